Context: an optimization exercise on an open-source flow, tuned for small area, a short achievable clock period and few clock cycles per item. The choices shown serve that exercise and are no tape-out recipe. RTL that was checked went through simulation tests only; none was proved equivalent to the original. The runs stand in the order in which they began. Some may have run side by side, so a run need not build on the results above it, and the first need not be the original design. Some runs may be left out. An edit can pass the tests and still lose a function that they never use. Function not checked in runs 1 and 2: the RTL went through the layout flow alone. No activity file was given, so power comes from the tool's default toggle rates.

==> design/flow/design.v <==
`timescale 1ns/1ps
module aes_sbox (
	input  logic [7:0] a,
	output logic [7:0] y
);
	logic u0, u1, u2, u3, u4, u5, u6, u7;
	logic t1, t2, t3, t4, t5, t6, t7, t8, t9, t10, t11, t12, t13, t14;
	logic t15, t16, t17, t18, t19, t20, t21, t22, t23, t24, t25, t26, t27;
	logic m1, m2, m3, m4, m5, m6, m7, m8, m9, m10, m11, m12, m13, m14, m15, m16;
	logic m17, m18, m19, m20, m21, m22, m23, m24, m25, m26, m27, m28, m29, m30, m31, m32;
	logic m33, m34, m35, m36, m37, m38, m39, m40, m41, m42, m43, m44, m45, m46, m47, m48;
	logic m49, m50, m51, m52, m53, m54, m55, m56, m57, m58, m59, m60, m61, m62, m63;
	logic l0, l1, l2, l3, l4, l5, l6, l7, l8, l9, l10, l11, l12, l13, l14;
	logic l15, l16, l17, l18, l19, l20, l21, l22, l23, l24, l25, l26, l27, l28, l29;
	assign {u0, u1, u2, u3, u4, u5, u6, u7} = a;
	assign t1 = u0 ^ u3;
	assign t2 = u0 ^ u5;
	assign t3 = u0 ^ u6;
	assign t4 = u3 ^ u5;
	assign t5 = u4 ^ u6;
	assign t6 = t1 ^ t5;
	assign t7 = u1 ^ u2;
	assign t8 = u7 ^ t6;
	assign t9 = u7 ^ t7;
	assign t10 = t6 ^ t7;
	assign t11 = u1 ^ u5;
	assign t12 = u2 ^ u5;
	assign t13 = t3 ^ t4;
	assign t14 = t6 ^ t11;
	assign t15 = t5 ^ t11;
	assign t16 = t5 ^ t12;
	assign t17 = t9 ^ t16;
	assign t18 = u3 ^ u7;
	assign t19 = t7 ^ t18;
	assign t20 = t1 ^ t19;
	assign t21 = u6 ^ u7;
	assign t22 = t7 ^ t21;
	assign t23 = t2 ^ t22;
	assign t24 = t2 ^ t10;
	assign t25 = t20 ^ t17;
	assign t26 = t3 ^ t16;
	assign t27 = t1 ^ t12;
	assign m1 = t13 & t6;
	assign m2 = t23 & t8;
	assign m3 = t14 ^ m1;
	assign m4 = t19 & u7;
	assign m5 = m4 ^ m1;
	assign m6 = t3 & t16;
	assign m7 = t22 & t9;
	assign m8 = t26 ^ m6;
	assign m9 = t20 & t17;
	assign m10 = m9 ^ m6;
	assign m11 = t1 & t15;
	assign m12 = t4 & t27;
	assign m13 = m12 ^ m11;
	assign m14 = t2 & t10;
	assign m15 = m14 ^ m11;
	assign m16 = m3 ^ m2;
	assign m17 = m5 ^ t24;
	assign m18 = m8 ^ m7;
	assign m19 = m10 ^ m15;
	assign m20 = m16 ^ m13;
	assign m21 = m17 ^ m15;
	assign m22 = m18 ^ m13;
	assign m23 = m19 ^ t25;
	assign m24 = m22 ^ m23;
	assign m25 = m22 & m20;
	assign m26 = m21 ^ m25;
	assign m27 = m20 ^ m21;
	assign m28 = m23 ^ m25;
	assign m29 = m28 & m27;
	assign m30 = m26 & m24;
	assign m31 = m20 & m23;
	assign m32 = m27 & m31;
	assign m33 = m27 ^ m25;
	assign m34 = m21 & m22;
	assign m35 = m24 & m34;
	assign m36 = m24 ^ m25;
	assign m37 = m21 ^ m29;
	assign m38 = m32 ^ m33;
	assign m39 = m23 ^ m30;
	assign m40 = m35 ^ m36;
	assign m41 = m38 ^ m40;
	assign m42 = m37 ^ m39;
	assign m43 = m37 ^ m38;
	assign m44 = m39 ^ m40;
	assign m45 = m42 ^ m41;
	assign m46 = m44 & t6;
	assign m47 = m40 & t8;
	assign m48 = m39 & u7;
	assign m49 = m43 & t16;
	assign m50 = m38 & t9;
	assign m51 = m37 & t17;
	assign m52 = m42 & t15;
	assign m53 = m45 & t27;
	assign m54 = m41 & t10;
	assign m55 = m44 & t13;
	assign m56 = m40 & t23;
	assign m57 = m39 & t19;
	assign m58 = m43 & t3;
	assign m59 = m38 & t22;
	assign m60 = m37 & t20;
	assign m61 = m42 & t1;
	assign m62 = m45 & t4;
	assign m63 = m41 & t2;
	assign l0 = m61 ^ m62;
	assign l1 = m50 ^ m56;
	assign l2 = m46 ^ m48;
	assign l3 = m47 ^ m55;
	assign l4 = m54 ^ m58;
	assign l5 = m49 ^ m61;
	assign l6 = m62 ^ l5;
	assign l7 = m46 ^ l3;
	assign l8 = m51 ^ m59;
	assign l9 = m52 ^ m53;
	assign l10 = m53 ^ l4;
	assign l11 = m60 ^ l2;
	assign l12 = m48 ^ m51;
	assign l13 = m50 ^ l0;
	assign l14 = m52 ^ m61;
	assign l15 = m55 ^ l1;
	assign l16 = m56 ^ l0;
	assign l17 = m57 ^ l1;
	assign l18 = m58 ^ l8;
	assign l19 = m63 ^ l4;
	assign l20 = l0 ^ l1;
	assign l21 = l1 ^ l7;
	assign l22 = l3 ^ l12;
	assign l23 = l18 ^ l2;
	assign l24 = l15 ^ l9;
	assign l25 = l6 ^ l10;
	assign l26 = l7 ^ l9;
	assign l27 = l8 ^ l10;
	assign l28 = l11 ^ l14;
	assign l29 = l11 ^ l17;
	assign y[7] = l6 ^ l24;
	assign y[6] = ~(l16 ^ l26);
	assign y[5] = ~(l19 ^ l28);
	assign y[4] = l6 ^ l21;
	assign y[3] = l20 ^ l22;
	assign y[2] = l25 ^ l29;
	assign y[1] = ~(l13 ^ l27);
	assign y[0] = ~(l6 ^ l23);
endmodule
`timescale 1ns/1ps
module aes_axil (
	input  logic        clk,
	input  logic        reset,
	input  logic [7:0]  s_awaddr,
	input  logic        s_awvalid,
	output logic        s_awready,
	input  logic [31:0] s_wdata,
	input  logic [3:0]  s_wstrb,
	input  logic        s_wvalid,
	output logic        s_wready,
	output logic [1:0]  s_bresp,
	output logic        s_bvalid,
	input  logic        s_bready,
	input  logic [7:0]  s_araddr,
	input  logic        s_arvalid,
	output logic        s_arready,
	output logic [31:0] s_rdata,
	output logic [1:0]  s_rresp,
	output logic        s_rvalid,
	input  logic        s_rready
);
	logic         wr_fire;
	logic         rd_fire;
	logic         bvalid;
	logic         rvalid;
	logic [1:0]   bresp;
	logic [1:0]   rresp;
	logic [31:0]  rdata;
	logic [31:0]  rd_val;
	logic [127:0] key_q;      
	logic [127:0] pt_q;       
	logic [127:0] kl;         
	logic [127:0] rk;         
	logic [127:0] st;         
	logic [127:0] nk;         
	logic [127:0] sb;         
	logic [127:0] mc;         
	logic [31:0]  kt;         
	logic [3:0]   rnd;        
	logic [7:0]   rc;
	logic         key_ready;
	logic         busy;
	logic         done;
	logic         last;
	logic         wa_ctrl;
	logic         do_load;
	logic         do_start;
	function automatic logic is_mapped(input logic [7:0] a);
		is_mapped = (a == 8'h00) || (a == 8'h04) ||
			(a[7:6] == 2'b00 && a[5:4] != 2'b00 && a[1:0] == 2'b00);
	endfunction
	function automatic logic [7:0] xt(input logic [7:0] b);
		xt = {b[6:0], 1'b0} ^ (b[7] ? 8'h1b : 8'h00);
	endfunction
	assign wr_fire = s_awvalid & s_wvalid & ~bvalid;
	assign rd_fire = s_arvalid & ~rvalid;
	assign wa_ctrl = s_awaddr == 8'h00;
	assign do_load = wr_fire & wa_ctrl & s_wdata[0] & ~busy;
	assign do_start = wr_fire & wa_ctrl & s_wdata[1] & ~s_wdata[0] & key_ready & ~busy;
	always_ff @(posedge clk) begin
		if (wr_fire && s_awaddr[7:4] == 4'h1 && s_awaddr[1:0] == 2'b00)
			key_q[32*(3 - s_awaddr[3:2]) +: 32] <= s_wdata;
		if (wr_fire && s_awaddr[7:4] == 4'h2 && s_awaddr[1:0] == 2'b00)
			pt_q[32*(3 - s_awaddr[3:2]) +: 32] <= s_wdata;
	end
	always_comb begin
		rd_val = 32'd0;
		if (s_araddr == 8'h04)
			rd_val = {29'd0, done | (busy & last), busy & ~last, key_ready};
		else if (s_araddr[7:6] == 2'b00 && s_araddr[1:0] == 2'b00) begin
			case (s_araddr[5:4])
				2'b01: rd_val = key_q[32*(3 - s_araddr[3:2]) +: 32];
				2'b10: rd_val = pt_q[32*(3 - s_araddr[3:2]) +: 32];
				2'b11: rd_val = st[32*(3 - s_araddr[3:2]) +: 32];
				default: ;
			endcase
		end
	end
	always_ff @(posedge clk) begin
		if (reset) begin
			bvalid <= 1'b0;
			rvalid <= 1'b0;
		end else begin
			if (bvalid && s_bready)
				bvalid <= 1'b0;
			if (wr_fire)
				bvalid <= 1'b1;
			if (rvalid && s_rready)
				rvalid <= 1'b0;
			if (rd_fire)
				rvalid <= 1'b1;
		end
	end
	always_ff @(posedge clk) begin
		if (wr_fire)
			bresp <= is_mapped(s_awaddr) ? 2'b00 : 2'b10;
		if (rd_fire) begin
			rdata <= rd_val;
			rresp <= is_mapped(s_araddr) ? 2'b00 : 2'b10;
		end
	end
	assign s_awready = s_wvalid & ~bvalid;
	assign s_wready = s_awvalid & ~bvalid;
	assign s_bresp = bresp;
	assign s_bvalid = bvalid;
	assign s_arready = ~rvalid;
	assign s_rdata = rdata;
	assign s_rresp = rresp;
	assign s_rvalid = rvalid;
	always_comb begin
		case (rnd)
			4'd1: rc = 8'h01;
			4'd2: rc = 8'h02;
			4'd3: rc = 8'h04;
			4'd4: rc = 8'h08;
			4'd5: rc = 8'h10;
			4'd6: rc = 8'h20;
			4'd7: rc = 8'h40;
			4'd8: rc = 8'h80;
			4'd9: rc = 8'h1b;
			default: rc = 8'h36;
		endcase
	end
	assign last = rnd == 4'd10;
	aes_sbox i_ks0 (.a(rk[23:16]), .y(kt[31:24]));
	aes_sbox i_ks1 (.a(rk[15:8]),  .y(kt[23:16]));
	aes_sbox i_ks2 (.a(rk[7:0]),   .y(kt[15:8]));
	aes_sbox i_ks3 (.a(rk[31:24]), .y(kt[7:0]));
	assign nk[127:96] = rk[127:96] ^ kt ^ {rc, 24'd0};
	assign nk[95:64] = rk[95:64] ^ nk[127:96];
	assign nk[63:32] = rk[63:32] ^ nk[95:64];
	assign nk[31:0] = rk[31:0] ^ nk[63:32];
	for (genvar c = 0; c < 4; c++) begin : g_col
		for (genvar r = 0; r < 4; r++) begin : g_row
			aes_sbox i_sb (
				.a(st[127 - 8*(4*((c + r) % 4) + r) -: 8]),
				.y(sb[127 - 8*(4*c + r) -: 8])
			);
		end
		logic [7:0] b0, b1, b2, b3;
		assign b0 = sb[127 - 32*c -: 8];
		assign b1 = sb[119 - 32*c -: 8];
		assign b2 = sb[111 - 32*c -: 8];
		assign b3 = sb[103 - 32*c -: 8];
		assign mc[127 - 32*c -: 8] = xt(b0) ^ xt(b1) ^ b1 ^ b2 ^ b3;
		assign mc[119 - 32*c -: 8] = b0 ^ xt(b1) ^ xt(b2) ^ b2 ^ b3;
		assign mc[111 - 32*c -: 8] = b0 ^ b1 ^ xt(b2) ^ xt(b3) ^ b3;
		assign mc[103 - 32*c -: 8] = xt(b0) ^ b0 ^ b1 ^ b2 ^ xt(b3);
	end
	always_ff @(posedge clk) begin
		if (reset) begin
			key_ready <= 1'b0;
			busy <= 1'b0;
			done <= 1'b0;
		end else if (do_load) begin
			key_ready <= 1'b1;    
			done <= 1'b0;
		end else if (do_start) begin
			busy <= 1'b1;
			done <= 1'b0;
		end else if (busy && last) begin
			busy <= 1'b0;
			done <= 1'b1;
		end
	end
	always_ff @(posedge clk) begin
		if (do_load)
			kl <= key_q;
		if (do_start) begin
			st <= pt_q ^ kl;
			rk <= kl;
			rnd <= 4'd1;
		end else if (busy) begin
			st <= (last ? sb : mc) ^ nk;
			rk <= nk;
			rnd <= rnd + 4'd1;
		end
	end
endmodule
==> design/flow/run.sh <==
#!/bin/bash
# synth_recipe.tcl (not shown) runs the flow's synth.tcl, then flattens the netlist and writes it again
# the make line also repeats each setting of config.mk as NAME=value (left out here)
make -C /OpenROAD-flow-scripts/flow DESIGN_CONFIG=/design/flow/config.mk WORK_HOME=/design/flow/orfs CLKGATE_MAP_FILE= SYNTH_SCRIPT=/design/flow/synth_recipe.tcl finish
==> design/flow/config.mk <==
export PLATFORM = sky130hd
export DESIGN_NAME = aes_axil
export DESIGN_NICKNAME = aes_axil
export VERILOG_FILES = /design/flow/design.v
export SDC_FILE = /design/flow/constraint.sdc
export NUM_CORES = 8
export LEC_CHECK = 0
export CAP_MARGIN = 20
export CORE_MARGIN = 2
export CORE_UTILIZATION = 25
export GPL_ROUTABILITY_DRIVEN = 1
export PLACE_DENSITY = 0.4
export SLEW_MARGIN = 20
==> design/flow/constraint.sdc <==
create_clock -name core_clock -period 10.0 [get_ports {clk}]
set_input_delay 2.0000 -clock core_clock [delete_from_list [all_inputs] [get_ports {clk}]]
set_output_delay 2.0000 -clock core_clock [all_outputs]
set_load 0.01 [all_outputs]
==> flow_metrics.env, run 1 <==
export IMPL_grt_pass1_wl_mm=471
export IMPL_cp_common_cell="xnor2_1"
export IMPL_drc=0
export IMPL_cts_resized=0
export IMPL_yosys_warnings=1
export IMPL_h_tree_depth=3
export IMPL_grt_max_degree=115
export IMPL_cp_cell_sequence="xor2_2 > xnor2_1 > xnor2_1 > ha_1 > xnor2_1 > xnor2_2 > xor3_1 > xnor3_1 > mux2_2 > a21oi_1 > nor4_1 > xnor3_1 > xor2_1 > xnor2_1 > xnor2_1 > o21ai_0 > xor2_1 > a21oi_1"
export IMPL_final_setup_viol_count=0
export IMPL_dp_hpwl_mm=241
export IMPL_r2r_start="st[121]"
export IMPL_slowest_delay_ns=1.08
export IMPL_fmax_mhz=116
export IMPL_synthCells=8724
export IMPL_clkSinkCount=691
export IMPL_cts_hold_buf=0
export IMPL_netlist_area_um2=78200
export IMPL_coreArea_um2=312000
export IMPL_grtUsageMet3_pct=1.84
export IMPL_yosys_area_top_type="edfxtp_1"
export IMPL_finalHoldViolCount=0
export IMPL_critPathKind="reg -> reg"
export IMPL_yosysMostFrequentCell="xnor2_1"
export IMPL_p_leak_nw=31.6
export IMPL_met1_usage_pct=27.7
export IMPL_yosysSeqAreaShare_pct=26.3
export IMPL_fin_tns_setup_ns=0
export IMPL_ys_top_cells_by_area="edfxtp_1 (26%), xnor2_1 (13%), xor2_1 (7.2%)"
export IMPL_cp_start_kind="register"
export IMPL_async_flop_share_pct=0
export IMPL_grt_antenna_before_repair=8
export IMPL_die_w_um=563
export IMPL_met2_usage_pct=32.9
export IMPL_busiest_layer="met2"
export IMPL_place_port_buffers=93
export IMPL_num_vias=67400
export IMPL_synth_seq_cells=691
export IMPL_cp_end_kind="register"
export IMPL_fin_crit_ns=8.65
export IMPL_io_pins=100
export IMPL_yosysUniqueCellTypes=126
export IMPL_min_from="key_q[7]"
export IMPL_finClkSkew_ns=0.0659
export IMPL_slowest_stage="xor2_1"
export IMPL_worst_pin_slew_ns=1.41
export IMPL_synth_top_area_share_pct=25.9
export IMPL_synth_flop_cell="edfxtp_1"
export IMPL_numCtsBuffers=86
export IMPL_status="no timing/DRC/antenna violations"
export IMPL_finalNonFillerCells=12800
export IMPL_fin_crit_sh_pct=86.5
export IMPL_cts_clk_slew_worst_paths_ns=0.06
export IMPL_ir_drop_v=0.000122
export IMPL_areaGrowthSynthToFinish_pct=10.8
export IMPL_placed_area_um2=83900
export IMPL_ant_nets=0
export IMPL_cp_max_fo=13
export IMPL_cts_root_buf="clkbuf_16"
export IMPL_initial_utilization_pct=25.1
export IMPL_design_die_area_um2=317000
export IMPL_routed_wl_mm=328
export IMPL_crit_required_ns=10.47
export IMPL_slew_violations=0
export IMPL_place_inst=12600
export IMPL_overflow=0
export IMPL_cp_startpoint="st[121]"
export IMPL_grt_usage_pct=20.0
export IMPL_dr_pass1_iters=6
export IMPL_finalWeightedCongestion=0.912
export IMPL_p_per_area_nw_per_um2=78.4
export IMPL_worstPathArrival_ns=9.13
export IMPL_synth_edff_count=674
export IMPL_fin_area_um2=86700
export IMPL_die_h_um=563
export IMPL_rsz0062_at_grt="no"
export IMPL_syn_mean_instance_area_um2=8.97
export IMPL_cts_setup_buffers=0
export IMPL_clockBufferDepth=3
export IMPL_relSlewSlack_pct=5.67
export IMPL_drv_cap=0
export IMPL_rows=205
export IMPL_hold_class="reg -> reg"
export IMPL_synthTopCellsByCount="xnor2_1 (1135), nand2_1 (737), o21ai_0 (693)"
export IMPL_avgViaCountPerCell=5.27
export IMPL_layout_nets=8679
export IMPL_wl_per_cell_um=25.7
export IMPL_drt_iter0_markers=6727
export IMPL_clk_latency_ns=0.76
export IMPL_first_global_vias=64600
export IMPL_drive_gt1_share_pct=8.12
export IMPL_cts_tree="done"
[routing by layer]
layer	share of wire, %	up-vias
met5	0	-
met4	2.8	0
met3	5.2	295
met2	47	2296
met1	45	33800
li1	-	31100
[power by group]
part / switching (mW) / leakage, nW / total, mW / internal (mW)
logic: 0.283 / 24.1 / 0.438 / 0.155
clock network: 1.44 / 1.30 / 3.17 / 1.72
registers: 0.00925 / 6.24 / 3.19 / 3.18
total: 1.74 / 31.6 / 6.79 / 5.06
[cell usage in the layout (no fill, tap or decap), drive strengths merged, types with 48 or more instances in the layout]
cell,n
a211oi,191
a21oi,540
a22oi,52
a31oi,79
and2,55
buf,243
clkbuf,108
clkdlybuf4s50,89
edfxtp,674
ha,50
inv,349
mux2i,252
nand2,737
nand2b,51
nand3,170
nor2,691
nor2b,53
nor3,189
nor4,48
o211ai,68
o21ai,744
o221ai,54
o22ai,105
xnor2,1218
xnor3,239
xor2,680
xor3,49
[through the flow]
step	total power, mW	hold WS [ns]	util [%]	worst slack, ns
6_report	6.79	0.420	27.8	1.35
5_1_grt	6.98	0.428	27.8	1.09
4_1_cts	6.87	0.416	27.8	1.53
3_5_place_dp	3.69	0.434	26.9	1.58
3_3_place_gp	3.69	0.430	26.9	1.63
2_1_floorplan	3.48	0.426	-	-2.63
[kinds of logic (layout without fill, tap and decap cells)]
family          count (synthesis)  in the layout  synth area share (%)
mux                           311            311                  4.60
compound gates               2355           2355                  19.6
buf+inv                       919            831                  4.90
flops                         691            691                  26.3
other cells                     1              8               0.00479
fa+ha+maj                      64             64                 0.980
simple gates                 2197           2197                  12.7
xor+xnor                     2186           2186                  31.0
[registers in the layout (all words and copies together) (netlist names), 4 cells and up]
register  cells
rc            8
st          128
rnd           4
pt_q        128
key_q       128
kl          128
rk          128
rdata        32
[path summary, 6_finish.rpt]
| kind | depth (start not counted) | slack [ns] | end |
|---|---|---|---|
| worst min-delay path | 0 | 0.42 | kl[7] |
| worst min register to register | 0 | 0.42 | kl[7] |
| worst max register to register | 18 | 1.35 | st[97] |
| worst max-delay path | 18 | 1.35 | st[97] |
[worst max-delay path: cells and delay by family, from the launching register on]
family	cells	cell delay [ns]
muxes	1	0.24
DFF	1	0.79
AOI/OAI and AO/OA	3	0.95
xor gates and xnor gates	12	5.19
and+or+nand+nor	1	0.81
adders and majority gates	1	0.38
[area by class of cell]
type | count | area, um^2
diodes | 6 | 15.0
clock buffers | 108 | 2270
clock inverters | 47 | 448
fillers | 33200 | 225000
inverters | 344 | 1300
multi-input cells | 7115 | 54100
flip-flops and latches | 691 | 20600
well taps | 4140 | 5180
repair buffers | 332 | 2830
==> run 2: changes to the inputs <==
--- a/design/flow/design.v
+++ b/design/flow/design.v
@@ -172,24 +172,37 @@
 	logic [1:0]   rresp;
 	logic [31:0]  rdata;
 	logic [31:0]  rd_val;
+	logic         wr_key;
+	logic         wr_pt;
+	logic         wr_ctrl;
 	logic [127:0] key_q;      
 	logic [127:0] pt_q;       
+	logic [127:0] ct_q;       
 	logic [127:0] kl;         
 	logic [127:0] rk;         
 	logic [127:0] st;         
 	logic [127:0] nk;         
 	logic [127:0] sb;         
 	logic [127:0] mc;         
+	logic [127:0] fo;         
 	logic [31:0]  kt;         
 	logic [3:0]   rnd;        
 	logic [7:0]   rc;
+	logic         ph;         
+	logic         run;        
+	logic         fresh;      
+	logic         ok;         
+	logic         pending;    
+	logic         start_q;    
+	logic         load_q;     
 	logic         key_ready;
-	logic         busy;
 	logic         done;
-	logic         last;
-	logic         wa_ctrl;
-	logic         do_load;
-	logic         do_start;
+	logic         fin;        
+	logic         restart;
+	logic         deliver;    
+	logic         pending_nx;
+	logic         done_nx;
+	logic         key_ready_nx;
 	function automatic logic is_mapped(input logic [7:0] a);
 		is_mapped = (a == 8'h00) || (a == 8'h04) ||
 			(a[7:6] == 2'b00 && a[5:4] != 2'b00 && a[1:0] == 2'b00);
@@ -199,24 +212,24 @@
 	endfunction
 	assign wr_fire = s_awvalid & s_wvalid & ~bvalid;
 	assign rd_fire = s_arvalid & ~rvalid;
-	assign wa_ctrl = s_awaddr == 8'h00;
-	assign do_load = wr_fire & wa_ctrl & s_wdata[0] & ~busy;
-	assign do_start = wr_fire & wa_ctrl & s_wdata[1] & ~s_wdata[0] & key_ready & ~busy;
+	assign wr_key = wr_fire && s_awaddr[7:4] == 4'h1 && s_awaddr[1:0] == 2'b00;
+	assign wr_pt = wr_fire && s_awaddr[7:4] == 4'h2 && s_awaddr[1:0] == 2'b00;
+	assign wr_ctrl = wr_fire && s_awaddr == 8'h00;
 	always_ff @(posedge clk) begin
-		if (wr_fire && s_awaddr[7:4] == 4'h1 && s_awaddr[1:0] == 2'b00)
+		if (wr_key)
 			key_q[32*(3 - s_awaddr[3:2]) +: 32] <= s_wdata;
-		if (wr_fire && s_awaddr[7:4] == 4'h2 && s_awaddr[1:0] == 2'b00)
+		if (wr_pt)
 			pt_q[32*(3 - s_awaddr[3:2]) +: 32] <= s_wdata;
 	end
 	always_comb begin
 		rd_val = 32'd0;
 		if (s_araddr == 8'h04)
-			rd_val = {29'd0, done | (busy & last), busy & ~last, key_ready};
+			rd_val = {29'd0, done_nx, pending_nx, key_ready_nx};
 		else if (s_araddr[7:6] == 2'b00 && s_araddr[1:0] == 2'b00) begin
 			case (s_araddr[5:4])
 				2'b01: rd_val = key_q[32*(3 - s_araddr[3:2]) +: 32];
 				2'b10: rd_val = pt_q[32*(3 - s_araddr[3:2]) +: 32];
-				2'b11: rd_val = st[32*(3 - s_araddr[3:2]) +: 32];
+				2'b11: rd_val = ct_q[32*(3 - s_araddr[3:2]) +: 32];
 				default: ;
 			endcase
 		end
@@ -266,7 +279,6 @@
 			default: rc = 8'h36;
 		endcase
 	end
-	assign last = rnd == 4'd10;
 	aes_sbox i_ks0 (.a(rk[23:16]), .y(kt[31:24]));
 	aes_sbox i_ks1 (.a(rk[15:8]),  .y(kt[23:16]));
 	aes_sbox i_ks2 (.a(rk[7:0]),   .y(kt[15:8]));
@@ -283,42 +295,75 @@
 			);
 		end
 		logic [7:0] b0, b1, b2, b3;
-		assign b0 = sb[127 - 32*c -: 8];
-		assign b1 = sb[119 - 32*c -: 8];
-		assign b2 = sb[111 - 32*c -: 8];
-		assign b3 = sb[103 - 32*c -: 8];
+		assign b0 = st[127 - 32*c -: 8];
+		assign b1 = st[119 - 32*c -: 8];
+		assign b2 = st[111 - 32*c -: 8];
+		assign b3 = st[103 - 32*c -: 8];
 		assign mc[127 - 32*c -: 8] = xt(b0) ^ xt(b1) ^ b1 ^ b2 ^ b3;
 		assign mc[119 - 32*c -: 8] = b0 ^ xt(b1) ^ xt(b2) ^ b2 ^ b3;
 		assign mc[111 - 32*c -: 8] = b0 ^ b1 ^ xt(b2) ^ xt(b3) ^ b3;
 		assign mc[103 - 32*c -: 8] = xt(b0) ^ b0 ^ b1 ^ b2 ^ xt(b3);
 	end
+	assign fo = (rnd == 4'd10 ? st : mc) ^ rk;
+	assign fin = run & ph & (rnd == 4'd10);
+	assign restart = ~fresh & key_ready & ~load_q & (~run | ~pending | fin);
+	assign deliver = (pending & (fin | ok)) | (start_q & fresh & ok);
+	assign pending_nx = (pending | start_q) & ~deliver;
+	assign done_nx = (done & ~start_q) | deliver;
+	assign key_ready_nx = key_ready | load_q;
 	always_ff @(posedge clk) begin
 		if (reset) begin
+			start_q <= 1'b0;
+			load_q <= 1'b0;
 			key_ready <= 1'b0;
-			busy <= 1'b0;
 			done <= 1'b0;
-		end else if (do_load) begin
-			key_ready <= 1'b1;    
-			done <= 1'b0;
-		end else if (do_start) begin
-			busy <= 1'b1;
-			done <= 1'b0;
-		end else if (busy && last) begin
-			busy <= 1'b0;
-			done <= 1'b1;
+			pending <= 1'b0;
+			run <= 1'b0;
+			fresh <= 1'b0;
+			ok <= 1'b0;
+		end else begin
+			start_q <= wr_ctrl & s_wdata[1] & ~s_wdata[0] & key_ready & ~pending & ~start_q;
+			load_q <= wr_ctrl & s_wdata[0] & ~pending & ~start_q;
+			if (load_q) begin
+				key_ready <= 1'b1;
+				done <= 1'b0;
+				pending <= 1'b0;
+			end else begin
+				done <= done_nx;
+				pending <= pending_nx;
+			end
+			if (restart) begin
+				run <= 1'b1;
+				ok <= 1'b0;
+			end else if (fin) begin
+				run <= 1'b0;
+				ok <= 1'b1;
+			end
+			if (wr_pt || load_q)
+				fresh <= 1'b0;
+			else if (restart)
+				fresh <= 1'b1;
 		end
 	end
 	always_ff @(posedge clk) begin
-		if (do_load)
+		if (load_q)
 			kl <= key_q;
-		if (do_start) begin
+		if (deliver)
+			ct_q <= fin ? fo : st;
+		if (restart) begin
 			st <= pt_q ^ kl;
 			rk <= kl;
 			rnd <= 4'd1;
-		end else if (busy) begin
-			st <= (last ? sb : mc) ^ nk;
-			rk <= nk;
-			rnd <= rnd + 4'd1;
+			ph <= 1'b0;
+		end else if (run) begin
+			ph <= ~ph;
+			if (!ph) begin
+				st <= sb;
+				rk <= nk;
+			end else begin
+				st <= fo;
+				rnd <= rnd + 4'd1;
+			end
 		end
 	end
 endmodule
==> run 2 against run 1 <==
  * Still clean
  * Combinational power grew to 2.8 times the previous value
  * First-iteration DRC count rose by 2.8%
  * Non-clock buffer count increased by 56
  * Core utilization rose by 0.15 points
  * Clock power rose by 18%
  * Cell count grew 6.6%
  * Global-route usage up 1.2 points
  * Sequential cell count up 134
  * Count of clock-buffer cells in the layout grew 23
  * Via count is 5.8% higher
  * Register-to-register slack better by 1.2 ns
  * Critical path depth down 2
==> flow_metrics.env, run 2 <==
export IMPL_place_inst=13400
export IMPL_cp_common_cell="xnor2_1"
export IMPL_ys_top_cells_by_area="edfxtp_1 (29%), xnor2_1 (15%), xor2_1 (6.2%)"
export IMPL_cp_max_fo=20
export IMPL_yosysMostFrequentCell="xnor2_1"
export IMPL_grt_usage_pct=21.2
export IMPL_die_h_um=578
export IMPL_fillers=34900
export IMPL_fin_tns_setup_ns=0
export IMPL_yosys_area_top_type="edfxtp_1"
export IMPL_status="no timing/DRC/antenna violations"
export IMPL_combPwrFrac_pct=13.7
export IMPL_rows=210
export IMPL_drive_gt1_share_pct=8.05
export IMPL_yosysUniqueCellTypes=116
export IMPL_io_pins=100
export IMPL_wl_per_cell_um=26.9
export IMPL_sequentialPowerShare_pct=43.9
export IMPL_cp_cell_sequence="xnor2_1 > xor2_1 > xnor2_1 > ha_1 > xnor3_1 > xnor3_1 > nand2_1 > and3_1 > a211o_1 > a211o_1 > xor2_1 > xor2_1 > xnor2_1 > xnor3_1 > xnor2_1 > o21ai_1"
export IMPL_p_leak_nw=31.8
export IMPL_routed_wl_mm=366
export IMPL_cp_start_kind="register"
export IMPL_finClkSkew_ns=0.0769
export IMPL_async_flop_share_pct=0
export IMPL_slowest_stage="xor2_1"
export IMPL_design_die_area_um2=334000
export IMPL_dp_hpwl_mm=267
export IMPL_hold_class="reg -> reg"
export IMPL_clockBufferDepth=3
export IMPL_cp_end_kind="register"
export IMPL_synth_flop_cell="edfxtp_1"
export IMPL_netSwitchingFraction_pct=28.9
export IMPL_critPathKind="reg -> reg"
export IMPL_yosysSeqAreaShare_pct=29.8
export IMPL_cts_root_buf="clkbuf_16"
export IMPL_synthCells=9393
export IMPL_fin_crit_sh_pct=74.2
export IMPL_place_ws_ns=2.72
export IMPL_clockPowerShare_pct=42.4
export IMPL_relSlewSlack_pct=13.2
export IMPL_synth_seq_cells=825
export IMPL_synth_edff_count=802
export IMPL_layout_nets=9298
export IMPL_finalNonFillerCells=13600
export IMPL_layout_common_cells="xnor2_1 (1405), nand2_1 (956), o21ai_0 (833), edfxtp_1 (802), nor2_1 (706)"
export IMPL_power_internal_mw=6.28
export IMPL_grt_pass1_wl_mm=518
export IMPL_synth_top_area_share_pct=29.3
export IMPL_fmax_mhz=135
export IMPL_power_mw=8.84
export IMPL_drc=0
export IMPL_drv_cap=0
export IMPL_rsz0062_at_grt="no"
export IMPL_drt_iter0_markers=6913
export IMPL_worstPathArrival_ns=7.93
export IMPL_cts_setup_buffers=0
export IMPL_cts_clk_slew_worst_paths_ns=0.06
export IMPL_crit_required_ns=10.51
export IMPL_yosys_warnings=1
export IMPL_worst_pin_slew_ns=1.29
export IMPL_avgViaCountPerCell=5.24
export IMPL_numCtsBuffers=101
export IMPL_clkSinkCount=825
export IMPL_areaGrowthSynthToFinish_pct=11.3
export IMPL_setup_slack_ns=2.58
export IMPL_h_tree_depth=3
export IMPL_finalHoldViolCount=0
export IMPL_coreArea_um2=327000
export IMPL_grt_max_degree=140
export IMPL_initial_utilization_pct=25.1
export IMPL_place_port_buffers=93
export IMPL_p_sw_mw=2.55
export IMPL_finalWeightedCongestion=0.898
export IMPL_num_vias=71300
export IMPL_final_common_cell="xnor2_1"
export IMPL_slowest_delay_ns=1.00
export IMPL_clk_latency_ns=0.79
export IMPL_fin_crit_ns=7.42
export IMPL_grt_antenna_before_repair=15
export IMPL_syn_mean_instance_area_um2=8.76
export IMPL_ant_nets=0
export IMPL_cts_tree="done"
export IMPL_die_w_um=578
export IMPL_post_route_util_pct=28.0
export IMPL_dr_pass1_iters=6
export IMPL_overflow=0
export IMPL_final_setup_viol_count=0
export IMPL_first_global_vias=69100
export IMPL_slew_violations=0
export IMPL_cts_hold_buf=0
export IMPL_synthTopCellsByCount="xnor2_1 (1414), nand2_1 (958), o21ai_0 (836)"
export IMPL_netlist_area_um2=82300
export IMPL_p_per_area_nw_per_um2=96.6
export IMPL_ir_drop_v=0.000140
export IMPL_cts_resized=0
[run 2: cell types whose count changed after synthesis, moves of 28 or more]
cell,change
nand2_1,+221
nor2_1,+34
edfxtp_1,+128
clkbuf_1,+103
xnor2_2,-28
o22ai_1,+41
buf_2,-46
xnor2_1,+279
xnor3_1,-110
xor2_1,-59
buf_1,+63
o21ai_0,+143
[run 2: worst paths after layout]
| path | startpoint | to | slack, ns | cells after the start |
|---|---|---|---|---|
| max | rk[15] | rk[20] | 2.58 | 16 |
| min reg2reg | key_q[80] | kl[80] | 0.45 | 0 |
| min | key_q[80] | kl[80] | 0.45 | 0 |
| max reg2reg | rk[15] | rk[20] | 2.58 | 16 |
[run 2: cells by family (layout without fill, tap and decap cells)]
kind of cell / Yosys count / in the layout / synth area share (%)
fa+ha+maj: 72 / 72 / 1.03
buf+inv: 1063 / 940 / 5.27
compound gates: 2470 / 2470 / 18.9
other cells: 1 / 8 / 0.00456
mux: 290 / 290 / 4.15
xor+xnor: 2242 / 2242 / 27.7
simple gates: 2430 / 2430 / 13.2
flops: 825 / 825 / 29.8
[run 2: power groups by stage]
stage	clock (mW)	combinational (mW)	sequential (mW)
2_1_floorplan	0	0.672	3.94
3_3_place_gp	0	1.20	3.95
3_5_place_dp	0	1.20	3.95
4_1_cts	3.83	1.21	3.88
5_1_grt	3.93	1.29	3.88
6_report	3.75	1.21	3.88
[run 2: area by class of cell]
class	instances	area [um^2]	share of cell area (%)
diodes	6	15.0	0.0164
clock buffers	131	2670	2.92
clock inverters	54	568	0.621
inverters	367	1380	1.50
multi-input cells	7506	53700	58.6
flip-flops and latches	825	24600	26.8
well taps	4346	5440	5.94
repair buffers	388	3240	3.54
[run 2: worst max-delay path: cells and delay by family (launching register included)]
family	cells	cell delay [ns]
simple gates	2	0.64
flops	1	0.69
fa+ha+maj	1	0.32
xor+xnor	10	4.86
compound gates	3	0.66
[run 2: metal layers]
metal  part of all wire (%)  vias up  global-route usage, %  wire length, um
li1                       -    32900                      -                -
met1                     44    35700                   28.5           162000
met2                     46     2365                   34.9           170000
met3                    5.2      400                   2.25            18900
met4                    4.1        4                   7.93            14900
met5                 0.0093        -                      0               34
[run 2: metrics by stage]
step / instance area (um^2) / hold slack [ns]
global placement: 88300 / 0.431
finish: 91500 / 0.445
floorplan: 82300 / 0.426
CTS: 91500 / 0.447
global route: 91500 / 0.456
detailed placement: 88300 / 0.434
==> run 3: changes to the inputs <==
--- a/design/flow/design.v
+++ b/design/flow/design.v
@@ -164,7 +164,16 @@
 	output logic        s_rvalid,
 	input  logic        s_rready
 );
-	logic         wr_fire;
+	logic         aw_take;    
+	logic         w_take;     
+	logic         aw_full;    
+	logic         w_full;     
+	logic         wr_in;      
+	logic         wr_exec;    
+	logic [7:0]   aw_q;
+	logic [31:0]  w_q;
+	logic         do_start;
+	logic         do_load;
 	logic         rd_fire;
 	logic         bvalid;
 	logic         rvalid;
@@ -182,6 +191,7 @@
 	logic [127:0] rk;         
 	logic [127:0] st;         
 	logic [127:0] nk;         
+	logic [127:0] kp;         
 	logic [127:0] sb;         
 	logic [127:0] mc;         
 	logic [127:0] fo;         
@@ -193,8 +203,6 @@
 	logic         fresh;      
 	logic         ok;         
 	logic         pending;    
-	logic         start_q;    
-	logic         load_q;     
 	logic         key_ready;
 	logic         done;
 	logic         fin;        
@@ -210,16 +218,25 @@
 	function automatic logic [7:0] xt(input logic [7:0] b);
 		xt = {b[6:0], 1'b0} ^ (b[7] ? 8'h1b : 8'h00);
 	endfunction
-	assign wr_fire = s_awvalid & s_wvalid & ~bvalid;
+	assign aw_take = s_awvalid & ~aw_full & ~bvalid;
+	assign w_take = s_wvalid & ~w_full & ~bvalid;
+	assign wr_in = (aw_full | aw_take) & (w_full | w_take);
+	assign wr_exec = aw_full & w_full;
 	assign rd_fire = s_arvalid & ~rvalid;
-	assign wr_key = wr_fire && s_awaddr[7:4] == 4'h1 && s_awaddr[1:0] == 2'b00;
-	assign wr_pt = wr_fire && s_awaddr[7:4] == 4'h2 && s_awaddr[1:0] == 2'b00;
-	assign wr_ctrl = wr_fire && s_awaddr == 8'h00;
+	assign wr_key = wr_exec && aw_q[7:4] == 4'h1 && aw_q[1:0] == 2'b00;
+	assign wr_pt = wr_exec && aw_q[7:4] == 4'h2 && aw_q[1:0] == 2'b00;
+	assign wr_ctrl = wr_exec && aw_q == 8'h00;
+	assign do_start = wr_ctrl & w_q[1] & ~w_q[0] & key_ready & ~pending;
+	assign do_load = wr_ctrl & w_q[0] & ~pending;
 	always_ff @(posedge clk) begin
+		if (aw_take)
+			aw_q <= s_awaddr;
+		if (w_take)
+			w_q <= s_wdata;
 		if (wr_key)
-			key_q[32*(3 - s_awaddr[3:2]) +: 32] <= s_wdata;
+			key_q[32*(3 - aw_q[3:2]) +: 32] <= w_q;
 		if (wr_pt)
-			pt_q[32*(3 - s_awaddr[3:2]) +: 32] <= s_wdata;
+			pt_q[32*(3 - aw_q[3:2]) +: 32] <= w_q;
 	end
 	always_comb begin
 		rd_val = 32'd0;
@@ -236,12 +253,23 @@
 	end
 	always_ff @(posedge clk) begin
 		if (reset) begin
+			aw_full <= 1'b0;
+			w_full <= 1'b0;
 			bvalid <= 1'b0;
 			rvalid <= 1'b0;
 		end else begin
+			if (wr_exec) begin
+				aw_full <= 1'b0;
+				w_full <= 1'b0;
+			end else begin
+				if (aw_take)
+					aw_full <= 1'b1;
+				if (w_take)
+					w_full <= 1'b1;
+			end
 			if (bvalid && s_bready)
 				bvalid <= 1'b0;
-			if (wr_fire)
+			if (wr_in && !wr_exec)
 				bvalid <= 1'b1;
 			if (rvalid && s_rready)
 				rvalid <= 1'b0;
@@ -250,15 +278,15 @@
 		end
 	end
 	always_ff @(posedge clk) begin
-		if (wr_fire)
-			bresp <= is_mapped(s_awaddr) ? 2'b00 : 2'b10;
+		if (wr_in && !wr_exec)
+			bresp <= is_mapped(aw_full ? aw_q : s_awaddr) ? 2'b00 : 2'b10;
 		if (rd_fire) begin
 			rdata <= rd_val;
 			rresp <= is_mapped(s_araddr) ? 2'b00 : 2'b10;
 		end
 	end
-	assign s_awready = s_wvalid & ~bvalid;
-	assign s_wready = s_awvalid & ~bvalid;
+	assign s_awready = ~aw_full & ~bvalid;
+	assign s_wready = ~w_full & ~bvalid;
 	assign s_bresp = bresp;
 	assign s_bvalid = bvalid;
 	assign s_arready = ~rvalid;
@@ -283,10 +311,11 @@
 	aes_sbox i_ks1 (.a(rk[15:8]),  .y(kt[23:16]));
 	aes_sbox i_ks2 (.a(rk[7:0]),   .y(kt[15:8]));
 	aes_sbox i_ks3 (.a(rk[31:24]), .y(kt[7:0]));
-	assign nk[127:96] = rk[127:96] ^ kt ^ {rc, 24'd0};
-	assign nk[95:64] = rk[95:64] ^ nk[127:96];
-	assign nk[63:32] = rk[63:32] ^ nk[95:64];
-	assign nk[31:0] = rk[31:0] ^ nk[63:32];
+	assign kp[127:96] = rk[127:96] ^ {rc, 24'd0};
+	assign kp[95:64] = kp[127:96] ^ rk[95:64];
+	assign kp[63:32] = kp[95:64] ^ rk[63:32];
+	assign kp[31:0] = kp[63:32] ^ rk[31:0];
+	assign nk = kp ^ {4{kt}};
 	for (genvar c = 0; c < 4; c++) begin : g_col
 		for (genvar r = 0; r < 4; r++) begin : g_row
 			aes_sbox i_sb (
@@ -306,15 +335,13 @@
 	end
 	assign fo = (rnd == 4'd10 ? st : mc) ^ rk;
 	assign fin = run & ph & (rnd == 4'd10);
-	assign restart = ~fresh & key_ready & ~load_q & (~run | ~pending | fin);
-	assign deliver = (pending & (fin | ok)) | (start_q & fresh & ok);
-	assign pending_nx = (pending | start_q) & ~deliver;
-	assign done_nx = (done & ~start_q) | deliver;
-	assign key_ready_nx = key_ready | load_q;
+	assign restart = ~fresh & key_ready & ~do_load & (~run | ~pending | fin);
+	assign deliver = (pending & (fin | ok)) | (do_start & fresh & ok);
+	assign pending_nx = (pending | do_start) & ~deliver;
+	assign done_nx = (done & ~do_start) | deliver;
+	assign key_ready_nx = key_ready | do_load;
 	always_ff @(posedge clk) begin
 		if (reset) begin
-			start_q <= 1'b0;
-			load_q <= 1'b0;
 			key_ready <= 1'b0;
 			done <= 1'b0;
 			pending <= 1'b0;
@@ -322,9 +349,7 @@
 			fresh <= 1'b0;
 			ok <= 1'b0;
 		end else begin
-			start_q <= wr_ctrl & s_wdata[1] & ~s_wdata[0] & key_ready & ~pending & ~start_q;
-			load_q <= wr_ctrl & s_wdata[0] & ~pending & ~start_q;
-			if (load_q) begin
+			if (do_load) begin
 				key_ready <= 1'b1;
 				done <= 1'b0;
 				pending <= 1'b0;
@@ -339,14 +364,14 @@
 				run <= 1'b0;
 				ok <= 1'b1;
 			end
-			if (wr_pt || load_q)
+			if (wr_pt || do_load)
 				fresh <= 1'b0;
 			else if (restart)
 				fresh <= 1'b1;
 		end
 	end
 	always_ff @(posedge clk) begin
-		if (load_q)
+		if (do_load)
 			kl <= key_q;
 		if (deliver)
 			ct_q <= fin ? fo : st;
--- a/design/flow/config.mk
+++ b/design/flow/config.mk
@@ -10,4 +10,5 @@
 export CORE_UTILIZATION = 25
 export GPL_ROUTABILITY_DRIVEN = 1
 export PLACE_DENSITY = 0.4
+export SETUP_SLACK_MARGIN = 5
 export SLEW_MARGIN = 20
==> run 3 against run 2 <==
  * Worst hold slack lost 0.033 ns
  * Synthesized area shrank 1.9%
  * Core utilization grew 3.8 points
  * Highest routed layer unchanged
  * Register-to-register slack gained 2.4 ns
  * Critical path type unchanged
  * Worst setup slack gained 2.4 ns
==> flow_metrics.env, run 3 <==
export IMPL_h_tree_depth=3
export IMPL_rows=208
export IMPL_fillers=33300
export IMPL_slew_violations=0
export IMPL_first_global_vias=67700
export IMPL_avgViaCountPerCell=5.17
export IMPL_synth_edff_count=842
export IMPL_status="no timing/DRC/antenna violations"
export IMPL_rsz0062_at_grt="yes"
export IMPL_yosysSeqAreaShare_pct=31.9
export IMPL_cts_tree="done"
export IMPL_layout_common_cells="xnor2_1 (1156), nand2_1 (1017), edfxtp_1 (842), o21ai_0 (802), buf_4 (755)"
export IMPL_fin_crit_sh_pct=49.8
export IMPL_cp_max_fo=7
export IMPL_layout_nets=9612
export IMPL_grt_usage_pct=21.4
export IMPL_drc=0
export IMPL_clockBufferDepth=3
export IMPL_min_from="key_q[87]"
export IMPL_overflow=0
export IMPL_routed_wl_mm=364
export IMPL_p_leak_nw=37.1
export IMPL_fmax_mhz=201
export IMPL_synthCells=9061
export IMPL_place_port_buffers=93
export IMPL_yosysMostFrequentCell="xnor2_1"
export IMPL_cp_cell_sequence="buf_12 > xnor3_2 > xor2_4 > xnor2_4 > inv_4 > ha_4 > xor2_2 > xnor2_2 > buf_6 > xor2_4 > buf_6 > nand4_1 > nand3_1 > a221o_1 > a211o_4 > xnor3_2 > xnor2_2 > xnor3_1 > mux2_4"
export IMPL_wl_per_cell_um=26.2
export IMPL_relSlewSlack_pct=19.5
export IMPL_areaGrowthSynthToFinish_pct=26.6
export IMPL_worstRegToRegCells=19
export IMPL_synthTopCellsByCount="xnor2_1 (1429), nand2_1 (1038), edfxtp_1 (842), o21ai_0 (842), nor2_1 (660)"
export IMPL_grt_max_degree=93
export IMPL_cts_root_buf="clkbuf_16"
export IMPL_ant_nets=0
export IMPL_fin_tns_setup_ns=0
export IMPL_synth_top_area_share_pct=31.3
export IMPL_critPathKind="reg -> reg"
export IMPL_num_vias=71900
export IMPL_hold_depth=0
export IMPL_yosys_area_top_type="edfxtp_1"
export IMPL_ir_drop_v=0.000121
export IMPL_hold_class="reg -> reg"
export IMPL_die_w_um=572
export IMPL_finClkSkew_ns=0.0453
export IMPL_synth_flop_cell="edfxtp_1"
export IMPL_yosysUniqueCellTypes=112
export IMPL_rrSetupSlack_ns=5.02
export IMPL_cts_hold_buf=0
export IMPL_slowest_stage="xnor3_2"
export IMPL_drv_cap=0
export IMPL_cp_start_kind="register"
export IMPL_fin_crit_ns=4.98
export IMPL_cts_clk_slew_worst_paths_ns=0.06
export IMPL_drt_iter0_markers=7666
export IMPL_worst_pin_slew_ns=1.19
export IMPL_numCtsBuffers=105
export IMPL_place_ws_ns=3.06
export IMPL_synth_seq_cells=865
export IMPL_finalHoldViolCount=0
export IMPL_r2r_start="rk[17]"
export IMPL_design_die_area_um2=327000
export IMPL_post_route_util_pct=31.8
export IMPL_coreArea_um2=321000
export IMPL_clk_latency_ns=0.77
export IMPL_yosys_warnings=1
export IMPL_finalWeightedCongestion=0.905
export IMPL_io_pins=100
export IMPL_final_setup_viol_count=0
export IMPL_clkSinkCount=865
export IMPL_ys_top_cells_by_area="edfxtp_1 (31%), xnor2_1 (16%), xor2_1 (6.4%)"
export IMPL_grt_pass1_wl_mm=508
export IMPL_r2r_end="rk[31]"
export IMPL_syn_mean_instance_area_um2=8.90
export IMPL_worstHoldEndpoint="kl[87]"
export IMPL_worstPathArrival_ns=5.47
export IMPL_dp_hpwl_mm=257
export IMPL_dr_pass1_iters=6
export IMPL_drive_gt1_share_pct=20.6
export IMPL_netlist_area_um2=80700
export IMPL_async_flop_share_pct=0
export IMPL_cp_end_kind="register"
export IMPL_final_common_cell="xnor2_1"
export IMPL_grt_antenna_before_repair=27
export IMPL_die_h_um=572
export IMPL_setup_slack_ns=5.02
export IMPL_slowest_delay_ns=0.52
export IMPL_p_per_area_nw_per_um2=91.0
export IMPL_crit_required_ns=10.49
export IMPL_power_mw=9.29
export IMPL_initial_utilization_pct=25.1
[run 3: cell types whose count changed in the layout (fill, tap and decap cells not counted), moves of 58 or more]
cell | previous run | this run
nor2_1 | 706 | 632
buf_4 | 289 | 755
buf_6 | 2 | 71
nand2_1 | 956 | 1017
xnor2_4 | 17 | 141
xor2_4 | 4 | 62
xor2_1 | 584 | 470
nor3_1 | 171 | 93
a21oi_1 | 546 | 448
xnor2_1 | 1405 | 1156
xnor2_2 | 52 | 194
xor2_2 | 18 | 76
[run 3: logic make-up after synthesis]
family	count (synthesis)	synth area share, %
muxes	324	4.79
adders and majority gates	59	0.887
AOI/OAI and AO/OA	2271	17.5
and+or+nand+nor	2301	12.4
xor gates and xnor gates	2234	27.5
buffers and inverters	1006	4.92
other	1	0.00465
DFF	865	31.9
[run 3: worst max path at each step]
stage | slack [ns] | depth (start not counted) | to | from
after floorplan | 3.35 | 12 | rk[0] | aw_q[2]
after CTS | 4.98 | 18 | rk[21] | rk[11]
after global placement | 3.08 | 17 | rk[20] | rk[12]
after detailed placement | 3.06 | 17 | rk[20] | rk[12]
final | 5.02 | 19 | rk[31] | rk[17]
after global routing | 4.85 | 22 | rk[6] | rk[26]
[run 3: metal layers]
| layer | routed length (um) | global-route usage, % | vias up |
|---|---|---|---|
| met3 | 23400 | 2.73 | 407 |
| met4 | 12700 | 6.32 | 2 |
| li1 | - | - | 32700 |
| met2 | 165000 | 34.2 | 2664 |
| met1 | 163000 | 29.9 | 36100 |
| met5 | 20 | 0 | - |
[run 3: layout make-up]
| class | count | area, um^2 | area share (%) |
|---|---|---|---|
| Multi-Input combinational cell | 7197 | 57900 | 56.7 |
| Sequential cell | 865 | 25700 | 25.2 |
| Timing Repair Buffer | 969 | 8350 | 8.17 |
| Tap cell | 4305 | 5390 | 5.27 |
| Clock buffer | 147 | 2890 | 2.83 |
| Inverter | 365 | 1390 | 1.36 |
| Clock inverter | 44 | 455 | 0.446 |
| Antenna cell | 3 | 7.51 | 0.00735 |
[run 3: critical path: cells and delay by family (launching register included)]
family,cells,cell delay (ns)
DFF,1,0.42
AOI/OAI and AO/OA,2,0.74
buffers and inverters,4,0.53
and+or+nand+nor,2,0.22
xor gates and xnor gates,9,2.28
muxes,1,0.26
adders and majority gates,1,0.22
[run 3: what timing repair did]
action	in CTS	in global routing
gates resized for setup	594	476
hold endpoints to repair	0	0
setup buffers	299	289
gates cloned	7	5
pin swaps	156	283
endpoints found under the setup margin	256	215
[run 3: per-stage QoR]
| step | std cells | cell area [um^2] | hold WS (ns) |
|---|---|---|---|
| after floorplan | 9062 | 80800 | 0.426 |
| after global placement | 13100 | 86800 | 0.429 |
| after detailed placement | 13100 | 86800 | 0.433 |
| after CTS | 13600 | 96800 | 0.415 |
| after global routing | 13900 | 102000 | 0.450 |
| final | 13900 | 102000 | 0.412 |
[run 3: power by group]
| group | leakage, nW | switching [mW] | internal [mW] |
|---|---|---|---|
| combinational | 27.6 | 0.837 | 0.432 |
| clock | 1.61 | 1.72 | 2.17 |
| sequential | 7.81 | 0.0777 | 4.06 |
Testbench counts for the RTL of run 3, summed over its fixed seeds: cycles 11,200, blocks 512.
==> run 4: changes to the inputs <==
--- a/design/flow/design.v
+++ b/design/flow/design.v
@@ -1,6 +1,8 @@
 `timescale 1ns/1ps
 module aes_sbox (
 	input  logic [7:0] a,
+	output logic [3:0] inv_o,
+	input  logic [3:0] inv_i,
 	output logic [7:0] y
 );
 	logic u0, u1, u2, u3, u4, u5, u6, u7;
@@ -80,26 +82,29 @@
 	assign m38 = m32 ^ m33;
 	assign m39 = m23 ^ m30;
 	assign m40 = m35 ^ m36;
-	assign m41 = m38 ^ m40;
-	assign m42 = m37 ^ m39;
-	assign m43 = m37 ^ m38;
-	assign m44 = m39 ^ m40;
+	logic n37, n38, n39, n40;    
+	assign inv_o = {m37, m38, m39, m40};
+	assign {n37, n38, n39, n40} = inv_i;
+	assign m41 = n38 ^ n40;
+	assign m42 = n37 ^ n39;
+	assign m43 = n37 ^ n38;
+	assign m44 = n39 ^ n40;
 	assign m45 = m42 ^ m41;
 	assign m46 = m44 & t6;
-	assign m47 = m40 & t8;
-	assign m48 = m39 & u7;
+	assign m47 = n40 & t8;
+	assign m48 = n39 & u7;
 	assign m49 = m43 & t16;
-	assign m50 = m38 & t9;
-	assign m51 = m37 & t17;
+	assign m50 = n38 & t9;
+	assign m51 = n37 & t17;
 	assign m52 = m42 & t15;
 	assign m53 = m45 & t27;
 	assign m54 = m41 & t10;
 	assign m55 = m44 & t13;
-	assign m56 = m40 & t23;
-	assign m57 = m39 & t19;
+	assign m56 = n40 & t23;
+	assign m57 = n39 & t19;
 	assign m58 = m43 & t3;
-	assign m59 = m38 & t22;
-	assign m60 = m37 & t20;
+	assign m59 = n38 & t22;
+	assign m60 = n37 & t20;
 	assign m61 = m42 & t1;
 	assign m62 = m45 & t4;
 	assign m63 = m41 & t2;
@@ -195,13 +200,16 @@
 	logic [127:0] sb;         
 	logic [127:0] mc;         
 	logic [127:0] fo;         
+	logic [63:0]  sinv_d;     
+	logic [63:0]  sinv_q;
+	logic [15:0]  kinv_d;     
+	logic [15:0]  kinv_q;
 	logic [31:0]  kt;         
 	logic [3:0]   rnd;        
 	logic [7:0]   rc;
 	logic         ph;         
 	logic         run;        
 	logic         fresh;      
-	logic         ok;         
 	logic         pending;    
 	logic         key_ready;
 	logic         done;
@@ -307,10 +315,10 @@
 			default: rc = 8'h36;
 		endcase
 	end
-	aes_sbox i_ks0 (.a(rk[23:16]), .y(kt[31:24]));
-	aes_sbox i_ks1 (.a(rk[15:8]),  .y(kt[23:16]));
-	aes_sbox i_ks2 (.a(rk[7:0]),   .y(kt[15:8]));
-	aes_sbox i_ks3 (.a(rk[31:24]), .y(kt[7:0]));
+	aes_sbox i_ks0 (.a(rk[23:16]), .inv_o(kinv_d[15:12]), .inv_i(kinv_q[15:12]), .y(kt[31:24]));
+	aes_sbox i_ks1 (.a(rk[15:8]),  .inv_o(kinv_d[11:8]),  .inv_i(kinv_q[11:8]),  .y(kt[23:16]));
+	aes_sbox i_ks2 (.a(rk[7:0]),   .inv_o(kinv_d[7:4]),   .inv_i(kinv_q[7:4]),   .y(kt[15:8]));
+	aes_sbox i_ks3 (.a(rk[31:24]), .inv_o(kinv_d[3:0]),   .inv_i(kinv_q[3:0]),   .y(kt[7:0]));
 	assign kp[127:96] = rk[127:96] ^ {rc, 24'd0};
 	assign kp[95:64] = kp[127:96] ^ rk[95:64];
 	assign kp[63:32] = kp[95:64] ^ rk[63:32];
@@ -320,23 +328,30 @@
 		for (genvar r = 0; r < 4; r++) begin : g_row
 			aes_sbox i_sb (
 				.a(st[127 - 8*(4*((c + r) % 4) + r) -: 8]),
+				.inv_o(sinv_d[63 - 4*(4*c + r) -: 4]),
+				.inv_i(sinv_q[63 - 4*(4*c + r) -: 4]),
 				.y(sb[127 - 8*(4*c + r) -: 8])
 			);
 		end
 		logic [7:0] b0, b1, b2, b3;
-		assign b0 = st[127 - 32*c -: 8];
-		assign b1 = st[119 - 32*c -: 8];
-		assign b2 = st[111 - 32*c -: 8];
-		assign b3 = st[103 - 32*c -: 8];
+		assign b0 = sb[127 - 32*c -: 8];
+		assign b1 = sb[119 - 32*c -: 8];
+		assign b2 = sb[111 - 32*c -: 8];
+		assign b3 = sb[103 - 32*c -: 8];
 		assign mc[127 - 32*c -: 8] = xt(b0) ^ xt(b1) ^ b1 ^ b2 ^ b3;
 		assign mc[119 - 32*c -: 8] = b0 ^ xt(b1) ^ xt(b2) ^ b2 ^ b3;
 		assign mc[111 - 32*c -: 8] = b0 ^ b1 ^ xt(b2) ^ xt(b3) ^ b3;
 		assign mc[103 - 32*c -: 8] = xt(b0) ^ b0 ^ b1 ^ b2 ^ xt(b3);
 	end
-	assign fo = (rnd == 4'd10 ? st : mc) ^ rk;
+	assign fo = (rnd == 4'd10 ? sb : mc) ^ nk;
+	always_ff @(posedge clk) begin
+		sinv_q <= sinv_d;
+		kinv_q <= kinv_d;
+	end
 	assign fin = run & ph & (rnd == 4'd10);
-	assign restart = ~fresh & key_ready & ~do_load & (~run | ~pending | fin);
-	assign deliver = (pending & (fin | ok)) | (do_start & fresh & ok);
+	assign restart = key_ready & ~do_load &
+		((~fresh & (~run | ~pending | fin)) | (do_start & ~run));
+	assign deliver = fin & (pending | (do_start & fresh));
 	assign pending_nx = (pending | do_start) & ~deliver;
 	assign done_nx = (done & ~do_start) | deliver;
 	assign key_ready_nx = key_ready | do_load;
@@ -347,7 +362,6 @@
 			pending <= 1'b0;
 			run <= 1'b0;
 			fresh <= 1'b0;
-			ok <= 1'b0;
 		end else begin
 			if (do_load) begin
 				key_ready <= 1'b1;
@@ -357,13 +371,10 @@
 				done <= done_nx;
 				pending <= pending_nx;
 			end
-			if (restart) begin
+			if (restart)
 				run <= 1'b1;
-				ok <= 1'b0;
-			end else if (fin) begin
+			else if (fin)
 				run <= 1'b0;
-				ok <= 1'b1;
-			end
 			if (wr_pt || do_load)
 				fresh <= 1'b0;
 			else if (restart)
@@ -374,7 +385,7 @@
 		if (do_load)
 			kl <= key_q;
 		if (deliver)
-			ct_q <= fin ? fo : st;
+			ct_q <= fo;
 		if (restart) begin
 			st <= pt_q ^ kl;
 			rk <= kl;
@@ -382,11 +393,9 @@
 			ph <= 1'b0;
 		end else if (run) begin
 			ph <= ~ph;
-			if (!ph) begin
-				st <= sb;
-				rk <= nk;
-			end else begin
+			if (ph) begin
 				st <= fo;
+				rk <= nk;
 				rnd <= rnd + 4'd1;
 			end
 		end
==> design/flow/flow/run.sh (new file) <==
#!/bin/bash
# Layout flow: the standard flow (standard.sh) with two changes.
#  - Synthesis maps the logic with ABC for area (flow/abc_area_map.script
#    stands in for ORFS's abc_speed.script); every other synthesis step is
#    ORFS's own, so the registers are those of the standard synthesis.
#  - Timing repair aims at 6 ns of setup slack (SETUP_SLACK_MARGIN=6).
# Each step's full output goes to a log file in the work folder, next to
# ORFS's own logs under orfs/logs.
set -euo pipefail
cd "$(dirname "$0")/.."
W=$PWD
rm -rf "$W/scripts_area"
cp -r "$FLOW_HOME/scripts" "$W/scripts_area"
cp "$W/flow/abc_area_map.script" "$W/scripts_area/abc_speed.script"
bash standard.sh SCRIPTS_DIR="$W/scripts_area" synth > "$W/synth.log" 2>&1
bash standard.sh SETUP_SLACK_MARGIN=6 finish > "$W/layout.log" 2>&1
==> design/flow/flow/abc_area_map.script (new file) <==
strash
dch
map -a
==> design/flow/standard.sh (new file) <==
#!/bin/bash
# synth_recipe.tcl (not shown) runs the flow's synth.tcl, then flattens the netlist and writes it again
# the make line also repeats each setting of config.mk as NAME=value (left out here)
make -C /OpenROAD-flow-scripts/flow DESIGN_CONFIG=/design/flow/config.mk WORK_HOME=/design/flow/orfs CLKGATE_MAP_FILE= SYNTH_SCRIPT=/design/flow/synth_recipe.tcl "${@:-finish}"
--- a/design/flow/config.mk
+++ b/design/flow/config.mk
@@ -7,8 +7,7 @@
 export LEC_CHECK = 0
 export CAP_MARGIN = 20
 export CORE_MARGIN = 2
-export CORE_UTILIZATION = 25
+export CORE_UTILIZATION = 50
 export GPL_ROUTABILITY_DRIVEN = 1
-export PLACE_DENSITY = 0.4
-export SETUP_SLACK_MARGIN = 5
+export PLACE_DENSITY = 0.65
 export SLEW_MARGIN = 20
removed: design/flow/run.sh
==> run 4 against run 3 <==
  * Still clean
  * Sequential share of layout area up 4.8 points
  * First-iteration DRC count fell by 10%
  * Non-clock buffer count down 51
  * Die area is 59% lower
  * Clock skew down 0.0082 ns
  * Power up 22%
  * Largest cell class unchanged
==> flow_metrics.env, run 4 <==
export IMPL_status="no timing/DRC/antenna violations"
export IMPL_die_w_um=364
export IMPL_cts_clk_slew_worst_paths_ns=0.06
export IMPL_clockBufferDepth=3
export IMPL_wl_per_cell_um=24.9
export IMPL_post_route_util_pct=70.6
export IMPL_slew_violations=0
export IMPL_rsz0062_at_grt="yes"
export IMPL_finalHoldViolCount=0
export IMPL_drv_cap=0
export IMPL_h_tree_depth=3
export IMPL_p_per_area_nw_per_um2=124
export IMPL_dr_pass1_iters=8
export IMPL_grt_usage_pct=34.4
export IMPL_design_die_area_um2=133000
export IMPL_synth_flop_cell="edfxtp_1"
export IMPL_ant_nets=0
export IMPL_yosys_warnings=1
export IMPL_grt_pass1_wl_mm=340
export IMPL_finalWeightedCongestion=0.981
export IMPL_placed_area_um2=69200
export IMPL_dp_hpwl_mm=152
export IMPL_yosysUniqueCellTypes=37
export IMPL_ir_drop_v=0.000161
export IMPL_fin_crit_ns=4.44
export IMPL_ys_top_cells_by_area="edfxtp_1 (39%), xor2_1 (16%), xnor2_1 (11%)"
export IMPL_grt_antenna_before_repair=8
export IMPL_multi_input_area_um2=46900
export IMPL_coreArea_um2=129000
export IMPL_relSlewSlack_pct=16.2
export IMPL_worstPathArrival_ns=4.92
export IMPL_place_port_buffers=93
export IMPL_diodes=0
export IMPL_fin_tns_setup_ns=0
export IMPL_final_setup_viol_count=0
export IMPL_areaGrowthSynthToFinish_pct=40.3
export IMPL_clkSinkCount=944
export IMPL_crit_required_ns=10.48
export IMPL_grt_max_degree=151
export IMPL_layout_common_cells="nand2_1 (1203), edfxtp_1 (842), buf_4 (698), clkinv_1 (696), xor2_1 (695)"
export IMPL_yosysMostFrequentCell="nand2_1"
export IMPL_setup_slack_ns=5.56
export IMPL_synthTopCellsByCount="nand2_1 (1643), xor2_1 (1206), edfxtp_1 (842)"
export IMPL_seq_area_um2=27400
export IMPL_first_global_vias=54700
export IMPL_cts_tree="done"
export IMPL_async_flop_share_pct=0
export IMPL_drt_iter0_markers=6899
export IMPL_final_common_cell="nand2_1"
export IMPL_power_mw=11.3
export IMPL_avgViaCountPerCell=5.84
export IMPL_cp_start_kind="register"
export IMPL_cp_end_kind="register"
export IMPL_hold_class="reg -> reg"
export IMPL_fin_area_um2=91100
export IMPL_synth_seq_cells=944
export IMPL_layout_nets=8543
export IMPL_rows=132
export IMPL_die_h_um=364
export IMPL_synth_top_area_share_pct=38.9
export IMPL_io_pins=100
export IMPL_fmax_mhz=225
export IMPL_overflow=0
export IMPL_yosys_area_top_type="edfxtp_1"
export IMPL_place_ws_ns=4.41
export IMPL_p_leak_nw=34.7
export IMPL_fin_crit_sh_pct=44.4
export IMPL_numCtsBuffers=108
export IMPL_routed_wl_mm=256
export IMPL_num_vias=59900
export IMPL_syn_mean_instance_area_um2=8.77
export IMPL_worst_pin_slew_ns=1.26
export IMPL_yosysSeqAreaShare_pct=42.1
export IMPL_cp_max_fo=4
export IMPL_initial_utilization_pct=50.3
export IMPL_critPathKind="reg -> reg"
export IMPL_synthCells=7401
export IMPL_clk_latency_ns=0.79
export IMPL_drive_gt1_share_pct=33.3
export IMPL_drc=0
export IMPL_fillers=8788
export IMPL_netlist_area_um2=64900
export IMPL_finClkSkew_ns=0.0370
export IMPL_synth_edff_count=842
export IMPL_cts_root_buf="clkbuf_16"
## run 4: cell types whose count changed after synthesis, moves of 181 or more
| cell | before | now |
|---|---|---|
| o21ai_0 | 842 | 661 |
| inv_1 | 355 | 0 |
| mux2i_1 | 251 | 9 |
| a21oi_1 | 465 | 138 |
| nand2_1 | 1038 | 1643 |
| xor2_1 | 593 | 1206 |
| clkinv_1 | 10 | 828 |
| nor2_1 | 660 | 427 |
| clkbuf_1 | 417 | 0 |
| xnor2_1 | 1429 | 786 |
## run 4: final timing paths
kind,start,end,slack (ns),depth (start not counted)
worst max-delay path,st[114],st[18],5.56,20
worst min register to register,key_q[28],kl[28],0.46,0
worst min-delay path,key_q[28],kl[28],0.46,0
worst max register to register,st[114],st[18],5.56,20
## run 4: cell families after synthesis
group / count (synthesis) / synth area share [%]
buf+inv: 832 / 4.82
flops: 944 / 42.1
mux: 9 / 0.139
other cells: 1 / 0.00578
compound gates: 1129 / 9.84
fa+ha+maj: 50 / 0.964
simple gates: 2444 / 15.3
xor+xnor: 1992 / 26.9
## run 4: routing by layer
metal | wire length [um] | GRT usage (%)
met5 | 103 | 0
met4 | 19700 | 15.8
met3 | 30600 | 7.34
met2 | 115000 | 54.8
met1 | 90900 | 45.1
## run 4: per-stage QoR
stage | hold slack (ns) | std cells
floorplan | 0.435 | 7402
global placement | 0.437 | 9308
detailed placement | 0.444 | 9309
CTS | 0.441 | 9940
global route | 0.462 | 10300
finish | 0.457 | 10300
## run 4: what timing repair did
action,in CTS,in global routing
endpoints found under the hold margin,0,0
cloned,9,0
hold buffers,0,0
resized for setup,1272,1089
setup buffers,421,327
endpoints found under the setup margin,738,312
pin swaps,366,539
## run 4: cell type report
type,count,share of cell area (%)
multi-input combinational,5632,51.5
sequential,944,30.0
timing repair buffer,918,8.81
inverter,828,3.61
clock buffer,141,3.11
tap,1742,2.39
clock inverter,60,0.509
timing repair inverter,2,0.0275
## run 4: power breakdown
part / switching (mW) / internal [mW] / leakage, nW / total, mW
registers: 0.0593 / 4.46 / 8.47 / 4.52
clock network: 1.78 / 2.09 / 1.60 / 3.86
logic: 1.83 / 1.09 / 24.6 / 2.92
total: 3.67 / 7.64 / 34.7 / 11.3
## run 4: critical path, cell delays in order (launching register included)
cell      delay, ns
edfxtp_1       0.57
inv_2          0.16
nand2_1        0.07
nand2_1        0.13
clkinv_1       0.12
nand2_1        0.11
nand2_2        0.12
xnor2_2        0.19
nand2_2        0.14
xnor2_4        0.30
xor2_4         0.27
xor2_4         0.21
buf_12         0.16
buf_4          0.15
xnor2_2        0.15
xor2_1         0.25
xor2_1         0.15
o21ai_4        0.49
xnor2_2        0.12
nand2_1        0.11
o21ai_1        0.13
Testbench counts for the RTL of run 4, summed over its fixed seeds: cycles 11,200, blocks 512.
==> run 5: changes to the inputs <==
--- a/design/flow/design.v
+++ b/design/flow/design.v
@@ -1,9 +1,9 @@
 `timescale 1ns/1ps
 module aes_sbox (
-	input  logic [7:0] a,
-	output logic [3:0] inv_o,
-	input  logic [3:0] inv_i,
-	output logic [7:0] y
+	input  logic [7:0]  a,
+	output logic [17:0] cut_o,
+	input  logic [17:0] cut_i,
+	output logic [7:0]  y
 );
 	logic u0, u1, u2, u3, u4, u5, u6, u7;
 	logic t1, t2, t3, t4, t5, t6, t7, t8, t9, t10, t11, t12, t13, t14;
@@ -82,31 +82,33 @@
 	assign m38 = m32 ^ m33;
 	assign m39 = m23 ^ m30;
 	assign m40 = m35 ^ m36;
-	logic n37, n38, n39, n40;    
-	assign inv_o = {m37, m38, m39, m40};
-	assign {n37, n38, n39, n40} = inv_i;
-	assign m41 = n38 ^ n40;
-	assign m42 = n37 ^ n39;
-	assign m43 = n37 ^ n38;
-	assign m44 = n39 ^ n40;
-	assign m45 = m42 ^ m41;
-	assign m46 = m44 & t6;
-	assign m47 = n40 & t8;
-	assign m48 = n39 & u7;
-	assign m49 = m43 & t16;
-	assign m50 = n38 & t9;
-	assign m51 = n37 & t17;
-	assign m52 = m42 & t15;
-	assign m53 = m45 & t27;
-	assign m54 = m41 & t10;
-	assign m55 = m44 & t13;
-	assign m56 = n40 & t23;
-	assign m57 = n39 & t19;
+	logic q37, q38, q39, q40, q45;
+	logic q6, q8, q9, q10, q13, q15, q16, q17, q19, q20, q22, q23, q27;
+	assign cut_o = {m37, m38, m39, m40, m37 ^ m38 ^ m39 ^ m40,
+		t6, t8, t9, t10, t13, t15, t16, t17, t19, t20, t22, t23, t27};
+	assign {q37, q38, q39, q40, q45,
+		q6, q8, q9, q10, q13, q15, q16, q17, q19, q20, q22, q23, q27} = cut_i;
+	assign m41 = q38 ^ q40;
+	assign m42 = q37 ^ q39;
+	assign m43 = q37 ^ q38;
+	assign m44 = q39 ^ q40;
+	assign m46 = m44 & q6;
+	assign m47 = q40 & q8;
+	assign m48 = q39 & u7;
+	assign m49 = m43 & q16;
+	assign m50 = q38 & q9;
+	assign m51 = q37 & q17;
+	assign m52 = m42 & q15;
+	assign m53 = q45 & q27;
+	assign m54 = m41 & q10;
+	assign m55 = m44 & q13;
+	assign m56 = q40 & q23;
+	assign m57 = q39 & q19;
 	assign m58 = m43 & t3;
-	assign m59 = n38 & t22;
-	assign m60 = n37 & t20;
+	assign m59 = q38 & q22;
+	assign m60 = q37 & q20;
 	assign m61 = m42 & t1;
-	assign m62 = m45 & t4;
+	assign m62 = q45 & t4;
 	assign m63 = m41 & t2;
 	assign l0 = m61 ^ m62;
 	assign l1 = m50 ^ m56;
@@ -200,10 +202,10 @@
 	logic [127:0] sb;         
 	logic [127:0] mc;         
 	logic [127:0] fo;         
-	logic [63:0]  sinv_d;     
-	logic [63:0]  sinv_q;
-	logic [15:0]  kinv_d;     
-	logic [15:0]  kinv_q;
+	logic [287:0] sinv_d;     
+	logic [287:0] sinv_q;
+	logic [71:0]  kinv_d;     
+	logic [71:0]  kinv_q;
 	logic [31:0]  kt;         
 	logic [3:0]   rnd;        
 	logic [7:0]   rc;
@@ -315,10 +317,10 @@
 			default: rc = 8'h36;
 		endcase
 	end
-	aes_sbox i_ks0 (.a(rk[23:16]), .inv_o(kinv_d[15:12]), .inv_i(kinv_q[15:12]), .y(kt[31:24]));
-	aes_sbox i_ks1 (.a(rk[15:8]),  .inv_o(kinv_d[11:8]),  .inv_i(kinv_q[11:8]),  .y(kt[23:16]));
-	aes_sbox i_ks2 (.a(rk[7:0]),   .inv_o(kinv_d[7:4]),   .inv_i(kinv_q[7:4]),   .y(kt[15:8]));
-	aes_sbox i_ks3 (.a(rk[31:24]), .inv_o(kinv_d[3:0]),   .inv_i(kinv_q[3:0]),   .y(kt[7:0]));
+	aes_sbox i_ks0 (.a(rk[23:16]), .cut_o(kinv_d[71:54]), .cut_i(kinv_q[71:54]), .y(kt[31:24]));
+	aes_sbox i_ks1 (.a(rk[15:8]),  .cut_o(kinv_d[53:36]), .cut_i(kinv_q[53:36]), .y(kt[23:16]));
+	aes_sbox i_ks2 (.a(rk[7:0]),   .cut_o(kinv_d[35:18]), .cut_i(kinv_q[35:18]), .y(kt[15:8]));
+	aes_sbox i_ks3 (.a(rk[31:24]), .cut_o(kinv_d[17:0]),  .cut_i(kinv_q[17:0]),  .y(kt[7:0]));
 	assign kp[127:96] = rk[127:96] ^ {rc, 24'd0};
 	assign kp[95:64] = kp[127:96] ^ rk[95:64];
 	assign kp[63:32] = kp[95:64] ^ rk[63:32];
@@ -328,8 +330,8 @@
 		for (genvar r = 0; r < 4; r++) begin : g_row
 			aes_sbox i_sb (
 				.a(st[127 - 8*(4*((c + r) % 4) + r) -: 8]),
-				.inv_o(sinv_d[63 - 4*(4*c + r) -: 4]),
-				.inv_i(sinv_q[63 - 4*(4*c + r) -: 4]),
+				.cut_o(sinv_d[287 - 18*(4*c + r) -: 18]),
+				.cut_i(sinv_q[287 - 18*(4*c + r) -: 18]),
 				.y(sb[127 - 8*(4*c + r) -: 8])
 			);
 		end
==> design/flow/flow/run.sh (replaced) <==
#!/bin/bash
# Layout flow: the standard flow (standard.sh) with two changes.
#  - Synthesis maps the logic with ABC for area (flow/abc_area_map.script
#    stands in for ORFS's abc_speed.script); every other synthesis step is
#    ORFS's own, so the registers are those of the standard synthesis.
#  - Timing repair aims at 6.5 ns of setup slack (SETUP_SLACK_MARGIN=6.5).
# Each step's full output goes to a log file in the work folder, next to
# ORFS's own logs under orfs/logs.
set -euo pipefail
cd "$(dirname "$0")/.."
W=$PWD
rm -rf "$W/scripts_area"
cp -r "$FLOW_HOME/scripts" "$W/scripts_area"
cp "$W/flow/abc_area_map.script" "$W/scripts_area/abc_speed.script"
bash standard.sh SCRIPTS_DIR="$W/scripts_area" synth > "$W/synth.log" 2>&1
bash standard.sh SETUP_SLACK_MARGIN=6.5 finish > "$W/layout.log" 2>&1
==> run 5 against run 4 <==
  * Core utilization fell by 2.5 points
  * Synthesized area is 7.9% higher
  * Worst setup slack improved by 0.52 ns
  * Sequential share of layout area rose by 4.8 points
  * Via count is 2.2% lower
  * Routed wire length is 0.60% higher
  * Sequential power up 25%
  * Critical path depth is 4 lower
  * Register-to-register slack improved by 0.52 ns
  * Largest power group unchanged
  * Highest routed layer unchanged
==> flow_metrics.env, run 5 <==
export IMPL_worstRegToRegCells=16
export IMPL_numCtsBuffers=140
export IMPL_rows=137
export IMPL_post_route_util_pct=68.1
export IMPL_clk_latency_ns=0.82
export IMPL_layout_common_cells="nand2_1 (1167), xor2_1 (892), edfxtp_1 (842), clkinv_1 (629), xnor2_1 (616)"
export IMPL_syn_mean_instance_area_um2=9.61
export IMPL_synthCells=7293
export IMPL_cp_max_fo=3
export IMPL_yosysUniqueCellTypes=32
export IMPL_grt_antenna_before_repair=6
export IMPL_wl_per_cell_um=25.3
export IMPL_clockPowerShare_pct=39.0
export IMPL_relSlewSlack_pct=19.1
export IMPL_sequentialPowerShare_pct=40.6
export IMPL_finClkSkew_ns=0.0468
export IMPL_coreArea_um2=139000
export IMPL_netlist_area_um2=70100
export IMPL_design_die_area_um2=143000
export IMPL_areaGrowthSynthToFinish_pct=35.3
export IMPL_layout_nets=8312
export IMPL_worst_pin_slew_ns=1.21
export IMPL_slew_violations=0
export IMPL_power_internal_mw=9.78
export IMPL_ant_nets=0
export IMPL_ys_top_cells_by_area="edfxtp_1 (36%), xor2_1 (17%), dfxtp_1 (11%)"
export IMPL_yosysMostFrequentCell="nand2_1"
export IMPL_synth_flop_cell="edfxtp_1"
export IMPL_drive_gt1_share_pct=28.9
export IMPL_synth_edff_count=842
export IMPL_largest_reg_flops=288
export IMPL_clockBufferDepth=3
export IMPL_setup_slack_ns=6.08
export IMPL_rsz0062_at_grt="yes"
export IMPL_place_port_buffers=93
export IMPL_synth_top_area_share_pct=36.1
export IMPL_avgViaCountPerCell=5.74
export IMPL_cp_start_kind="register"
export IMPL_overflow=0
export IMPL_p_sw_mw=4.10
export IMPL_grt_max_degree=85
export IMPL_final_common_cell="nand2_1"
export IMPL_worstHoldEndpoint="kl[34]"
export IMPL_num_vias=58600
export IMPL_fmax_mhz=255
export IMPL_min_from="key_q[34]"
export IMPL_netSwitchingFraction_pct=29.5
export IMPL_hold_depth=0
export IMPL_dp_hpwl_mm=154
export IMPL_first_global_vias=55500
export IMPL_r2r_start="st[103]"
export IMPL_cts_clk_slew_worst_paths_ns=0.06
export IMPL_yosys_area_top_type="edfxtp_1"
export IMPL_place_ws_ns=4.64
export IMPL_combPwrFrac_pct=20.4
export IMPL_rrSetupSlack_ns=6.08
export IMPL_p_leak_nw=35.5
export IMPL_r2r_end="st[66]"
export IMPL_drt_iter0_markers=6796
export IMPL_cts_tree="done"
export IMPL_yosysSeqAreaShare_pct=47.0
export IMPL_grt_usage_pct=33.3
export IMPL_die_h_um=378
export IMPL_busiest_layer="met2"
export IMPL_met2_usage_pct=52.2
export IMPL_critPathKind="reg -> reg"
export IMPL_finalHoldViolCount=0
export IMPL_crit_required_ns=10.64
export IMPL_finalWeightedCongestion=0.953
export IMPL_fin_crit_sh_pct=39.2
export IMPL_met1_usage_pct=42.5
export IMPL_grtUsageMet3_pct=8.22
export IMPL_async_flop_share_pct=0
export IMPL_synthTopCellsByCount="nand2_1 (1468), xor2_1 (1333), xnor2_1 (853)"
export IMPL_grt_pass1_wl_mm=350
export IMPL_fillers=9622
export IMPL_io_pins=100
export IMPL_drc=0
export IMPL_cp_end_kind="register"
export IMPL_worstPathArrival_ns=4.56
export IMPL_top_register="sinv_q"
export IMPL_hold_class="reg -> reg"
export IMPL_ir_drop_v=0.000140
export IMPL_seq_area_um2=33000
export IMPL_h_tree_depth=4
export IMPL_yosys_warnings=1
export IMPL_multi_input_area_um2=45200
export IMPL_cts_root_buf="clkbuf_16"
export IMPL_synth_seq_cells=1224
export IMPL_routed_wl_mm=258
export IMPL_dr_pass1_iters=7
export IMPL_die_w_um=378
export IMPL_p_per_area_nw_per_um2=146
export IMPL_final_setup_viol_count=0
export IMPL_fin_tns_setup_ns=0
export IMPL_initial_utilization_pct=50.3
export IMPL_clkSinkCount=1224
export IMPL_status="no timing/DRC/antenna violations"
export IMPL_fin_crit_ns=3.92
export IMPL_drv_cap=0
run 5: stage by stage:
stage,power (mW),instances,hold slack (ns),cell area (um^2)
after global routing,14.2,10200,0.461,94800
after global placement,7.63,9343,0.437,74600
after floorplan,6.79,7294,0.435,70600
final,13.9,10200,0.447,94800
after detailed placement,7.65,9343,0.441,74600
after CTS,13.4,9969,0.436,88100
run 5: critical path, stage by stage, from the launching register on:
cell and delay (ns):
edfxtp_1 0.48, buf_6 0.18, xor2_4 0.17, nand2_2 0.10
xnor2_2 0.16, or2_4 0.24, nand2_4 0.10, xor2_4 0.21
xor2_4 0.28, buf_6 0.16, clkinvlp_4 0.13, xor2_2 0.21
xor2_1 0.21, o21ai_2 0.53, xor2_1 0.31, nand2_1 0.10
o21ai_1 0.17
run 5: cell type report:
cell class | count | share of cell area (%)
antenna | 3 | 0.00792
clock buffer | 199 | 4.21
clock inverter | 61 | 0.805
inverter | 683 | 2.89
multi-input combinational | 5387 | 47.6
sequential | 1224 | 34.8
tap | 1876 | 2.48
timing repair buffer | 764 | 7.15
timing repair inverter | 3 | 0.0356
run 5: timing repair:
action | 4_1_cts | 5_1_grt
pin swaps | 306 | 426
gates cloned | 9 | 0
hold buffers | 0 | 0
resized for setup | 1263 | 817
setup endpoints to repair | 1113 | 532
setup buffers | 357 | 228
run 5: metal layers:
metal,vias to the layer above,share of wire (%)
li1,25800,-
met1,28400,36
met2,3510,45
met3,915,12
met4,2,7.4
met5,-,0.0050
run 5: worst max-delay path by stage:
stage               cells past startpoint        start        end
floorplan                               7      aw_q[0]      rk[0]
global placement                        9  s_araddr[5]  rdata[13]
detailed placement                      9  s_araddr[5]  rdata[13]
CTS                                    13       rk[16]     st[29]
global route                           16      st[103]     st[66]
finish                                 16      st[103]     st[66]
run 5: power groups by stage:
| stage | Combinational [mW] | Clock [mW] | Sequential, mW |
|---|---|---|---|
| 6_report | 2.83 | 5.41 | 5.64 |
| 5_1_grt | 2.91 | 5.61 | 5.64 |
| 4_1_cts | 2.32 | 5.41 | 5.63 |
| 3_5_place_dp | 1.91 | 0 | 5.74 |
| 3_3_place_gp | 1.89 | 0 | 5.74 |
| 2_1_floorplan | 1.07 | 0 | 5.71 |
run 5: cells by family after synthesis:
group	after synthesis	share of synthesized area, %
AOI/OAI and AO/OA	1147	9.31
DFF	1224	47.0
buffers and inverters	687	3.69
and+or+nand+nor	1994	11.7
xor gates and xnor gates	2186	27.3
adders and majority gates	50	0.893
muxes	4	0.0571
other	1	0.00535
Testbench counts for the RTL of run 5, summed over its fixed seeds: cycles 11,200, blocks 512.
==> run 6: changes to the inputs <==
--- a/design/flow/design.v
+++ b/design/flow/design.v
@@ -185,7 +185,7 @@
 	logic         bvalid;
 	logic         rvalid;
 	logic [1:0]   bresp;
-	logic [1:0]   rresp;
+	logic         rd_bad;     
 	logic [31:0]  rdata;
 	logic [31:0]  rd_val;
 	logic         wr_key;
@@ -202,6 +202,8 @@
 	logic [127:0] sb;         
 	logic [127:0] mc;         
 	logic [127:0] fo;         
+	logic [127:0] fx;
+	logic [127:0] fk;         
 	logic [287:0] sinv_d;     
 	logic [287:0] sinv_q;
 	logic [71:0]  kinv_d;     
@@ -221,6 +223,10 @@
 	logic         pending_nx;
 	logic         done_nx;
 	logic         key_ready_nx;
+	logic         fin_n1;     
+	logic         done_n1;    
+	logic         pending_n1;
+	logic [2:0]   status_q;   
 	function automatic logic is_mapped(input logic [7:0] a);
 		is_mapped = (a == 8'h00) || (a == 8'h04) ||
 			(a[7:6] == 2'b00 && a[5:4] != 2'b00 && a[1:0] == 2'b00);
@@ -249,17 +255,18 @@
 			pt_q[32*(3 - aw_q[3:2]) +: 32] <= w_q;
 	end
 	always_comb begin
-		rd_val = 32'd0;
-		if (s_araddr == 8'h04)
-			rd_val = {29'd0, done_nx, pending_nx, key_ready_nx};
-		else if (s_araddr[7:6] == 2'b00 && s_araddr[1:0] == 2'b00) begin
-			case (s_araddr[5:4])
-				2'b01: rd_val = key_q[32*(3 - s_araddr[3:2]) +: 32];
-				2'b10: rd_val = pt_q[32*(3 - s_araddr[3:2]) +: 32];
-				2'b11: rd_val = ct_q[32*(3 - s_araddr[3:2]) +: 32];
-				default: ;
-			endcase
-		end
+		case (s_araddr[3:2])
+			2'd0: rd_val = key_q[127:96];
+			2'd1: rd_val = key_q[95:64];
+			2'd2: rd_val = key_q[63:32];
+			default: rd_val = key_q[31:0];
+		endcase
+		case (s_araddr[5:4])
+			2'd0: rd_val = (s_araddr[3:2] == 2'd1) ? {29'd0, status_q} : 32'd0;
+			2'd1: ;
+			2'd2: rd_val = pt_q[32*(3 - s_araddr[3:2]) +: 32];
+			default: rd_val = ct_q[32*(3 - s_araddr[3:2]) +: 32];
+		endcase
 	end
 	always_ff @(posedge clk) begin
 		if (reset) begin
@@ -290,9 +297,9 @@
 	always_ff @(posedge clk) begin
 		if (wr_in && !wr_exec)
 			bresp <= is_mapped(aw_full ? aw_q : s_awaddr) ? 2'b00 : 2'b10;
-		if (rd_fire) begin
+		if (!rvalid) begin
 			rdata <= rd_val;
-			rresp <= is_mapped(s_araddr) ? 2'b00 : 2'b10;
+			rd_bad <= !is_mapped(s_araddr);
 		end
 	end
 	assign s_awready = ~aw_full & ~bvalid;
@@ -300,8 +307,8 @@
 	assign s_bresp = bresp;
 	assign s_bvalid = bvalid;
 	assign s_arready = ~rvalid;
-	assign s_rdata = rdata;
-	assign s_rresp = rresp;
+	assign s_rdata = rd_bad ? 32'd0 : rdata;
+	assign s_rresp = {rd_bad, 1'b0};
 	assign s_rvalid = rvalid;
 	always_comb begin
 		case (rnd)
@@ -345,7 +352,9 @@
 		assign mc[111 - 32*c -: 8] = b0 ^ b1 ^ xt(b2) ^ xt(b3) ^ b3;
 		assign mc[103 - 32*c -: 8] = xt(b0) ^ b0 ^ b1 ^ b2 ^ xt(b3);
 	end
-	assign fo = (rnd == 4'd10 ? sb : mc) ^ nk;
+	assign fx = restart ? pt_q : (rnd == 4'd10 ? sb : mc);
+	assign fk = restart ? kl : nk;
+	assign fo = fx ^ fk;
 	always_ff @(posedge clk) begin
 		sinv_q <= sinv_d;
 		kinv_q <= kinv_d;
@@ -357,6 +366,15 @@
 	assign pending_nx = (pending | do_start) & ~deliver;
 	assign done_nx = (done & ~do_start) | deliver;
 	assign key_ready_nx = key_ready | do_load;
+	assign fin_n1 = ~restart & run & ~ph & (rnd == 4'd10);
+	assign done_n1 = ~do_load & done_nx;
+	assign pending_n1 = ~do_load & pending_nx;
+	always_ff @(posedge clk) begin
+		if (reset)
+			status_q <= 3'd0;
+		else
+			status_q <= {done_n1 | (fin_n1 & pending_n1), pending_n1 & ~fin_n1, key_ready_nx};
+	end
 	always_ff @(posedge clk) begin
 		if (reset) begin
 			key_ready <= 1'b0;
@@ -387,17 +405,17 @@
 		if (do_load)
 			kl <= key_q;
 		if (deliver)
-			ct_q <= fo;
+			ct_q <= sb ^ nk;    
 		if (restart) begin
-			st <= pt_q ^ kl;
-			rk <= kl;
+			st <= fo;
+			rk <= fk;
 			rnd <= 4'd1;
 			ph <= 1'b0;
 		end else if (run) begin
 			ph <= ~ph;
 			if (ph) begin
 				st <= fo;
-				rk <= nk;
+				rk <= fk;
 				rnd <= rnd + 4'd1;
 			end
 		end
==> design/flow/flow/run.sh (replaced) <==
#!/bin/bash
# Layout flow: the standard flow (standard.sh) with three changes.
#  - Synthesis maps the logic with ABC for area (flow/abc_area_map.script
#    stands in for ORFS's abc_speed.script); every other synthesis step is
#    ORFS's own, so the registers are those of the standard synthesis.
#  - Timing repair aims at 6.5 ns of setup slack (SETUP_SLACK_MARGIN=6.5).
#  - The port buffers are buf_4 cells rather than the ones buffer_ports
#    picks by itself (BUFFER_PORTS_ARGS).
# Each step's full output goes to a log file in the work folder, next to
# ORFS's own logs under orfs/logs.
set -euo pipefail
cd "$(dirname "$0")/.."
W=$PWD
rm -rf "$W/scripts_area"
cp -r "$FLOW_HOME/scripts" "$W/scripts_area"
cp "$W/flow/abc_area_map.script" "$W/scripts_area/abc_speed.script"
bash standard.sh SCRIPTS_DIR="$W/scripts_area" synth > "$W/synth.log" 2>&1
bash standard.sh SETUP_SLACK_MARGIN=6.5 \
	"BUFFER_PORTS_ARGS=-buffer_cell sky130_fd_sc_hd__buf_4" finish > "$W/layout.log" 2>&1
==> run 6 against run 5 <==
  * Via count grew 4.6%
  * Clock skew shrank 0.0053 ns
  * Core utilization shrank 1.8 points
  * Register-to-register slack lost 0.27 ns
  * Worst hold slack lost 0.00061 ns
  * Clock power shrank 4.6%
  * Global-route usage grew 0.57 points
  * Largest power group unchanged
  * Cell count grew 3.3%
  * Critical endpoint is now st[100]
==> flow_metrics.env, run 6 <==
export IMPL_status="no timing/DRC/antenna violations"
export IMPL_cts_root_buf="clkbuf_16"
export IMPL_yosys_warnings=1
export IMPL_cts_hold_buf=0
export IMPL_route_met3_wl_mm=39.5
export IMPL_slowest_stage="xnor2_2"
export IMPL_clk_latency_ns=0.82
export IMPL_hold_depth=0
export IMPL_grt_pass1_wl_mm=364
export IMPL_synth_comb_area_leader="XOR/XNOR gates"
export IMPL_clkSinkCount=1227
export IMPL_initial_utilization_pct=50.4
export IMPL_cp_common_cell="xnor2_2"
export IMPL_synth_top_area_share_pct=35.4
export IMPL_num_vias=61300
export IMPL_synth_compound_area_share_pct=10.2
export IMPL_synthMuxAreaShare_pct=0.0842
export IMPL_numCtsBuffers=139
export IMPL_drive_gt1_share_pct=26.0
export IMPL_wl_per_cell_um=25.9
export IMPL_cts_tree="done"
export IMPL_fin_tns_setup_ns=0
export IMPL_wl_met1_mm=92.5
export IMPL_yosysUniqueCellTypes=34
export IMPL_syn_mean_instance_area_um2=9.32
export IMPL_power_mw=13.4
export IMPL_finalHoldViolCount=0
export IMPL_drt_iter0_markers=8311
export IMPL_finalWeightedCongestion=0.984
export IMPL_netlist_area_um2=71300
export IMPL_async_flop_share_pct=0
export IMPL_timing_hold_ws_ns=0.447
export IMPL_ant_nets=0
export IMPL_critical_path_depth=16
export IMPL_yosysMostFrequentCell="xor2_1"
export IMPL_routed_top_layer="met5"
export IMPL_yosysSeqAreaShare_pct=46.2
export IMPL_relSlewSlack_pct=12.2
export IMPL_crit_required_ns=10.56
export IMPL_slew_violations=0
export IMPL_synth_seq_cells=1227
export IMPL_cp_max_fo=4
export IMPL_hold_class="reg -> reg"
export IMPL_worst_pin_slew_ns=1.32
export IMPL_fin_crit_ns=4.19
export IMPL_grt_antenna_before_repair=20
export IMPL_largest_reg_flops=288
export IMPL_setup_slack_ns=5.81
export IMPL_fin_area_um2=93800
export IMPL_cp_cell_sequence="buf_4 > xnor2_2 > inv_2 > nand2_1 > o21ai_1 > nand2_2 > xor2_1 > xor2_1 > buf_4 > xor2_4 > xnor2_2 > xor2_2 > xnor2_2 > o21ai_0 > o21ai_1 > xor2_2"
export IMPL_worstPathArrival_ns=4.75
export IMPL_avgViaCountPerCell=5.82
export IMPL_drc=0
export IMPL_synth_edff_count=842
export IMPL_die_w_um=382
export IMPL_p_leak_nw=35.8
export IMPL_dp_hpwl_mm=163
export IMPL_synth_flop_cell="edfxtp_1"
export IMPL_critPathBufInv=3
export IMPL_rows=138
export IMPL_ys_top_cells_by_area="edfxtp_1 (35%), xor2_1 (17%), dfxtp_1 (11%)"
export IMPL_rsz0062_at_grt="yes"
export IMPL_coreArea_um2=142000
export IMPL_top_register="sinv_q"
export IMPL_cp_start_kind="register"
export IMPL_routed_wl_mm=272
export IMPL_synthCells=7655
export IMPL_fin_crit_sh_pct=41.9
export IMPL_design_die_area_um2=146000
export IMPL_areaGrowthSynthToFinish_pct=31.4
export IMPL_final_common_cell="nand2_1"
export IMPL_fmax_mhz=239
export IMPL_layout_nets=8641
export IMPL_grt_max_degree=130
export IMPL_placed_area_um2=75800
export IMPL_place_ws_ns=4.55
export IMPL_cp_top_family="XOR/XNOR gates"
export IMPL_cts_clk_slew_worst_paths_ns=0.06
export IMPL_p_per_area_nw_per_um2=142
export IMPL_slowest_delay_ns=0.67
export IMPL_io_pins=100
export IMPL_h_tree_depth=4
export IMPL_synth_simple_area_share_pct=12.0
export IMPL_final_setup_viol_count=0
export IMPL_layout_common_cells="nand2_1 (1063), xor2_1 (1024), clkinv_1 (851), edfxtp_1 (842), buf_4 (609)"
export IMPL_finClkSkew_ns=0.0415
export IMPL_drv_cap=0
export IMPL_cp_end_kind="register"
export IMPL_clockBufferDepth=3
export IMPL_synth_fa_ha_area_share_pct=0.877
export IMPL_critPathKind="reg -> reg"
export IMPL_first_global_vias=57000
export IMPL_place_port_buffers=93
export IMPL_grt_usage_pct=33.8
export IMPL_worstRegToRegCells=16
export IMPL_wl_met2_mm=117
export IMPL_synthTopCellsByCount="xor2_1 (1385), nand2_1 (1247), clkinv_1 (904)"
export IMPL_synth_xor_area_share_pct=25.8
export IMPL_overflow=0
export IMPL_die_h_um=382
export IMPL_yosys_area_top_type="edfxtp_1"
export IMPL_ir_drop_v=0.000147
export IMPL_dr_pass1_iters=7
run 6: cell count changes in the layout (fill, tap and decap cells not counted), sizes merged, moves of 44 or more:
cell / change
o21a: +52
xnor2: -135
clkdlybuf4s50: -50
a21oi: +148
nand3: +107
nand2: -222
a22oi: -118
nand4: -56
nor2: +250
clkinv: +219
o22ai: +44
xor2: +52
run 6: layout make-up:
class                   instances  area (um^2)
diodes                          9         22.5
clock buffers                 184         3940
fillers                     10400        47800
multi-input cells            5523        43700
clock inverters                63          562
inverters                     904         3540
flip-flops and latches       1227        33000
well taps                    1890         2360
repair buffers                733         6530
repair inverters                4         75.1
run 6: worst paths after layout:
check                 end  startpoint  slack, ns
setup / recovery  st[100]       st[2]       5.81
setup reg to reg  st[100]       st[2]       5.81
hold / removal     kl[34]   key_q[34]       0.45
hold reg to reg    kl[34]   key_q[34]       0.45
run 6: kinds of logic (layout without fill, tap and decap cells):
family,after synthesis,in the layout
muxes,6,6
AOI/OAI and AO/OA,1276,1276
buffers and inverters,910,1888
DFF,1227,1227
xor gates and xnor gates,2103,2103
other,1,11
and+or+nand+nor,2082,2086
adders and majority gates,50,50
run 6: metal layers:
metal | GRT usage [%] | up-vias
met1 | 41.6 | 28900
li1 | - | 26700
met5 | 0 | -
met4 | 20.9 | 16
met2 | 52.1 | 4325
met3 | 10.1 | 1345
run 6: what timing repair did:
item,in CTS,in global routing
gates cloned,14,6
pin swaps,178,357
resized for setup,899,775
setup buffers,239,287
setup endpoints to repair,873,404
run 6: power breakdown:
part / total (mW) / internal (mW) / switching, mW
clock network: 5.16 / 2.96 / 2.20
logic: 2.57 / 0.897 / 1.68
registers: 5.62 / 5.55 / 0.0665
total: 13.4 / 9.41 / 3.95
run 6: metrics by stage:
step | std cells | utilization, %
final | 10500 | 66.2
after global routing | 10500 | 66.2
after CTS | 10200 | 61.5
after detailed placement | 9735 | 53.5
after global placement | 9735 | 53.5
after floorplan | 7656 | -
Testbench counts for the RTL of run 6, summed over its fixed seeds: cycles 11,200, blocks 512.
==> run 7: changes to the inputs <==
--- a/design/flow/design.v
+++ b/design/flow/design.v
@@ -202,8 +202,6 @@
 	logic [127:0] sb;         
 	logic [127:0] mc;         
 	logic [127:0] fo;         
-	logic [127:0] fx;
-	logic [127:0] fk;         
 	logic [287:0] sinv_d;     
 	logic [287:0] sinv_q;
 	logic [71:0]  kinv_d;     
@@ -352,9 +350,7 @@
 		assign mc[111 - 32*c -: 8] = b0 ^ b1 ^ xt(b2) ^ xt(b3) ^ b3;
 		assign mc[103 - 32*c -: 8] = xt(b0) ^ b0 ^ b1 ^ b2 ^ xt(b3);
 	end
-	assign fx = restart ? pt_q : (rnd == 4'd10 ? sb : mc);
-	assign fk = restart ? kl : nk;
-	assign fo = fx ^ fk;
+	assign fo = (rnd == 4'd10 ? sb : mc) ^ nk;
 	always_ff @(posedge clk) begin
 		sinv_q <= sinv_d;
 		kinv_q <= kinv_d;
@@ -405,17 +401,17 @@
 		if (do_load)
 			kl <= key_q;
 		if (deliver)
-			ct_q <= sb ^ nk;    
+			ct_q <= fo;
 		if (restart) begin
-			st <= fo;
-			rk <= fk;
+			st <= pt_q ^ kl;
+			rk <= kl;
 			rnd <= 4'd1;
 			ph <= 1'b0;
 		end else if (run) begin
 			ph <= ~ph;
 			if (ph) begin
 				st <= fo;
-				rk <= fk;
+				rk <= nk;
 				rnd <= rnd + 4'd1;
 			end
 		end
==> run 7 against run 6 <==
  * Sequential share of layout area fell by 0.68 points
  * Clock power barely moved
  * Core utilization rose by 2.2 points
  * Non-clock buffer count rose by 26
  * Power rose by 2.3%
  * Sequential cell count did not move
  * Via count fell by 3.0%
  * Cell count fell by 1.2%
  * Highest routed layer unchanged
  * Critical path type is now reg -> out
==> flow_metrics.env, run 7 <==
export IMPL_status="no timing/DRC/antenna violations"
export IMPL_grt_antenna_before_repair=7
export IMPL_dr_pass1_iters=9
export IMPL_grt_usage_pct=32.9
export IMPL_drv_cap=0
export IMPL_finClkSkew_ns=0.0472
export IMPL_coreArea_um2=140000
export IMPL_placed_area_um2=74900
export IMPL_yosysUniqueCellTypes=35
export IMPL_p_sw_mw=4.08
export IMPL_place_inst=9559
export IMPL_io_pins=100
export IMPL_async_flop_share_pct=0
export IMPL_power_mw=13.7
export IMPL_finalWeightedCongestion=0.938
export IMPL_setup_slack_ns=6.10
export IMPL_synthTopCellsByCount="nand2_1 (1492), xor2_1 (1309), xnor2_1 (855)"
export IMPL_synth_flop_cell="edfxtp_1"
export IMPL_cp_top_family="buffers and inverters"
export IMPL_worstPathArrival_ns=1.90
export IMPL_cts_clk_slew_worst_paths_ns=0.06
export IMPL_finalNonFillerCells=10400
export IMPL_layout_nets=8524
export IMPL_netSwitchingFraction_pct=29.9
export IMPL_final_common_cell="nand2_1"
export IMPL_ir_drop_v=0.000185
export IMPL_slowest_delay_ns=0.42
export IMPL_design_die_area_um2=144000
export IMPL_synthCells=7512
export IMPL_synth_edff_count=842
export IMPL_areaGrowthSynthToFinish_pct=35.4
export IMPL_combPwrFrac_pct=20.9
export IMPL_crit_required_ns=8.00
export IMPL_netlist_area_um2=70700
export IMPL_fmax_mhz=256
export IMPL_die_h_um=380
export IMPL_rows=137
export IMPL_slowest_stage="edfxtp_1"
export IMPL_hold_class="reg -> reg"
export IMPL_initial_utilization_pct=50.5
export IMPL_power_internal_mw=9.57
export IMPL_final_setup_viol_count=0
export IMPL_relSlewSlack_pct=22.6
export IMPL_cts_root_buf="clkbuf_16"
export IMPL_yosysSeqAreaShare_pct=46.7
export IMPL_clkSinkCount=1227
export IMPL_largest_reg_flops=288
export IMPL_place_ws_ns=4.49
export IMPL_cts_tree="done"
export IMPL_drt_iter0_markers=6718
export IMPL_critPathKind="reg -> out"
export IMPL_r2r_start="st[108]"
export IMPL_cp_start_kind="register"
export IMPL_p_leak_nw=36.1
export IMPL_first_global_vias=55700
export IMPL_clockBufferDepth=3
export IMPL_top_register="sinv_q"
export IMPL_numCtsBuffers=141
export IMPL_sequentialPowerShare_pct=41.3
export IMPL_drive_gt1_share_pct=30.2
export IMPL_ys_top_cells_by_area="edfxtp_1 (36%), xor2_1 (16%), dfxtp_1 (11%)"
export IMPL_syn_mean_instance_area_um2=9.41
export IMPL_cp_max_fo=13
export IMPL_die_w_um=380
export IMPL_min_from="key_q[83]"
export IMPL_drc=0
export IMPL_ant_nets=0
export IMPL_fin_area_um2=95700
export IMPL_cp_end_kind="output pin"
export IMPL_clk_latency_ns=0.82
export IMPL_layout_common_cells="nand2_1 (1223), xor2_1 (869), edfxtp_1 (842), clkinv_1 (647), xnor2_1 (621)"
export IMPL_slew_violations=0
export IMPL_fin_tns_setup_ns=0
export IMPL_rsz0062_at_grt="yes"
export IMPL_finalHoldViolCount=0
export IMPL_cts_hold_buf=0
export IMPL_yosysMostFrequentCell="nand2_1"
export IMPL_critPathBufInv=3
export IMPL_num_vias=59400
export IMPL_wl_per_cell_um=25.1
export IMPL_cp_cell_sequence="buf_6 > buf_12 > nor2_4 > buf_4"
export IMPL_grt_max_degree=121
export IMPL_fin_crit_ns=3.90
export IMPL_yosys_warnings=1
export IMPL_routed_wl_mm=262
export IMPL_synth_top_area_share_pct=35.8
export IMPL_synth_seq_cells=1227
export IMPL_place_port_buffers=93
export IMPL_cp_startpoint="rd_bad"
export IMPL_worst_pin_slew_ns=1.16
export IMPL_clockPowerShare_pct=37.8
export IMPL_yosys_area_top_type="edfxtp_1"
export IMPL_grt_pass1_wl_mm=354
export IMPL_avgViaCountPerCell=5.71
export IMPL_dp_hpwl_mm=159
export IMPL_h_tree_depth=4
export IMPL_overflow=0
export IMPL_fin_crit_sh_pct=39.0
export IMPL_p_per_area_nw_per_um2=143
[run 7: changes by cell type after synthesis, moves of 9 or more]
cell	change
o22ai_1	-41
xor2_1	-76
a22oi_1	-14
o21a_1	-52
xnor2_1	+137
nand2_1	+245
o211ai_1	-24
nor2_1	-140
nand3_1	+9
a21oi_1	-81
clkinv_1	-191
o21ai_0	+96
[run 7: timing repair]
action                                  in CTS  in global routing
endpoints found under the setup margin    1092                637
cloned                                       7                  7
gates resized for setup                   1115               1043
pin swaps                                  263                509
setup buffers                              304                271
[run 7: final timing paths]
path                               endpoint  slack, ns  cells after the start
worst min-delay path                 kl[83]       0.45                      0
worst max register to register       st[51]       6.17                     18
worst max-delay path            s_rdata[14]       6.10                      4
worst min register to register       kl[83]       0.45                      0
[run 7: routing by layer]
layer / up-vias / wire [um] / track usage [%] / part of all wire (%)
li1: 26300 / - / - / -
met1: 28700 / 95900 / 42.3 / 37
met2: 3521 / 118000 / 52.4 / 45
met3: 925 / 29700 / 7.22 / 11
met4: 4 / 18100 / 16.6 / 6.9
met5: - / 27 / 0 / 0.010
[run 7: cell type report]
type	instances	area, um^2
multi-input combinational	5572	45900
inverter	713	2860
tap	1876	2350
sequential	1227	33100
fill	9926	44200
clock inverter	75	719
antenna	4	10.0
timing repair buffer	759	6900
clock buffer	182	3800
timing repair inverter	1	20.0
[run 7: power groups by stage]
stage                     sequential, mW  clock [mW]  combinational (mW)
after floorplan                     5.73           0                1.05
after global placement              5.75           0                1.87
after detailed placement            5.75           0                1.90
after CTS                           5.64        5.18                2.30
after global routing                5.64        5.37                2.93
final                               5.64        5.16                2.85
[run 7: per-stage QoR]
| step | hold WS [ns] | utilization (%) |
|---|---|---|
| 3_5_place_dp | 0.440 | 53.5 |
| 6_report | 0.452 | 68.4 |
| 3_3_place_gp | 0.437 | 53.5 |
| 2_1_floorplan | 0.435 | - |
| 4_1_cts | 0.453 | 62.7 |
| 5_1_grt | 0.457 | 68.4 |
[run 7: worst register-to-register path, cell delays in order, from the launching register on]
cell      delay, ns
edfxtp_1       0.47
buf_6          0.18
xnor2_4        0.23
clkinv_2       0.14
nand3_4        0.10
nand2_4        0.09
nand2_4        0.10
nand2_4        0.07
buf_12         0.14
xor2_4         0.16
xnor2_2        0.21
buf_6          0.23
xnor2_4        0.18
xor2_2         0.22
xor2_2         0.43
mux2i_4        0.22
xor2_2         0.25
nand2_1        0.09
o21ai_2        0.06
[run 7: kinds of logic (layout without fill, tap and decap cells)]
kind of cell / Yosys count / in the layout / share of synthesized area, %
other cells: 1 / 6 / 0.00531
xor+xnor: 2164 / 2164 / 26.8
flops: 1227 / 1227 / 46.7
buf+inv: 719 / 1730 / 3.83
fa+ha+maj: 50 / 50 / 0.885
simple gates: 2183 / 2188 / 12.6
mux: 5 / 5 / 0.0708
compound gates: 1163 / 1163 / 9.10
Testbench counts for the RTL of run 7, summed over its fixed seeds: cycles 11,200, blocks 512.
==> run 8: changes to the inputs <==
--- a/design/flow/design.v
+++ b/design/flow/design.v
@@ -149,6 +149,154 @@
 	assign y[1] = ~(l13 ^ l27);
 	assign y[0] = ~(l6 ^ l23);
 endmodule
+module aes_sbox_k (
+	input  logic [7:0] a,
+	output logic [3:0] inv_o,
+	input  logic [3:0] inv_i,
+	output logic [7:0] y
+);
+	logic u0, u1, u2, u3, u4, u5, u6, u7;
+	logic t1, t2, t3, t4, t5, t6, t7, t8, t9, t10, t11, t12, t13, t14;
+	logic t15, t16, t17, t18, t19, t20, t21, t22, t23, t24, t25, t26, t27;
+	logic m1, m2, m3, m4, m5, m6, m7, m8, m9, m10, m11, m12, m13, m14, m15, m16;
+	logic m17, m18, m19, m20, m21, m22, m23, m24, m25, m26, m27, m28, m29, m30, m31, m32;
+	logic m33, m34, m35, m36, m37, m38, m39, m40, m41, m42, m43, m44, m45, m46, m47, m48;
+	logic m49, m50, m51, m52, m53, m54, m55, m56, m57, m58, m59, m60, m61, m62, m63;
+	logic l0, l1, l2, l3, l4, l5, l6, l7, l8, l9, l10, l11, l12, l13, l14;
+	logic l15, l16, l17, l18, l19, l20, l21, l22, l23, l24, l25, l26, l27, l28, l29;
+	assign {u0, u1, u2, u3, u4, u5, u6, u7} = a;
+	assign t1 = u0 ^ u3;
+	assign t2 = u0 ^ u5;
+	assign t3 = u0 ^ u6;
+	assign t4 = u3 ^ u5;
+	assign t5 = u4 ^ u6;
+	assign t6 = t1 ^ t5;
+	assign t7 = u1 ^ u2;
+	assign t8 = u7 ^ t6;
+	assign t9 = u7 ^ t7;
+	assign t10 = t6 ^ t7;
+	assign t11 = u1 ^ u5;
+	assign t12 = u2 ^ u5;
+	assign t13 = t3 ^ t4;
+	assign t14 = t6 ^ t11;
+	assign t15 = t5 ^ t11;
+	assign t16 = t5 ^ t12;
+	assign t17 = t9 ^ t16;
+	assign t18 = u3 ^ u7;
+	assign t19 = t7 ^ t18;
+	assign t20 = t1 ^ t19;
+	assign t21 = u6 ^ u7;
+	assign t22 = t7 ^ t21;
+	assign t23 = t2 ^ t22;
+	assign t24 = t2 ^ t10;
+	assign t25 = t20 ^ t17;
+	assign t26 = t3 ^ t16;
+	assign t27 = t1 ^ t12;
+	assign m1 = t13 & t6;
+	assign m2 = t23 & t8;
+	assign m3 = t14 ^ m1;
+	assign m4 = t19 & u7;
+	assign m5 = m4 ^ m1;
+	assign m6 = t3 & t16;
+	assign m7 = t22 & t9;
+	assign m8 = t26 ^ m6;
+	assign m9 = t20 & t17;
+	assign m10 = m9 ^ m6;
+	assign m11 = t1 & t15;
+	assign m12 = t4 & t27;
+	assign m13 = m12 ^ m11;
+	assign m14 = t2 & t10;
+	assign m15 = m14 ^ m11;
+	assign m16 = m3 ^ m2;
+	assign m17 = m5 ^ t24;
+	assign m18 = m8 ^ m7;
+	assign m19 = m10 ^ m15;
+	assign m20 = m16 ^ m13;
+	assign m21 = m17 ^ m15;
+	assign m22 = m18 ^ m13;
+	assign m23 = m19 ^ t25;
+	assign m24 = m22 ^ m23;
+	assign m25 = m22 & m20;
+	assign m26 = m21 ^ m25;
+	assign m27 = m20 ^ m21;
+	assign m28 = m23 ^ m25;
+	assign m29 = m28 & m27;
+	assign m30 = m26 & m24;
+	assign m31 = m20 & m23;
+	assign m32 = m27 & m31;
+	assign m33 = m27 ^ m25;
+	assign m34 = m21 & m22;
+	assign m35 = m24 & m34;
+	assign m36 = m24 ^ m25;
+	assign m37 = m21 ^ m29;
+	assign m38 = m32 ^ m33;
+	assign m39 = m23 ^ m30;
+	assign m40 = m35 ^ m36;
+	logic n37, n38, n39, n40;    
+	assign inv_o = {m37, m38, m39, m40};
+	assign {n37, n38, n39, n40} = inv_i;
+	assign m41 = n38 ^ n40;
+	assign m42 = n37 ^ n39;
+	assign m43 = n37 ^ n38;
+	assign m44 = n39 ^ n40;
+	assign m45 = m42 ^ m41;
+	assign m46 = m44 & t6;
+	assign m47 = n40 & t8;
+	assign m48 = n39 & u7;
+	assign m49 = m43 & t16;
+	assign m50 = n38 & t9;
+	assign m51 = n37 & t17;
+	assign m52 = m42 & t15;
+	assign m53 = m45 & t27;
+	assign m54 = m41 & t10;
+	assign m55 = m44 & t13;
+	assign m56 = n40 & t23;
+	assign m57 = n39 & t19;
+	assign m58 = m43 & t3;
+	assign m59 = n38 & t22;
+	assign m60 = n37 & t20;
+	assign m61 = m42 & t1;
+	assign m62 = m45 & t4;
+	assign m63 = m41 & t2;
+	assign l0 = m61 ^ m62;
+	assign l1 = m50 ^ m56;
+	assign l2 = m46 ^ m48;
+	assign l3 = m47 ^ m55;
+	assign l4 = m54 ^ m58;
+	assign l5 = m49 ^ m61;
+	assign l6 = m62 ^ l5;
+	assign l7 = m46 ^ l3;
+	assign l8 = m51 ^ m59;
+	assign l9 = m52 ^ m53;
+	assign l10 = m53 ^ l4;
+	assign l11 = m60 ^ l2;
+	assign l12 = m48 ^ m51;
+	assign l13 = m50 ^ l0;
+	assign l14 = m52 ^ m61;
+	assign l15 = m55 ^ l1;
+	assign l16 = m56 ^ l0;
+	assign l17 = m57 ^ l1;
+	assign l18 = m58 ^ l8;
+	assign l19 = m63 ^ l4;
+	assign l20 = l0 ^ l1;
+	assign l21 = l1 ^ l7;
+	assign l22 = l3 ^ l12;
+	assign l23 = l18 ^ l2;
+	assign l24 = l15 ^ l9;
+	assign l25 = l6 ^ l10;
+	assign l26 = l7 ^ l9;
+	assign l27 = l8 ^ l10;
+	assign l28 = l11 ^ l14;
+	assign l29 = l11 ^ l17;
+	assign y[7] = l6 ^ l24;
+	assign y[6] = ~(l16 ^ l26);
+	assign y[5] = ~(l19 ^ l28);
+	assign y[4] = l6 ^ l21;
+	assign y[3] = l20 ^ l22;
+	assign y[2] = l25 ^ l29;
+	assign y[1] = ~(l13 ^ l27);
+	assign y[0] = ~(l6 ^ l23);
+endmodule
 `timescale 1ns/1ps
 module aes_axil (
 	input  logic        clk,
@@ -202,12 +350,15 @@
 	logic [127:0] sb;         
 	logic [127:0] mc;         
 	logic [127:0] fo;         
+	logic [127:0] fx;
+	logic [127:0] fk;         
 	logic [287:0] sinv_d;     
 	logic [287:0] sinv_q;
-	logic [71:0]  kinv_d;     
-	logic [71:0]  kinv_q;
+	logic [15:0]  kinv_d;     
+	logic [15:0]  kinv_q;
 	logic [31:0]  kt;         
 	logic [3:0]   rnd;        
+	logic         last;       
 	logic [7:0]   rc;
 	logic         ph;         
 	logic         run;        
@@ -322,10 +473,10 @@
 			default: rc = 8'h36;
 		endcase
 	end
-	aes_sbox i_ks0 (.a(rk[23:16]), .cut_o(kinv_d[71:54]), .cut_i(kinv_q[71:54]), .y(kt[31:24]));
-	aes_sbox i_ks1 (.a(rk[15:8]),  .cut_o(kinv_d[53:36]), .cut_i(kinv_q[53:36]), .y(kt[23:16]));
-	aes_sbox i_ks2 (.a(rk[7:0]),   .cut_o(kinv_d[35:18]), .cut_i(kinv_q[35:18]), .y(kt[15:8]));
-	aes_sbox i_ks3 (.a(rk[31:24]), .cut_o(kinv_d[17:0]),  .cut_i(kinv_q[17:0]),  .y(kt[7:0]));
+	aes_sbox_k i_ks0 (.a(rk[23:16]), .inv_o(kinv_d[15:12]), .inv_i(kinv_q[15:12]), .y(kt[31:24]));
+	aes_sbox_k i_ks1 (.a(rk[15:8]),  .inv_o(kinv_d[11:8]),  .inv_i(kinv_q[11:8]),  .y(kt[23:16]));
+	aes_sbox_k i_ks2 (.a(rk[7:0]),   .inv_o(kinv_d[7:4]),   .inv_i(kinv_q[7:4]),   .y(kt[15:8]));
+	aes_sbox_k i_ks3 (.a(rk[31:24]), .inv_o(kinv_d[3:0]),   .inv_i(kinv_q[3:0]),   .y(kt[7:0]));
 	assign kp[127:96] = rk[127:96] ^ {rc, 24'd0};
 	assign kp[95:64] = kp[127:96] ^ rk[95:64];
 	assign kp[63:32] = kp[95:64] ^ rk[63:32];
@@ -350,19 +501,21 @@
 		assign mc[111 - 32*c -: 8] = b0 ^ b1 ^ xt(b2) ^ xt(b3) ^ b3;
 		assign mc[103 - 32*c -: 8] = xt(b0) ^ b0 ^ b1 ^ b2 ^ xt(b3);
 	end
-	assign fo = (rnd == 4'd10 ? sb : mc) ^ nk;
+	assign fx = restart ? pt_q : (last ? sb : mc);
+	assign fk = restart ? kl : nk;
+	assign fo = fx ^ fk;
 	always_ff @(posedge clk) begin
 		sinv_q <= sinv_d;
 		kinv_q <= kinv_d;
 	end
-	assign fin = run & ph & (rnd == 4'd10);
+	assign fin = run & ph & last;
 	assign restart = key_ready & ~do_load &
 		((~fresh & (~run | ~pending | fin)) | (do_start & ~run));
 	assign deliver = fin & (pending | (do_start & fresh));
 	assign pending_nx = (pending | do_start) & ~deliver;
 	assign done_nx = (done & ~do_start) | deliver;
 	assign key_ready_nx = key_ready | do_load;
-	assign fin_n1 = ~restart & run & ~ph & (rnd == 4'd10);
+	assign fin_n1 = ~restart & run & ~ph & last;
 	assign done_n1 = ~do_load & done_nx;
 	assign pending_n1 = ~do_load & pending_nx;
 	always_ff @(posedge clk) begin
@@ -401,18 +554,20 @@
 		if (do_load)
 			kl <= key_q;
 		if (deliver)
-			ct_q <= fo;
+			ct_q <= sb ^ nk;    
 		if (restart) begin
-			st <= pt_q ^ kl;
-			rk <= kl;
+			st <= fo;
+			rk <= fk;
 			rnd <= 4'd1;
+			last <= 1'b0;
 			ph <= 1'b0;
 		end else if (run) begin
 			ph <= ~ph;
 			if (ph) begin
 				st <= fo;
-				rk <= nk;
+				rk <= fk;
 				rnd <= rnd + 4'd1;
+				last <= rnd == 4'd9;
 			end
 		end
 	end
==> run 8 against run 7 <==
  * The layout now fails its checks (capacitance limit, slew limit)
  * Design area rose by 3.0%
  * Die area fell by 0.57%
  * Power fell by 0.52%
  * Worst hold slack improved by 0.0044 ns
  * Synthesized cell count rose by 2.9%
  * Non-clock buffer count rose by 212
  * Maximum frequency fell by 14%
  * Critical path type is now reg -> reg
  * Critical endpoint is now st[66]
  * Largest power group unchanged
  * Highest routed layer unchanged
==> flow_metrics.env, run 8 <==
export IMPL_yosys_warnings=1
export IMPL_rows=137
export IMPL_overflow=0
export IMPL_synth_top_area_share_pct=36.0
export IMPL_fillers=9290
export IMPL_async_flop_share_pct=0
export IMPL_finClkSkew_ns=0.0430
export IMPL_sequentialPowerShare_pct=39.9
export IMPL_place_port_buffers=93
export IMPL_drc=0
export IMPL_ir_drop_v=0.000142
export IMPL_fin_crit_ns=4.52
export IMPL_synth_fa_ha_area_share_pct=0.890
export IMPL_combPwrFrac_pct=23.5
export IMPL_cp_end_kind="register"
export IMPL_p_leak_nw=38.1
export IMPL_die_h_um=379
export IMPL_layout_common_cells="nand2_1 (1097), xor2_1 (904), edfxtp_1 (842), clkinv_1 (804), buf_4 (756)"
export IMPL_hold_class="reg -> reg"
export IMPL_p_per_area_nw_per_um2=138
export IMPL_avgViaCountPerCell=5.98
export IMPL_num_vias=64800
export IMPL_io_pins=100
export IMPL_first_global_vias=59300
export IMPL_clockBufferDepth=3
export IMPL_ys_top_cells_by_area="edfxtp_1 (36%), xor2_1 (17%), dfxtp_1 (9.4%)"
export IMPL_ant_nets=0
export IMPL_route_met3_wl_mm=45.9
export IMPL_fmax_mhz=221
export IMPL_drv_cap=2
export IMPL_wl_per_cell_um=27.3
export IMPL_crit_required_ns=10.63
export IMPL_clockPowerShare_pct=36.6
export IMPL_grt_usage_pct=36.1
export IMPL_design_die_area_um2=144000
export IMPL_wl_met1_mm=95.8
export IMPL_synth_comb_area_leader="XOR/XNOR gates"
export IMPL_rrSetupSlack_ns=5.48
export IMPL_cp_max_fo=4
export IMPL_worst_pin_slew_ns=1.63
export IMPL_check_faults="capacitance limit, slew limit"
export IMPL_fin_tns_setup_ns=0
export IMPL_coreArea_um2=140000
export IMPL_cts_clk_slew_worst_paths_ns=0.06
export IMPL_drt_iter0_markers=9142
export IMPL_worstPathArrival_ns=5.15
export IMPL_layout_nets=8949
export IMPL_largest_reg_flops=288
export IMPL_rsz0062_at_grt="yes"
export IMPL_syn_mean_instance_area_um2=9.09
export IMPL_relSlewSlack_pct=-9.02
export IMPL_dp_hpwl_mm=166
export IMPL_dr_pass1_iters=11
export IMPL_grt_antenna_before_repair=22
export IMPL_cp_start_kind="register"
export IMPL_synthTopCellsByCount="nand2_1 (1377), xor2_1 (1338), clkinv_1 (919)"
export IMPL_power_internal_mw=9.28
export IMPL_finalWeightedCongestion=0.968
export IMPL_cts_tree="done"
export IMPL_seq_area_um2=31900
export IMPL_synth_xor_area_share_pct=25.4
export IMPL_initial_utilization_pct=50.4
export IMPL_top_register="sinv_q"
export IMPL_cts_hold_buf=0
export IMPL_status="finished with violations"
export IMPL_synthMuxAreaShare_pct=0
export IMPL_synth_compound_area_share_pct=9.72
export IMPL_h_tree_depth=4
export IMPL_finalHoldViolCount=0
export IMPL_fin_crit_sh_pct=45.2
export IMPL_p_sw_mw=4.30
export IMPL_synth_seq_cells=1172
export IMPL_drive_gt1_share_pct=33.1
export IMPL_power_mw=13.6
export IMPL_slew_violations=8
export IMPL_netlist_area_um2=70300
export IMPL_synthCells=7731
export IMPL_synth_simple_area_share_pct=13.7
export IMPL_yosysSeqAreaShare_pct=45.4
export IMPL_synth_flop_cell="edfxtp_1"
export IMPL_timing_hold_ws_ns=0.456
export IMPL_grt_max_degree=129
export IMPL_grt_pass1_wl_mm=379
export IMPL_areaGrowthSynthToFinish_pct=40.2
export IMPL_synth_edff_count=842
export IMPL_critPathKind="reg -> reg"
export IMPL_wl_met2_mm=124
export IMPL_routed_wl_mm=295
export IMPL_final_common_cell="nand2_1"
export IMPL_yosysMostFrequentCell="nand2_1"
export IMPL_multi_input_area_um2=47300
export IMPL_die_w_um=379
export IMPL_clk_latency_ns=0.82
export IMPL_routed_top_layer="met5"
export IMPL_yosys_area_top_type="edfxtp_1"
export IMPL_netSwitchingFraction_pct=31.7
export IMPL_clkSinkCount=1172
export IMPL_numCtsBuffers=133
export IMPL_final_setup_viol_count=0
export IMPL_cts_root_buf="clkbuf_16"
export IMPL_yosysUniqueCellTypes=36
[run 8: layout make-up]
| type | instances | area share, % |
|---|---|---|
| Inverter | 919 | 3.76 |
| Tap cell | 1876 | 2.38 |
| Antenna cell | 9 | 0.0229 |
| Multi-Input combinational cell | 5640 | 48.0 |
| Clock inverter | 64 | 0.524 |
| Sequential cell | 1172 | 32.4 |
| Timing Repair inverter | 3 | 0.0724 |
| Clock buffer | 181 | 3.83 |
| Timing Repair Buffer | 971 | 8.96 |
[run 8: power by group through the flow]
| stage | clock, mW | sequential, mW | combinational (mW) |
|---|---|---|---|
| floorplan | 0 | 5.50 | 1.12 |
| global placement | 0 | 5.51 | 1.96 |
| detailed placement | 0 | 5.51 | 1.98 |
| CTS | 4.94 | 5.41 | 2.51 |
| global route | 5.14 | 5.42 | 3.19 |
| finish | 4.97 | 5.42 | 3.20 |
[run 8: critical path, stage by stage, from the launching register on]
cell,delay [ns]
edfxtp_1,0.46
buf_6,0.16
or2_4,0.23
nand3_4,0.11
xnor2_4,0.13
xor2_1,0.16
buf_4,0.17
xor2_2,0.16
xor2_1,0.24
buf_6,0.24
xnor2_2,0.16
xor2_1,0.20
xor2_1,1.26
nor2_1,0.15
o22ai_2,0.26
xor2_2,0.23
[run 8: final timing paths]
check | from | to | depth (start not counted)
max reg2reg | st[55] | st[66] | 15
max | st[55] | st[66] | 15
min reg2reg | key_q[50] | kl[50] | 0
min | key_q[50] | kl[50] | 0
[run 8: cells by family after synthesis]
| group | count (synthesis) |
|---|---|
| AO/OA/AOI/OAI | 1209 |
| XOR/XNOR | 2035 |
| AND/OR/NAND/NOR | 2339 |
| adder cells (fa/ha/maj) | 50 |
| buffers and inverters | 925 |
| flip-flops | 1172 |
| other | 1 |
[run 8: metrics by stage]
| step | setup WS (ns) | cells | utilization [%] | area (um^2) |
|---|---|---|---|---|
| 4_1_cts | 6.10 | 10500 | 64.6 | 90100 |
| 5_1_grt | 5.70 | 10800 | 70.6 | 98500 |
| 3_5_place_dp | 4.46 | 9784 | 53.7 | 74900 |
| 6_report | 5.48 | 10800 | 70.6 | 98500 |
| 3_3_place_gp | 4.57 | 9784 | 53.7 | 74900 |
| 2_1_floorplan | 3.61 | 7732 | - | 71000 |
[run 8: metal layers]
metal	up-vias	track usage (%)
li1	27300	-
met1	30800	44.5
met4	30	24.1
met3	1704	10.7
met2	4999	54.8
met5	-	0.961
[run 8: timing repair]
item | 4_1_cts | 5_1_grt
gates cloned | 16 | 3
pin swaps | 353 | 533
setup endpoints to repair | 851 | 674
setup buffers | 461 | 317
resized for setup | 1257 | 1084
Testbench counts for the RTL of run 8, summed over its fixed seeds: cycles 11,200, blocks 512.
==> run 9: changes to the inputs <==
--- a/design/flow/design.v
+++ b/design/flow/design.v
@@ -350,8 +350,6 @@
 	logic [127:0] sb;         
 	logic [127:0] mc;         
 	logic [127:0] fo;         
-	logic [127:0] fx;
-	logic [127:0] fk;         
 	logic [287:0] sinv_d;     
 	logic [287:0] sinv_q;
 	logic [15:0]  kinv_d;     
@@ -447,7 +445,7 @@
 		if (wr_in && !wr_exec)
 			bresp <= is_mapped(aw_full ? aw_q : s_awaddr) ? 2'b00 : 2'b10;
 		if (!rvalid) begin
-			rdata <= rd_val;
+			rdata <= is_mapped(s_araddr) ? rd_val : 32'd0;
 			rd_bad <= !is_mapped(s_araddr);
 		end
 	end
@@ -456,7 +454,7 @@
 	assign s_bresp = bresp;
 	assign s_bvalid = bvalid;
 	assign s_arready = ~rvalid;
-	assign s_rdata = rd_bad ? 32'd0 : rdata;
+	assign s_rdata = rdata;
 	assign s_rresp = {rd_bad, 1'b0};
 	assign s_rvalid = rvalid;
 	always_comb begin
@@ -501,9 +499,7 @@
 		assign mc[111 - 32*c -: 8] = b0 ^ b1 ^ xt(b2) ^ xt(b3) ^ b3;
 		assign mc[103 - 32*c -: 8] = xt(b0) ^ b0 ^ b1 ^ b2 ^ xt(b3);
 	end
-	assign fx = restart ? pt_q : (last ? sb : mc);
-	assign fk = restart ? kl : nk;
-	assign fo = fx ^ fk;
+	assign fo = (last ? sb : mc) ^ nk;
 	always_ff @(posedge clk) begin
 		sinv_q <= sinv_d;
 		kinv_q <= kinv_d;
@@ -554,10 +550,10 @@
 		if (do_load)
 			kl <= key_q;
 		if (deliver)
-			ct_q <= sb ^ nk;    
+			ct_q <= fo;
 		if (restart) begin
-			st <= fo;
-			rk <= fk;
+			st <= pt_q ^ kl;
+			rk <= kl;
 			rnd <= 4'd1;
 			last <= 1'b0;
 			ph <= 1'b0;
@@ -565,7 +561,7 @@
 			ph <= ~ph;
 			if (ph) begin
 				st <= fo;
-				rk <= fk;
+				rk <= nk;
 				rnd <= rnd + 4'd1;
 				last <= rnd == 4'd9;
 			end
==> run 9 against run 8 <==
  * The run now finishes clean
  * Synthesized cell count decreased by 3.6%
  * First-iteration DRC count is 10% lower
  * Critical path depth up 1
  * Critical endpoint is now st[21]
  * Largest power group unchanged
  * Highest routed layer unchanged
==> flow_metrics.env, run 9 <==
export IMPL_grt_max_degree=129
export IMPL_crit_required_ns=10.55
export IMPL_synthMuxAreaShare_pct=0.0434
export IMPL_synth_top_area_share_pct=36.5
export IMPL_synth_compound_area_share_pct=9.10
export IMPL_slew_violations=0
export IMPL_cts_clk_slew_worst_paths_ns=0.07
export IMPL_synth_comb_area_leader="XOR/XNOR gates"
export IMPL_finClkSkew_ns=0.0389
export IMPL_yosys_area_top_type="edfxtp_1"
export IMPL_critPathKind="reg -> reg"
export IMPL_cp_common_cell="xor2_2"
export IMPL_worstPathArrival_ns=4.55
export IMPL_numCtsBuffers=134
export IMPL_layout_common_cells="nand2_1 (1252), edfxtp_1 (842), xor2_1 (800), buf_4 (766), clkinv_1 (577)"
export IMPL_cp_start_kind="register"
export IMPL_initial_utilization_pct=50.3
export IMPL_synth_seq_cells=1172
export IMPL_h_tree_depth=4
export IMPL_ant_nets=0
export IMPL_status="no timing/DRC/antenna violations"
export IMPL_drv_cap=0
export IMPL_grt_pass1_wl_mm=353
export IMPL_p_leak_nw=37.3
export IMPL_async_flop_share_pct=0
export IMPL_clkSinkCount=1172
export IMPL_yosysSeqAreaShare_pct=46.1
export IMPL_final_setup_viol_count=0
export IMPL_fin_crit_sh_pct=40.0
export IMPL_slowest_delay_ns=0.56
export IMPL_post_route_util_pct=70.5
export IMPL_synth_edff_count=842
export IMPL_first_global_vias=56800
export IMPL_synth_xor_area_share_pct=26.4
export IMPL_synthCells=7452
export IMPL_clk_latency_ns=0.81
export IMPL_overflow=0
export IMPL_place_inst=9408
export IMPL_seq_area_um2=32000
export IMPL_cp_end_kind="register"
export IMPL_fin_tns_setup_ns=0
export IMPL_die_h_um=376
export IMPL_grt_antenna_before_repair=17
export IMPL_multi_input_area_um2=46600
export IMPL_p_per_area_nw_per_um2=141
export IMPL_num_vias=61300
export IMPL_yosysMostFrequentCell="nand2_1"
export IMPL_hold_class="reg -> reg"
export IMPL_routed_wl_mm=268
export IMPL_relSlewSlack_pct=16.1
export IMPL_grt_usage_pct=33.6
export IMPL_yosys_warnings=1
export IMPL_largest_reg_flops=288
export IMPL_ys_top_cells_by_area="edfxtp_1 (37%), xor2_1 (17%), xnor2_1 (9.8%)"
export IMPL_drive_gt1_share_pct=33.5
export IMPL_netlist_area_um2=69200
export IMPL_dr_pass1_iters=9
export IMPL_final_common_cell="nand2_1"
export IMPL_fin_crit_ns=4.00
export IMPL_rows=136
export IMPL_cp_top_family="XOR/XNOR gates"
export IMPL_synth_fa_ha_area_share_pct=0.904
export IMPL_finalNonFillerCells=10500
export IMPL_drc=0
export IMPL_rsz0062_at_grt="yes"
export IMPL_areaGrowthSynthToFinish_pct=40.0
export IMPL_cts_tree="done"
export IMPL_synth_simple_area_share_pct=13.6
export IMPL_design_die_area_um2=141000
export IMPL_drt_iter0_markers=8190
export IMPL_synth_flop_cell="edfxtp_1"
export IMPL_cts_hold_buf=0
export IMPL_synthTopCellsByCount="nand2_1 (1558), xor2_1 (1313), edfxtp_1 (842)"
export IMPL_fmax_mhz=250
export IMPL_clockBufferDepth=3
export IMPL_die_w_um=376
export IMPL_wl_per_cell_um=25.6
export IMPL_io_pins=100
export IMPL_finalHoldViolCount=0
export IMPL_critPathBufInv=2
export IMPL_syn_mean_instance_area_um2=9.29
export IMPL_ir_drop_v=0.000156
export IMPL_finalWeightedCongestion=0.956
export IMPL_place_port_buffers=93
export IMPL_layout_nets=8686
export IMPL_worst_pin_slew_ns=1.26
export IMPL_cts_root_buf="clkbuf_16"
export IMPL_yosysUniqueCellTypes=37
export IMPL_avgViaCountPerCell=5.85
export IMPL_fillers=9035
export IMPL_dp_hpwl_mm=153
export IMPL_top_register="sinv_q"
export IMPL_slowest_stage="edfxtp_1"
export IMPL_coreArea_um2=137000
export IMPL_placed_area_um2=73100
export IMPL_cp_max_fo=4
export IMPL_cp_cell_sequence="clkinv_2 > xor2_4 > xor2_2 > xor2_1 > nand2_1 > xnor2_2 > xor2_2 > xor2_4 > xor2_2 > xor2_1 > buf_4 > xnor2_4 > xor2_2 > xor2_1 > nand2_1 > o21ai_2"
export IMPL_fin_area_um2=96900
-- run 9: per-stage QoR --
| step | hold WS [ns] | power [mW] | setup slack [ns] |
|---|---|---|---|
| CTS | 0.453 | 13.0 | 6.23 |
| detailed placement | 0.443 | 7.55 | 4.68 |
| finish | 0.452 | 13.7 | 6.00 |
| global placement | 0.439 | 7.52 | 4.74 |
| global route | 0.457 | 13.9 | 5.96 |
| floorplan | 0.435 | 6.65 | 3.31 |
-- run 9: metal layers --
layer  part of all wire, %  GRT usage, %  vias to the layer above
li1                      -             -                    26500
met1                    35          43.0                    29400
met2                    44          52.8                     4203
met3                    13          7.56                     1268
met4                   8.5          19.0                       12
met5                 0.033             0                        -
-- run 9: kinds of logic (layout without fill, tap and decap cells) --
| kind of cell | after synthesis | in the layout |
|---|---|---|
| AOI/OAI and AO/OA | 1121 | 1121 |
| xor gates and xnor gates | 2090 | 2090 |
| adders and majority gates | 50 | 50 |
| buffers and inverters | 694 | 1924 |
| DFF | 1172 | 1172 |
| muxes | 3 | 3 |
| other | 1 | 10 |
| and+or+nand+nor | 2321 | 2325 |
-- run 9: worst paths after layout --
| check | from | end | slack [ns] | cells after the start |
|---|---|---|---|---|
| hold / removal | key_q[106] | kl[106] | 0.45 | 0 |
| setup / recovery | rk[8] | st[21] | 6.00 | 16 |
| hold reg to reg | key_q[106] | kl[106] | 0.45 | 0 |
| setup reg to reg | rk[8] | st[21] | 6.00 | 16 |
-- run 9: layout make-up --
cell class | count | share of cell area, %
multi-input cells | 5591 | 48.1
flip-flops and latches | 1172 | 33.0
repair buffers | 989 | 9.24
clock buffers | 182 | 3.84
inverters | 688 | 2.90
well taps | 1794 | 2.32
clock inverters | 64 | 0.626
diodes | 8 | 0.0207
repair inverters | 1 | 0.0168
-- run 9: worst reg2reg max path, delay by kind of cell (launching register included) --
family	cells	cell delay [ns]
XOR/XNOR	11	2.50
AND/OR/NAND/NOR	2	0.26
flip-flops	1	0.56
AO/OA/AOI/OAI	1	0.06
buffers and inverters	2	0.38
-- run 9: timing repair --
item / 4_1_cts / 5_1_grt
setup buffers: 496 / 316
pin swaps: 415 / 538
gates cloned: 8 / 7
resized for setup: 1417 / 1033
endpoints found under the setup margin: 996 / 550
-- run 9: power breakdown --
| group | internal (mW) | switching [mW] | leakage [nW] |
|---|---|---|---|
| registers | 5.38 | 0.0603 | 10.4 |
| logic | 1.19 | 2.03 | 24.8 |
| clock network | 2.85 | 2.14 | 2.11 |
| total | 9.43 | 4.23 | 37.3 |
Testbench counts for the RTL of run 9, summed over its fixed seeds: cycles 11,200, blocks 512.
==> run 10: changes to the inputs <==
--- a/design/flow/design.v
+++ b/design/flow/design.v
@@ -1,8 +1,8 @@
 `timescale 1ns/1ps
 module aes_sbox (
 	input  logic [7:0]  a,
-	output logic [17:0] cut_o,
-	input  logic [17:0] cut_i,
+	output logic [22:0] cut_o,
+	input  logic [22:0] cut_i,
 	output logic [7:0]  y
 );
 	logic u0, u1, u2, u3, u4, u5, u6, u7;
@@ -84,17 +84,20 @@
 	assign m40 = m35 ^ m36;
 	logic q37, q38, q39, q40, q45;
 	logic q6, q8, q9, q10, q13, q15, q16, q17, q19, q20, q22, q23, q27;
+	logic q1, q2, q3, q4, qu7;
 	assign cut_o = {m37, m38, m39, m40, m37 ^ m38 ^ m39 ^ m40,
-		t6, t8, t9, t10, t13, t15, t16, t17, t19, t20, t22, t23, t27};
+		t6, t8, t9, t10, t13, t15, t16, t17, t19, t20, t22, t23, t27,
+		t1, t2, t3, t4, u7};
 	assign {q37, q38, q39, q40, q45,
-		q6, q8, q9, q10, q13, q15, q16, q17, q19, q20, q22, q23, q27} = cut_i;
+		q6, q8, q9, q10, q13, q15, q16, q17, q19, q20, q22, q23, q27,
+		q1, q2, q3, q4, qu7} = cut_i;
 	assign m41 = q38 ^ q40;
 	assign m42 = q37 ^ q39;
 	assign m43 = q37 ^ q38;
 	assign m44 = q39 ^ q40;
 	assign m46 = m44 & q6;
 	assign m47 = q40 & q8;
-	assign m48 = q39 & u7;
+	assign m48 = q39 & qu7;
 	assign m49 = m43 & q16;
 	assign m50 = q38 & q9;
 	assign m51 = q37 & q17;
@@ -104,12 +107,12 @@
 	assign m55 = m44 & q13;
 	assign m56 = q40 & q23;
 	assign m57 = q39 & q19;
-	assign m58 = m43 & t3;
+	assign m58 = m43 & q3;
 	assign m59 = q38 & q22;
 	assign m60 = q37 & q20;
-	assign m61 = m42 & t1;
-	assign m62 = q45 & t4;
-	assign m63 = m41 & t2;
+	assign m61 = m42 & q1;
+	assign m62 = q45 & q4;
+	assign m63 = m41 & q2;
 	assign l0 = m61 ^ m62;
 	assign l1 = m50 ^ m56;
 	assign l2 = m46 ^ m48;
@@ -350,8 +353,8 @@
 	logic [127:0] sb;         
 	logic [127:0] mc;         
 	logic [127:0] fo;         
-	logic [287:0] sinv_d;     
-	logic [287:0] sinv_q;
+	logic [367:0] sinv_d;     
+	logic [367:0] sinv_q;
 	logic [15:0]  kinv_d;     
 	logic [15:0]  kinv_q;
 	logic [31:0]  kt;         
@@ -484,8 +487,8 @@
 		for (genvar r = 0; r < 4; r++) begin : g_row
 			aes_sbox i_sb (
 				.a(st[127 - 8*(4*((c + r) % 4) + r) -: 8]),
-				.cut_o(sinv_d[287 - 18*(4*c + r) -: 18]),
-				.cut_i(sinv_q[287 - 18*(4*c + r) -: 18]),
+				.cut_o(sinv_d[367 - 23*(4*c + r) -: 23]),
+				.cut_i(sinv_q[367 - 23*(4*c + r) -: 23]),
 				.y(sb[127 - 8*(4*c + r) -: 8])
 			);
 		end
@@ -551,8 +554,8 @@
 			kl <= key_q;
 		if (deliver)
 			ct_q <= fo;
+		st <= restart ? pt_q ^ kl : fo;
 		if (restart) begin
-			st <= pt_q ^ kl;
 			rk <= kl;
 			rnd <= 4'd1;
 			last <= 1'b0;
@@ -560,7 +563,6 @@
 		end else if (run) begin
 			ph <= ~ph;
 			if (ph) begin
-				st <= fo;
 				rk <= nk;
 				rnd <= rnd + 4'd1;
 				last <= rnd == 4'd9;
--- a/design/flow/config.mk
+++ b/design/flow/config.mk
@@ -5,9 +5,9 @@
 export SDC_FILE = /design/flow/constraint.sdc
 export NUM_CORES = 8
 export LEC_CHECK = 0
-export CAP_MARGIN = 20
+export CAP_MARGIN = 40
 export CORE_MARGIN = 2
 export CORE_UTILIZATION = 50
 export GPL_ROUTABILITY_DRIVEN = 1
 export PLACE_DENSITY = 0.65
-export SLEW_MARGIN = 20
+export SLEW_MARGIN = 40
==> run 10 against run 9 <==
  * Still clean
  * Critical path depth grew 2
  * Clock skew up 0.0011 ns
  * First-iteration DRC count down 12%
  * Count of clock-buffer cells in the layout up 9
  * Register-to-register slack improved by 0.19 ns
  * Routed wire length decreased by 6.7%
  * Non-clock buffer count fell by 326
  * Sequential share of layout area increased by 2.7 points
  * Synthesized cell count is 0.31% lower
  * Cell count shrank 3.2%
  * Core utilization is 4.7 points lower
  * Die area rose by 0.22%
  * Critical path type unchanged
  * Largest cell class unchanged
==> flow_metrics.env, run 10 <==
export IMPL_areaGrowthSynthToFinish_pct=30.6
export IMPL_yosysSeqAreaShare_pct=46.4
export IMPL_synth_comb_area_leader="XOR/XNOR gates"
export IMPL_hold_class="reg -> reg"
export IMPL_place_inst=9393
export IMPL_drv_cap=0
export IMPL_initial_utilization_pct=50.4
export IMPL_grt_max_degree=95
export IMPL_cts_root_buf="clkbuf_16"
export IMPL_synth_edff_count=714
export IMPL_worstPathArrival_ns=4.57
export IMPL_grt_usage_pct=32.9
export IMPL_ant_nets=0
export IMPL_finClkSkew_ns=0.0400
export IMPL_clk_latency_ns=0.83
export IMPL_top_register="sinv_q"
export IMPL_avgViaCountPerCell=5.69
export IMPL_io_pins=100
export IMPL_place_port_buffers=93
export IMPL_yosysUniqueCellTypes=37
export IMPL_synth_seq_cells=1252
export IMPL_relSlewSlack_pct=36.4
export IMPL_coreArea_um2=138000
export IMPL_cp_start_kind="register"
export IMPL_wl_per_cell_um=24.7
export IMPL_grt_antenna_before_repair=15
export IMPL_fin_crit_ns=3.81
export IMPL_synthCells=7429
export IMPL_num_vias=57700
export IMPL_clockBufferDepth=3
export IMPL_critPathKind="reg -> reg"
export IMPL_h_tree_depth=4
export IMPL_synthMuxAreaShare_pct=0.115
export IMPL_slew_violations=0
export IMPL_yosysMostFrequentCell="nand2_1"
export IMPL_synth_flop_cell="edfxtp_1"
export IMPL_drt_iter0_markers=7206
export IMPL_syn_mean_instance_area_um2=9.34
export IMPL_cp_max_fo=4
export IMPL_largest_reg_flops=368
export IMPL_layout_nets=8342
export IMPL_numCtsBuffers=139
export IMPL_grt_pass1_wl_mm=343
export IMPL_finalWeightedCongestion=0.933
export IMPL_finalNonFillerCells=10100
export IMPL_first_global_vias=53600
export IMPL_fin_tns_setup_ns=0
export IMPL_final_common_cell="nand2_1"
export IMPL_cts_tree="done"
export IMPL_drive_gt1_share_pct=24.7
export IMPL_routed_wl_mm=251
export IMPL_ys_top_cells_by_area="edfxtp_1 (31%), xor2_1 (16%), dfxtp_1 (16%)"
export IMPL_final_setup_viol_count=0
export IMPL_yosys_area_top_type="edfxtp_1"
export IMPL_die_h_um=376
export IMPL_rows=136
export IMPL_cp_end_kind="register"
export IMPL_synth_fa_ha_area_share_pct=0.902
export IMPL_fin_crit_sh_pct=38.1
export IMPL_clkSinkCount=1252
export IMPL_design_die_area_um2=142000
export IMPL_overflow=0
export IMPL_crit_required_ns=10.75
export IMPL_die_w_um=376
export IMPL_fmax_mhz=262
export IMPL_status="no timing/DRC/antenna violations"
export IMPL_dp_hpwl_mm=156
export IMPL_async_flop_share_pct=0
export IMPL_finalHoldViolCount=0
export IMPL_synth_simple_area_share_pct=13.0
export IMPL_netlist_area_um2=69400
export IMPL_worst_pin_slew_ns=0.955
export IMPL_synthTopCellsByCount="nand2_1 (1489), xor2_1 (1284), xnor2_1 (862)"
export IMPL_cts_clk_slew_worst_paths_ns=0.07
export IMPL_synth_xor_area_share_pct=27.1
export IMPL_rsz0062_at_grt="yes"
export IMPL_drc=0
export IMPL_layout_common_cells="nand2_1 (1313), xor2_1 (921), edfxtp_1 (714), xnor2_1 (688), clkinv_1 (603)"
export IMPL_synth_compound_area_share_pct=8.83
export IMPL_dr_pass1_iters=6
export IMPL_yosys_warnings=1
export IMPL_synth_top_area_share_pct=30.9
## run 10: cell count changes after synthesis, moves of 11 or more
cell      before   now
xnor2_1      777   862
edfxtp_1     842   714
or2_2        129   112
dfxtp_1      330   538
a21oi_1      159   148
nor2_1       339   323
nand2_1     1558  1489
xor2_1      1313  1284
o21ai_0      729   711
clkinv_1     688   664
## run 10: cells by family after synthesis
logic type               after synthesis
multiplexers                           8
flip-flops                          1252
AO/OA/AOI/OAI                       1087
XOR/XNOR                            2146
buffers and inverters                670
other                                  1
AND/OR/NAND/NOR                     2215
adder cells (fa/ha/maj)               50
## run 10: critical path, cell delays in order (launching register included)
cell and delay (ns):
edfxtp_1 0.54, clkinv_2 0.14, nand2_4 0.09, nand2_4 0.07, xor2_4 0.27, buf_6 0.14, buf_6 0.10, xor2_4 0.18
xor2_2 0.21, nand2_2 0.14, xnor2_4 0.22, xor2_2 0.20, xor2_2 0.28, xor2_2 0.29, xnor2_2 0.19, xor2_1 0.26
xor2_1 0.25, nand2_1 0.08, o21ai_1 0.09
## run 10: repair_timing
| action | CTS | global route |
|---|---|---|
| gates cloned | 7 | 5 |
| setup buffers | 246 | 234 |
| endpoints found under the setup margin | 768 | 595 |
| resized for setup | 814 | 758 |
| pin swaps | 205 | 302 |
| hold buffers | 0 | 0 |
## run 10: cell type report
class                           instances  area (um^2)
Multi-Input combinational cell       5512        42600
Timing Repair inverter                  1         16.3
Antenna cell                            6         15.0
Inverter                              664         2660
Clock inverter                         66          807
Tap cell                             1794         2240
Sequential cell                      1252        32300
Timing Repair Buffer                  663         5990
Fill cell                           10200        47100
Clock buffer                          191         3930
## run 10: final timing paths
check / start / endpoint / slack [ns] / cells after the start
worst max-delay path: rk[21] / st[29] / 6.19 / 18
worst min-delay path: st[0] / sinv_q[276] / 0.38 / 0
worst max register to register: rk[21] / st[29] / 6.19 / 18
worst min register to register: st[0] / sinv_q[276] / 0.38 / 0
## run 10: per-stage QoR
| stage | instance area [um^2] | hold slack [ns] | util, % | setup slack, ns |
|---|---|---|---|---|
| after floorplan | 69500 | 0.338 | - | 3.31 |
| final | 90600 | 0.378 | 65.8 | 6.19 |
| after detailed placement | 73500 | 0.368 | 53.4 | 4.66 |
| after global placement | 73200 | 0.366 | 53.2 | 4.62 |
| after CTS | 84600 | 0.377 | 61.4 | 6.33 |
| after global routing | 90600 | 0.391 | 65.8 | 6.05 |
## run 10: metal layers
layer	up-vias	routed length [um]	track usage, %
met1	27500	90000	42.6
met4	6	17100	16.6
met2	3562	111000	51.3
met3	889	32400	8.29
met5	-	38	0
li1	25800	-	-
Testbench counts for the RTL of run 10, summed over its fixed seeds: cycles 11,200, blocks 512.
Power of run 10 is left out: the tool's default activity adds up to more than one toggle a clock period on the data nets, which glitch-free logic cannot reach.
==> run 11: changes to the inputs <==
--- a/design/flow/design.v
+++ b/design/flow/design.v
@@ -152,154 +152,6 @@
 	assign y[1] = ~(l13 ^ l27);
 	assign y[0] = ~(l6 ^ l23);
 endmodule
-module aes_sbox_k (
-	input  logic [7:0] a,
-	output logic [3:0] inv_o,
-	input  logic [3:0] inv_i,
-	output logic [7:0] y
-);
-	logic u0, u1, u2, u3, u4, u5, u6, u7;
-	logic t1, t2, t3, t4, t5, t6, t7, t8, t9, t10, t11, t12, t13, t14;
-	logic t15, t16, t17, t18, t19, t20, t21, t22, t23, t24, t25, t26, t27;
-	logic m1, m2, m3, m4, m5, m6, m7, m8, m9, m10, m11, m12, m13, m14, m15, m16;
-	logic m17, m18, m19, m20, m21, m22, m23, m24, m25, m26, m27, m28, m29, m30, m31, m32;
-	logic m33, m34, m35, m36, m37, m38, m39, m40, m41, m42, m43, m44, m45, m46, m47, m48;
-	logic m49, m50, m51, m52, m53, m54, m55, m56, m57, m58, m59, m60, m61, m62, m63;
-	logic l0, l1, l2, l3, l4, l5, l6, l7, l8, l9, l10, l11, l12, l13, l14;
-	logic l15, l16, l17, l18, l19, l20, l21, l22, l23, l24, l25, l26, l27, l28, l29;
-	assign {u0, u1, u2, u3, u4, u5, u6, u7} = a;
-	assign t1 = u0 ^ u3;
-	assign t2 = u0 ^ u5;
-	assign t3 = u0 ^ u6;
-	assign t4 = u3 ^ u5;
-	assign t5 = u4 ^ u6;
-	assign t6 = t1 ^ t5;
-	assign t7 = u1 ^ u2;
-	assign t8 = u7 ^ t6;
-	assign t9 = u7 ^ t7;
-	assign t10 = t6 ^ t7;
-	assign t11 = u1 ^ u5;
-	assign t12 = u2 ^ u5;
-	assign t13 = t3 ^ t4;
-	assign t14 = t6 ^ t11;
-	assign t15 = t5 ^ t11;
-	assign t16 = t5 ^ t12;
-	assign t17 = t9 ^ t16;
-	assign t18 = u3 ^ u7;
-	assign t19 = t7 ^ t18;
-	assign t20 = t1 ^ t19;
-	assign t21 = u6 ^ u7;
-	assign t22 = t7 ^ t21;
-	assign t23 = t2 ^ t22;
-	assign t24 = t2 ^ t10;
-	assign t25 = t20 ^ t17;
-	assign t26 = t3 ^ t16;
-	assign t27 = t1 ^ t12;
-	assign m1 = t13 & t6;
-	assign m2 = t23 & t8;
-	assign m3 = t14 ^ m1;
-	assign m4 = t19 & u7;
-	assign m5 = m4 ^ m1;
-	assign m6 = t3 & t16;
-	assign m7 = t22 & t9;
-	assign m8 = t26 ^ m6;
-	assign m9 = t20 & t17;
-	assign m10 = m9 ^ m6;
-	assign m11 = t1 & t15;
-	assign m12 = t4 & t27;
-	assign m13 = m12 ^ m11;
-	assign m14 = t2 & t10;
-	assign m15 = m14 ^ m11;
-	assign m16 = m3 ^ m2;
-	assign m17 = m5 ^ t24;
-	assign m18 = m8 ^ m7;
-	assign m19 = m10 ^ m15;
-	assign m20 = m16 ^ m13;
-	assign m21 = m17 ^ m15;
-	assign m22 = m18 ^ m13;
-	assign m23 = m19 ^ t25;
-	assign m24 = m22 ^ m23;
-	assign m25 = m22 & m20;
-	assign m26 = m21 ^ m25;
-	assign m27 = m20 ^ m21;
-	assign m28 = m23 ^ m25;
-	assign m29 = m28 & m27;
-	assign m30 = m26 & m24;
-	assign m31 = m20 & m23;
-	assign m32 = m27 & m31;
-	assign m33 = m27 ^ m25;
-	assign m34 = m21 & m22;
-	assign m35 = m24 & m34;
-	assign m36 = m24 ^ m25;
-	assign m37 = m21 ^ m29;
-	assign m38 = m32 ^ m33;
-	assign m39 = m23 ^ m30;
-	assign m40 = m35 ^ m36;
-	logic n37, n38, n39, n40;    
-	assign inv_o = {m37, m38, m39, m40};
-	assign {n37, n38, n39, n40} = inv_i;
-	assign m41 = n38 ^ n40;
-	assign m42 = n37 ^ n39;
-	assign m43 = n37 ^ n38;
-	assign m44 = n39 ^ n40;
-	assign m45 = m42 ^ m41;
-	assign m46 = m44 & t6;
-	assign m47 = n40 & t8;
-	assign m48 = n39 & u7;
-	assign m49 = m43 & t16;
-	assign m50 = n38 & t9;
-	assign m51 = n37 & t17;
-	assign m52 = m42 & t15;
-	assign m53 = m45 & t27;
-	assign m54 = m41 & t10;
-	assign m55 = m44 & t13;
-	assign m56 = n40 & t23;
-	assign m57 = n39 & t19;
-	assign m58 = m43 & t3;
-	assign m59 = n38 & t22;
-	assign m60 = n37 & t20;
-	assign m61 = m42 & t1;
-	assign m62 = m45 & t4;
-	assign m63 = m41 & t2;
-	assign l0 = m61 ^ m62;
-	assign l1 = m50 ^ m56;
-	assign l2 = m46 ^ m48;
-	assign l3 = m47 ^ m55;
-	assign l4 = m54 ^ m58;
-	assign l5 = m49 ^ m61;
-	assign l6 = m62 ^ l5;
-	assign l7 = m46 ^ l3;
-	assign l8 = m51 ^ m59;
-	assign l9 = m52 ^ m53;
-	assign l10 = m53 ^ l4;
-	assign l11 = m60 ^ l2;
-	assign l12 = m48 ^ m51;
-	assign l13 = m50 ^ l0;
-	assign l14 = m52 ^ m61;
-	assign l15 = m55 ^ l1;
-	assign l16 = m56 ^ l0;
-	assign l17 = m57 ^ l1;
-	assign l18 = m58 ^ l8;
-	assign l19 = m63 ^ l4;
-	assign l20 = l0 ^ l1;
-	assign l21 = l1 ^ l7;
-	assign l22 = l3 ^ l12;
-	assign l23 = l18 ^ l2;
-	assign l24 = l15 ^ l9;
-	assign l25 = l6 ^ l10;
-	assign l26 = l7 ^ l9;
-	assign l27 = l8 ^ l10;
-	assign l28 = l11 ^ l14;
-	assign l29 = l11 ^ l17;
-	assign y[7] = l6 ^ l24;
-	assign y[6] = ~(l16 ^ l26);
-	assign y[5] = ~(l19 ^ l28);
-	assign y[4] = l6 ^ l21;
-	assign y[3] = l20 ^ l22;
-	assign y[2] = l25 ^ l29;
-	assign y[1] = ~(l13 ^ l27);
-	assign y[0] = ~(l6 ^ l23);
-endmodule
 `timescale 1ns/1ps
 module aes_axil (
 	input  logic        clk,
@@ -355,8 +207,8 @@
 	logic [127:0] fo;         
 	logic [367:0] sinv_d;     
 	logic [367:0] sinv_q;
-	logic [15:0]  kinv_d;     
-	logic [15:0]  kinv_q;
+	logic [91:0]  kinv_d;     
+	logic [91:0]  kinv_q;
 	logic [31:0]  kt;         
 	logic [3:0]   rnd;        
 	logic         last;       
@@ -474,10 +326,10 @@
 			default: rc = 8'h36;
 		endcase
 	end
-	aes_sbox_k i_ks0 (.a(rk[23:16]), .inv_o(kinv_d[15:12]), .inv_i(kinv_q[15:12]), .y(kt[31:24]));
-	aes_sbox_k i_ks1 (.a(rk[15:8]),  .inv_o(kinv_d[11:8]),  .inv_i(kinv_q[11:8]),  .y(kt[23:16]));
-	aes_sbox_k i_ks2 (.a(rk[7:0]),   .inv_o(kinv_d[7:4]),   .inv_i(kinv_q[7:4]),   .y(kt[15:8]));
-	aes_sbox_k i_ks3 (.a(rk[31:24]), .inv_o(kinv_d[3:0]),   .inv_i(kinv_q[3:0]),   .y(kt[7:0]));
+	aes_sbox i_ks0 (.a(rk[23:16]), .cut_o(kinv_d[91:69]), .cut_i(kinv_q[91:69]), .y(kt[31:24]));
+	aes_sbox i_ks1 (.a(rk[15:8]),  .cut_o(kinv_d[68:46]), .cut_i(kinv_q[68:46]), .y(kt[23:16]));
+	aes_sbox i_ks2 (.a(rk[7:0]),   .cut_o(kinv_d[45:23]), .cut_i(kinv_q[45:23]), .y(kt[15:8]));
+	aes_sbox i_ks3 (.a(rk[31:24]), .cut_o(kinv_d[22:0]),  .cut_i(kinv_q[22:0]),  .y(kt[7:0]));
 	assign kp[127:96] = rk[127:96] ^ {rc, 24'd0};
 	assign kp[95:64] = kp[127:96] ^ rk[95:64];
 	assign kp[63:32] = kp[95:64] ^ rk[63:32];
@@ -553,7 +405,7 @@
 		if (do_load)
 			kl <= key_q;
 		if (deliver)
-			ct_q <= fo;
+			ct_q <= sb ^ nk;    
 		st <= restart ? pt_q ^ kl : fo;
 		if (restart) begin
 			rk <= kl;
==> run 11 against run 10 <==
  * Sequential cell count is 76 higher
  * Global-route usage decreased by 0.59 points
  * Routed wire length is 1.6% lower
  * Clock skew is 0.0040 ns lower
  * Maximum frequency increased by 7.8%
  * Largest cell class unchanged
  * First-iteration DRC count grew 2.4%
  * Via count is 0.21% lower
  * Critical path type is now in -> reg
  * Count of clock-buffer cells in the layout increased by 30
  * Cell count is 0.68% higher
==> flow_metrics.env, run 11 <==
export IMPL_yosysUniqueCellTypes=37
export IMPL_met1_usage_pct=40.9
export IMPL_drive_gt1_share_pct=15.7
export IMPL_largest_reg_flops=368
export IMPL_synth_seq_cells=1328
export IMPL_yosysSeqAreaShare_pct=46.7
export IMPL_design_die_area_um2=148000
export IMPL_r2r_start="last"
export IMPL_avgViaCountPerCell=5.64
export IMPL_cp_cell_sequence="buf_4 > nor2_4 > buf_8 > o21ai_0 > a21oi_1 > or3_2 > a22oi_1 > nor2_1"
export IMPL_rows=139
export IMPL_cp_max_fo=52
export IMPL_overflow=0
export IMPL_layout_common_cells="nand2_1 (1297), xor2_1 (1163), xnor2_1 (763), edfxtp_1 (714), clkinv_1 (711)"
export IMPL_synth_flop_cell="edfxtp_1"
export IMPL_worst_pin_slew_ns=0.959
export IMPL_wl_per_cell_um=24.1
export IMPL_crit_required_ns=10.66
export IMPL_slew_violations=0
export IMPL_grt_max_degree=101
export IMPL_synth_edff_count=714
export IMPL_finalWeightedCongestion=0.959
export IMPL_clk_latency_ns=0.82
export IMPL_routed_wl_mm=247
export IMPL_cp_end_kind="register"
export IMPL_final_setup_viol_count=0
export IMPL_grt_antenna_before_repair=10
export IMPL_yosys_area_top_type="edfxtp_1"
export IMPL_die_h_um=384
export IMPL_relSlewSlack_pct=35.9
export IMPL_drv_cap=0
export IMPL_fin_crit_ns=3.54
export IMPL_yosys_warnings=1
export IMPL_layout_nets=8294
export IMPL_coreArea_um2=144000
export IMPL_hold_depth=0
export IMPL_clockBufferDepth=3
export IMPL_grt_pass1_wl_mm=351
export IMPL_worstRegToRegCells=9
export IMPL_ys_top_cells_by_area="edfxtp_1 (30%), dfxtp_1 (17%), xor2_1 (17%)"
export IMPL_place_port_buffers=93
export IMPL_slowest_stage="buf_8"
export IMPL_busiest_layer="met2"
export IMPL_met2_usage_pct=50.5
export IMPL_ant_nets=0
export IMPL_netlist_area_um2=72300
export IMPL_dr_pass1_iters=19
export IMPL_grt_usage_pct=32.3
export IMPL_slowest_delay_ns=0.56
export IMPL_fin_tns_setup_ns=0
export IMPL_first_global_vias=54900
export IMPL_final_common_cell="nand2_1"
export IMPL_cp_start_kind="input port"
export IMPL_synthTopCellsByCount="nand2_1 (1369), xor2_1 (1367), xnor2_1 (861)"
export IMPL_cp_startpoint="s_araddr[2]"
export IMPL_cts_root_buf="clkbuf_16"
export IMPL_areaGrowthSynthToFinish_pct=20.9
export IMPL_clkSinkCount=1328
export IMPL_cts_hold_buf=0
export IMPL_h_tree_depth=4
export IMPL_io_pins=100
export IMPL_cts_clk_slew_worst_paths_ns=0.06
export IMPL_num_vias=57600
export IMPL_finalHoldViolCount=0
export IMPL_hold_class="reg -> reg"
export IMPL_drt_iter0_markers=7378
export IMPL_fin_crit_sh_pct=35.4
export IMPL_synthCells=7688
export IMPL_yosysMostFrequentCell="nand2_1"
export IMPL_synth_top_area_share_pct=29.7
export IMPL_fillers=11900
export IMPL_worstHoldEndpoint="sinv_q[322]"
export IMPL_worstPathArrival_ns=4.20
export IMPL_timing_hold_ws_ns=0.374
export IMPL_drc=0
export IMPL_dp_hpwl_mm=165
export IMPL_r2r_end="st[124]"
export IMPL_rsz0062_at_grt="yes"
export IMPL_status="no timing/DRC/antenna violations"
export IMPL_initial_utilization_pct=50.3
export IMPL_async_flop_share_pct=0
export IMPL_finClkSkew_ns=0.0360
export IMPL_cts_tree="done"
export IMPL_numCtsBuffers=145
export IMPL_top_register="sinv_q"
export IMPL_rrSetupSlack_ns=6.48
export IMPL_syn_mean_instance_area_um2=9.41
export IMPL_min_from="st[80]"
export IMPL_fmax_mhz=283
export IMPL_critPathKind="in -> reg"
export IMPL_grtUsageMet3_pct=7.98
export IMPL_die_w_um=384
[run 11: metal layers]
| metal | wire [um] | vias up |
|---|---|---|
| met5 | 27 | - |
| met2 | 110000 | 3375 |
| met1 | 89200 | 27100 |
| met4 | 16800 | 4 |
| met3 | 31000 | 787 |
| li1 | - | 26300 |
[run 11: kinds of logic (layout without fill, tap and decap cells)]
kind of cell | Yosys count | after routing | share of synthesized area, %
other cells | 1 | 10 | 0.00519
flops | 1328 | 1328 | 46.7
xor+xnor | 2228 | 2228 | 27.0
mux | 10 | 10 | 0.140
fa+ha+maj | 50 | 50 | 0.865
compound gates | 1199 | 1199 | 9.30
buf+inv | 740 | 1354 | 3.86
simple gates | 2132 | 2136 | 12.2
[run 11: worst max-delay path, delay by kind of cell]
kind | cells | cell delay, ns
buffers and inverters | 2 | 0.70
AND/OR/NAND/NOR | 3 | 0.76
AO/OA/AOI/OAI | 3 | 0.65
[run 11: worst max path at each step]
stage / slack [ns] / cells past startpoint / end
CTS: 6.42 / 14 / st[0]
floorplan: 1.78 / 7 / rk[0]
finish: 6.46 / 8 / rdata[23]
detailed placement: 4.69 / 9 / rdata[7]
global route: 6.36 / 14 / st[125]
global placement: 4.73 / 10 / rk[46]
[run 11: layout make-up]
class                      count  area, um^2  share of cell area, %
multi-input combinational   5625       40100                   45.9
sequential                  1328       33800                   38.7
clock buffer                 221        4290                   4.91
timing repair buffer         346        3330                   3.82
inverter                     734        2840                   3.25
tap                         1903        2380                   2.72
clock inverter                48         523                  0.598
timing repair inverter         5        66.3                 0.0759
antenna                        8        20.0                 0.0229
[run 11: timing repair]
item                       4_1_cts  5_1_grt
gates resized for setup        440      385
pin swaps                       44       85
setup buffers                   55       73
cloned                          13        3
setup endpoints to repair      534      305
[run 11: stage by stage]
stage	setup WS [ns]	utilization [%]	cell area (um^2)	cells
floorplan	1.78	-	72500	7689
global placement	4.73	53.3	76500	9789
detailed placement	4.69	53.5	76800	9796
CTS	6.42	58.8	84500	10100
global route	6.36	60.8	87400	10200
finish	6.46	60.8	87400	10200
Testbench counts for the RTL of run 11, summed over its fixed seeds: cycles 11,200, blocks 512.
Power of run 11 is left out for the same reason.
==> run 12: changes to the inputs <==
--- a/design/flow/design.v
+++ b/design/flow/design.v
@@ -1,8 +1,8 @@
 `timescale 1ns/1ps
 module aes_sbox (
 	input  logic [7:0]  a,
-	output logic [22:0] cut_o,
-	input  logic [22:0] cut_i,
+	output logic [26:0] cut_o,
+	input  logic [26:0] cut_i,
 	output logic [7:0]  y
 );
 	logic u0, u1, u2, u3, u4, u5, u6, u7;
@@ -82,37 +82,38 @@
 	assign m38 = m32 ^ m33;
 	assign m39 = m23 ^ m30;
 	assign m40 = m35 ^ m36;
-	logic q37, q38, q39, q40, q45;
+	logic q37, q38, q39, q40, q41, q42, q43, q44, q45;
 	logic q6, q8, q9, q10, q13, q15, q16, q17, q19, q20, q22, q23, q27;
 	logic q1, q2, q3, q4, qu7;
-	assign cut_o = {m37, m38, m39, m40, m37 ^ m38 ^ m39 ^ m40,
+	assign m41 = m38 ^ m40;
+	assign m42 = m37 ^ m39;
+	assign m43 = m37 ^ m38;
+	assign m44 = m39 ^ m40;
+	assign m45 = m42 ^ m41;
+	assign cut_o = {m37, m38, m39, m40, m41, m42, m43, m44, m45,
 		t6, t8, t9, t10, t13, t15, t16, t17, t19, t20, t22, t23, t27,
 		t1, t2, t3, t4, u7};
-	assign {q37, q38, q39, q40, q45,
+	assign {q37, q38, q39, q40, q41, q42, q43, q44, q45,
 		q6, q8, q9, q10, q13, q15, q16, q17, q19, q20, q22, q23, q27,
 		q1, q2, q3, q4, qu7} = cut_i;
-	assign m41 = q38 ^ q40;
-	assign m42 = q37 ^ q39;
-	assign m43 = q37 ^ q38;
-	assign m44 = q39 ^ q40;
-	assign m46 = m44 & q6;
+	assign m46 = q44 & q6;
 	assign m47 = q40 & q8;
 	assign m48 = q39 & qu7;
-	assign m49 = m43 & q16;
+	assign m49 = q43 & q16;
 	assign m50 = q38 & q9;
 	assign m51 = q37 & q17;
-	assign m52 = m42 & q15;
+	assign m52 = q42 & q15;
 	assign m53 = q45 & q27;
-	assign m54 = m41 & q10;
-	assign m55 = m44 & q13;
+	assign m54 = q41 & q10;
+	assign m55 = q44 & q13;
 	assign m56 = q40 & q23;
 	assign m57 = q39 & q19;
-	assign m58 = m43 & q3;
+	assign m58 = q43 & q3;
 	assign m59 = q38 & q22;
 	assign m60 = q37 & q20;
-	assign m61 = m42 & q1;
+	assign m61 = q42 & q1;
 	assign m62 = q45 & q4;
-	assign m63 = m41 & q2;
+	assign m63 = q41 & q2;
 	assign l0 = m61 ^ m62;
 	assign l1 = m50 ^ m56;
 	assign l2 = m46 ^ m48;
@@ -205,10 +206,11 @@
 	logic [127:0] sb;         
 	logic [127:0] mc;         
 	logic [127:0] fo;         
-	logic [367:0] sinv_d;     
-	logic [367:0] sinv_q;
-	logic [91:0]  kinv_d;     
-	logic [91:0]  kinv_q;
+	logic [127:0] lo;         
+	logic [431:0] sinv_d;     
+	logic [431:0] sinv_q;
+	logic [107:0] kinv_d;     
+	logic [107:0] kinv_q;
 	logic [31:0]  kt;         
 	logic [3:0]   rnd;        
 	logic         last;       
@@ -326,10 +328,10 @@
 			default: rc = 8'h36;
 		endcase
 	end
-	aes_sbox i_ks0 (.a(rk[23:16]), .cut_o(kinv_d[91:69]), .cut_i(kinv_q[91:69]), .y(kt[31:24]));
-	aes_sbox i_ks1 (.a(rk[15:8]),  .cut_o(kinv_d[68:46]), .cut_i(kinv_q[68:46]), .y(kt[23:16]));
-	aes_sbox i_ks2 (.a(rk[7:0]),   .cut_o(kinv_d[45:23]), .cut_i(kinv_q[45:23]), .y(kt[15:8]));
-	aes_sbox i_ks3 (.a(rk[31:24]), .cut_o(kinv_d[22:0]),  .cut_i(kinv_q[22:0]),  .y(kt[7:0]));
+	aes_sbox i_ks0 (.a(rk[23:16]), .cut_o(kinv_d[107:81]), .cut_i(kinv_q[107:81]), .y(kt[31:24]));
+	aes_sbox i_ks1 (.a(rk[15:8]),  .cut_o(kinv_d[80:54]),  .cut_i(kinv_q[80:54]),  .y(kt[23:16]));
+	aes_sbox i_ks2 (.a(rk[7:0]),   .cut_o(kinv_d[53:27]),  .cut_i(kinv_q[53:27]),  .y(kt[15:8]));
+	aes_sbox i_ks3 (.a(rk[31:24]), .cut_o(kinv_d[26:0]),   .cut_i(kinv_q[26:0]),   .y(kt[7:0]));
 	assign kp[127:96] = rk[127:96] ^ {rc, 24'd0};
 	assign kp[95:64] = kp[127:96] ^ rk[95:64];
 	assign kp[63:32] = kp[95:64] ^ rk[63:32];
@@ -339,8 +341,8 @@
 		for (genvar r = 0; r < 4; r++) begin : g_row
 			aes_sbox i_sb (
 				.a(st[127 - 8*(4*((c + r) % 4) + r) -: 8]),
-				.cut_o(sinv_d[367 - 23*(4*c + r) -: 23]),
-				.cut_i(sinv_q[367 - 23*(4*c + r) -: 23]),
+				.cut_o(sinv_d[431 - 27*(4*c + r) -: 27]),
+				.cut_i(sinv_q[431 - 27*(4*c + r) -: 27]),
 				.y(sb[127 - 8*(4*c + r) -: 8])
 			);
 		end
@@ -354,7 +356,8 @@
 		assign mc[111 - 32*c -: 8] = b0 ^ b1 ^ xt(b2) ^ xt(b3) ^ b3;
 		assign mc[103 - 32*c -: 8] = xt(b0) ^ b0 ^ b1 ^ b2 ^ xt(b3);
 	end
-	assign fo = (last ? sb : mc) ^ nk;
+	assign lo = sb ^ nk;
+	assign fo = last ? lo : mc ^ nk;
 	always_ff @(posedge clk) begin
 		sinv_q <= sinv_d;
 		kinv_q <= kinv_d;
@@ -405,7 +408,7 @@
 		if (do_load)
 			kl <= key_q;
 		if (deliver)
-			ct_q <= sb ^ nk;    
+			ct_q <= lo;
 		st <= restart ? pt_q ^ kl : fo;
 		if (restart) begin
 			rk <= kl;
==> run 12 against run 11 <==
  * Still clean
  * Synthesized cell count is 1.0% higher
  * Sequential cell count is 80 higher
  * Count of clock-buffer cells in the layout is 13 lower
  * Maximum frequency is 5.2% lower
  * Critical endpoint is now st[5]
  * Clock skew is 0.010 ns higher
  * Non-clock buffer count is 6 higher
  * Critical path depth is 1 lower
  * Critical path type is now reg -> reg
  * Core utilization is 0.64 points lower
==> flow_metrics.env, run 12 <==
export IMPL_overflow=0
export IMPL_io_pins=100
export IMPL_grt_pass1_wl_mm=376
export IMPL_hold_class="reg -> reg"
export IMPL_critPathBufInv=3
export IMPL_synth_flop_cell="edfxtp_1"
export IMPL_cp_end_kind="register"
export IMPL_synth_edff_count=714
export IMPL_yosys_area_top_type="edfxtp_1"
export IMPL_routed_wl_mm=266
export IMPL_yosysUniqueCellTypes=36
export IMPL_rsz0062_at_grt="yes"
export IMPL_cp_cell_sequence="buf_4 > buf_6 > buf_4 > a21oi_1 > o21ai_0 > nand2_1 > o22ai_1"
export IMPL_ys_top_cells_by_area="edfxtp_1 (29%), dfxtp_1 (19%), xor2_1 (16%)"
export IMPL_placed_area_um2=79100
export IMPL_finalWeightedCongestion=0.992
export IMPL_first_global_vias=56700
export IMPL_fmax_mhz=268
export IMPL_drc=0
export IMPL_multi_input_area_um2=39400
export IMPL_fillers=12200
export IMPL_h_tree_depth=4
export IMPL_cts_tree="done"
export IMPL_syn_mean_instance_area_um2=9.54
export IMPL_cp_top_family="buffers and inverters"
export IMPL_num_vias=59300
export IMPL_clkSinkCount=1408
export IMPL_drive_gt1_share_pct=15.2
export IMPL_synth_top_area_share_pct=28.9
export IMPL_clockBufferDepth=3
export IMPL_cp_max_fo=62
export IMPL_initial_utilization_pct=50.2
export IMPL_finClkSkew_ns=0.0463
export IMPL_async_flop_share_pct=0
export IMPL_die_h_um=389
export IMPL_dr_pass1_iters=7
export IMPL_cts_root_buf="clkbuf_16"
export IMPL_worstPathArrival_ns=4.39
export IMPL_synth_seq_cells=1408
export IMPL_drv_cap=0
export IMPL_dp_hpwl_mm=179
export IMPL_slowest_delay_ns=0.67
export IMPL_cts_clk_slew_worst_paths_ns=0.06
export IMPL_finalHoldViolCount=0
export IMPL_cp_common_cell="buf_4"
export IMPL_cp_start_kind="register"
export IMPL_areaGrowthSynthToFinish_pct=19.9
export IMPL_drt_iter0_markers=7330
export IMPL_coreArea_um2=147000
export IMPL_fin_crit_sh_pct=37.3
export IMPL_design_die_area_um2=151000
export IMPL_grt_max_degree=102
export IMPL_cts_hold_buf=0
export IMPL_yosysMostFrequentCell="xor2_1"
export IMPL_fin_tns_setup_ns=0
export IMPL_fin_crit_ns=3.73
export IMPL_netlist_area_um2=74100
export IMPL_numCtsBuffers=153
export IMPL_crit_required_ns=10.66
export IMPL_ant_nets=0
export IMPL_final_setup_viol_count=0
export IMPL_critPathKind="reg -> reg"
export IMPL_synthCells=7766
export IMPL_top_register="sinv_q"
export IMPL_status="no timing/DRC/antenna violations"
export IMPL_grt_usage_pct=34.1
export IMPL_fin_area_um2=88800
export IMPL_wl_per_cell_um=25.8
export IMPL_seq_area_um2=35400
export IMPL_place_port_buffers=93
export IMPL_die_w_um=389
export IMPL_largest_reg_flops=432
export IMPL_worst_pin_slew_ns=1.01
export IMPL_yosys_warnings=1
export IMPL_final_common_cell="nand2_1"
export IMPL_layout_nets=8383
export IMPL_slew_violations=0
export IMPL_grt_antenna_before_repair=15
export IMPL_layout_common_cells="nand2_1 (1215), xor2_1 (1155), xnor2_1 (764), clkinv_1 (748), edfxtp_1 (714)"
export IMPL_rows=141
export IMPL_slowest_stage="buf_4"
export IMPL_yosysSeqAreaShare_pct=47.7
export IMPL_avgViaCountPerCell=5.73
export IMPL_clk_latency_ns=0.84
export IMPL_relSlewSlack_pct=32.6
export IMPL_synthTopCellsByCount="xor2_1 (1325), nand2_1 (1275), xnor2_1 (893)"
-- run 12: cell types whose count changed in the layout (fill, tap and decap cells not counted), sizes merged, moves of 23 or more --
cell	change
nor2	+41
a22oi	+27
dfxtp	+80
clkinv	+45
o22ai	+24
xnor2	+32
xor2	-42
nand2	-95
o21ai	-51
o211ai	+23
-- run 12: per-stage QoR --
stage | instances | utilization [%] | hold WS [ns] | setup WS (ns)
after detailed placement | 9913 | 53.6 | 0.378 | 5.03
after CTS | 10200 | 58.4 | 0.389 | 6.37
after floorplan | 7767 | - | 0.338 | 1.97
after global placement | 9906 | 53.3 | 0.384 | 5.05
after global routing | 10300 | 60.2 | 0.414 | 6.31
final | 10300 | 60.2 | 0.401 | 6.27
-- run 12: layout make-up --
| type | count | share of cell area [%] |
|---|---|---|
| well taps | 1930 | 2.72 |
| repair inverters | 3 | 0.0465 |
| inverters | 778 | 3.42 |
| flip-flops and latches | 1408 | 39.8 |
| diodes | 1 | 0.00282 |
| clock inverters | 79 | 0.957 |
| repair buffers | 352 | 3.64 |
| multi-input cells | 5578 | 44.4 |
| clock buffers | 208 | 4.99 |
-- run 12: cells by family (layout without fill, tap and decap cells) --
logic type / Yosys count / in the layout / share of synthesized area, %
AO/OA/AOI/OAI: 1231 / 1231 / 9.61
adder cells (fa/ha/maj): 50 / 50 / 0.844
XOR/XNOR: 2218 / 2218 / 26.2
flip-flops: 1408 / 1408 / 47.7
other: 1 / 3 / 0.00506
AND/OR/NAND/NOR: 2074 / 2077 / 11.6
buffers and inverters: 784 / 1420 / 3.99
-- run 12: worst reg2reg max path, cell delays in order (launching register included) --
cell,delay [ns]
dfxtp_4,0.64
buf_4,0.68
buf_6,0.70
buf_4,0.70
a21oi_1,0.13
o21ai_0,0.11
nand2_1,0.08
o22ai_1,0.53
-- run 12: worst paths after layout --
| check | startpoint | endpoint | slack, ns | cells after the start |
|---|---|---|---|---|
| min reg2reg | st[40] | sinv_q[351] | 0.40 | 0 |
| max reg2reg | last | st[5] | 6.27 | 7 |
| min | st[40] | sinv_q[351] | 0.40 | 0 |
| max | last | st[5] | 6.27 | 7 |
-- run 12: routing by layer --
metal / vias to the layer above / share of wire [%] / track usage, %
li1: 26600 / - / -
met1: 28000 / 35 / 41.6
met2: 3695 / 43 / 52.4
met3: 954 / 13 / 10.1
met4: 20 / 8.2 / 22.5
met5: - / 0.049 / 0
-- run 12: what timing repair did --
item	in CTS	in global routing
cloned	7	4
setup endpoints to repair	608	319
setup buffers	35	90
pin swaps	27	82
gates resized for setup	233	306
Testbench counts for the RTL of run 12, summed over its fixed seeds: cycles 11,200, blocks 512.
Power of run 12 is left out for the same reason.
==> run 13: changes to the inputs <==
--- a/design/flow/design.v
+++ b/design/flow/design.v
@@ -192,6 +192,7 @@
 	logic         rd_bad;     
 	logic [31:0]  rdata;
 	logic [31:0]  rd_val;
+	logic [15:0]  rd_sel;     
 	logic         wr_key;
 	logic         wr_pt;
 	logic         wr_ctrl;
@@ -259,18 +260,15 @@
 			pt_q[32*(3 - aw_q[3:2]) +: 32] <= w_q;
 	end
 	always_comb begin
-		case (s_araddr[3:2])
-			2'd0: rd_val = key_q[127:96];
-			2'd1: rd_val = key_q[95:64];
-			2'd2: rd_val = key_q[63:32];
-			default: rd_val = key_q[31:0];
-		endcase
-		case (s_araddr[5:4])
-			2'd0: rd_val = (s_araddr[3:2] == 2'd1) ? {29'd0, status_q} : 32'd0;
-			2'd1: ;
-			2'd2: rd_val = pt_q[32*(3 - s_araddr[3:2]) +: 32];
-			default: rd_val = ct_q[32*(3 - s_araddr[3:2]) +: 32];
-		endcase
+		rd_sel = 16'd0;
+		if (s_araddr[7:6] == 2'b00 && s_araddr[1:0] == 2'b00)
+			rd_sel[s_araddr[5:2]] = 1'b1;
+		rd_val = {32{rd_sel[1]}} & {29'd0, status_q};
+		for (int i = 0; i < 4; i++) begin
+			rd_val = rd_val | ({32{rd_sel[4 + i]}} & key_q[32*(3 - i) +: 32])
+				| ({32{rd_sel[8 + i]}} & pt_q[32*(3 - i) +: 32])
+				| ({32{rd_sel[12 + i]}} & ct_q[32*(3 - i) +: 32]);
+		end
 	end
 	always_ff @(posedge clk) begin
 		if (reset) begin
@@ -302,7 +300,7 @@
 		if (wr_in && !wr_exec)
 			bresp <= is_mapped(aw_full ? aw_q : s_awaddr) ? 2'b00 : 2'b10;
 		if (!rvalid) begin
-			rdata <= is_mapped(s_araddr) ? rd_val : 32'd0;
+			rdata <= rd_val;
 			rd_bad <= !is_mapped(s_araddr);
 		end
 	end
==> run 13 against run 12 <==
  * Critical path depth fell by 6
  * Worst hold slack lost 0.011 ns
  * Critical path type is now reg -> out
  * Worst setup slack improved by 0.099 ns
  * Sequential cell count unchanged
  * First-iteration DRC count up 8.9%
  * Register-to-register slack improved by 0.17 ns
==> flow_metrics.env, run 13 <==
export IMPL_slowest_delay_ns=0.58
export IMPL_cp_start_kind="register"
export IMPL_h_tree_depth=4
export IMPL_synth_seq_cells=1408
export IMPL_rrSetupSlack_ns=6.44
export IMPL_synth_edff_count=714
export IMPL_cp_cell_sequence="buf_6"
export IMPL_routed_wl_mm=268
export IMPL_grt_antenna_before_repair=20
export IMPL_critPathKind="reg -> out"
export IMPL_netlist_area_um2=73900
export IMPL_grt_pass1_wl_mm=372
export IMPL_cts_root_buf="clkbuf_16"
export IMPL_grtUsageMet3_pct=12.6
export IMPL_fmax_mhz=275
export IMPL_final_setup_viol_count=0
export IMPL_fin_tns_setup_ns=0
export IMPL_synth_fa_ha_area_share_pct=0.932
export IMPL_avgViaCountPerCell=5.75
export IMPL_fin_crit_ns=3.63
export IMPL_hold_depth=0
export IMPL_cts_hold_buf=0
export IMPL_critical_path_depth=1
export IMPL_fin_crit_sh_pct=36.3
export IMPL_first_global_vias=56700
export IMPL_met1_usage_pct=41.6
export IMPL_drc=0
export IMPL_r2r_start="sinv_q[19]"
export IMPL_rsz0062_at_grt="yes"
export IMPL_synthTopCellsByCount="nand2_1 (1441), xor2_1 (1306), xnor2_1 (857)"
export IMPL_clockBufferDepth=3
export IMPL_busiest_layer="met2"
export IMPL_yosysUniqueCellTypes=40
export IMPL_synth_flop_cell="edfxtp_1"
export IMPL_die_h_um=388
export IMPL_multi_input_area_um2=39100
export IMPL_worstPathArrival_ns=1.63
export IMPL_slew_violations=0
export IMPL_num_vias=60500
export IMPL_ant_nets=0
export IMPL_yosysMostFrequentCell="nand2_1"
export IMPL_r2r_end="st[20]"
export IMPL_final_common_cell="nand2_1"
export IMPL_synth_comb_area_leader="XOR/XNOR gates"
export IMPL_dp_hpwl_mm=179
export IMPL_crit_required_ns=8.00
export IMPL_synth_simple_area_share_pct=12.4
export IMPL_dr_pass1_iters=7
export IMPL_yosysSeqAreaShare_pct=47.8
export IMPL_cp_end_kind="output pin"
export IMPL_relSlewSlack_pct=36.7
export IMPL_layout_nets=8562
export IMPL_io_pins=100
export IMPL_cp_top_family="flip-flops"
export IMPL_place_port_buffers=93
export IMPL_slowest_stage="edfxtp_1"
export IMPL_top_register="sinv_q"
export IMPL_worstRegToRegCells=11
export IMPL_worst_pin_slew_ns=0.949
export IMPL_drive_gt1_share_pct=15.5
export IMPL_ys_top_cells_by_area="edfxtp_1 (29%), dfxtp_1 (19%), xor2_1 (15%)"
export IMPL_synth_compound_area_share_pct=8.75
export IMPL_overflow=0
export IMPL_yosys_warnings=1
export IMPL_finClkSkew_ns=0.0400
export IMPL_timing_hold_ws_ns=0.390
export IMPL_initial_utilization_pct=50.2
export IMPL_async_flop_share_pct=0
export IMPL_cts_tree="done"
export IMPL_finalWeightedCongestion=0.994
export IMPL_cp_max_fo=1
export IMPL_post_route_util_pct=61.1
export IMPL_layout_common_cells="nand2_1 (1381), xor2_1 (1137), clkinv_1 (822), xnor2_1 (748), edfxtp_1 (714)"
export IMPL_drv_cap=0
export IMPL_wl_per_cell_um=25.5
export IMPL_die_w_um=388
export IMPL_setup_slack_ns=6.37
export IMPL_status="no timing/DRC/antenna violations"
export IMPL_coreArea_um2=147000
export IMPL_min_from="rk[0]"
export IMPL_synth_top_area_share_pct=29.0
export IMPL_design_die_area_um2=151000
export IMPL_syn_mean_instance_area_um2=9.42
export IMPL_place_ws_ns=3.63
export IMPL_cts_clk_slew_worst_paths_ns=0.06
export IMPL_rows=141
export IMPL_grt_max_degree=85
export IMPL_yosys_area_top_type="edfxtp_1"
export IMPL_clk_latency_ns=0.83
export IMPL_hold_class="reg -> reg"
export IMPL_clkSinkCount=1408
export IMPL_largest_reg_flops=432
export IMPL_synthMuxAreaShare_pct=0
export IMPL_seq_area_um2=35300
export IMPL_fillers=12200
export IMPL_worstHoldEndpoint="kinv_q[27]"
export IMPL_met2_usage_pct=49.9
export IMPL_areaGrowthSynthToFinish_pct=21.8
export IMPL_synth_xor_area_share_pct=25.7
export IMPL_synthCells=7843
export IMPL_finalHoldViolCount=0
export IMPL_critPathBufInv=1
export IMPL_grt_usage_pct=33.8
export IMPL_numCtsBuffers=154
export IMPL_drt_iter0_markers=7982
==> run 13: cell count changes after synthesis, sizes merged, moves of 27 or more <==
cell    before   now
o32ai       51     1
a22oi       74    42
or3         29     0
nand2     1275  1441
nand4       93    43
nand3       73   242
clkinv     778   851
a221oi      32     5
a21oi      265   189
o22ai      136   186
xnor2      893   857
nor2       441   332
==> run 13: how the worst max path moves through the flow <==
stage                  end   startpoint
3_3_place_gp      rdata[9]  s_araddr[7]
3_5_place_dp      rdata[4]  s_araddr[7]
4_1_cts             st[60]   kinv_q[99]
6_report        s_rdata[2]     rdata[2]
5_1_grt        s_rdata[16]    rdata[16]
2_1_floorplan        rc[3]      aw_q[2]
==> run 13: through the flow <==
step,area [um^2],cells
3_5_place_dp,78700,9996
2_1_floorplan,74000,7844
4_1_cts,86500,10400
5_1_grt,89900,10500
6_report,89900,10500
3_3_place_gp,78200,9989
==> run 13: final cells by class <==
type                       instances  area share (%)
multi-input combinational       5582            43.5
sequential                      1408            39.3
timing repair buffer             448            5.07
clock buffer                     216            4.91
inverter                         851            3.68
tap                             1930            2.68
clock inverter                    71           0.811
timing repair inverter             3          0.0431
antenna                           14          0.0390
==> run 13: kinds of logic after synthesis <==
| family | after synthesis |
|---|---|
| and+or+nand+nor | 2228 |
| adders and majority gates | 55 |
| AOI/OAI and AO/OA | 1131 |
| xor gates and xnor gates | 2163 |
| buffers and inverters | 857 |
| other | 1 |
| DFF | 1408 |
==> run 13: what timing repair did <==
action	CTS	global route
setup buffers	82	125
gates cloned	11	6
gates resized for setup	322	383
pin swaps	39	118
setup endpoints to repair	630	393
==> run 13: routing by layer <==
metal	share of wire (%)	wire length [um]
met1	35	94300
met5	0.057	153
met3	15	41300
met4	8.1	21700
met2	41	111000
Testbench counts for the RTL of run 13, summed over its fixed seeds: cycles 11,200, blocks 512.
Power of run 13 is left out for the same reason.
==> run 14: changes to the inputs <==
--- a/design/flow/design.v
+++ b/design/flow/design.v
@@ -355,7 +355,7 @@
 		assign mc[103 - 32*c -: 8] = xt(b0) ^ b0 ^ b1 ^ b2 ^ xt(b3);
 	end
 	assign lo = sb ^ nk;
-	assign fo = last ? lo : mc ^ nk;
+	assign fo = mc ^ nk;
 	always_ff @(posedge clk) begin
 		sinv_q <= sinv_d;
 		kinv_q <= kinv_d;
@@ -407,7 +407,7 @@
 			kl <= key_q;
 		if (deliver)
 			ct_q <= lo;
-		st <= restart ? pt_q ^ kl : fo;
+		st <= (restart || !run) ? pt_q ^ kl : fo;
 		if (restart) begin
 			rk <= kl;
 			rnd <= 4'd1;
==> run 14 against run 13 <==
  * Critical path depth unchanged
  * Sequential cell count stayed put
  * Via count down 7.7%
  * Worst hold slack improved by 0.042 ns
  * Synthesized cell count is 5.6% lower
  * Still clean
  * Synthesized area down 2.2%
  * Largest cell class unchanged
  * Routed wire length shrank 4.7%
  * Die area shrank 2.2%
  * Core utilization is 0.71 points lower
  * First-iteration DRC count is 12% lower
  * Sequential share of layout area grew 1.5 points
==> flow_metrics.env, run 14 <==
export IMPL_status="no timing/DRC/antenna violations"
export IMPL_netSwitchingFraction_pct=34.7
export IMPL_rows=139
export IMPL_cp_startpoint="rdata[22]"
export IMPL_cp_cell_sequence="buf_6"
export IMPL_hold_class="reg -> reg"
export IMPL_synth_seq_cells=1408
export IMPL_hold_depth=0
export IMPL_avgViaCountPerCell=5.61
export IMPL_coreArea_um2=143000
export IMPL_yosysMostFrequentCell="nand2_1"
export IMPL_fin_tns_setup_ns=0
export IMPL_clkSinkCount=1408
export IMPL_dr_pass1_iters=7
export IMPL_cts_root_buf="clkbuf_16"
export IMPL_clockPowerShare_pct=33.4
export IMPL_power_mw=17.3
export IMPL_grt_antenna_before_repair=8
export IMPL_dp_hpwl_mm=173
export IMPL_grt_max_degree=83
export IMPL_p_sw_mw=6.02
export IMPL_cts_tree="done"
export IMPL_finalWeightedCongestion=0.958
export IMPL_timing_hold_ws_ns=0.432
export IMPL_drive_gt1_share_pct=15.3
export IMPL_min_from="st[112]"
export IMPL_place_port_buffers=93
export IMPL_grt_pass1_wl_mm=356
export IMPL_overflow=0
export IMPL_ir_drop_v=0.000192
export IMPL_final_common_cell="nand2_1"
export IMPL_clockBufferDepth=3
export IMPL_cp_max_fo=1
export IMPL_power_internal_mw=11.3
export IMPL_combPwrFrac_pct=30.2
export IMPL_cp_end_kind="output pin"
export IMPL_ys_top_cells_by_area="edfxtp_1 (30%), dfxtp_1 (19%), xor2_1 (17%)"
export IMPL_synthCells=7403
export IMPL_clk_latency_ns=0.83
export IMPL_sequentialPowerShare_pct=36.4
export IMPL_first_global_vias=52900
export IMPL_netlist_area_um2=72200
export IMPL_fin_crit_ns=3.56
export IMPL_async_flop_share_pct=0
export IMPL_place_ws_ns=4.14
export IMPL_yosysUniqueCellTypes=36
export IMPL_syn_mean_instance_area_um2=9.75
export IMPL_slowest_stage="edfxtp_1"
export IMPL_synth_top_area_share_pct=29.7
export IMPL_p_leak_nw=33.8
export IMPL_crit_required_ns=8.00
export IMPL_setup_slack_ns=6.44
export IMPL_drc=0
export IMPL_p_per_area_nw_per_um2=200
export IMPL_cts_clk_slew_worst_paths_ns=0.06
export IMPL_die_w_um=384
export IMPL_final_setup_viol_count=0
export IMPL_drt_iter0_markers=7018
export IMPL_die_h_um=384
export IMPL_fin_crit_sh_pct=35.6
export IMPL_fmax_mhz=281
export IMPL_rrSetupSlack_ns=6.55
export IMPL_drv_cap=0
export IMPL_worst_pin_slew_ns=0.968
export IMPL_synthTopCellsByCount="nand2_1 (1501), xor2_1 (1426), xnor2_1 (831)"
export IMPL_routed_wl_mm=256
export IMPL_r2r_start="w_q[0]"
export IMPL_top_register="sinv_q"
export IMPL_worstHoldEndpoint="sinv_q[54]"
export IMPL_cp_start_kind="register"
export IMPL_worstRegToRegCells=12
export IMPL_ant_nets=0
export IMPL_synth_flop_cell="edfxtp_1"
export IMPL_layout_common_cells="nand2_1 (1442), xor2_1 (1293), clkinv_1 (727), xnor2_1 (718), edfxtp_1 (714)"
export IMPL_yosys_warnings=1
export IMPL_rsz0062_at_grt="yes"
export IMPL_grt_usage_pct=33.4
export IMPL_cp_top_family="flip-flops"
export IMPL_finalHoldViolCount=0
export IMPL_yosys_area_top_type="edfxtp_1"
export IMPL_num_vias=55900
export IMPL_largest_reg_flops=432
export IMPL_critPathBufInv=1
export IMPL_yosysSeqAreaShare_pct=48.9
export IMPL_critPathKind="reg -> out"
export IMPL_wl_per_cell_um=25.7
export IMPL_finClkSkew_ns=0.0425
export IMPL_worstPathArrival_ns=1.56
export IMPL_design_die_area_um2=147000
export IMPL_layout_nets=8038
export IMPL_initial_utilization_pct=50.3
export IMPL_areaGrowthSynthToFinish_pct=20.0
export IMPL_numCtsBuffers=152
export IMPL_h_tree_depth=4
export IMPL_slowest_delay_ns=0.56
export IMPL_r2r_end="st[51]"
export IMPL_slew_violations=0
export IMPL_io_pins=100
export IMPL_relSlewSlack_pct=35.3
export IMPL_synth_edff_count=714
[run 14: changes by cell type in the layout (fill, tap and decap cells not counted), sizes merged, moves of 83 or more]
cell,delta
buf,-83
clkinv,-94
xor2,+120
nor2,-98
o21ai,-226
a21oi,-117
nand3,-109
[run 14: final cells by class]
class                   count  area (um^2)
multi-input cells        5232        37200
clock inverters            64          646
repair inverters            5         87.6
clock buffers             215         4450
fillers                 11800        56800
flip-flops and latches   1408        35400
well taps                1903         2380
diodes                      8         20.0
repair buffers            365         3490
inverters                 760         3040
[run 14: worst max-delay path by stage]
stage / to / slack (ns) / depth (start not counted)
after global routing: sinv_q[207] / 6.35 / 16
after detailed placement: rdata[23] / 4.14 / 13
final: s_rdata[22] / 6.44 / 1
after global placement: rdata[31] / 3.72 / 13
after floorplan: st[114] / 1.13 / 12
after CTS: s_rdata[22] / 6.44 / 1
[run 14: power by group through the flow]
| stage | Sequential, mW | Clock, mW | Combinational (mW) |
|---|---|---|---|
| 4_1_cts | 6.31 | 5.83 | 4.93 |
| 6_report | 6.31 | 5.80 | 5.23 |
| 3_5_place_dp | 6.43 | 0 | 4.82 |
| 5_1_grt | 6.32 | 6.03 | 5.32 |
| 3_3_place_gp | 6.43 | 0 | 4.76 |
| 2_1_floorplan | 6.39 | 0 | 2.91 |
[run 14: repair_timing]
action	4_1_cts	5_1_grt
gates cloned	9	9
pin swaps	30	81
endpoints found under the setup margin	513	312
hold buffers	0	0
setup buffers	59	71
resized for setup	249	370
[run 14: per-layer routing]
metal	up-vias	track usage, %	wire (um)
li1	25300	-	-
met1	26200	42.2	94300
met2	3539	48.4	106000
met3	859	12.7	36300
met4	6	20.3	18600
met5	-	0.585	240
[run 14: logic make-up after synthesis]
logic type / after synthesis / synth area share, %
mux: 4 / 0.0554
fa+ha+maj: 55 / 0.953
xor+xnor: 2257 / 27.4
flops: 1408 / 48.9
simple gates: 2081 / 11.8
compound gates: 831 / 6.94
other cells: 1 / 0.00519
buf+inv: 766 / 4.00
[run 14: through the flow]
stage / util, % / std cells / instance area (um^2)
after global routing: 60.4 / 9952 / 86700
after CTS: 58.5 / 9872 / 84000
after detailed placement: 53.6 / 9525 / 76900
final: 60.4 / 9960 / 86700
after global placement: 53.4 / 9521 / 76600
after floorplan: - / 7404 / 72400
Testbench counts for the RTL of run 14, summed over its fixed seeds: cycles 11,200, blocks 512.
==> run 15: changes to the inputs <==
--- a/design/flow/design.v
+++ b/design/flow/design.v
@@ -1,8 +1,8 @@
 `timescale 1ns/1ps
 module aes_sbox (
 	input  logic [7:0]  a,
-	output logic [26:0] cut_o,
-	input  logic [26:0] cut_i,
+	output logic [22:0] cut_o,
+	input  logic [22:0] cut_i,
 	output logic [7:0]  y
 );
 	logic u0, u1, u2, u3, u4, u5, u6, u7;
@@ -82,38 +82,37 @@
 	assign m38 = m32 ^ m33;
 	assign m39 = m23 ^ m30;
 	assign m40 = m35 ^ m36;
-	logic q37, q38, q39, q40, q41, q42, q43, q44, q45;
+	logic q37, q38, q39, q40, q45;
 	logic q6, q8, q9, q10, q13, q15, q16, q17, q19, q20, q22, q23, q27;
 	logic q1, q2, q3, q4, qu7;
-	assign m41 = m38 ^ m40;
-	assign m42 = m37 ^ m39;
-	assign m43 = m37 ^ m38;
-	assign m44 = m39 ^ m40;
-	assign m45 = m42 ^ m41;
-	assign cut_o = {m37, m38, m39, m40, m41, m42, m43, m44, m45,
+	assign cut_o = {m37, m38, m39, m40, m37 ^ m38 ^ m39 ^ m40,
 		t6, t8, t9, t10, t13, t15, t16, t17, t19, t20, t22, t23, t27,
 		t1, t2, t3, t4, u7};
-	assign {q37, q38, q39, q40, q41, q42, q43, q44, q45,
+	assign {q37, q38, q39, q40, q45,
 		q6, q8, q9, q10, q13, q15, q16, q17, q19, q20, q22, q23, q27,
 		q1, q2, q3, q4, qu7} = cut_i;
-	assign m46 = q44 & q6;
+	assign m41 = q38 ^ q40;
+	assign m42 = q37 ^ q39;
+	assign m43 = q37 ^ q38;
+	assign m44 = q39 ^ q40;
+	assign m46 = m44 & q6;
 	assign m47 = q40 & q8;
 	assign m48 = q39 & qu7;
-	assign m49 = q43 & q16;
+	assign m49 = m43 & q16;
 	assign m50 = q38 & q9;
 	assign m51 = q37 & q17;
-	assign m52 = q42 & q15;
+	assign m52 = m42 & q15;
 	assign m53 = q45 & q27;
-	assign m54 = q41 & q10;
-	assign m55 = q44 & q13;
+	assign m54 = m41 & q10;
+	assign m55 = m44 & q13;
 	assign m56 = q40 & q23;
 	assign m57 = q39 & q19;
-	assign m58 = q43 & q3;
+	assign m58 = m43 & q3;
 	assign m59 = q38 & q22;
 	assign m60 = q37 & q20;
-	assign m61 = q42 & q1;
+	assign m61 = m42 & q1;
 	assign m62 = q45 & q4;
-	assign m63 = q41 & q2;
+	assign m63 = m41 & q2;
 	assign l0 = m61 ^ m62;
 	assign l1 = m50 ^ m56;
 	assign l2 = m46 ^ m48;
@@ -192,7 +191,6 @@
 	logic         rd_bad;     
 	logic [31:0]  rdata;
 	logic [31:0]  rd_val;
-	logic [15:0]  rd_sel;     
 	logic         wr_key;
 	logic         wr_pt;
 	logic         wr_ctrl;
@@ -208,10 +206,10 @@
 	logic [127:0] mc;         
 	logic [127:0] fo;         
 	logic [127:0] lo;         
-	logic [431:0] sinv_d;     
-	logic [431:0] sinv_q;
-	logic [107:0] kinv_d;     
-	logic [107:0] kinv_q;
+	logic [367:0] sinv_d;     
+	logic [367:0] sinv_q;
+	logic [91:0]  kinv_d;     
+	logic [91:0]  kinv_q;
 	logic [31:0]  kt;         
 	logic [3:0]   rnd;        
 	logic         last;       
@@ -260,15 +258,18 @@
 			pt_q[32*(3 - aw_q[3:2]) +: 32] <= w_q;
 	end
 	always_comb begin
-		rd_sel = 16'd0;
-		if (s_araddr[7:6] == 2'b00 && s_araddr[1:0] == 2'b00)
-			rd_sel[s_araddr[5:2]] = 1'b1;
-		rd_val = {32{rd_sel[1]}} & {29'd0, status_q};
-		for (int i = 0; i < 4; i++) begin
-			rd_val = rd_val | ({32{rd_sel[4 + i]}} & key_q[32*(3 - i) +: 32])
-				| ({32{rd_sel[8 + i]}} & pt_q[32*(3 - i) +: 32])
-				| ({32{rd_sel[12 + i]}} & ct_q[32*(3 - i) +: 32]);
-		end
+		case (s_araddr[3:2])
+			2'd0: rd_val = key_q[127:96];
+			2'd1: rd_val = key_q[95:64];
+			2'd2: rd_val = key_q[63:32];
+			default: rd_val = key_q[31:0];
+		endcase
+		case (s_araddr[5:4])
+			2'd0: rd_val = (s_araddr[3:2] == 2'd1) ? {29'd0, status_q} : 32'd0;
+			2'd1: ;
+			2'd2: rd_val = pt_q[32*(3 - s_araddr[3:2]) +: 32];
+			default: rd_val = ct_q[32*(3 - s_araddr[3:2]) +: 32];
+		endcase
 	end
 	always_ff @(posedge clk) begin
 		if (reset) begin
@@ -300,7 +301,7 @@
 		if (wr_in && !wr_exec)
 			bresp <= is_mapped(aw_full ? aw_q : s_awaddr) ? 2'b00 : 2'b10;
 		if (!rvalid) begin
-			rdata <= rd_val;
+			rdata <= is_mapped(s_araddr) ? rd_val : 32'd0;
 			rd_bad <= !is_mapped(s_araddr);
 		end
 	end
@@ -326,10 +327,10 @@
 			default: rc = 8'h36;
 		endcase
 	end
-	aes_sbox i_ks0 (.a(rk[23:16]), .cut_o(kinv_d[107:81]), .cut_i(kinv_q[107:81]), .y(kt[31:24]));
-	aes_sbox i_ks1 (.a(rk[15:8]),  .cut_o(kinv_d[80:54]),  .cut_i(kinv_q[80:54]),  .y(kt[23:16]));
-	aes_sbox i_ks2 (.a(rk[7:0]),   .cut_o(kinv_d[53:27]),  .cut_i(kinv_q[53:27]),  .y(kt[15:8]));
-	aes_sbox i_ks3 (.a(rk[31:24]), .cut_o(kinv_d[26:0]),   .cut_i(kinv_q[26:0]),   .y(kt[7:0]));
+	aes_sbox i_ks0 (.a(rk[23:16]), .cut_o(kinv_d[91:69]), .cut_i(kinv_q[91:69]), .y(kt[31:24]));
+	aes_sbox i_ks1 (.a(rk[15:8]),  .cut_o(kinv_d[68:46]), .cut_i(kinv_q[68:46]), .y(kt[23:16]));
+	aes_sbox i_ks2 (.a(rk[7:0]),   .cut_o(kinv_d[45:23]), .cut_i(kinv_q[45:23]), .y(kt[15:8]));
+	aes_sbox i_ks3 (.a(rk[31:24]), .cut_o(kinv_d[22:0]),  .cut_i(kinv_q[22:0]),  .y(kt[7:0]));
 	assign kp[127:96] = rk[127:96] ^ {rc, 24'd0};
 	assign kp[95:64] = kp[127:96] ^ rk[95:64];
 	assign kp[63:32] = kp[95:64] ^ rk[63:32];
@@ -339,8 +340,8 @@
 		for (genvar r = 0; r < 4; r++) begin : g_row
 			aes_sbox i_sb (
 				.a(st[127 - 8*(4*((c + r) % 4) + r) -: 8]),
-				.cut_o(sinv_d[431 - 27*(4*c + r) -: 27]),
-				.cut_i(sinv_q[431 - 27*(4*c + r) -: 27]),
+				.cut_o(sinv_d[367 - 23*(4*c + r) -: 23]),
+				.cut_i(sinv_q[367 - 23*(4*c + r) -: 23]),
 				.y(sb[127 - 8*(4*c + r) -: 8])
 			);
 		end
==> run 15 against run 14 <==
  * Critical path type unchanged
  * Sequential power is 5.7% lower
  * Critical endpoint is now s_rdata[3]
  * Global-route usage is 0.24 points lower
  * Non-clock buffer count down 52
  * First-iteration DRC count up 0.91%
  * Via count is 0.64% lower
  * Maximum frequency shrank 0.34%
==> flow_metrics.env, run 15 <==
export IMPL_yosysUniqueCellTypes=35
export IMPL_fin_crit_sh_pct=35.7
export IMPL_ys_top_cells_by_area="edfxtp_1 (30%), dfxtp_1 (17%), xor2_1 (17%)"
export IMPL_met1_usage_pct=42.1
export IMPL_synthCells=7368
export IMPL_routed_wl_mm=249
export IMPL_avgViaCountPerCell=5.64
export IMPL_synth_fa_ha_area_share_pct=0.879
export IMPL_synth_simple_area_share_pct=11.3
export IMPL_layout_common_cells="nand2_1 (1302), xor2_1 (1231), xnor2_1 (827), edfxtp_1 (714), clkinv_1 (698)"
export IMPL_synthTopCellsByCount="xor2_1 (1394), nand2_1 (1330), xnor2_1 (909)"
export IMPL_first_global_vias=53300
export IMPL_grtUsageMet3_pct=10.5
export IMPL_r2r_end="st[14]"
export IMPL_cp_top_family="flip-flops"
export IMPL_synth_seq_cells=1328
export IMPL_finClkSkew_ns=0.0472
export IMPL_finalNonFillerCells=9839
export IMPL_layout_nets=7938
export IMPL_ant_nets=0
export IMPL_coreArea_um2=141000
export IMPL_cts_clk_slew_worst_paths_ns=0.06
export IMPL_synth_compound_area_share_pct=8.14
export IMPL_setup_slack_ns=6.43
export IMPL_slowest_delay_ns=0.57
export IMPL_yosys_area_top_type="edfxtp_1"
export IMPL_overflow=0
export IMPL_worstRegToRegCells=12
export IMPL_rsz0062_at_grt="yes"
export IMPL_ir_drop_v=0.000178
export IMPL_worst_pin_slew_ns=1.03
export IMPL_fmax_mhz=280
export IMPL_drv_cap=0
export IMPL_place_port_buffers=93
export IMPL_hold_class="reg -> reg"
export IMPL_clk_latency_ns=0.80
export IMPL_slew_violations=0
export IMPL_netlist_area_um2=71200
export IMPL_busiest_layer="met2"
export IMPL_numCtsBuffers=147
export IMPL_yosysMostFrequentCell="xor2_1"
export IMPL_critPathBufInv=1
export IMPL_clkSinkCount=1328
export IMPL_yosys_warnings=1
export IMPL_cts_hold_buf=0
export IMPL_drive_gt1_share_pct=13.0
export IMPL_min_from="st[40]"
export IMPL_worstHoldEndpoint="sinv_q[299]"
export IMPL_io_pins=100
export IMPL_grt_max_degree=145
export IMPL_cp_end_kind="output pin"
export IMPL_crit_required_ns=8.00
export IMPL_cts_root_buf="clkbuf_16"
export IMPL_cts_tree="done"
export IMPL_rrSetupSlack_ns=6.52
export IMPL_cp_start_kind="register"
export IMPL_h_tree_depth=4
export IMPL_wl_per_cell_um=25.3
export IMPL_die_h_um=381
export IMPL_dr_pass1_iters=6
export IMPL_largest_reg_flops=368
export IMPL_status="no timing/DRC/antenna violations"
export IMPL_syn_mean_instance_area_um2=9.66
export IMPL_relSlewSlack_pct=31.1
export IMPL_p_leak_nw=32.2
export IMPL_rows=138
export IMPL_met2_usage_pct=49.9
export IMPL_cp_cell_sequence="buf_6"
export IMPL_yosysSeqAreaShare_pct=47.4
export IMPL_r2r_start="sinv_q[88]"
export IMPL_clockBufferDepth=3
export IMPL_synthMuxAreaShare_pct=0.169
export IMPL_final_setup_viol_count=0
export IMPL_post_route_util_pct=59.9
export IMPL_hold_depth=0
export IMPL_finalHoldViolCount=0
export IMPL_synth_edff_count=714
export IMPL_synth_xor_area_share_pct=28.3
export IMPL_finalWeightedCongestion=0.975
export IMPL_worstPathArrival_ns=1.57
export IMPL_async_flop_share_pct=0
export IMPL_areaGrowthSynthToFinish_pct=19.0
export IMPL_place_inst=9467
export IMPL_fin_tns_setup_ns=0
export IMPL_place_ws_ns=4.74
export IMPL_num_vias=55500
export IMPL_synth_comb_area_leader="XOR/XNOR gates"
export IMPL_drt_iter0_markers=7082
export IMPL_grt_usage_pct=33.2
export IMPL_fin_crit_ns=3.57
export IMPL_power_mw=16.9
export IMPL_drc=0
export IMPL_p_per_area_nw_per_um2=200
export IMPL_synth_flop_cell="edfxtp_1"
export IMPL_design_die_area_um2=145000
export IMPL_synth_top_area_share_pct=30.1
export IMPL_initial_utilization_pct=50.4
export IMPL_slowest_stage="edfxtp_1"
export IMPL_dp_hpwl_mm=164
export IMPL_final_common_cell="nand2_1"
export IMPL_grt_pass1_wl_mm=353
export IMPL_top_register="sinv_q"
export IMPL_cp_max_fo=1
export IMPL_grt_antenna_before_repair=1
export IMPL_die_w_um=381
export IMPL_critPathKind="reg -> out"
run 15: cell count changes in the layout (fill, tap and decap cells not counted), moves of 37 or more:
cell      previous run  this run
dfxtp_1            655       599
o21ai_0            312       445
a221oi_1            38         0
a21oi_1             62       134
o22ai_1            252       105
xnor2_2             99        62
nor2_1             204       286
a22oi_1             31        82
xor2_1            1293      1231
buf_4              289       251
xnor2_1            718       827
nand2_1           1442      1302
run 15: repair_timing:
| item | CTS | global route |
|---|---|---|
| pin swaps | 11 | 40 |
| resized for setup | 167 | 208 |
| gates cloned | 7 | 5 |
| setup endpoints to repair | 471 | 224 |
| setup buffers | 15 | 75 |
run 15: layout make-up:
type                    instances  area (um^2)
well taps                    1890         2360
multi-input cells            5328        37900
clock buffers                 221         4390
clock inverters                47          472
diodes                          1         2.50
fillers                     11700        56700
flip-flops and latches       1328        33800
repair inverters                2         20.0
repair buffers                313         3040
inverters                     709         2760
run 15: stage by stage:
stage | hold slack [ns] | instance area, um^2
6_report | 0.396 | 84700
3_5_place_dp | 0.383 | 76100
5_1_grt | 0.409 | 84700
2_1_floorplan | 0.338 | 71500
3_3_place_gp | 0.388 | 75600
4_1_cts | 0.396 | 82400
run 15: worst reg2reg max path, cell delays in order (launching register included):
cell and delay (ns):
dfxtp_1 0.43, xor2_1 0.25, nand2_1 0.13, nand3_1 0.08, nand2_1 0.09, xor2_1 0.25, xor2_1 0.37, xor2_4 0.58
xnor2_1 0.27, xor2_1 0.28, xor2_1 0.25, nor2_1 0.09, o22ai_2 0.30
run 15: routing by layer:
metal  up-vias  share of wire (%)  routed length (um)
li1      25000                  -                   -
met1     26200                 37               91200
met2      3450                 43              107000
met3       803                 14               34100
met4         2                6.8               17000
met5         -              0.036                  89
run 15: kinds of logic after synthesis:
family | after synthesis
fa+ha+maj | 50
compound gates | 995
simple gates | 1964
buf+inv | 715
mux | 12
other cells | 1
xor+xnor | 2303
flops | 1328
run 15: how the worst max path moves through the flow:
stage,from,to,cells past startpoint
2_1_floorplan,s_araddr[5],rdata[10],8
3_3_place_gp,aw_q[2],st[19],14
3_5_place_dp,aw_q[2],st[127],14
4_1_cts,sinv_q[273],st[71],13
5_1_grt,sinv_q[344],st[123],15
6_report,rdata[3],s_rdata[3],1
run 15: report_power, final:
part           internal (mW)  total [mW]  switching, mW
sequential              5.87        5.95         0.0819
combinational           1.82        5.50           3.68
clock                   3.22        5.50           2.28
Testbench counts for the RTL of run 15, summed over its fixed seeds: cycles 11,200, blocks 512.
==> run 16: changes to the inputs <==
--- a/design/flow/config.mk
+++ b/design/flow/config.mk
@@ -8,6 +8,8 @@
 export CAP_MARGIN = 40
 export CORE_MARGIN = 2
 export CORE_UTILIZATION = 50
+export CTS_CLUSTER_DIAMETER = 100
+export CTS_CLUSTER_SIZE = 20
 export GPL_ROUTABILITY_DRIVEN = 1
 export PLACE_DENSITY = 0.65
 export SLEW_MARGIN = 40
==> run 16 against run 15 <==
  * Sequential power barely moved
  * Combinational power fell by 1%
  * Core utilization shrank 2.1 points
  * Largest cell class unchanged
  * Power fell by 12%
  * Die area unchanged
  * Worst hold slack got worse by 0.0015 ns
  * Still clean
  * Maximum frequency is 0.18% higher
  * Critical path type unchanged
  * Largest power group unchanged
  * Non-clock buffer count fell by 5
  * Register-to-register slack worse by 0.04 ns
==> flow_metrics.env, run 16 <==
export IMPL_drive_gt1_share_pct=11.2
export IMPL_areaGrowthSynthToFinish_pct=14.9
export IMPL_dp_hpwl_mm=164
export IMPL_overflow=0
export IMPL_met2_usage_pct=49.2
export IMPL_cts_tree="done"
export IMPL_finalHoldViolCount=0
export IMPL_synth_fa_ha_area_share_pct=0.879
export IMPL_place_ws_ns=4.74
export IMPL_rsz0062_at_grt="yes"
export IMPL_synth_simple_area_share_pct=11.3
export IMPL_relSlewSlack_pct=30.6
export IMPL_cts_clk_slew_worst_paths_ns=0.09
export IMPL_die_h_um=381
export IMPL_drv_cap=0
export IMPL_critPathKind="reg -> out"
export IMPL_layout_nets=7863
export IMPL_die_w_um=381
export IMPL_synth_comb_area_leader="XOR/XNOR gates"
export IMPL_slowest_delay_ns=0.60
export IMPL_final_common_cell="nand2_1"
export IMPL_numCtsBuffers=77
export IMPL_top_register="sinv_q"
export IMPL_initial_utilization_pct=50.4
export IMPL_crit_required_ns=8.00
export IMPL_critPathBufInv=1
export IMPL_syn_mean_instance_area_um2=9.66
export IMPL_synth_compound_area_share_pct=8.14
export IMPL_clockBufferDepth=3
export IMPL_p_per_area_nw_per_um2=182
export IMPL_synthTopCellsByCount="xor2_1 (1394), nand2_1 (1330), xnor2_1 (909)"
export IMPL_synth_edff_count=714
export IMPL_worstPathArrival_ns=1.57
export IMPL_fin_crit_sh_pct=35.7
export IMPL_ant_nets=0
export IMPL_finClkSkew_ns=0.0594
export IMPL_fmax_mhz=280
export IMPL_layout_common_cells="nand2_1 (1300), xor2_1 (1238), xnor2_1 (839), edfxtp_1 (714), clkinv_1 (696)"
export IMPL_cp_cell_sequence="buf_6"
export IMPL_place_port_buffers=93
export IMPL_synth_xor_area_share_pct=28.3
export IMPL_yosys_warnings=1
export IMPL_io_pins=100
export IMPL_met1_usage_pct=42.9
export IMPL_routed_wl_mm=246
export IMPL_grt_antenna_before_repair=3
export IMPL_ir_drop_v=0.000159
export IMPL_wl_per_cell_um=25.3
export IMPL_first_global_vias=52200
export IMPL_largest_reg_flops=368
export IMPL_cts_hold_buf=0
export IMPL_ys_top_cells_by_area="edfxtp_1 (30%), dfxtp_1 (17%), xor2_1 (17%)"
export IMPL_final_setup_viol_count=0
export IMPL_slew_violations=0
export IMPL_worst_pin_slew_ns=1.04
export IMPL_grt_usage_pct=32.7
export IMPL_cp_top_family="flip-flops"
export IMPL_grt_max_degree=145
export IMPL_synthMuxAreaShare_pct=0.169
export IMPL_clkSinkCount=1328
export IMPL_synth_seq_cells=1328
export IMPL_grt_pass1_wl_mm=348
export IMPL_cp_max_fo=1
export IMPL_clk_latency_ns=0.76
export IMPL_avgViaCountPerCell=5.65
export IMPL_grtUsageMet3_pct=8.80
export IMPL_drc=0
export IMPL_fin_tns_setup_ns=0
export IMPL_hold_class="reg -> reg"
export IMPL_setup_slack_ns=6.43
export IMPL_slowest_stage="edfxtp_1"
export IMPL_yosysMostFrequentCell="xor2_1"
export IMPL_cp_end_kind="output pin"
export IMPL_rows=138
export IMPL_h_tree_depth=3
export IMPL_yosysUniqueCellTypes=35
export IMPL_busiest_layer="met2"
export IMPL_async_flop_share_pct=0
export IMPL_synth_flop_cell="edfxtp_1"
export IMPL_status="no timing/DRC/antenna violations"
export IMPL_drt_iter0_markers=7376
export IMPL_netlist_area_um2=71200
export IMPL_synthCells=7368
export IMPL_coreArea_um2=141000
export IMPL_design_die_area_um2=145000
export IMPL_cts_root_buf="clkbuf_16"
export IMPL_fin_crit_ns=3.57
export IMPL_num_vias=54900
export IMPL_cp_start_kind="register"
export IMPL_yosys_area_top_type="edfxtp_1"
export IMPL_yosysSeqAreaShare_pct=47.4
export IMPL_p_leak_nw=30.8
export IMPL_dr_pass1_iters=6
export IMPL_synth_top_area_share_pct=30.1
export IMPL_finalWeightedCongestion=0.975
-- run 16: cell types whose count changed in the layout (fill, tap and decap cells not counted), sizes merged --
cell	delta
clkbuf	-86
clkinv	-24
buf	-6
bufinv	-6
clkinvlp	-6
diode	+2
inv	-2
bufbuf	+1
-- run 16: worst paths after layout --
check	startpoint	endpoint	slack (ns)	depth (start not counted)
min	st[40]	sinv_q[299]	0.39	0
max reg2reg	sinv_q[88]	st[7]	6.48	11
max	rdata[3]	s_rdata[3]	6.43	1
min reg2reg	st[40]	sinv_q[299]	0.39	0
-- run 16: power breakdown --
group	internal [mW]	switching, mW
Sequential	5.86	0.0814
Clock	1.55	1.94
Combinational	1.79	3.64
-- run 16: stage by stage --
stage	cell area (um^2)	total power, mW	utilization [%]	std cells	hold slack (ns)
global route	81800	15.1	57.8	9709	0.400
finish	81800	14.9	57.8	9712	0.395
floorplan	71500	8.69	-	7369	0.338
CTS	79700	14.2	56.4	9634	0.392
global placement	75600	10.6	53.5	9461	0.388
detailed placement	76100	10.7	53.8	9467	0.383
-- run 16: timing repair --
| action | CTS | global route |
|---|---|---|
| setup buffers | 16 | 68 |
| pin swaps | 12 | 37 |
| resized for setup | 150 | 184 |
| endpoints found under the setup margin | 462 | 256 |
| cloned | 7 | 6 |
-- run 16: logic make-up (layout without fill, tap and decap cells) --
group                      after synthesis  after routing
DFF                                   1328           1328
muxes                                   12             12
other                                    1              5
and+or+nand+nor                       1964           1966
adders and majority gates               50             50
buffers and inverters                  715           1163
xor gates and xnor gates              2303           2303
AOI/OAI and AO/OA                      995            995
-- run 16: final cells by class --
class                      count  area (um^2)
clock inverter                 9          106
sequential                  1328        33800
timing repair buffer         308         2960
timing repair inverter         2         20.0
fill                       12100        59600
multi-input combinational   5328        37600
clock buffer                 135         2210
inverter                     709         2760
tap                         1890         2360
antenna                        3         7.51
-- run 16: layer usage --
layer	vias up	wire length, um	part of all wire, %
met5	-	0	0
met2	3401	105000	43
li1	24800	-	-
met3	749	33500	14
met4	0	15700	6.4
met1	25900	91600	37
==> run 17: changes to the inputs <==
==> design/flow/flow/run.sh (replaced) <==
#!/bin/bash
# Layout flow: the standard flow (standard.sh) with three changes.
#  - Synthesis maps the logic with ABC for area (flow/abc_area_map.script
#    stands in for ORFS's abc_speed.script); every other synthesis step is
#    ORFS's own, so the registers are those of the standard synthesis.
#  - Timing repair aims at 6.75 ns of setup slack (SETUP_SLACK_MARGIN=6.75).
#  - The port buffers are buf_4 cells rather than the ones buffer_ports
#    picks by itself (BUFFER_PORTS_ARGS).
# Each step's full output goes to a log file in the work folder, next to
# ORFS's own logs under orfs/logs.
set -euo pipefail
cd "$(dirname "$0")/.."
W=$PWD
rm -rf "$W/scripts_area"
cp -r "$FLOW_HOME/scripts" "$W/scripts_area"
cp "$W/flow/abc_area_map.script" "$W/scripts_area/abc_speed.script"
bash standard.sh SCRIPTS_DIR="$W/scripts_area" synth > "$W/synth.log" 2>&1
bash standard.sh SETUP_SLACK_MARGIN=6.75 \
	"BUFFER_PORTS_ARGS=-buffer_cell sky130_fd_sc_hd__buf_4" finish > "$W/layout.log" 2>&1
==> run 17 against run 16 <==
  * Global-route usage up 1.1 points
  * Sequential cell count unchanged
  * Power up 4.7%
  * Sequential power about the same
  * Non-clock buffer count up 141
  * Design area up 5.3%
  * Worst hold slack better by 0.033 ns
  * Still clean on timing, DRC and antenna
  * Die area unchanged
  * Cell count up 1.6%
  * Clock skew up 0.0044 ns
  * Critical path depth up 12
  * Synthesized area unchanged
  * Largest cell class unchanged
  * Critical path type is now reg -> reg
==> flow_metrics.env, run 17 <==
export IMPL_status="no timing/DRC/antenna violations"
export IMPL_fin_crit_ns=3.72
export IMPL_num_vias=56700
export IMPL_min_from="st[16]"
export IMPL_avgViaCountPerCell=5.74
export IMPL_finClkSkew_ns=0.0639
export IMPL_first_global_vias=53000
export IMPL_p_per_area_nw_per_um2=181
export IMPL_crit_required_ns=10.63
export IMPL_r2r_end="st[124]"
export IMPL_drive_gt1_share_pct=16.4
export IMPL_cts_hold_buf=0
export IMPL_p_leak_nw=32.4
export IMPL_hold_class="reg -> reg"
export IMPL_yosys_warnings=1
export IMPL_top_register="sinv_q"
export IMPL_areaGrowthSynthToFinish_pct=20.9
export IMPL_layout_nets=8010
export IMPL_fin_tns_setup_ns=0
export IMPL_clockBufferDepth=3
export IMPL_drc=0
export IMPL_synth_top_area_share_pct=30.1
export IMPL_clockPowerShare_pct=22.2
export IMPL_worstRegToRegCells=13
export IMPL_routed_wl_mm=259
export IMPL_cts_tree="done"
export IMPL_yosysSeqAreaShare_pct=47.4
export IMPL_clkSinkCount=1328
export IMPL_die_w_um=381
export IMPL_fin_crit_sh_pct=37.2
export IMPL_grt_usage_pct=33.8
export IMPL_cts_root_buf="clkbuf_16"
export IMPL_relSlewSlack_pct=34.1
export IMPL_worst_pin_slew_ns=0.988
export IMPL_netSwitchingFraction_pct=38.7
export IMPL_combPwrFrac_pct=39.5
export IMPL_finalWeightedCongestion=0.974
export IMPL_final_common_cell="nand2_1"
export IMPL_drt_iter0_markers=7492
export IMPL_ys_top_cells_by_area="edfxtp_1 (30%), dfxtp_1 (17%), xor2_1 (17%)"
export IMPL_wl_per_cell_um=26.2
export IMPL_worstHoldEndpoint="sinv_q[138]"
export IMPL_finalNonFillerCells=9863
export IMPL_synth_seq_cells=1328
export IMPL_h_tree_depth=3
export IMPL_final_setup_viol_count=0
export IMPL_synthCells=7368
export IMPL_netlist_area_um2=71200
export IMPL_finalHoldViolCount=0
export IMPL_rsz0062_at_grt="yes"
export IMPL_io_pins=100
export IMPL_grt_max_degree=98
export IMPL_cts_clk_slew_worst_paths_ns=0.09
export IMPL_worstPathArrival_ns=4.35
export IMPL_p_sw_mw=6.02
export IMPL_cp_start_kind="register"
export IMPL_async_flop_share_pct=0
export IMPL_overflow=0
export IMPL_rrSetupSlack_ns=6.28
export IMPL_cp_end_kind="register"
export IMPL_grt_antenna_before_repair=12
export IMPL_power_internal_mw=9.53
export IMPL_synth_edff_count=714
export IMPL_syn_mean_instance_area_um2=9.66
export IMPL_layout_common_cells="nand2_1 (1274), xor2_1 (1104), xnor2_1 (776), edfxtp_1 (714), clkinv_1 (684)"
export IMPL_fmax_mhz=269
export IMPL_r2r_start="kinv_q[89]"
export IMPL_die_h_um=381
export IMPL_synthTopCellsByCount="xor2_1 (1394), nand2_1 (1330), xnor2_1 (909)"
export IMPL_slew_violations=0
export IMPL_hold_depth=0
export IMPL_yosys_area_top_type="edfxtp_1"
export IMPL_sequentialPowerShare_pct=38.2
export IMPL_place_ws_ns=4.60
export IMPL_ir_drop_v=0.000193
export IMPL_drv_cap=0
export IMPL_setup_slack_ns=6.28
export IMPL_placed_area_um2=76100
export IMPL_initial_utilization_pct=50.4
export IMPL_place_port_buffers=93
export IMPL_design_die_area_um2=145000
export IMPL_numCtsBuffers=78
export IMPL_coreArea_um2=141000
export IMPL_critPathKind="reg -> reg"
export IMPL_cp_max_fo=4
export IMPL_yosysMostFrequentCell="xor2_1"
export IMPL_rows=138
export IMPL_place_inst=9469
export IMPL_fin_area_um2=86100
export IMPL_synth_flop_cell="edfxtp_1"
export IMPL_dr_pass1_iters=8
export IMPL_ant_nets=0
export IMPL_grt_pass1_wl_mm=358
export IMPL_largest_reg_flops=368
export IMPL_clk_latency_ns=0.75
export IMPL_yosysUniqueCellTypes=35
export IMPL_dp_hpwl_mm=164
[run 17: cell counts after synthesis]
Identical to the previous run, type by type.
[run 17: how the worst max path moves through the flow]
| stage | from | to | slack (ns) | cells past startpoint |
|---|---|---|---|---|
| 5_1_grt | kinv_q[89] | st[124] | 6.24 | 13 |
| 3_5_place_dp | aw_q[2] | st[41] | 4.60 | 14 |
| 2_1_floorplan | s_araddr[5] | rdata[10] | 3.38 | 8 |
| 6_report | kinv_q[89] | st[124] | 6.28 | 13 |
| 4_1_cts | rdata[0] | s_rdata[0] | 6.54 | 1 |
| 3_3_place_gp | s_araddr[5] | rdata[8] | 4.56 | 10 |
[run 17: routing by layer]
layer	GRT usage, %	share of wire, %	vias up	routed length [um]
met3	11.0	15	1001	38200
met2	50.2	42	3846	109000
li1	-	-	25000	-
met4	22.2	8.0	12	20600
met5	0	0.026	-	66
met1	42.3	35	26800	91000
[run 17: critical path: stages, from the launching register on]
cell	delay [ns]
dfxtp_2	0.41
xor2_1	0.23
nand2_2	0.15
xnor2_4	0.24
xor2_2	0.21
xnor2_1	0.10
or2_2	0.29
nand2_2	0.18
xor2_4	0.45
xor2_1	0.14
xor2_1	0.19
xnor2_2	0.68
nand2_1	0.21
o21ai_1	0.16
[run 17: layout make-up]
cell class | instances | area [um^2]
fill | 11500 | 55300
timing repair buffer | 449 | 4670
antenna | 9 | 22.5
clock buffer | 134 | 2200
multi-input combinational | 5328 | 40000
tap | 1890 | 2360
inverter | 709 | 2780
sequential | 1328 | 33800
clock inverter | 9 | 104
timing repair inverter | 7 | 103
[run 17: stage by stage]
stage	util, %	hold slack (ns)	power, mW
after floorplan	-	0.338	8.69
after global placement	53.5	0.414	10.6
after detailed placement	53.8	0.416	10.6
after CTS	58.1	0.422	14.5
after global routing	60.9	0.429	15.8
final	60.9	0.427	15.6
[run 17: kinds of logic (layout without fill, tap and decap cells)]
group	after synthesis	after routing	share of synthesized area (%)
AND/OR/NAND/NOR	1964	1966	11.3
other	1	11	0.00527
adder cells (fa/ha/maj)	50	50	0.879
AO/OA/AOI/OAI	995	995	8.14
XOR/XNOR	2303	2303	28.3
buffers and inverters	715	1308	3.78
multiplexers	12	12	0.169
flip-flops	1328	1328	47.4
[run 17: power by group through the flow]
stage | Combinational, mW | Clock, mW | Sequential, mW
finish | 6.15 | 3.46 | 5.94
floorplan | 2.66 | 0 | 6.03
global placement | 4.52 | 0 | 6.06
detailed placement | 4.58 | 0 | 6.06
CTS | 5.07 | 3.47 | 5.94
global route | 6.15 | 3.66 | 5.95
[run 17: what timing repair did]
action,CTS,global route
endpoints found under the setup margin,728,607
resized for setup,394,410
gates cloned,19,6
setup buffers,88,129
pin swaps,52,123
hold endpoints to repair,0,0
==> run 18: changes to the inputs <==
==> design/flow/flow/run.sh (replaced) <==
#!/bin/bash
# Layout flow: the standard flow (standard.sh) with three changes.
#  - Synthesis maps the logic with ABC for area (flow/abc_area_map.script
#    stands in for ORFS's abc_speed.script); every other synthesis step is
#    ORFS's own, so the registers are those of the standard synthesis.
#  - Timing repair aims at 6.25 ns of setup slack (SETUP_SLACK_MARGIN=6.25).
#  - The port buffers are buf_4 cells rather than the ones buffer_ports
#    picks by itself (BUFFER_PORTS_ARGS).
# Each step's full output goes to a log file in the work folder, next to
# ORFS's own logs under orfs/logs.
set -euo pipefail
cd "$(dirname "$0")/.."
W=$PWD
rm -rf "$W/scripts_area"
cp -r "$FLOW_HOME/scripts" "$W/scripts_area"
cp "$W/flow/abc_area_map.script" "$W/scripts_area/abc_speed.script"
bash standard.sh SCRIPTS_DIR="$W/scripts_area" synth > "$W/synth.log" 2>&1
bash standard.sh SETUP_SLACK_MARGIN=6.25 \
	"BUFFER_PORTS_ARGS=-buffer_cell sky130_fd_sc_hd__buf_4" finish > "$W/layout.log" 2>&1
==> run 18 against run 17 <==
  * Routed wire length fell by 8.0%
  * Via count fell by 4.7%
  * Largest cell class unchanged
  * Highest routed layer unchanged
  * Still clean
  * Power fell by 7.1%
  * Combinational power fell by 18%
  * Die area did not move
==> flow_metrics.env, run 18 <==
export IMPL_grt_antenna_before_repair=7
export IMPL_finalHoldViolCount=0
export IMPL_h_tree_depth=3
export IMPL_synthCells=7368
export IMPL_avgViaCountPerCell=5.60
export IMPL_grt_pass1_wl_mm=340
export IMPL_clockBufferDepth=3
export IMPL_synth_flop_cell="edfxtp_1"
export IMPL_finClkSkew_ns=0.0522
export IMPL_synth_edff_count=714
export IMPL_fin_area_um2=79500
export IMPL_cp_start_kind="input port"
export IMPL_critical_path_depth=9
export IMPL_crit_end="rdata[0]"
export IMPL_p_per_area_nw_per_um2=182
export IMPL_hold_class="reg -> reg"
export IMPL_die_w_um=381
export IMPL_cts_clk_slew_worst_paths_ns=0.09
export IMPL_ir_drop_v=0.000148
export IMPL_rsz0062_at_grt="yes"
export IMPL_status="no timing/DRC/antenna violations"
export IMPL_wl_per_cell_um=24.7
export IMPL_worst_pin_slew_ns=1.02
export IMPL_grt_usage_pct=31.9
export IMPL_yosysSeqAreaShare_pct=47.4
export IMPL_clkSinkCount=1328
export IMPL_slew_violations=0
export IMPL_crit_required_ns=10.59
export IMPL_place_inst=9475
export IMPL_grt_max_degree=145
export IMPL_ys_top_cells_by_area="edfxtp_1 (30%), dfxtp_1 (17%), xor2_1 (17%)"
export IMPL_top_register="sinv_q"
export IMPL_finalWeightedCongestion=0.966
export IMPL_fmax_mhz=263
export IMPL_drv_cap=0
export IMPL_dp_hpwl_mm=165
export IMPL_sequentialPowerShare_pct=41.1
export IMPL_drive_gt1_share_pct=8.66
export IMPL_slowest_stage="o32ai_1"
export IMPL_final_setup_viol_count=0
export IMPL_drc=0
export IMPL_clockPowerShare_pct=24.0
export IMPL_coreArea_um2=141000
export IMPL_combPwrFrac_pct=34.9
export IMPL_relSlewSlack_pct=31.3
export IMPL_placed_area_um2=76100
export IMPL_r2r_end="st[95]"
export IMPL_dr_pass1_iters=8
export IMPL_synth_top_area_share_pct=30.1
export IMPL_routed_wl_mm=238
export IMPL_rrSetupSlack_ns=6.33
export IMPL_first_global_vias=51000
export IMPL_fin_crit_ns=3.80
export IMPL_post_route_util_pct=56.2
export IMPL_async_flop_share_pct=0
export IMPL_yosysMostFrequentCell="xor2_1"
export IMPL_layout_nets=7794
export IMPL_met1_usage_pct=41.5
export IMPL_cp_cell_sequence="buf_4 > clkinv_1 > nor2_2 > buf_6 > inv_2 > buf_4 > o32ai_1 > o21ai_0 > a21oi_1"
export IMPL_syn_mean_instance_area_um2=9.66
export IMPL_slowest_delay_ns=0.48
export IMPL_cp_end_kind="register"
export IMPL_io_pins=100
export IMPL_fin_tns_setup_ns=0
export IMPL_clk_latency_ns=0.75
export IMPL_yosys_area_top_type="edfxtp_1"
export IMPL_numCtsBuffers=77
export IMPL_cts_root_buf="clkbuf_16"
export IMPL_finalNonFillerCells=9641
export IMPL_netlist_area_um2=71200
export IMPL_final_common_cell="xor2_1"
export IMPL_p_sw_mw=5.47
export IMPL_cts_tree="done"
export IMPL_rows=138
export IMPL_power_internal_mw=8.98
export IMPL_fin_crit_sh_pct=38.0
export IMPL_overflow=0
export IMPL_areaGrowthSynthToFinish_pct=11.7
export IMPL_yosys_warnings=1
export IMPL_place_port_buffers=93
export IMPL_design_die_area_um2=145000
export IMPL_synth_seq_cells=1328
export IMPL_num_vias=54000
export IMPL_layout_common_cells="xor2_1 (1317), nand2_1 (1314), xnor2_1 (868), edfxtp_1 (714), clkinv_1 (695)"
export IMPL_r2r_start="sinv_q[250]"
export IMPL_netSwitchingFraction_pct=37.8
export IMPL_largest_reg_flops=368
export IMPL_grtUsageMet3_pct=8.42
export IMPL_initial_utilization_pct=50.4
export IMPL_met2_usage_pct=48.1
export IMPL_ant_nets=0
export IMPL_cp_top_family="buffers and inverters"
export IMPL_fillers=12300
export IMPL_worstPathArrival_ns=4.39
export IMPL_yosysUniqueCellTypes=35
export IMPL_drt_iter0_markers=6797
export IMPL_cp_max_fo=32
export IMPL_critPathKind="in -> reg"
export IMPL_p_leak_nw=29.9
export IMPL_cp_startpoint="s_araddr[3]"
export IMPL_busiest_layer="met2"
export IMPL_worstRegToRegCells=11
export IMPL_synthTopCellsByCount="xor2_1 (1394), nand2_1 (1330), xnor2_1 (909)"
export IMPL_critPathBufInv=5
export IMPL_cts_hold_buf=0
export IMPL_cp_common_cell="buf_4"
export IMPL_die_h_um=381
## run 18: worst min-delay path by stage
stage / start / to / cells past startpoint
6_report: st[80] / sinv_q[322] / 0
5_1_grt: st[80] / sinv_q[322] / 0
4_1_cts: st[80] / sinv_q[322] / 0
3_5_place_dp: st[80] / sinv_q[322] / 0
3_3_place_gp: st[80] / sinv_q[322] / 0
2_1_floorplan: st[0] / sinv_q[276] / 0
## run 18: repair_timing
action,4_1_cts,5_1_grt
hold endpoints to repair,0,0
endpoints found under the setup margin,417,126
pin swaps,4,4
gates cloned,4,1
resized for setup,42,93
setup buffers,5,10
## run 18: power groups by stage
stage,logic [mW],clock network [mW],registers (mW)
floorplan,2.66,0,6.03
global placement,4.56,0,6.07
detailed placement,4.62,0,6.07
CTS,4.69,3.50,5.94
global route,5.10,3.67,5.95
finish,5.04,3.47,5.94
## run 18: cell families after synthesis
logic type               Yosys count  synth area share, %
buffers and inverters            715                 3.78
AO/OA/AOI/OAI                    995                 8.14
XOR/XNOR                        2303                 28.3
multiplexers                      12                0.169
AND/OR/NAND/NOR                 1964                 11.3
other                              1              0.00527
flip-flops                      1328                 47.4
adder cells (fa/ha/maj)           50                0.879
## run 18: metal layers
metal | vias up | wire (um)
met3 | 658 | 30300
met2 | 3224 | 102000
met1 | 25400 | 90100
met5 | - | 41
li1 | 24700 | -
met4 | 6 | 15600
## run 18: layout make-up
type	instances	area, um^2	share of cell area (%)
multi-input combinational	5328	36200	45.6
sequential	1328	33700	42.4
inverter	709	2750	3.46
tap	1890	2360	2.97
clock buffer	138	2250	2.83
timing repair buffer	239	2070	2.60
clock inverter	6	78.8	0.0991
timing repair inverter	2	25.0	0.0315
antenna	1	2.50	0.00315
## run 18: through the flow
stage | hold WS (ns) | power (mW) | worst slack, ns
after global placement | 0.399 | 10.6 | 4.60
after CTS | 0.411 | 14.1 | 6.24
final | 0.412 | 14.5 | 6.20
after detailed placement | 0.399 | 10.7 | 4.52
after global routing | 0.409 | 14.7 | 6.14
after floorplan | 0.338 | 8.69 | 3.38
==> run 19: changes to the inputs <==
==> design/flow/flow/run.sh (replaced) <==
#!/bin/bash
# Layout flow: the standard flow (standard.sh) with three changes.
#  - Synthesis maps the logic with ABC for area (flow/abc_area_map.script
#    stands in for ORFS's abc_speed.script); every other synthesis step is
#    ORFS's own, so the registers are those of the standard synthesis.
#  - Timing repair aims at 6.5 ns of setup slack (SETUP_SLACK_MARGIN=6.5).
#  - The port buffers are buf_4 cells rather than the ones buffer_ports
#    picks by itself (BUFFER_PORTS_ARGS).
# Each step's full output goes to a log file in the work folder, next to
# ORFS's own logs under orfs/logs.
set -euo pipefail
cd "$(dirname "$0")/.."
W=$PWD
rm -rf "$W/scripts_area"
cp -r "$FLOW_HOME/scripts" "$W/scripts_area"
cp "$W/flow/abc_area_map.script" "$W/scripts_area/abc_speed.script"
bash standard.sh SCRIPTS_DIR="$W/scripts_area" synth > "$W/synth.log" 2>&1
bash standard.sh SETUP_SLACK_MARGIN=6.5 \
	"BUFFER_PORTS_ARGS=-buffer_cell sky130_fd_sc_hd__buf_4" finish > "$W/layout.log" 2>&1
--- a/design/flow/config.mk
+++ b/design/flow/config.mk
@@ -7,9 +7,9 @@
 export LEC_CHECK = 0
 export CAP_MARGIN = 40
 export CORE_MARGIN = 2
-export CORE_UTILIZATION = 50
+export CORE_UTILIZATION = 60
 export CTS_CLUSTER_DIAMETER = 100
 export CTS_CLUSTER_SIZE = 20
 export GPL_ROUTABILITY_DRIVEN = 1
-export PLACE_DENSITY = 0.65
+export PLACE_DENSITY = 0.75
 export SLEW_MARGIN = 40
==> run 19 against run 18 <==
  * Routed wire length grew 1.4%
  * First-iteration DRC count up 20%
  * Global-route usage is 6.8 points higher
  * Clock power shrank 3%
  * Sequential share of layout area is 0.94 points lower
  * Critical endpoint is now rdata[16]
  * Largest power group unchanged
==> flow_metrics.env, run 19 <==
export IMPL_status="no timing/DRC/antenna violations"
export IMPL_netlist_area_um2=71200
export IMPL_h_tree_depth=3
export IMPL_cp_max_fo=34
export IMPL_synthCells=7368
export IMPL_ir_drop_v=0.000162
export IMPL_syn_mean_instance_area_um2=9.66
export IMPL_final_setup_viol_count=0
export IMPL_rows=126
export IMPL_num_vias=56000
export IMPL_synth_top_area_share_pct=30.1
export IMPL_initial_utilization_pct=60.4
export IMPL_synth_seq_cells=1328
export IMPL_avgViaCountPerCell=6.00
export IMPL_first_global_vias=53900
export IMPL_dp_hpwl_mm=159
export IMPL_design_die_area_um2=121000
export IMPL_areaGrowthSynthToFinish_pct=14.2
export IMPL_clk_latency_ns=0.72
export IMPL_fin_tns_setup_ns=0
export IMPL_synth_edff_count=714
export IMPL_cts_hold_buf=0
export IMPL_finalWeightedCongestion=0.997
export IMPL_synthTopCellsByCount="xor2_1 (1394), nand2_1 (1330), xnor2_1 (909)"
export IMPL_final_common_cell="nand2_1"
export IMPL_fin_crit_sh_pct=36.2
export IMPL_rsz0062_at_grt="yes"
export IMPL_drc=0
export IMPL_grt_pass1_wl_mm=343
export IMPL_cp_end_kind="register"
export IMPL_worstPathArrival_ns=4.03
export IMPL_grt_antenna_before_repair=5
export IMPL_grt_usage_pct=38.7
export IMPL_drv_cap=0
export IMPL_top_register="sinv_q"
export IMPL_slew_violations=0
export IMPL_worst_pin_slew_ns=0.941
export IMPL_placed_area_um2=75600
export IMPL_hold_class="reg -> reg"
export IMPL_routed_wl_mm=241
export IMPL_async_flop_share_pct=0
export IMPL_layout_nets=7838
export IMPL_drive_gt1_share_pct=11.2
export IMPL_critPathKind="in -> reg"
export IMPL_fmax_mhz=276
export IMPL_wl_per_cell_um=25.9
export IMPL_cts_tree="done"
export IMPL_synth_flop_cell="edfxtp_1"
export IMPL_relSlewSlack_pct=37.3
export IMPL_crit_required_ns=10.41
export IMPL_yosys_area_top_type="edfxtp_1"
export IMPL_fin_area_um2=81400
export IMPL_ys_top_cells_by_area="edfxtp_1 (30%), dfxtp_1 (17%), xor2_1 (17%)"
export IMPL_cp_start_kind="input port"
export IMPL_finClkSkew_ns=0.0530
export IMPL_place_port_buffers=93
export IMPL_drt_iter0_markers=8162
export IMPL_io_pins=100
export IMPL_timing_hold_ws_ns=0.379
export IMPL_yosys_warnings=1
export IMPL_yosysSeqAreaShare_pct=47.4
export IMPL_die_w_um=349
export IMPL_cts_root_buf="clkbuf_16"
export IMPL_die_h_um=349
export IMPL_overflow=0
export IMPL_yosysMostFrequentCell="xor2_1"
export IMPL_largest_reg_flops=368
export IMPL_grt_max_degree=98
export IMPL_coreArea_um2=118000
export IMPL_dr_pass1_iters=13
export IMPL_layout_common_cells="nand2_1 (1298), xor2_1 (1229), xnor2_1 (827), edfxtp_1 (714), clkinv_1 (693)"
export IMPL_finalHoldViolCount=0
export IMPL_clockBufferDepth=3
export IMPL_numCtsBuffers=76
export IMPL_yosysUniqueCellTypes=35
export IMPL_clkSinkCount=1328
export IMPL_fin_crit_ns=3.62
export IMPL_cts_clk_slew_worst_paths_ns=0.08
export IMPL_p_leak_nw=30.7
export IMPL_ant_nets=0
export IMPL_p_per_area_nw_per_um2=182
run 19: cell counts after synthesis:
Identical to the previous run, type by type.
run 19: path summary, 6_finish.rpt:
kind	cells after the start	start	slack, ns	to
max	11	s_araddr[5]	6.38	rdata[16]
min	0	st[80]	0.38	sinv_q[322]
max reg2reg	13	sinv_q[342]	6.45	st[116]
min reg2reg	0	st[80]	0.38	sinv_q[322]
run 19: cell families (layout without fill, tap and decap cells):
logic type | after synthesis | in the layout | synth area share [%]
DFF | 1328 | 1328 | 47.4
adders and majority gates | 50 | 50 | 0.879
xor gates and xnor gates | 2303 | 2303 | 28.3
buffers and inverters | 715 | 1136 | 3.78
muxes | 12 | 12 | 0.169
and+or+nand+nor | 1964 | 1966 | 11.3
other | 1 | 4 | 0.00527
AOI/OAI and AO/OA | 995 | 995 | 8.14
run 19: layout make-up:
type                            instances  area [um^2]
Timing Repair Buffer                  282         2690
Clock inverter                          5         66.3
Multi-Input combinational cell       5328        37900
Sequential cell                      1328        33700
Inverter                              709         2770
Timing Repair inverter                  4         71.3
Antenna cell                            2         5.00
Tap cell                             1536         1920
Fill cell                            8776        36600
Clock buffer                          136         2190
run 19: per-layer routing:
| metal | wire (um) | track usage, % | up-vias |
|---|---|---|---|
| li1 | - | - | 24800 |
| met1 | 82100 | 46.9 | 26100 |
| met2 | 99800 | 56.7 | 4034 |
| met3 | 38900 | 15.5 | 1098 |
| met4 | 20300 | 25.8 | 8 |
| met5 | 131 | 0.360 | - |
run 19: through the flow:
stage / total power, mW / instances / setup slack [ns] / util [%]
2_1_floorplan: 8.69 / 7369 / 3.38 / -
6_report: 14.8 / 9330 / 6.38 / 69.0
5_1_grt: 15.0 / 9328 / 6.39 / 69.0
4_1_cts: 14.0 / 9274 / 6.44 / 67.1
3_5_place_dp: 10.6 / 9109 / 4.84 / 64.1
3_3_place_gp: 10.5 / 9104 / 4.87 / 63.7
run 19: what timing repair did:
action | in CTS | in global routing
pin swaps | 10 | 31
setup endpoints to repair | 485 | 277
gates resized for setup | 145 | 225
setup buffers | 13 | 51
gates cloned | 11 | 3
run 19: power by group:
| part | switching [mW] | internal [mW] | total [mW] | leakage, nW |
|---|---|---|---|---|
| clock | 1.87 | 1.51 | 3.37 | 1.07 |
| combinational | 3.72 | 1.78 | 5.50 | 17.9 |
| sequential | 0.0782 | 5.86 | 5.94 | 11.7 |
run 19: worst max-delay path, cell delays in order:
cell      delay (ns)
buf_4           0.17
clkinv_8        0.07
nor2_4          0.15
buf_16          0.28
inv_6           0.19
buf_6           0.29
nor2_1          0.18
o22a_2          0.16
nand3_1         0.09
a22oi_1         0.28
nor2_1          0.07
==> run 20: changes to the inputs <==
--- a/design/flow/config.mk
+++ b/design/flow/config.mk
@@ -7,9 +7,9 @@
 export LEC_CHECK = 0
 export CAP_MARGIN = 40
 export CORE_MARGIN = 2
-export CORE_UTILIZATION = 60
+export CORE_UTILIZATION = 55
 export CTS_CLUSTER_DIAMETER = 100
 export CTS_CLUSTER_SIZE = 20
 export GPL_ROUTABILITY_DRIVEN = 1
-export PLACE_DENSITY = 0.75
+export PLACE_DENSITY = 0.7
 export SLEW_MARGIN = 40
==> run 20 against run 19 <==
  * Still clean on timing, DRC and antenna
  * Clock skew is 0.015 ns lower
  * Sequential share of layout area hardly changed
  * Combinational power is 2% lower
  * Via count is 1.4% lower
  * Die area is 9.0% higher
  * Maximum frequency is 1.1% higher
  * Cell count is 2.3% higher
  * Synthesized area stayed put
  * Power is 0.82% lower
  * Core utilization is 5.9 points lower
  * Sequential cell count stayed put
  * Clock power hardly changed
  * Largest power group unchanged
==> flow_metrics.env, run 20 <==
export IMPL_cts_tree="done"
export IMPL_synthTopCellsByCount="xor2_1 (1394), nand2_1 (1330), xnor2_1 (909)"
export IMPL_num_vias=55200
export IMPL_drt_iter0_markers=7512
export IMPL_cts_clk_slew_worst_paths_ns=0.08
export IMPL_fmax_mhz=279
export IMPL_cp_max_fo=18
export IMPL_relSlewSlack_pct=33.9
export IMPL_hold_class="reg -> reg"
export IMPL_netlist_area_um2=71200
export IMPL_die_w_um=364
export IMPL_p_sw_mw=5.60
export IMPL_synth_comb_area_leader="XOR/XNOR gates"
export IMPL_areaGrowthSynthToFinish_pct=14.3
export IMPL_crit_required_ns=10.39
export IMPL_grt_usage_pct=35.3
export IMPL_yosys_warnings=1
export IMPL_avgViaCountPerCell=5.78
export IMPL_cts_root_buf="clkbuf_16"
export IMPL_first_global_vias=52100
export IMPL_layout_nets=7853
export IMPL_yosysUniqueCellTypes=35
export IMPL_final_setup_viol_count=0
export IMPL_clk_latency_ns=0.70
export IMPL_p_per_area_nw_per_um2=181
export IMPL_worstPathArrival_ns=3.98
export IMPL_dr_pass1_iters=7
export IMPL_routed_top_layer="met5"
export IMPL_layout_common_cells="nand2_1 (1296), xor2_1 (1235), xnor2_1 (835), edfxtp_1 (714), clkinv_1 (695)"
export IMPL_async_flop_share_pct=0
export IMPL_ant_nets=0
export IMPL_synth_xor_area_share_pct=28.3
export IMPL_power_internal_mw=9.09
export IMPL_combPwrFrac_pct=36.9
export IMPL_syn_mean_instance_area_um2=9.66
export IMPL_wl_met2_mm=103
export IMPL_top_register="sinv_q"
export IMPL_grt_pass1_wl_mm=341
export IMPL_largest_reg_flops=368
export IMPL_yosysSeqAreaShare_pct=47.4
export IMPL_drive_gt1_share_pct=11.1
export IMPL_cp_start_kind="input port"
export IMPL_final_common_cell="nand2_1"
export IMPL_clkSinkCount=1328
export IMPL_clockPowerShare_pct=22.7
export IMPL_synthCells=7368
export IMPL_fin_tns_setup_ns=0
export IMPL_synth_edff_count=714
export IMPL_clockBufferDepth=3
export IMPL_synth_fa_ha_area_share_pct=0.879
export IMPL_fin_crit_ns=3.58
export IMPL_synth_compound_area_share_pct=8.14
export IMPL_slowest_delay_ns=0.55
export IMPL_synth_simple_area_share_pct=11.3
export IMPL_worst_pin_slew_ns=0.985
export IMPL_h_tree_depth=3
export IMPL_finalWeightedCongestion=0.993
export IMPL_netSwitchingFraction_pct=38.1
export IMPL_wl_met1_mm=85.2
export IMPL_cp_cell_sequence="buf_4 > clkinv_8 > nand2_1 > clkinv_2 > buf_4 > a22oi_1 > nor2_1"
export IMPL_p_leak_nw=30.6
export IMPL_slowest_stage="buf_4"
export IMPL_cp_end_kind="register"
export IMPL_synth_seq_cells=1328
export IMPL_yosys_area_top_type="edfxtp_1"
export IMPL_fin_crit_sh_pct=35.8
export IMPL_place_port_buffers=93
export IMPL_slew_violations=0
export IMPL_design_die_area_um2=132000
export IMPL_grt_antenna_before_repair=2
export IMPL_grt_max_degree=77
export IMPL_synth_top_area_share_pct=30.1
export IMPL_yosysMostFrequentCell="xor2_1"
export IMPL_sequentialPowerShare_pct=40.4
export IMPL_ir_drop_v=0.000192
export IMPL_rsz0062_at_grt="yes"
export IMPL_power_mw=14.7
export IMPL_io_pins=100
export IMPL_synth_flop_cell="edfxtp_1"
export IMPL_route_met3_wl_mm=36.1
export IMPL_coreArea_um2=129000
export IMPL_overflow=0
export IMPL_die_h_um=364
export IMPL_placed_area_um2=75800
export IMPL_drv_cap=0
export IMPL_status="no timing/DRC/antenna violations"
export IMPL_rows=132
export IMPL_drc=0
export IMPL_synthMuxAreaShare_pct=0.169
export IMPL_initial_utilization_pct=55.2
export IMPL_ys_top_cells_by_area="edfxtp_1 (30%), dfxtp_1 (17%), xor2_1 (17%)"
export IMPL_dp_hpwl_mm=160
export IMPL_cp_common_cell="buf_4"
export IMPL_finClkSkew_ns=0.0383
export IMPL_wl_per_cell_um=25.4
export IMPL_fin_area_um2=81400
export IMPL_routed_wl_mm=243
export IMPL_cts_hold_buf=0
export IMPL_finalHoldViolCount=0
export IMPL_numCtsBuffers=76
export IMPL_critPathKind="in -> reg"
[run 20: changes by cell type in the layout (fill, tap and decap cells not counted), moves of 5 or more]
cell,change
xor2_1,+6
buf_4,+8
xnor2_1,+8
xnor2_4,-5
buf_6,+8
[run 20: metrics by stage]
step                util (%)  setup slack, ns  hold WS (ns)  std cells
floorplan                  -             3.38         0.338       7369
global placement        58.5             4.66         0.389       9307
detailed placement      58.8             4.61         0.400       9312
CTS                     61.4             6.39         0.406       9468
global route            63.1             6.35         0.419       9545
finish                  63.1             6.42         0.418       9546
[run 20: final cells by class]
type	instances	area (um^2)
Timing Repair Buffer	294	2750
Clock inverter	4	33.8
Inverter	709	2760
Sequential cell	1328	33700
Tap cell	1742	2180
Antenna cell	1	2.50
Clock buffer	133	2140
Timing Repair inverter	6	97.6
Fill cell	10400	47600
Multi-Input combinational cell	5329	37700
[run 20: repair_timing]
item | 4_1_cts | 5_1_grt
pin swaps | 7 | 40
gates resized for setup | 130 | 208
cloned | 9 | 10
endpoints found under the setup margin | 468 | 352
hold endpoints to repair | 0 | 0
setup buffers | 10 | 67
[run 20: cell families (layout without fill, tap and decap cells)]
logic type	count (synthesis)	count (layout)
AOI/OAI and AO/OA	995	995
xor gates and xnor gates	2303	2303
DFF	1328	1328
other	1	3
and+or+nand+nor	1964	1967
buffers and inverters	715	1146
muxes	12	12
adders and majority gates	50	50
[run 20: power by group through the flow]
stage / Combinational (mW) / Clock (mW) / Sequential, mW
6_report: 5.41 / 3.34 / 5.94
5_1_grt: 5.43 / 3.53 / 5.94
4_1_cts: 4.71 / 3.34 / 5.94
3_5_place_dp: 4.55 / 0 / 6.06
3_3_place_gp: 4.49 / 0 / 6.06
2_1_floorplan: 2.66 / 0 / 6.03
[run 20: routing by layer]
layer,vias to the layer above,GRT usage (%)
met5,-,0.327
met4,4,21.5
met3,931,11.7
met2,3702,52.9
met1,25800,44.3
li1,24800,-
[run 20: path summary, 6_finish.rpt]
kind,startpoint,slack (ns),cells past startpoint,to
worst max-delay path,s_araddr[5],6.42,7,rdata[18]
worst min-delay path,st[16],0.42,0,sinv_q[138]
worst max register to register,sinv_q[88],6.51,12,st[27]
worst min register to register,st[16],0.42,0,sinv_q[138]
[run 20: worst max-delay path, delay by kind of cell]
family,cells,cell delay [ns]
buffers and inverters,4,1.29
AO/OA/AOI/OAI,1,0.50
AND/OR/NAND/NOR,2,0.15
==> run 21: changes to the inputs <==
--- a/design/flow/design.v
+++ b/design/flow/design.v
@@ -200,6 +200,7 @@
 	logic [127:0] kl;         
 	logic [127:0] rk;         
 	logic [127:0] st;         
+	logic [127:0] sa;         
 	logic [127:0] nk;         
 	logic [127:0] kp;         
 	logic [127:0] sb;         
@@ -339,7 +340,7 @@
 	for (genvar c = 0; c < 4; c++) begin : g_col
 		for (genvar r = 0; r < 4; r++) begin : g_row
 			aes_sbox i_sb (
-				.a(st[127 - 8*(4*((c + r) % 4) + r) -: 8]),
+				.a(sa[127 - 8*(4*((c + r) % 4) + r) -: 8]),
 				.cut_o(sinv_d[367 - 23*(4*c + r) -: 23]),
 				.cut_i(sinv_q[367 - 23*(4*c + r) -: 23]),
 				.y(sb[127 - 8*(4*c + r) -: 8])
@@ -355,8 +356,9 @@
 		assign mc[111 - 32*c -: 8] = b0 ^ b1 ^ xt(b2) ^ xt(b3) ^ b3;
 		assign mc[103 - 32*c -: 8] = xt(b0) ^ b0 ^ b1 ^ b2 ^ xt(b3);
 	end
+	assign sa = st ^ rk;
 	assign lo = sb ^ nk;
-	assign fo = mc ^ nk;
+	assign fo = mc;
 	always_ff @(posedge clk) begin
 		sinv_q <= sinv_d;
 		kinv_q <= kinv_d;
@@ -408,7 +410,7 @@
 			kl <= key_q;
 		if (deliver)
 			ct_q <= lo;
-		st <= (restart || !run) ? pt_q ^ kl : fo;
+		st <= (restart || !run) ? pt_q : fo;
 		if (restart) begin
 			rk <= kl;
 			rnd <= 4'd1;
--- a/design/flow/config.mk
+++ b/design/flow/config.mk
@@ -7,9 +7,9 @@
 export LEC_CHECK = 0
 export CAP_MARGIN = 40
 export CORE_MARGIN = 2
-export CORE_UTILIZATION = 55
+export CORE_UTILIZATION = 50
 export CTS_CLUSTER_DIAMETER = 100
 export CTS_CLUSTER_SIZE = 20
 export GPL_ROUTABILITY_DRIVEN = 1
-export PLACE_DENSITY = 0.7
+export PLACE_DENSITY = 0.65
 export SLEW_MARGIN = 40
==> run 21 against run 20 <==
  * Die area grew 8.8%
  * Count of clock-buffer cells in the layout is 3 higher
  * Sequential cell count did not move
  * Synthesized area shrank 0.98%
  * Clock power increased by 3%
  * Sequential share of layout area grew 0.85 points
  * Sequential power about the same
  * Largest power group unchanged
==> flow_metrics.env, run 21 <==
export IMPL_coreArea_um2=140000
export IMPL_routed_wl_mm=233
export IMPL_yosysUniqueCellTypes=33
export IMPL_yosysMostFrequentCell="nand2_1"
export IMPL_finClkSkew_ns=0.0575
export IMPL_synthTopCellsByCount="nand2_1 (1571), xor2_1 (1329), xnor2_1 (796)"
export IMPL_rsz0062_at_grt="yes"
export IMPL_async_flop_share_pct=0
export IMPL_synth_edff_count=714
export IMPL_multi_input_area_um2=36000
export IMPL_place_inst=9487
export IMPL_avgViaCountPerCell=5.58
export IMPL_die_w_um=380
export IMPL_worstHoldEndpoint="kl[21]"
export IMPL_p_per_area_nw_per_um2=167
export IMPL_ant_nets=0
export IMPL_power_mw=13.3
export IMPL_ys_top_cells_by_area="edfxtp_1 (30%), dfxtp_1 (17%), xor2_1 (17%)"
export IMPL_io_pins=100
export IMPL_first_global_vias=51200
export IMPL_crit_required_ns=10.59
export IMPL_cts_root_buf="clkbuf_16"
export IMPL_fin_crit_ns=3.53
export IMPL_worst_pin_slew_ns=0.968
export IMPL_numCtsBuffers=77
export IMPL_worstPathArrival_ns=4.12
export IMPL_min_from="key_q[21]"
export IMPL_cp_common_cell="xor2_1"
export IMPL_layout_common_cells="nand2_1 (1533), xor2_1 (1213), xnor2_1 (726), edfxtp_1 (714), clkinv_1 (708)"
export IMPL_timing_hold_ws_ns=0.462
export IMPL_r2r_start="sinv_q[318]"
export IMPL_relSlewSlack_pct=35.5
export IMPL_top_register="sinv_q"
export IMPL_finalHoldViolCount=0
export IMPL_drt_iter0_markers=6514
export IMPL_clk_latency_ns=0.74
export IMPL_worstRegToRegCells=9
export IMPL_cp_top_family="XOR/XNOR gates"
export IMPL_clockBufferDepth=3
export IMPL_critical_path_depth=9
export IMPL_fin_crit_sh_pct=35.3
export IMPL_largest_reg_flops=368
export IMPL_finalNonFillerCells=9714
export IMPL_grt_usage_pct=31.1
export IMPL_final_common_cell="nand2_1"
export IMPL_netlist_area_um2=70500
export IMPL_place_port_buffers=93
export IMPL_slew_violations=0
export IMPL_yosys_area_top_type="edfxtp_1"
export IMPL_yosys_warnings=1
export IMPL_layout_nets=7880
export IMPL_r2r_end="st[126]"
export IMPL_overflow=0
export IMPL_cp_end_kind="register"
export IMPL_cts_clk_slew_worst_paths_ns=0.09
export IMPL_final_setup_viol_count=0
export IMPL_cp_start_kind="register"
export IMPL_design_die_area_um2=144000
export IMPL_hold_class="reg -> reg"
export IMPL_die_h_um=380
export IMPL_synth_flop_cell="edfxtp_1"
export IMPL_critPathKind="reg -> reg"
export IMPL_status="no timing/DRC/antenna violations"
export IMPL_fin_tns_setup_ns=0
export IMPL_drv_cap=0
export IMPL_slowest_stage="xor2_1"
export IMPL_cp_max_fo=5
export IMPL_cp_cell_sequence="xor2_1 > nand2_1 > xnor2_1 > xor2_1 > xnor2_1 > clkinv_1 > xor2_1 > xor2_1 > o21ai_0"
export IMPL_slowest_delay_ns=0.61
export IMPL_dr_pass1_iters=7
export IMPL_grt_max_degree=130
export IMPL_h_tree_depth=3
export IMPL_grt_pass1_wl_mm=331
export IMPL_critPathBufInv=1
export IMPL_initial_utilization_pct=50.5
export IMPL_clkSinkCount=1328
export IMPL_p_leak_nw=30.6
export IMPL_cts_hold_buf=0
export IMPL_num_vias=54200
export IMPL_dp_hpwl_mm=159
export IMPL_areaGrowthSynthToFinish_pct=13.1
export IMPL_seq_area_um2=33700
export IMPL_synth_seq_cells=1328
export IMPL_cts_tree="done"
export IMPL_fillers=12200
export IMPL_wl_per_cell_um=24.0
export IMPL_syn_mean_instance_area_um2=9.51
export IMPL_yosysSeqAreaShare_pct=47.8
export IMPL_synthCells=7413
export IMPL_drc=0
export IMPL_fmax_mhz=283
export IMPL_rrSetupSlack_ns=6.47
export IMPL_rows=137
export IMPL_finalWeightedCongestion=0.957
export IMPL_hold_depth=0
export IMPL_grt_antenna_before_repair=10
export IMPL_synth_top_area_share_pct=30.4
export IMPL_ir_drop_v=0.000140
export IMPL_drive_gt1_share_pct=10.7
-- run 21: cell count changes after synthesis, sizes merged, moves of 12 or more --
cell / before / now
nand4: 87 / 100
a32oi: 6 / 19
mux2i: 12 / 0
xnor2: 909 / 796
clkinv: 709 / 735
or2: 106 / 152
nor2: 296 / 242
xor2: 1394 / 1329
nand2: 1330 / 1571
a21oi: 155 / 126
-- run 21: cell families (layout without fill, tap and decap cells) --
kind of cell    count (synthesis)  count (layout)  share of synthesized area (%)
fa+ha+maj                      50              50                          0.887
simple gates                 2199            2200                           12.9
buf+inv                       741            1160                           3.96
flops                        1328            1328                           47.8
compound gates                969             969                           8.06
other cells                     1               6                        0.00532
xor+xnor                     2125            2125                           26.4
-- run 21: layout make-up --
type	count	area share [%]
clock inverters	6	0.108
repair inverters	7	0.138
well taps	1876	2.94
diodes	4	0.0126
inverters	735	3.61
repair buffers	276	2.93
flip-flops and latches	1328	42.3
clock buffers	136	2.77
multi-input cells	5346	45.2
-- run 21: timing repair --
item | 4_1_cts | 5_1_grt
resized for setup | 73 | 196
pin swaps | 7 | 31
setup endpoints to repair | 656 | 488
gates cloned | 6 | 6
setup buffers | 16 | 52
-- run 21: worst max path at each step --
stage / start / endpoint / slack, ns
floorplan: aw_full / pt_q[0] / 4.81
global placement: s_araddr[5] / rdata[2] / 4.42
detailed placement: s_araddr[5] / rdata[2] / 4.37
CTS: rdata[27] / s_rdata[27] / 6.49
global route: sinv_q[318] / st[102] / 6.37
finish: sinv_q[318] / st[126] / 6.47
-- run 21: per-layer routing --
| metal | vias up | GRT usage [%] | part of all wire (%) |
|---|---|---|---|
| met4 | 6 | 15.7 | 6.1 |
| li1 | 24900 | - | - |
| met2 | 3009 | 48.6 | 44 |
| met3 | 636 | 7.32 | 12 |
| met1 | 25600 | 40.2 | 37 |
| met5 | - | 0 | 0.018 |
-- run 21: per-stage QoR --
step	instance area (um^2)	setup slack, ns	utilization, %
after floorplan	70700	4.81	-
after global placement	74700	4.42	53.5
after detailed placement	75000	4.37	53.7
after CTS	78000	6.49	55.8
after global routing	79700	6.37	57.1
final	79700	6.47	57.1
-- run 21: report_power, final --
part | total, mW | switching, mW | internal [mW] | leakage (nW)
logic | 3.95 | 2.76 | 1.20 | 17.8
registers | 5.93 | 0.0783 | 5.86 | 11.7
clock network | 3.43 | 1.90 | 1.53 | 1.09
total | 13.3 | 4.73 | 8.58 | 30.6
Testbench counts for the RTL of run 21, summed over its fixed seeds: cycles 11,200, blocks 512.
==> run 22: changes to the inputs <==
==> design/flow/flow/run.sh (replaced) <==
#!/bin/bash
# Layout flow: the standard flow (standard.sh) with three changes.
#  - Synthesis maps the logic with ABC for area (flow/abc_area_map.script
#    stands in for ORFS's abc_speed.script); every other synthesis step is
#    ORFS's own, so the registers are those of the standard synthesis.
#  - Timing repair aims at 6.4 ns of setup slack (SETUP_SLACK_MARGIN=6.4).
#  - The port buffers are buf_4 cells rather than the ones buffer_ports
#    picks by itself (BUFFER_PORTS_ARGS).
# Each step's full output goes to a log file in the work folder, next to
# ORFS's own logs under orfs/logs.
set -euo pipefail
cd "$(dirname "$0")/.."
W=$PWD
rm -rf "$W/scripts_area"
cp -r "$FLOW_HOME/scripts" "$W/scripts_area"
cp "$W/flow/abc_area_map.script" "$W/scripts_area/abc_speed.script"
bash standard.sh SCRIPTS_DIR="$W/scripts_area" synth > "$W/synth.log" 2>&1
bash standard.sh SETUP_SLACK_MARGIN=6.4 \
	"BUFFER_PORTS_ARGS=-buffer_cell sky130_fd_sc_hd__buf_4" finish > "$W/layout.log" 2>&1
==> run 22 against run 21 <==
  * Still clean
  * Maximum frequency is 2.3% lower
  * Routed wire length is 0.94% higher
  * Register-to-register slack worse by 0.07 ns
  * Sequential share of layout area is 0.25 points higher
  * Cell count hardly changed
  * Clock power hardly changed
  * Worst hold slack worse by 0.010 ns
  * Sequential power hardly changed
  * Design area is 0.58% lower
  * Critical path type is now in -> reg
  * Largest cell class unchanged
==> flow_metrics.env, run 22 <==
export IMPL_finalNonFillerCells=9709
export IMPL_finClkSkew_ns=0.0510
export IMPL_drv_cap=0
export IMPL_fin_tns_setup_ns=0
export IMPL_num_vias=54400
export IMPL_dp_hpwl_mm=163
export IMPL_worstPathArrival_ns=4.08
export IMPL_yosys_warnings=1
export IMPL_grt_usage_pct=31.5
export IMPL_synth_edff_count=714
export IMPL_p_per_area_nw_per_um2=169
export IMPL_drt_iter0_markers=6132
export IMPL_synthTopCellsByCount="nand2_1 (1571), xor2_1 (1329), xnor2_1 (796)"
export IMPL_layout_nets=7875
export IMPL_fin_crit_sh_pct=36.1
export IMPL_ys_top_cells_by_area="edfxtp_1 (30%), dfxtp_1 (17%), xor2_1 (17%)"
export IMPL_wl_per_cell_um=24.2
export IMPL_status="no timing/DRC/antenna violations"
export IMPL_synth_top_area_share_pct=30.4
export IMPL_cp_max_fo=36
export IMPL_slowest_delay_ns=0.71
export IMPL_top_register="sinv_q"
export IMPL_synth_seq_cells=1328
export IMPL_die_w_um=380
export IMPL_relSlewSlack_pct=34.8
export IMPL_yosysMostFrequentCell="nand2_1"
export IMPL_finalWeightedCongestion=0.952
export IMPL_hold_class="reg -> reg"
export IMPL_final_setup_viol_count=0
export IMPL_cts_clk_slew_worst_paths_ns=0.09
export IMPL_first_global_vias=51200
export IMPL_clkSinkCount=1328
export IMPL_synth_simple_area_share_pct=12.9
export IMPL_cp_cell_sequence="buf_4 > nor2_1 > inv_4 > buf_4 > a21oi_1 > o21ai_0 > nand3_1 > a22oi_1 > nor2_1"
export IMPL_cp_start_kind="input port"
export IMPL_worst_pin_slew_ns=0.971
export IMPL_grt_max_degree=115
export IMPL_crit_required_ns=10.47
export IMPL_avgViaCountPerCell=5.61
export IMPL_coreArea_um2=140000
export IMPL_rows=137
export IMPL_synth_flop_cell="edfxtp_1"
export IMPL_yosysSeqAreaShare_pct=47.8
export IMPL_routed_wl_mm=235
export IMPL_fmax_mhz=277
export IMPL_finalHoldViolCount=0
export IMPL_cts_hold_buf=0
export IMPL_synthCells=7413
export IMPL_grt_antenna_before_repair=11
export IMPL_syn_mean_instance_area_um2=9.51
export IMPL_critPathKind="in -> reg"
export IMPL_layout_common_cells="nand2_1 (1542), xor2_1 (1242), xnor2_1 (744), edfxtp_1 (714), clkinv_1 (712)"
export IMPL_dr_pass1_iters=7
export IMPL_slowest_stage="buf_4"
export IMPL_io_pins=100
export IMPL_fin_crit_ns=3.61
export IMPL_cts_tree="done"
export IMPL_overflow=0
export IMPL_place_inst=9500
export IMPL_h_tree_depth=3
export IMPL_slew_violations=0
export IMPL_drive_gt1_share_pct=10.0
export IMPL_fillers=12100
export IMPL_grt_pass1_wl_mm=335
export IMPL_synth_comb_area_leader="XOR/XNOR gates"
export IMPL_ant_nets=0
export IMPL_p_leak_nw=30.4
export IMPL_synthMuxAreaShare_pct=0
export IMPL_largest_reg_flops=368
export IMPL_netlist_area_um2=70500
export IMPL_initial_utilization_pct=50.5
export IMPL_clk_latency_ns=0.75
export IMPL_yosysUniqueCellTypes=33
export IMPL_clockBufferDepth=3
export IMPL_place_port_buffers=93
export IMPL_ir_drop_v=0.000150
export IMPL_async_flop_share_pct=0
export IMPL_synth_compound_area_share_pct=8.06
export IMPL_cp_end_kind="register"
export IMPL_die_h_um=380
export IMPL_rsz0062_at_grt="yes"
export IMPL_areaGrowthSynthToFinish_pct=12.4
export IMPL_numCtsBuffers=77
export IMPL_drc=0
export IMPL_cts_root_buf="clkbuf_16"
export IMPL_synth_fa_ha_area_share_pct=0.887
export IMPL_final_common_cell="nand2_1"
export IMPL_synth_xor_area_share_pct=26.4
export IMPL_design_die_area_um2=144000
export IMPL_yosys_area_top_type="edfxtp_1"
run 22: changes by cell type in the layout (fill, tap and decap cells not counted), sizes merged:
cell	before	now
buf	272	268
clkbuf	140	137
clkinv	724	728
inv	21	17
nand2	1572	1574
run 22: logic make-up after synthesis:
logic type	after synthesis
AO/OA/AOI/OAI	969
XOR/XNOR	2125
adder cells (fa/ha/maj)	50
buffers and inverters	741
flip-flops	1328
other	1
AND/OR/NAND/NOR	2199
run 22: per-layer routing:
layer	track usage [%]	share of wire [%]
met1	40.5	38
met2	49.2	44
met3	8.05	12
met4	16.0	5.8
met5	0	0.035
run 22: final cells by class:
class | count | area (um^2) | area share, %
multi-input combinational | 5348 | 35600 | 44.9
sequential | 1328 | 33700 | 42.6
inverter | 735 | 2880 | 3.63
tap | 1876 | 2350 | 2.96
timing repair buffer | 270 | 2250 | 2.83
clock buffer | 135 | 2230 | 2.81
timing repair inverter | 6 | 113 | 0.142
clock inverter | 7 | 76.3 | 0.0963
antenna | 4 | 10.0 | 0.0126
run 22: worst max-delay path: cells and delay by family:
family / cells / cell delay [ns]
compound gates: 3 / 0.49
simple gates: 3 / 0.28
buf+inv: 3 / 1.22
run 22: through the flow:
stage	cell area, um^2	setup WS, ns	power (mW)	util, %	hold slack, ns
after global routing	79200	6.32	13.7	56.7	0.458
final	79300	6.39	13.4	56.7	0.452
after CTS	77900	6.41	13.1	55.8	0.448
after floorplan	70800	4.81	8.06	-	0.417
after global placement	74800	5.01	9.68	53.5	0.438
after detailed placement	75200	4.88	9.74	53.8	0.441
run 22: path summary, 6_finish.rpt:
path,depth (start not counted),slack (ns),endpoint,start
setup / recovery,9,6.39,rdata[26],s_araddr[3]
hold / removal,0,0.45,kl[117],key_q[117]
setup reg to reg,12,6.40,sinv_q[181],rk[62]
hold reg to reg,0,0.45,kl[117],key_q[117]
run 22: power by group:
group          internal [mW]  total [mW]  switching (mW)
clock network           1.54        3.44            1.90
logic                   1.21        4.04            2.83
registers               5.86        5.93          0.0773
total                   8.60        13.4            4.81
run 22: timing repair:
| item | 4_1_cts | 5_1_grt |
|---|---|---|
| gates cloned | 8 | 2 |
| setup endpoints to repair | 520 | 469 |
| setup buffers | 13 | 40 |
| pin swaps | 5 | 21 |
| gates resized for setup | 38 | 157 |
==> run 23: changes to the inputs <==
==> design/flow/flow/run.sh (replaced) <==
#!/bin/bash
# Layout flow: the standard flow (standard.sh) with three changes.
#  - Synthesis maps the logic with ABC for area (flow/abc_area_map.script
#    stands in for ORFS's abc_speed.script); every other synthesis step is
#    ORFS's own, so the registers are those of the standard synthesis.
#  - Timing repair aims at 6.6 ns of setup slack (SETUP_SLACK_MARGIN=6.6).
#  - The port buffers are buf_4 cells rather than the ones buffer_ports
#    picks by itself (BUFFER_PORTS_ARGS).
# Each step's full output goes to a log file in the work folder, next to
# ORFS's own logs under orfs/logs.
set -euo pipefail
cd "$(dirname "$0")/.."
W=$PWD
rm -rf "$W/scripts_area"
cp -r "$FLOW_HOME/scripts" "$W/scripts_area"
cp "$W/flow/abc_area_map.script" "$W/scripts_area/abc_speed.script"
bash standard.sh SCRIPTS_DIR="$W/scripts_area" synth > "$W/synth.log" 2>&1
bash standard.sh SETUP_SLACK_MARGIN=6.6 \
	"BUFFER_PORTS_ARGS=-buffer_cell sky130_fd_sc_hd__buf_4" finish > "$W/layout.log" 2>&1
==> run 23 against run 22 <==
  * Still clean on timing, DRC and antenna
  * Non-clock buffer count increased by 63
  * Sequential share of layout area decreased by 1.1 points
  * Power up 0.61%
  * Largest cell class unchanged
==> flow_metrics.env, run 23 <==
export IMPL_status="no timing/DRC/antenna violations"
export IMPL_ant_nets=0
export IMPL_grt_antenna_before_repair=5
export IMPL_h_tree_depth=3
export IMPL_synth_xor_area_share_pct=26.4
export IMPL_slew_violations=0
export IMPL_cp_top_family="flip-flops"
export IMPL_slowest_stage="edfxtp_1"
export IMPL_synthTopCellsByCount="nand2_1 (1571), xor2_1 (1329), xnor2_1 (796)"
export IMPL_grt_usage_pct=31.5
export IMPL_yosysMostFrequentCell="nand2_1"
export IMPL_io_pins=100
export IMPL_synth_top_area_share_pct=30.4
export IMPL_fin_tns_setup_ns=0
export IMPL_finClkSkew_ns=0.0683
export IMPL_synth_simple_area_share_pct=12.9
export IMPL_largest_reg_flops=368
export IMPL_layout_nets=7937
export IMPL_synth_flop_cell="edfxtp_1"
export IMPL_cts_tree="done"
export IMPL_routed_wl_mm=238
export IMPL_avgViaCountPerCell=5.61
export IMPL_first_global_vias=51500
export IMPL_drt_iter0_markers=6529
export IMPL_drv_cap=0
export IMPL_cp_max_fo=1
export IMPL_clk_latency_ns=0.78
export IMPL_synth_edff_count=714
export IMPL_drive_gt1_share_pct=12.6
export IMPL_dp_hpwl_mm=160
export IMPL_rrSetupSlack_ns=6.65
export IMPL_yosysUniqueCellTypes=33
export IMPL_yosysSeqAreaShare_pct=47.8
export IMPL_post_route_util_pct=58.2
export IMPL_areaGrowthSynthToFinish_pct=15.3
export IMPL_numCtsBuffers=78
export IMPL_p_per_area_nw_per_um2=166
export IMPL_ir_drop_v=0.000154
export IMPL_drc=0
export IMPL_layout_common_cells="nand2_1 (1511), xor2_1 (1186), edfxtp_1 (714), xnor2_1 (699), clkinv_1 (698)"
export IMPL_finalWeightedCongestion=0.949
export IMPL_worst_pin_slew_ns=0.988
export IMPL_power_mw=13.5
export IMPL_overflow=0
export IMPL_wl_per_cell_um=24.3
export IMPL_top_register="sinv_q"
export IMPL_die_h_um=380
export IMPL_num_vias=54800
export IMPL_cp_start_kind="register"
export IMPL_critPathBufInv=1
export IMPL_fin_crit_sh_pct=35.1
export IMPL_grt_max_degree=130
export IMPL_hold_class="reg -> reg"
export IMPL_yosys_area_top_type="edfxtp_1"
export IMPL_cts_root_buf="clkbuf_16"
export IMPL_grt_pass1_wl_mm=335
export IMPL_fin_area_um2=81300
export IMPL_synth_fa_ha_area_share_pct=0.887
export IMPL_cp_cell_sequence="buf_6"
export IMPL_synth_comb_area_leader="XOR/XNOR gates"
export IMPL_crit_required_ns=8.00
export IMPL_worstPathArrival_ns=1.51
export IMPL_cp_end_kind="output pin"
export IMPL_fmax_mhz=285
export IMPL_final_setup_viol_count=0
export IMPL_yosys_warnings=1
export IMPL_die_w_um=380
export IMPL_fin_crit_ns=3.51
export IMPL_rsz0062_at_grt="yes"
export IMPL_critPathKind="reg -> out"
export IMPL_slowest_delay_ns=0.54
export IMPL_async_flop_share_pct=0
export IMPL_p_leak_nw=31.3
export IMPL_finalHoldViolCount=0
export IMPL_cts_clk_slew_worst_paths_ns=0.09
export IMPL_syn_mean_instance_area_um2=9.51
export IMPL_ys_top_cells_by_area="edfxtp_1 (30%), dfxtp_1 (17%), xor2_1 (17%)"
export IMPL_design_die_area_um2=144000
export IMPL_synth_seq_cells=1328
export IMPL_synth_compound_area_share_pct=8.06
export IMPL_synthMuxAreaShare_pct=0
export IMPL_final_common_cell="nand2_1"
export IMPL_clockBufferDepth=3
export IMPL_netlist_area_um2=70500
export IMPL_clkSinkCount=1328
export IMPL_coreArea_um2=140000
export IMPL_relSlewSlack_pct=34.2
export IMPL_place_port_buffers=93
export IMPL_rows=137
export IMPL_dr_pass1_iters=7
export IMPL_placed_area_um2=75100
export IMPL_initial_utilization_pct=50.5
export IMPL_fillers=11900
export IMPL_synthCells=7413
[run 23: cell counts after synthesis]
Identical to the previous run, type by type.
[run 23: what timing repair did]
item | 4_1_cts | 5_1_grt
endpoints found under the setup margin | 687 | 491
cloned | 8 | 4
resized for setup | 155 | 293
hold buffers | 0 | 0
setup buffers | 39 | 84
pin swaps | 15 | 70
[run 23: path summary, 6_finish.rpt]
kind / from / cells after the start / endpoint
max reg2reg: sinv_q[43] / 12 / st[22]
min reg2reg: key_q[24] / 0 / kl[24]
min: key_q[24] / 0 / kl[24]
max: rdata[17] / 1 / s_rdata[17]
[run 23: cell families (layout without fill, tap and decap cells)]
group                      Yosys count  after routing
AOI/OAI and AO/OA                  969            969
xor gates and xnor gates          2125           2125
adders and majority gates           50             50
buffers and inverters              741           1218
DFF                               1328           1328
other                                1              5
and+or+nand+nor                   2199           2201
[run 23: power breakdown]
part / switching (mW) / internal, mW
registers: 0.0810 / 5.86
logic: 2.81 / 1.27
clock network: 1.95 / 1.52
[run 23: layout make-up]
type,instances,area [um^2],share of cell area (%)
tap,1876,2350,2.89
multi-input combinational,5347,36700,45.2
clock buffer,134,2180,2.69
antenna,3,7.51,0.00924
sequential,1328,33700,41.5
timing repair buffer,333,3140,3.86
inverter,735,2900,3.56
clock inverter,11,158,0.194
timing repair inverter,5,82.6,0.102
[run 23: layer usage]
| metal | wire length, um | GRT usage [%] |
|---|---|---|
| met5 | 34 | 0 |
| met4 | 15900 | 16.8 |
| met3 | 29900 | 7.54 |
| met2 | 104000 | 48.9 |
| met1 | 88300 | 40.7 |
[run 23: per-stage QoR]
stage	hold slack, ns	cells	setup slack (ns)
finish	0.449	9772	6.49
global route	0.475	9769	6.45
CTS	0.453	9679	6.48
detailed placement	0.440	9487	4.78
global placement	0.442	9482	4.57
floorplan	0.417	7414	4.81

[re-timing with driven ports]
Ports are ideal in the flow. The routed layouts listed here were re-timed in OpenROAD. Step 1 sets driving cells, clkbuf_16 on the clock port and buf_2 on the other inputs (assumed; they add their load-dependent delay and slew). Step 2 times the ports against the registers' clock, not the clock port: input delays grow and output delays shrink by t, the midpoint of the rising clock arrivals with the driver on. Three values: no drivers, after step 1, after step 2; two values: the first two.
run	shift t [ns]	slack for setup (ns)	worst setup path after step 2	clock arrival spread, ns	pins driven straight from the clock port
run 1	0.818	1.346 / 1.346 / 1.346	register to register	0.066 / 0.067	1
run 2	0.865	2.581 / 2.581 / 2.581	register to register	0.082 / 0.082	1
run 3	0.829	5.020 / 5.020 / 4.554	input to register	0.049 / 0.049	1
run 4	0.854	5.555 / 5.555 / 5.102	input to register	0.038 / 0.038	1
run 5	0.889	6.078 / 6.078 / 5.556	input to register	0.047 / 0.047	1
run 6	0.881	5.811 / 5.811 / 5.439	input to register	0.042 / 0.042	1
run 7	0.883	6.100 / 6.009 / 5.633	input to register	0.047 / 0.047	1
run 8	0.881	5.485 / 5.485 / 5.325	input to register	0.044 / 0.043	1
run 9	0.869	6.001 / 6.001 / 5.505	input to register	0.039 / 0.039	1
run 10	0.889	6.188 / 6.188 / 5.537	input to register	0.041 / 0.041	1
run 11	0.893	6.462 / 6.412 / 5.631	input to register	0.040 / 0.039	1
run 12	0.901	6.268 / 6.268 / 5.688	input to register	0.047 / 0.047	1
run 13	0.897	6.366 / 6.284 / 5.576	input to register	0.041 / 0.040	1
run 14	0.886	6.437 / 6.358 / 5.567	input to register	0.046 / 0.046	1
run 15	0.871	6.425 / 6.335 / 5.654	input to register	0.047 / 0.047	1
run 16	0.806	6.431 / 6.355 / 5.703	input to register	0.060 / 0.061	1
run 17	0.792	6.285 / 6.285 / 5.630	input to register	0.066 / 0.066	1
run 18	0.807	6.199 / 6.249 / 5.441	input to register	0.053 / 0.053	1
run 19	0.778	6.377 / 6.387 / 5.608	input to register	0.055 / 0.055	1
run 20	0.760	6.417 / 6.382 / 5.622	input to register	0.038 / 0.039	1
run 21	0.800	6.471 / 6.406 / 5.717	input to register	0.058 / 0.058	1
run 22	0.804	6.389 / 6.362 / 5.635	input to register	0.052 / 0.052	1
run 23	0.829	6.489 / 6.405 / 5.809	input to register	0.071 / 0.072	1
For run 14, which loses most, drivers alone change the setup slack by -0.079 ns; drivers and shift together by -0.870 ns.
